Background: an optimization exercise with open tools, aiming at small area. Do not read the settings as production practice.
In this exercise RTL edits were held to simulation tests only and were not proved equivalent to the original.
The runs stand in the order in which they began. Some may have run side by side, so a run need not build on the results above it, and the first need not be the original design.
The series may have gaps, and a smaller design here may also do less where the tests do not look.
Power and IR drop assume default switching activity.

<file path="run.sh">
#!/bin/bash
# synth_recipe.tcl (not shown) runs the flow's synth.tcl, then flattens the netlist and writes it again
# the make line also repeats each setting of config.mk as NAME=value (left out here)
make -C /OpenROAD-flow-scripts/flow DESIGN_CONFIG=/design/flow/config.mk WORK_HOME=/design/flow/orfs CLKGATE_MAP_FILE= SYNTH_SCRIPT=/design/flow/synth_recipe.tcl finish
</file>
<file path="config.mk">
export PLATFORM = sky130hd
export DESIGN_NAME = fpu_seq
export DESIGN_NICKNAME = fpu_seq
export VERILOG_FILES = /design/flow/design.v
export SDC_FILE = /design/flow/constraint.sdc
export NUM_CORES = 4
export LEC_CHECK = 0
export CAP_MARGIN = 20
export CORE_MARGIN = 2
export CORE_UTILIZATION = 40
export SLEW_MARGIN = 20
</file>
<file path="constraint.sdc">
create_clock -name core_clock -period 11.0 [get_ports {clk}]
set_input_delay 2.2000 -clock core_clock [delete_from_list [all_inputs] [get_ports {clk}]]
set_output_delay 2.2000 -clock core_clock [all_outputs]
set_load 0.01 [all_outputs]
</file>
<file path="design.v">
package fpu_pkg;
  typedef enum logic [2:0] {
    IDLE,
    UNPACK,
    ALIGN,
    EXEC,
    NORM,
    PACK,
    DONE
  } state_t;
  localparam logic [1:0] OP_NONE = 2'b00;
  localparam logic [1:0] OP_FADD = 2'b01;
  localparam logic [1:0] OP_FMUL = 2'b10;
  localparam logic [1:0] OP_RSVD = 2'b11;
  localparam int          BIAS    = 127;
  localparam logic [31:0] QNAN    = 32'h7FC0_0000;
  localparam logic [7:0]  INF_EXP = 8'hFF;
  function automatic logic [3:0] makeFlags(input logic [31:0] res, input logic ovf);
    makeFlags = {res[31], (res[30:0] == 31'd0), 1'b0, ovf};
  endfunction
endpackage
module fpu_lzc (
  input  logic [47:0] i_value,
  output logic [5:0]  o_count
);
  always_comb begin
    o_count = 6'd48;
    for (int i = 0; i < 48; i++) begin
      if (i_value[i]) o_count = 6'(47 - i);
    end
  end
endmodule
module fpu_seq (
  input  logic        clk,
  input  logic        reset,
  input  logic        Start,
  input  logic [1:0]  FPUOp,
  input  logic [31:0] SrcA,
  input  logic [31:0] SrcB,
  output logic [31:0] Result,
  output logic        Done,
  output logic        Busy,
  output logic [3:0]  FPUFlags
);
  fpu_pkg::state_t r_state;
  fpu_pkg::state_t w_nextState;
  logic [1:0]         r_op;
  logic [31:0]        r_srcA;
  logic [31:0]        r_srcB;
  logic               r_signA;
  logic               r_signB;
  logic [7:0]         r_expA;
  logic [7:0]         r_expB;
  logic [24:0]        r_manA;
  logic [24:0]        r_manB;
  logic               r_special;
  logic               r_sign;
  logic signed [11:0] r_exp;
  logic [47:0]        r_mant;
  logic [31:0]        r_result;
  logic [3:0]         r_flags;
  logic               w_accept;
  logic [7:0]         w_expA;
  logic [7:0]         w_expB;
  logic               w_aGeB;
  logic [7:0]         w_diff;
  logic [24:0]        w_small;
  logic [24:0]        w_aligned;
  logic [25:0]        w_sumMag;
  logic               w_sumSign;
  logic [47:0]        w_product;
  logic signed [11:0] w_mulExp;
  logic [5:0]         w_lz;
  logic [5:0]         w_lzm1;
  logic [47:0]        w_normMant;
  logic signed [11:0] w_normExp;
  logic [31:0]        w_packResult;
  logic               w_packOvf;
  assign w_accept = (r_state == fpu_pkg::IDLE) && Start && (FPUOp != fpu_pkg::OP_NONE);
  assign Result   = r_result;
  assign FPUFlags = r_flags;
  assign Done     = (r_state == fpu_pkg::DONE);
  assign Busy     = (r_state != fpu_pkg::IDLE);
  always_ff @(posedge clk) begin
    if (!reset) r_state <= fpu_pkg::IDLE;
    else        r_state <= w_nextState;
  end
  always_comb begin
    w_nextState = r_state;
    case (r_state)
      fpu_pkg::IDLE:    if (w_accept) w_nextState = (FPUOp == fpu_pkg::OP_RSVD) ? fpu_pkg::DONE : fpu_pkg::UNPACK;
      fpu_pkg::UNPACK:  w_nextState = (r_op == fpu_pkg::OP_FADD) ? fpu_pkg::ALIGN : fpu_pkg::EXEC;
      fpu_pkg::ALIGN:   w_nextState = fpu_pkg::EXEC;
      fpu_pkg::EXEC:    w_nextState = fpu_pkg::NORM;
      fpu_pkg::NORM:    w_nextState = fpu_pkg::PACK;
      fpu_pkg::PACK:    w_nextState = fpu_pkg::DONE;
      fpu_pkg::DONE:    w_nextState = fpu_pkg::IDLE;
      default: w_nextState = fpu_pkg::IDLE;
    endcase
  end
  assign w_expA = r_srcA[30:23];
  assign w_expB = r_srcB[30:23];
  assign w_aGeB    = (r_expA >= r_expB);
  assign w_diff    = w_aGeB ? (r_expA - r_expB) : (r_expB - r_expA);
  assign w_small   = w_aGeB ? r_manB : r_manA;
  assign w_aligned = (w_diff >= 8'd26) ? 25'd0 : (w_small >> w_diff);
  always_comb begin
    w_sumMag  = 26'd0;
    w_sumSign = r_signA;
    if (r_signA == r_signB) begin
      w_sumMag = {1'b0, r_manA} + {1'b0, r_manB};
    end else if (r_manA >= r_manB) begin
      w_sumMag = {1'b0, r_manA} - {1'b0, r_manB};
    end else begin
      w_sumMag  = {1'b0, r_manB} - {1'b0, r_manA};
      w_sumSign = r_signB;
    end
  end
  assign w_product = {24'd0, r_manA[24:1]} * {24'd0, r_manB[24:1]};
  assign w_mulExp  = $signed({4'd0, r_expA}) + $signed({4'd0, r_expB}) - $signed(12'(fpu_pkg::BIAS));
  fpu_lzc u_lzc (
    .i_value (r_mant),
    .o_count (w_lz)
  );
  assign w_lzm1 = w_lz - 6'd1;
  always_comb begin
    w_normMant = r_mant;
    w_normExp  = r_exp;
    if (r_mant[47]) begin
      w_normMant = r_mant >> 1;
      w_normExp  = r_exp + 12'sd1;
    end else if (r_mant != 48'd0) begin
      w_normMant = r_mant << w_lzm1;
      w_normExp  = r_exp - $signed({6'd0, w_lzm1});
    end
  end
  always_comb begin
    w_packResult = 32'd0;
    w_packOvf    = 1'b0;
    if (r_special) begin
      w_packResult = fpu_pkg::QNAN;
      w_packOvf    = 1'b1;
    end else if (r_mant == 48'd0) begin
      w_packResult = 32'd0;
    end else if (r_exp >= 12'sd255) begin
      w_packResult = {r_sign, fpu_pkg::INF_EXP, 23'd0};
      w_packOvf    = 1'b1;
    end else if (r_exp <= 12'sd0) begin
      w_packResult = 32'd0;
    end else begin
      w_packResult = {r_sign, r_exp[7:0], r_mant[45:23]};
    end
  end
  always_ff @(posedge clk) begin
    if (!reset) begin
      r_op      <= fpu_pkg::OP_NONE;
      r_srcA    <= 32'd0;
      r_srcB    <= 32'd0;
      r_signA   <= 1'b0;
      r_signB   <= 1'b0;
      r_expA    <= 8'd0;
      r_expB    <= 8'd0;
      r_manA    <= 25'd0;
      r_manB    <= 25'd0;
      r_special <= 1'b0;
      r_sign    <= 1'b0;
      r_exp     <= 12'sd0;
      r_mant    <= 48'd0;
      r_result  <= 32'd0;
      r_flags   <= 4'd0;
    end else begin
      case (r_state)
        fpu_pkg::IDLE: begin
          if (w_accept) begin
            r_op   <= FPUOp;
            r_srcA <= SrcA;
            r_srcB <= SrcB;
            if (FPUOp == fpu_pkg::OP_RSVD) begin
              r_result <= fpu_pkg::QNAN;
              r_flags  <= fpu_pkg::makeFlags(fpu_pkg::QNAN, 1'b1);
            end
          end
        end
        fpu_pkg::UNPACK: begin
          r_signA   <= r_srcA[31];
          r_signB   <= r_srcB[31];
          r_expA    <= w_expA;
          r_expB    <= w_expB;
          r_manA    <= (w_expA == 8'd0) ? 25'd0 : {1'b1, r_srcA[22:0], 1'b0};
          r_manB    <= (w_expB == 8'd0) ? 25'd0 : {1'b1, r_srcB[22:0], 1'b0};
          r_special <= (w_expA == fpu_pkg::INF_EXP) || (w_expB == fpu_pkg::INF_EXP);
        end
        fpu_pkg::ALIGN: begin
          r_manB <= w_aligned;
          if (w_aGeB) begin
            r_exp <= $signed({4'd0, r_expA});
          end else begin
            r_exp   <= $signed({4'd0, r_expB});
            r_manA  <= r_manB;
            r_signA <= r_signB;
            r_signB <= r_signA;
          end
        end
        fpu_pkg::EXEC: begin
          if (r_op == fpu_pkg::OP_FADD) begin
            r_mant <= {w_sumMag, 22'd0};
            r_sign <= w_sumSign;
          end else begin
            r_mant <= w_product;
            r_exp  <= w_mulExp;
            r_sign <= r_signA ^ r_signB;
          end
        end
        fpu_pkg::NORM: begin
          r_mant <= w_normMant;
          r_exp  <= w_normExp;
        end
        fpu_pkg::PACK: begin
          r_result <= w_packResult;
          r_flags  <= fpu_pkg::makeFlags(w_packResult, w_packOvf);
        end
        default: ;
      endcase
    end
  end
endmodule
</file>
==> impl_metrics.tcl, run 1 <==
set metrics [dict create \
    grt_pass1_wl_um 234000 \
    hold_buffers 0 \
    routed_wl_um 154000 \
    place_ws_ns 1.65 \
    yosys.area_share.simple 0.165 \
    crit_required_ns 11.49 \
    use_met1 0.412 \
    antenna_found_initial 1 \
    grt_use_met3 0.0584 \
    synth_compound_area_frac 0.186 \
    crit_slowest_cell "dfxtp_1" \
    final_hold_viol_count 0 \
    dpl.hpwl_um 118000 \
    status "complete, no violations" \
    ant_nets 0 \
    yosys.area_share.xor_xnor 0.0192 \
    tightest_slew_ns 1.16 \
    grt_max_degree 67 \
    wl_per_cell_um 25.3 \
    crit_chain "inv_1 > nor2_1 > fa_1 > fa_1 > fa_1 > fa_1 > fa_1 > inv_1 > fa_1 > inv_1 > fa_1 > ha_1 > a21o_1 > a2111o_1 > a311oi_1 > a2111oi_1 > o41ai_1 > buf_4 > a21oi_1 > a21boi_1 > a21oi_1 > or4_1 > a21oi_1 > o31ai_1" \
    fill_cells 9910 \
    clk_pin_slew_worst_paths_ns 0.07 \
    io_pins 107 \
    cts_made_buffers 29 \
    cts_htree_levels 1 \
    crit_path_end_kind "flip-flop" \
    layout.nets 5639 \
    synth-adder-area-share 0.346 \
    synth_comb_area_leader "adder cells" \
    post-cts-setup-buffers 0 \
    fmax_mhz 108 \
    setup_viol 0 \
    portBuffers 105 \
    synth_top_area_share 0.252 \
    synthDistinctLibCells 92 \
    drt-vias-per-instance 6.01 \
    cts_tree "done" \
    coreArea_mm2 0.0964 \
    globalplace.congestion 0.986 \
    vias 36600 \
    cts-root-buf "clkbuf_16" \
    busiest_layer "met2" \
    setup_slack_ns 1.75 \
    cts_resized 0 \
    first_pass_iters 6 \
    overflow 0 \
    cp_common_cell "fa_1" \
    fin_skew_ns 0.0276 \
    grt_setup_unrepaired "no" \
    crit_family "adder cells" \
    synth.area.top_cells "fa_1 25%, dfxtp_1 12%, ha_1 9.4%" \
    route.detailed.drc 0 \
    startpoint_type "flip-flop" \
    clk_latency_ns 0.61 \
    die_area_mm2 0.0996 \
    ys_ff_latch 233 \
    die_w_um 316 \
    grt_pass1_vias 36400 \
    ys_warn_count 2 \
    fin_tns_setup_ns 0 \
    layout-drive-gt1-share 0.0615 \
    area_growth_pct 8.05 \
    hold_class "flip-flop to flip-flop" \
    mappedNetlistArea_mm2 0.0388 \
    fin_crit_sh 0.840 \
    setup.worst_path.class "flip-flop to flip-flop" \
    yosys-top-cells-count "761 x nand2_1, 625 x inv_1, 489 x fa_1" \
    initial_core_util 0.403 \
    cp_num_buf_inv 4 \
    fp.dieH_um 316 \
    cp_data_arrival_time_ns 9.74 \
    synthMuxAreaShare 0.0644 \
    rows 114 \
    maxCapViolCount 0 \
    yosysSeqAreaShare 0.120 \
    slew_headroom 0.224 \
    yosysMostFrequentCell "nand2_1" \
    synth-edff-count 0 \
    final_max_slew_viol_count 0 \
    clockBufferDepth 3 \
    numClockSinks 233 \
    met2_usage 0.498 \
    grt_use_total 0.311 \
    drt_iter0_drc 3712 \
    synthFlopType "dfxtp_1" \
    yosys.area.top_type "fa_1" \
    crit_fanout 16 \
    async_reset_ff_frac 0 \
    syn_inst 4909 \
    synth_nets 5759 \
    final.min_clock_period_ns 9.25 \
    max_stage_delay_ns 0.96 \
    avgSynthCellArea_um2 7.91 \
]
[final cells by class]
| class | count | area, µm² | area share |
|---|---|---|---|
| diodes | 2 | 5.00 | 0.000119 |
| clock buffers | 31 | 733 | 0.0175 |
| clock inverters | 23 | 230 | 0.00549 |
| inverters | 636 | 2390 | 0.0570 |
| multi-input cells | 3675 | 30500 | 0.726 |
| flip-flops and latches | 233 | 4670 | 0.111 |
| well taps | 1276 | 1600 | 0.0380 |
| repair buffers | 214 | 1860 | 0.0444 |
[per-layer routing]
metal	up-vias	wire, µm
met1	18200	62900
met2	1830	69600
met5	-	10
met4	2	7670
met3	363	14100
li1	16200	-
[through the flow]
stage | hold slack (ns) | utilization | std cells | instance area [µm²]
finish | 0.450 | 0.435 | 6090 | 42000
CTS | 0.453 | 0.435 | 6088 | 41900
floorplan | 0.433 | - | 4909 | 38800
global placement | 0.439 | 0.425 | 6034 | 41000
detailed placement | 0.446 | 0.425 | 6034 | 41000
global route | 0.472 | 0.435 | 6088 | 42000
[worst paths after layout]
| path | end | startpoint | slack (ns) | cells after the start |
|---|---|---|---|---|
| max | r_mant[46] | r_manA[17] | 1.75 | 24 |
| min | r_srcB[0] | r_srcB[0] | 0.45 | 2 |
| min reg2reg | r_srcB[0] | r_srcB[0] | 0.45 | 2 |
| max reg2reg | r_mant[46] | r_manA[17] | 1.75 | 24 |
[worst reg2reg max path, cell delays in order, from the launching register on]
cell       delay (ns)
dfxtp_1          0.96
inv_1            0.51
nor2_1           0.26
fa_1             0.48
fa_1             0.53
fa_1             0.58
fa_1             0.47
fa_1             0.54
inv_1            0.05
fa_1             0.48
inv_1            0.05
fa_1             0.44
ha_1             0.35
a21o_1           0.19
a2111o_1         0.43
a311oi_1         0.54
a2111oi_1        0.31
o41ai_1          0.50
buf_4            0.24
a21oi_1          0.12
a21boi_1         0.27
a21oi_1          0.12
or4_1            0.42
a21oi_1          0.21
o31ai_1          0.10
[state kept, by name, summed over array words and instances (netlist names)]
name / count
r_mant: 48
r_srcA: 32
r_srcB: 32
r_result: 31
r_manA: 25
r_manB: 25
r_exp: 12
r_expA: 8
r_expB: 8
r_flags: 3
r_state: 3
r_op: 2
r_sign: 1
r_signA: 1
r_signB: 1
r_special: 1
[placed cells by master (no fill, tap or decap), drive strengths merged, types with 18 or more instances in the layout]
cell type,n
nand2,761
inv,632
fa,489
nor2,432
a21oi,349
ha,292
dfxtp,233
o21ai,208
buf,110
clkdlybuf4s50,104
mux2i,102
a211oi,89
nand3,73
xnor2,68
nor3,68
a22oi,57
a21o,55
mux4,55
a31oi,35
a221oi,34
o211ai,32
clkbuf,31
o22ai,28
o221ai,26
nor4,26
nand4,23
o21bai,23
nor2b,23
and3,21
mux2,21
o31ai,19
clkinv,18
[cell families after synthesis]
kind of cell,after synthesis
buffers and inverters,1001
adders and majority gates,781
other,1
muxes,178
AOI/OAI and AO/OA,1110
and+or+nand+nor,1520
xor gates and xnor gates,85
DFF,233
Power of run 1 is left out: the tool's default activity adds up to more than one toggle a clock period on the data nets, which glitch-free logic cannot reach.
==> inputs of run 2 (changes only) <==
==> design.v (replaced) <==
package fpu_pkg;
  localparam logic [1:0] OP_NONE = 2'b00;
  localparam logic [1:0] OP_FADD = 2'b01;
  localparam logic [1:0] OP_FMUL = 2'b10;
  localparam logic [1:0] OP_RSVD = 2'b11;
endpackage
module fpu_seq (
  input  logic        clk,
  input  logic        reset,
  input  logic        Start,
  input  logic [1:0]  FPUOp,
  input  logic [31:0] SrcA,
  input  logic [31:0] SrcB,
  output logic [31:0] Result,
  output logic        Done,
  output logic        Busy,
  output logic [3:0]  FPUFlags
);
  localparam logic [3:0] S_IDLE = 4'd0;
  localparam logic [3:0] S_A1   = 4'd1;   
  localparam logic [3:0] S_A2   = 4'd2;   
  localparam logic [3:0] S_A3   = 4'd3;   
  localparam logic [3:0] S_AL   = 4'd4;   
  localparam logic [3:0] S_ML   = 4'd5;   
  localparam logic [3:0] S_M4   = 4'd6;   
  localparam logic [3:0] S_NORM = 4'd7;   
  localparam logic [3:0] S_PACK = 4'd8;   
  localparam logic [3:0] S_RSV  = 4'd9;   
  localparam logic [3:0] S_DONE = 4'd10;
  logic [3:0]  r_state;
  logic [3:0]  w_next;
  logic [31:0] r_a;
  logic [31:0] r_b;
  logic [25:0] r_acc;
  logic [9:0]  r_ex;
  logic        r_swap;
  logic [7:0] w_eA, w_eB;
  logic       w_hA, w_hB, w_infA, w_infB;
  assign w_eA   = r_a[30:23];
  assign w_eB   = r_b[30:23];
  assign w_hA   = |w_eA;
  assign w_hB   = |w_eB;
  assign w_infA = &w_eA;
  assign w_infB = &w_eB;
  logic w_accZ, w_exNZ;
  assign w_accZ = ~|r_acc;
  assign w_exNZ = |r_ex;
  assign Result   = {r_a[31], r_ex[7:0], r_acc[23:1]};
  assign FPUFlags = {r_a[31], ~|r_ex[7:0], 1'b0, &r_ex[7:0]};
  assign Done     = (r_state == S_DONE);
  assign Busy     = (r_state != S_IDLE);
  logic        w_ySelB;    
  logic        w_yEn;      
  logic        w_sub;
  logic [24:0] w_x, w_y;
  logic [25:0] w_sum;
  logic        w_neg;
  assign w_x = r_acc[25:1] ^ {25{w_sub}};
  assign w_y = {w_yEn, (w_ySelB ? r_b[22:0] : r_a[22:0]) & {23{w_yEn}}, 1'b0};
  logic [25:0] w_c;
  assign w_c[0] = w_sub;
  for (genvar i = 0; i < 25; i++) begin : g_add
    assign w_sum[i]  = w_x[i] ^ w_y[i] ^ w_c[i];
    assign w_c[i+1]  = (w_x[i] & w_y[i]) | (w_c[i] & (w_x[i] ^ w_y[i]));
  end
  assign w_sum[25] = w_c[25];
  assign w_neg = w_sub & ~w_sum[25];
  logic [9:0] w_p, w_q, w_exSum;
  logic       w_cin;
  logic [10:0] w_ec;
  assign w_ec[0] = w_cin;
  for (genvar i = 0; i < 10; i++) begin : g_eadd
    assign w_exSum[i] = w_p[i] ^ w_q[i] ^ w_ec[i];
    assign w_ec[i+1]  = (w_p[i] & w_q[i]) | (w_ec[i] & (w_p[i] ^ w_q[i]));
  end
  logic w_ovf, w_unf, w_special;
  assign w_ovf     = ~r_ex[9] & (r_ex[8] | (&r_ex[7:0]));
  assign w_unf     = r_ex[9] | ~w_exNZ;
  assign w_special = (r_state == S_RSV) | w_infA | w_infB;
  logic       w_accept;
  logic [1:0] w_accOp;    
  logic       w_accNan;
  logic       w_bShift;
  logic [1:0] w_signOp;   
  assign w_accept = (r_state == S_IDLE) && Start && (FPUOp != 2'b00);
  always_comb begin
    w_next   = r_state;
    w_ySelB  = 1'b0;
    w_yEn    = 1'b0;
    w_sub    = 1'b0;
    w_p      = r_ex;
    w_q      = 10'd0;
    w_cin    = 1'b0;
    w_accOp  = 2'd0;
    w_accNan = 1'b0;
    w_bShift = 1'b0;
    w_signOp = 2'd0;
    case (r_state)
      S_IDLE: begin
        w_accOp = 2'd3;
        w_p     = 10'd0;
        w_q     = 10'h3E8;         
        if (w_accept) begin
          case (FPUOp)
            2'b01:   w_next = S_A1;
            2'b10:   w_next = S_ML;
            default: w_next = S_RSV;
          endcase
        end
      end
      S_A1: begin
        w_p    = {2'b00, w_eA};
        w_q    = {2'b11, ~w_eB};
        w_cin  = 1'b1;
        w_next = S_A2;
      end
      S_A2: begin
        w_ySelB = ~r_swap;
        w_yEn   = r_swap ? w_hA : w_hB;
        w_accOp = 2'd1;
        w_next  = S_A3;
      end
      S_A3: begin
        w_accOp = 2'd2;
        w_next  = S_AL;
      end
      S_AL: begin
        if (w_exNZ && !w_accZ) begin
          w_accOp = 2'd1;
          w_q     = {{9{~r_ex[9]}}, 1'b1};
        end else begin
          w_ySelB = r_swap;
          w_yEn   = r_swap ? w_hB : w_hA;
          w_sub   = r_a[31] ^ r_b[31];
          if (w_neg) begin
            w_accOp = 2'd3;
            w_next  = S_A2;
          end else begin
            w_accOp  = 2'd1;
            w_p      = r_swap ? {2'b00, w_eB} : {2'b00, w_eA};
            w_signOp = 2'd2;
            w_next   = S_NORM;
          end
        end
      end
      S_ML: begin
        if (w_exNZ) begin
          w_yEn    = r_b[0] & w_hA & w_hB;
          w_accOp  = 2'd1;
          w_cin    = 1'b1;
          w_bShift = 1'b1;
        end else begin
          w_p    = {2'b00, w_eA};
          w_q    = {2'b00, w_eB};
          w_next = S_M4;
        end
      end
      S_M4: begin
        w_q      = 10'h381;        
        w_signOp = 2'd1;
        w_next   = S_NORM;
      end
      S_NORM: begin
        if (r_acc[25]) begin
          w_accOp = 2'd1;
          w_cin   = 1'b1;
          w_next  = S_PACK;
        end else if (!r_acc[24] && !w_accZ) begin
          w_accOp = 2'd2;
          w_q     = 10'h3FF;
        end else begin
          w_next = S_PACK;
        end
      end
      S_PACK, S_RSV: begin
        w_next = S_DONE;
        if (w_special) begin
          w_accOp  = 2'd3;
          w_accNan = 1'b1;
          w_p      = 10'd0;
          w_q      = 10'h0FF;
          w_signOp = 2'd3;
        end else if (!r_acc[24]) begin
          w_accOp  = 2'd3;
          w_p      = 10'd0;
          w_signOp = 2'd3;
        end else if (w_ovf) begin
          w_accOp  = 2'd3;
          w_p      = 10'd0;
          w_q      = 10'h0FF;
        end else if (w_unf) begin
          w_accOp  = 2'd3;
          w_p      = 10'd0;
          w_signOp = 2'd3;
        end
      end
      S_DONE: begin
        w_next = S_IDLE;
      end
      default: w_next = S_IDLE;
    endcase
  end
  always_ff @(posedge clk) begin
    if (!reset) r_state <= S_IDLE;
    else        r_state <= w_next;
  end
  always_ff @(posedge clk) begin
    r_ex <= w_exSum;
    case (w_accOp)
      2'd1:    r_acc <= {w_sum[25] & ~w_sub, w_sum[24:0]};
      2'd2:    r_acc <= {r_acc[24:0], 1'b0};
      2'd3:    r_acc <= {2'b00, w_accNan, 23'd0};
      default: ;
    endcase
    if (r_state == S_A1) r_swap <= w_exSum[9];
    else if (r_state == S_AL && w_neg) r_swap <= ~r_swap;
    if (w_accept) begin
      r_a <= SrcA;
      r_b <= SrcB;
    end else begin
      if (w_bShift) r_b[22:0] <= {w_hB, r_b[22:1]};
      case (w_signOp)
        2'd1:    r_a[31] <= r_a[31] ^ r_b[31];
        2'd2:    r_a[31] <= r_swap ? r_b[31] : r_a[31];
        2'd3:    r_a[31] <= 1'b0;
        default: ;
      endcase
    end
  end
endmodule
--- a/config.mk
+++ b/config.mk
@@ -5,6 +5,7 @@
 export SDC_FILE = /design/flow/constraint.sdc
 export NUM_CORES = 4
 export LEC_CHECK = 0
+export ABC_AREA = 1
 export CAP_MARGIN = 20
 export CORE_MARGIN = 2
 export CORE_UTILIZATION = 40
==> impl_metrics.tcl, run 2 <==
set metrics [dict create \
    ir_worst_vdd_uv 117 \
    power_leakage_nw 3.99 \
    holdPathStages 2 \
    crit_fanout 5 \
    yosysMostFrequentCell "nand2_1" \
    async_reset_ff_frac 0 \
    final_max_slew_viol_count 0 \
    route.detailed.drc 0 \
    place_ws_ns -2.66 \
    fp.dieH_um 134 \
    clk_latency_ns 0.36 \
    cp_common_cell "fa_2" \
    r2r-end "r_swap" \
    cts_htree_levels 3 \
    cts_tree "done" \
    hp-start "r_state[2]" \
    cp_data_arrival_time_ns 13.76 \
    crit_path_end_kind "flip-flop" \
    synth.area.top_cells "edfxtp_1 40%, nand2_1 11%, fa_1 9.8%" \
    vias 5679 \
    final_area_mm2 0.00939 \
    tightest_slew_ns 0.966 \
    slew_headroom 0.354 \
    reg2reg_slack_ns -2.64 \
    maxCapViolCount 0 \
    crit_slowest_cell "edfxtp_1" \
    final_cell_mix "199 x nand2_1, 123 x buf_4, 105 x clkdlybuf4s50_1" \
    p_sw_mw 0.955 \
    yosysSeqAreaShare 0.445 \
    clockBufferDepth 2 \
    r2r-start "r_acc[18]" \
    reg_top3 "r_a: 32 flops, r_b: 32 flops, r_acc: 26 flops" \
    yosys-top-cells-count "207 x nand2_1, 91 x edfxtp_1, 88 x inv_1" \
    wl_met1_um 8590 \
    dr_wl_met2_um 7840 \
    layout_commonest_cell "nand2_1" \
    area_growth_pct 38.6 \
    avgSynthCellArea_um2 8.97 \
    io_pins 107 \
    regArea_mm2 0.00301 \
    power_frac_comb 0.570 \
    power_mw 2.38 \
    seq_power_share 0.295 \
    wl_met3_um 971 \
    layout.nets 1058 \
    multi_input_area_mm2 0.00321 \
    synth_top_area_share 0.403 \
    p_int_mw 1.42 \
    dpl.hpwl_um 13000 \
    yosys.area.top_type "edfxtp_1" \
    wl_per_cell_um 15.1 \
    initial_core_util 0.408 \
    setup.worst_path.class "flip-flop to flip-flop" \
    setup_slack_ns -2.64 \
    first_pass_iters 6 \
    final.min_clock_period_ns 13.64 \
    violations "negative setup slack" \
    synthDistinctLibCells 39 \
    overflow 0 \
    setup_viol 33 \
    numClockSinks 105 \
    syn_inst 755 \
    routed_wl_um 17700 \
    fin_crit_sh 1.24 \
    holdWs_ns 0.520 \
    final_hold_viol_count 0 \
    grt_max_degree 68 \
    rows 47 \
    stdcell_count 1176 \
    fin_skew_ns 0.0118 \
    synth-edff-count 91 \
    die_w_um 134 \
    holdPathEnd "r_state[2]" \
    mappedNetlistArea_mm2 0.00677 \
    grt_pass1_vias 5430 \
    cts-root-buf "clkbuf_16" \
    ant_nets 0 \
    synth_nets 862 \
    globalplace.congestion 0.889 \
    startpoint_type "flip-flop" \
    max_stage_delay_ns 0.41 \
    clk_pin_slew_worst_paths_ns 0.08 \
    fmax_mhz 73.3 \
    portBuffers 105 \
    placedCellCount 1138 \
    drt-vias-per-instance 4.83 \
    diodes 0 \
    layout-drive-gt1-share 0.264 \
    cts_made_buffers 9 \
    top_layer_used "met4" \
    drt_iter0_drc 316 \
    p_sw_frac 0.402 \
    clkPwrFrac 0.136 \
    antenna_found_initial 0 \
    fin_tns_setup_ns -15.49 \
    ys_ff_latch 105 \
    final_util 0.566 \
    status "complete, but fails checks" \
    crit_required_ns 11.13 \
    fill_cells 1458 \
    p_per_area_mw_per_mm2 253 \
    hold_class "flip-flop to flip-flop" \
    ff2ff_path_depth 59 \
    coreArea_mm2 0.0166 \
    ys_warn_count 1 \
    grt_pass1_wl_um 27500 \
    synthFlopType "edfxtp_1" \
    grt_use_total 0.194 \
    die_area_mm2 0.0180 \
    grt_setup_unrepaired "yes" \
    dpl-instance-area_mm2 0.00871 \
]
==> run 2: power by group through the flow <==
| stage | combinational, mW | clock [mW] | sequential [mW] |
|---|---|---|---|
| finish | 1.35 | 0.323 | 0.700 |
| global route | 1.49 | 0.342 | 0.716 |
| CTS | 1.17 | 0.328 | 0.700 |
| detailed placement | 1.15 | 0 | 0.708 |
| global placement | 1.13 | 0 | 0.703 |
| floorplan | 0.724 | 0 | 0.713 |
==> run 2: repair_timing <==
item                                    in CTS  in global routing
setup buffers                                7                  6
endpoints found under the setup margin      12                 68
gates cloned                                 0                  9
pin swaps                                    5                  7
gates resized for setup                      6                 20
hold buffers                                 0                  0
==> run 2: layer usage <==
| layer | track usage | up-vias |
|---|---|---|
| li1 | - | 2826 |
| met1 | 0.290 | 2628 |
| met2 | 0.293 | 203 |
| met3 | 0.0272 | 22 |
| met4 | 0.0608 | 0 |
| met5 | 0 | - |
==> run 2: logic make-up (layout without fill, tap and decap cells) <==
group / Yosys count / count (layout) / synth area share
fa+ha+maj: 38 / 38 / 0.107
flops: 105 / 105 / 0.445
other cells: 1 / 1 / 0.000554
simple gates: 346 / 346 / 0.226
buf+inv: 148 / 349 / 0.110
xor+xnor: 24 / 24 / 0.0310
compound gates: 93 / 93 / 0.0805
==> run 2: worst max path at each step <==
stage                         start  endpoint  slack, ns  cells past startpoint
after CTS                  r_acc[4]    r_swap      -2.58                     59
after floorplan           r_acc[17]    r_swap      -2.28                     59
after global routing       r_acc[6]    r_swap      -3.14                     59
after global placement    r_acc[24]    r_swap      -2.53                     57
final                     r_acc[18]    r_swap      -2.64                     59
after detailed placement  r_acc[24]    r_swap      -2.66                     57
==> run 2: area by class of cell <==
cell class / count / share of cell area
Tap cell: 220 / 0.0293
Clock buffer: 9 / 0.0240
Timing Repair Buffer: 241 / 0.239
Clock inverter: 7 / 0.00706
Sequential cell: 105 / 0.321
Inverter: 92 / 0.0371
Multi-Input combinational cell: 502 / 0.342
==> run 2: critical path: cells and delay by family, from the launching register on <==
family,cells,cell delay (ns)
flip-flops,1,0.41
AND/OR/NAND/NOR,17,1.34
buffers and inverters,6,0.33
AO/OA/AOI/OAI,3,0.23
adder cells (fa/ha/maj),33,11.05
==> inputs of run 3 (changes only) <==
--- a/design.v
+++ b/design.v
@@ -27,6 +27,9 @@
   localparam logic [3:0] S_PACK = 4'd8;   
   localparam logic [3:0] S_RSV  = 4'd9;   
   localparam logic [3:0] S_DONE = 4'd10;
+  localparam logic [3:0] S_A5   = 4'd11;  
+  localparam logic [3:0] S_A6   = 4'd12;  
+  localparam logic [3:0] S_M3   = 4'd13;  
   logic [3:0]  r_state;
   logic [3:0]  w_next;
   logic [31:0] r_a;
@@ -54,7 +57,6 @@
   logic        w_sub;
   logic [24:0] w_x, w_y;
   logic [25:0] w_sum;
-  logic        w_neg;
   assign w_x = r_acc[25:1] ^ {25{w_sub}};
   assign w_y = {w_yEn, (w_ySelB ? r_b[22:0] : r_a[22:0]) & {23{w_yEn}}, 1'b0};
   logic [25:0] w_c;
@@ -64,7 +66,8 @@
     assign w_c[i+1]  = (w_x[i] & w_y[i]) | (w_c[i] & (w_x[i] ^ w_y[i]));
   end
   assign w_sum[25] = w_c[25];
-  assign w_neg = w_sub & ~w_sum[25];
+  logic w_redo;
+  assign w_redo = r_acc[25] & (r_a[31] ^ r_b[31]);
   logic [9:0] w_p, w_q, w_exSum;
   logic       w_cin;
   logic [10:0] w_ec;
@@ -109,6 +112,7 @@
         end
       end
       S_A1: begin
+        w_accOp = 2'd3;
         w_p    = {2'b00, w_eA};
         w_q    = {2'b11, ~w_eB};
         w_cin  = 1'b1;
@@ -129,31 +133,32 @@
           w_accOp = 2'd1;
           w_q     = {{9{~r_ex[9]}}, 1'b1};
         end else begin
-          w_ySelB = r_swap;
-          w_yEn   = r_swap ? w_hB : w_hA;
-          w_sub   = r_a[31] ^ r_b[31];
-          if (w_neg) begin
-            w_accOp = 2'd3;
-            w_next  = S_A2;
-          end else begin
-            w_accOp  = 2'd1;
-            w_p      = r_swap ? {2'b00, w_eB} : {2'b00, w_eA};
-            w_signOp = 2'd2;
-            w_next   = S_NORM;
-          end
-        end
+          w_next  = S_A5;
+        end
+      end
+      S_A5: begin
+        w_ySelB  = r_swap;
+        w_yEn    = r_swap ? w_hB : w_hA;
+        w_sub    = r_a[31] ^ r_b[31];
+        w_accOp  = 2'd1;
+        w_p      = r_swap ? {2'b00, w_eB} : {2'b00, w_eA};
+        w_signOp = 2'd2;
+        w_next   = S_A6;
+      end
+      S_A6: begin
+        w_next = w_redo ? S_A1 : S_NORM;
       end
       S_ML: begin
-        if (w_exNZ) begin
-          w_yEn    = r_b[0] & w_hA & w_hB;
-          w_accOp  = 2'd1;
-          w_cin    = 1'b1;
-          w_bShift = 1'b1;
-        end else begin
-          w_p    = {2'b00, w_eA};
-          w_q    = {2'b00, w_eB};
-          w_next = S_M4;
-        end
+        w_yEn    = r_b[0] & w_hA & w_hB;
+        w_accOp  = 2'd1;
+        w_cin    = 1'b1;
+        w_bShift = 1'b1;
+        if (&r_ex) w_next = S_M3;
+      end
+      S_M3: begin
+        w_p    = {2'b00, w_eA};
+        w_q    = {2'b00, w_eB};
+        w_next = S_M4;
       end
       S_M4: begin
         w_q      = 10'h381;        
@@ -207,13 +212,14 @@
   always_ff @(posedge clk) begin
     r_ex <= w_exSum;
     case (w_accOp)
-      2'd1:    r_acc <= {w_sum[25] & ~w_sub, w_sum[24:0]};
+      2'd1:    r_acc <= {w_sum[25] ^ w_sub, w_sum[24:0]};
       2'd2:    r_acc <= {r_acc[24:0], 1'b0};
       2'd3:    r_acc <= {2'b00, w_accNan, 23'd0};
       default: ;
     endcase
-    if (r_state == S_A1) r_swap <= w_exSum[9];
-    else if (r_state == S_AL && w_neg) r_swap <= ~r_swap;
+    if (r_state == S_IDLE)    r_swap <= 1'b0;
+    else if (r_state == S_A1) r_swap <= r_swap | w_exSum[9];
+    else if (r_state == S_A6) r_swap <= r_swap ^ w_redo;
     if (w_accept) begin
       r_a <= SrcA;
       r_b <= SrcB;
==> impl_metrics.tcl, run 3 <==
set metrics [dict create \
    status "complete, no violations" \
    coreArea_mm2 0.0159 \
    globalplace.congestion 0.886 \
    power_leakage_nw 3.20 \
    max_stage_delay_ns 0.43 \
    ant_nets 0 \
    fill_cells 1521 \
    cts_tree "done" \
    cp_num_buf_inv 9 \
    io_pins 107 \
    cts_htree_levels 3 \
    power_frac_comb 0.505 \
    dpl.hpwl_um 12700 \
    final.min_clock_period_ns 10.57 \
    clkPwrFrac 0.161 \
    layout_commonest_cell "nand2_1" \
    wl_per_cell_um 16.1 \
    yosys.area.top_type "edfxtp_1" \
    die_w_um 132 \
    synth.area.top_cells "edfxtp_1 41%, nand2_1 13%, fa_1 10%" \
    setup.worst_path.class "flip-flop to flip-flop" \
    clk_pin_slew_worst_paths_ns 0.07 \
    drt_iter0_drc 392 \
    r2r-start "r_state[3]" \
    yosys-top-cells-count "218 x nand2_1, 90 x edfxtp_1, 85 x inv_1" \
    vias 5002 \
    dpl-instance-area_mm2 0.00763 \
    layout-drive-gt1-share 0.112 \
    ys_ff_latch 105 \
    ir_worst_vdd_uv 103 \
    synth-edff-count 90 \
    ys_warn_count 1 \
    reg_top3 "r_a: 32 flops, r_b: 32 flops, r_acc: 26 flops" \
    maxCapViolCount 0 \
    yosysSeqAreaShare 0.461 \
    final_max_slew_viol_count 0 \
    grt_max_degree 67 \
    crit_path_start "r_state[3]" \
    async_reset_ff_frac 0 \
    crit_slowest_cell "fa_1" \
    clk_latency_ns 0.35 \
    hold_class "flip-flop to flip-flop" \
    fin_tns_setup_ns 0 \
    cts_made_buffers 9 \
    cp_common_cell "fa_2" \
    grt_pass1_vias 4996 \
    r2r-end "r_acc[25]" \
    initial_core_util 0.410 \
    p_sw_frac 0.432 \
    overflow 0 \
    grt_pass1_wl_um 26200 \
    area_growth_pct 22.6 \
    die_area_mm2 0.0173 \
    yosysMostFrequentCell "nand2_1" \
    diodes 0 \
    p_int_mw 1.23 \
    reg2reg_slack_ns 0.43 \
    routed_wl_um 16300 \
    synthFlopType "edfxtp_1" \
    drt-vias-per-instance 4.94 \
    synthDistinctLibCells 42 \
    numClockSinks 105 \
    synth_nets 817 \
    p_sw_mw 0.936 \
    synth_top_area_share 0.415 \
    hold_buffers 0 \
    clockBufferDepth 2 \
    rows 46 \
    setup_viol 0 \
    cts-root-buf "clkbuf_16" \
    fin_crit_sh 0.961 \
    crit_path_end_kind "flip-flop" \
    crit_required_ns 11.08 \
    slew_headroom 0.332 \
    crit_end "r_acc[25]" \
    cp_data_arrival_time_ns 10.64 \
    p_per_area_mw_per_mm2 272 \
    final_cell_mix "218 x nand2_1, 105 x clkdlybuf4s50_1, 90 x edfxtp_1" \
    antenna_found_initial 0 \
    syn_inst 710 \
    route.detailed.drc 0 \
    final_hold_viol_count 0 \
    seq_power_share 0.334 \
    ff2ff_path_depth 42 \
    regArea_mm2 0.00301 \
    crit_family "adder cells" \
    crit_fanout 4 \
    fmax_mhz 94.6 \
    first_pass_iters 5 \
    multi_input_area_mm2 0.00287 \
    fin_skew_ns 0.00741 \
    crit_cells 42 \
    startpoint_type "flip-flop" \
    layout.nets 899 \
    portBuffers 105 \
    tightest_slew_ns 1.00 \
    mappedNetlistArea_mm2 0.00651 \
    final_area_mm2 0.00798 \
    grt_use_total 0.191 \
    avgSynthCellArea_um2 9.17 \
    grt_setup_unrepaired "no" \
    fp.dieH_um 132 \
]
[run 3: kinds of logic after synthesis]
| family | share of synthesized area |
|---|---|
| AO/OA/AOI/OAI | 0.0744 |
| XOR/XNOR | 0.0350 |
| adder cells (fa/ha/maj) | 0.111 |
| buffers and inverters | 0.108 |
| flip-flops | 0.461 |
| other | 0.000576 |
| AND/OR/NAND/NOR | 0.210 |
[run 3: how the worst min path moves through the flow]
stage | start | end | slack (ns) | cells past startpoint
3_5_place_dp | r_swap | r_swap | 0.52 | 2
5_1_grt | r_swap | r_swap | 0.56 | 2
3_3_place_gp | r_swap | r_swap | 0.52 | 2
6_report | r_swap | r_swap | 0.54 | 2
4_1_cts | r_swap | r_swap | 0.53 | 2
2_1_floorplan | r_swap | r_swap | 0.47 | 2
[run 3: per-layer routing]
metal	vias to the layer above	global-route usage	wire length, µm
li1	2436	-	-
met1	2394	0.284	7980
met2	156	0.289	7230
met3	16	0.0282	860
met4	0	0.0592	224
met5	-	0	0
[run 3: repair_timing]
item | in CTS | in global routing
setup buffers | 0 | 0
pin swaps | 2 | 14
setup endpoints to repair | 2 | 2
gates resized for setup | 3 | 12
[run 3: final cells by class]
cell class	count	area share
Multi-Input combinational cell	462	0.359
Inverter	93	0.0437
Tap cell	216	0.0339
Clock buffer	9	0.0282
Clock inverter	7	0.0116
Timing Repair Buffer	121	0.147
Sequential cell	105	0.377
[run 3: metrics by stage]
step / cells / util / hold WS [ns] / setup WS, ns / total power [mW]
floorplan: 710 / - / 0.473 / 0.0556 / 1.50
global placement: 997 / 0.481 / 0.521 / 0.0839 / 1.80
detailed placement: 997 / 0.481 / 0.522 / -0.0711 / 1.82
CTS: 1013 / 0.501 / 0.532 / 0.0305 / 2.18
global route: 1013 / 0.503 / 0.558 / 0.0528 / 2.34
finish: 1013 / 0.503 / 0.543 / 0.434 / 2.17
[run 3: power groups by stage]
stage | logic, mW | clock network [mW] | registers, mW
final | 1.10 | 0.349 | 0.723
after detailed placement | 1.09 | 0 | 0.729
after global routing | 1.23 | 0.370 | 0.737
after global placement | 1.07 | 0 | 0.726
after CTS | 1.10 | 0.355 | 0.721
after floorplan | 0.805 | 0 | 0.698
[run 3: worst min-delay path, cell delays in order, from the launching register on]
cell,delay [ns]
dfxtp_1,0.36
o31ai_1,0.08
a21oi_1,0.06
==> inputs of run 4 (changes only) <==
--- a/config.mk
+++ b/config.mk
@@ -6,7 +6,7 @@
 export NUM_CORES = 4
 export LEC_CHECK = 0
 export ABC_AREA = 1
-export CAP_MARGIN = 20
+export CAP_MARGIN = 0
 export CORE_MARGIN = 2
 export CORE_UTILIZATION = 40
-export SLEW_MARGIN = 20
+export SLEW_MARGIN = 0
==> impl_metrics.tcl, run 4 <==
set metrics [dict create \
    crit_slowest_cell "fa_1" \
    cp_data_arrival_time_ns 10.64 \
    rows 46 \
    initial_core_util 0.410 \
    setup_viol 0 \
    io_pins 107 \
    final_area_mm2 0.00798 \
    final.min_clock_period_ns 10.57 \
    cts_htree_levels 3 \
    crit_fanout 4 \
    crit_cells 42 \
    grt_use_total 0.191 \
    grt_setup_unrepaired "no" \
    fin_crit_sh 0.961 \
    ys_warn_count 1 \
    async_reset_ff_frac 0 \
    yosys.area.top_type "edfxtp_1" \
    tightest_slew_ns 1.00 \
    post-cts-setup-buffers 0 \
    regArea_mm2 0.00301 \
    avgSynthCellArea_um2 9.17 \
    mappedNetlistArea_mm2 0.00651 \
    wl_met3_um 860 \
    synth.area.top_cells "edfxtp_1 41%, nand2_1 13%, fa_1 10%" \
    synth-edff-count 90 \
    p_per_area_mw_per_mm2 272 \
    dpl-instance-area_mm2 0.00763 \
    wl_met1_um 7980 \
    layout.nets 899 \
    startpoint_type "flip-flop" \
    setup.worst_path.class "flip-flop to flip-flop" \
    synthFlopType "edfxtp_1" \
    clk_pin_slew_worst_paths_ns 0.07 \
    top_layer_used "met4" \
    drt-vias-per-instance 4.94 \
    cts_made_buffers 9 \
    r2r-end "r_acc[25]" \
    power_leakage_nw 3.20 \
    yosysMostFrequentCell "nand2_1" \
    cts_tree "done" \
    dr_wl_met2_um 7230 \
    synth_nets 817 \
    hold_class "flip-flop to flip-flop" \
    synthDistinctLibCells 42 \
    wl_per_cell_um 16.1 \
    hold_buffers 0 \
    final_max_slew_viol_count 0 \
    final_util 0.503 \
    ir_worst_vdd_uv 103 \
    fin_tns_setup_ns 0 \
    syn_inst 710 \
    grt_max_degree 67 \
    grt_pass1_vias 4996 \
    portBuffers 105 \
    cp_common_cell "fa_2" \
    synth_top_area_share 0.415 \
    ys_ff_latch 105 \
    die_w_um 132 \
    status "complete, no violations" \
    cp_num_buf_inv 9 \
    reg2reg_slack_ns 0.43 \
    drt_iter0_drc 392 \
    ant_nets 0 \
    maxCapViolCount 0 \
    antenna_found_initial 0 \
    yosys-top-cells-count "218 x nand2_1, 90 x edfxtp_1, 85 x inv_1" \
    clockBufferDepth 2 \
    first_pass_iters 5 \
    max_stage_delay_ns 0.43 \
    layout-drive-gt1-share 0.112 \
    cts-root-buf "clkbuf_16" \
    diodes 0 \
    globalplace.congestion 0.886 \
    dpl.hpwl_um 12700 \
    area_growth_pct 22.6 \
    route.detailed.drc 0 \
    fp.dieH_um 132 \
    vias 5002 \
    fmax_mhz 94.6 \
    ff2ff_path_depth 42 \
    crit_required_ns 11.08 \
    final_hold_viol_count 0 \
    layout_commonest_cell "nand2_1" \
    reg_top3 "r_a: 32 flops, r_b: 32 flops, r_acc: 26 flops" \
    crit_path_start "r_state[3]" \
    multi_input_area_mm2 0.00287 \
    grt_pass1_wl_um 26200 \
    fin_skew_ns 0.00741 \
    yosysSeqAreaShare 0.461 \
    crit_path_end_kind "flip-flop" \
    die_area_mm2 0.0173 \
    crit_end "r_acc[25]" \
    clk_latency_ns 0.35 \
    slew_headroom 0.332 \
    numClockSinks 105 \
    coreArea_mm2 0.0159 \
    final_cell_mix "218 x nand2_1, 105 x clkdlybuf4s50_1, 90 x edfxtp_1" \
    overflow 0 \
    fill_cells 1521 \
    crit_family "adder cells" \
    routed_wl_um 16300 \
    r2r-start "r_state[3]" \
]
## run 4: stage by stage
stage	worst slack [ns]	hold WS (ns)	instances	power, mW
after CTS	0.0305	0.532	1013	2.18
after detailed placement	-0.0711	0.522	997	1.82
after floorplan	0.0556	0.473	710	1.50
after global routing	0.0528	0.558	1013	2.34
after global placement	0.0839	0.521	997	1.80
final	0.434	0.543	1013	2.17
## run 4: area by class of cell
class	instances	share of cell area
flip-flops and latches	105	0.377
multi-input cells	462	0.359
repair buffers	121	0.147
inverters	93	0.0437
well taps	216	0.0339
clock buffers	9	0.0282
clock inverters	7	0.0116
## run 4: logic make-up (layout without fill, tap and decap cells)
logic type,Yosys count,in the layout,share of synthesized area
and+or+nand+nor,321,321,0.210
buffers and inverters,143,230,0.108
DFF,105,105,0.461
AOI/OAI and AO/OA,76,76,0.0744
adders and majority gates,38,38,0.111
xor gates and xnor gates,26,26,0.0350
other,1,1,0.000576
## run 4: how the worst min path moves through the flow
| stage | from | to | slack [ns] | cells past startpoint |
|---|---|---|---|---|
| 3_3_place_gp | r_swap | r_swap | 0.52 | 2 |
| 3_5_place_dp | r_swap | r_swap | 0.52 | 2 |
| 2_1_floorplan | r_swap | r_swap | 0.47 | 2 |
| 5_1_grt | r_swap | r_swap | 0.56 | 2 |
| 6_report | r_swap | r_swap | 0.54 | 2 |
| 4_1_cts | r_swap | r_swap | 0.53 | 2 |
## run 4: report_power, final
part,internal [mW],switching (mW)
combinational,0.403,0.693
clock,0.200,0.149
sequential,0.629,0.0944
total,1.23,0.936
## run 4: tightest hold or removal path: stages, from the launching register on
cell,delay [ns]
dfxtp_1,0.36
o31ai_1,0.08
a21oi_1,0.06
## run 4: repair_timing
item	CTS	global route
pin swaps	2	14
resized for setup	3	12
hold endpoints to repair	0	0
setup endpoints to repair	2	2
## run 4: layer usage
layer  up-vias  global-route usage
met2       156               0.289
met5         -                   0
li1       2436                   -
met4         0              0.0592
met1      2394               0.284
met3        16              0.0282
==> inputs of run 5 (changes only) <==
==> flow/run.sh (new file) <==
#!/bin/bash
set -euo pipefail
export BUFFER_PORTS_ARGS="-buffer_cell sky130_fd_sc_hd__buf_1"
bash standard.sh > standard_flow.log 2>&1
==> standard.sh (new file) <==
#!/bin/bash
# synth_recipe.tcl (not shown) runs the flow's synth.tcl, then flattens the netlist and writes it again
# the make line also repeats each setting of config.mk as NAME=value (left out here)
make -C /OpenROAD-flow-scripts/flow DESIGN_CONFIG=/design/flow/config.mk WORK_HOME=/design/flow/orfs CLKGATE_MAP_FILE= SYNTH_SCRIPT=/design/flow/synth_recipe.tcl "${@:-finish}"
--- a/config.mk
+++ b/config.mk
@@ -8,5 +8,5 @@
 export ABC_AREA = 1
 export CAP_MARGIN = 0
 export CORE_MARGIN = 2
-export CORE_UTILIZATION = 40
+export CORE_UTILIZATION = 65
 export SLEW_MARGIN = 0
removed: run.sh
==> impl_metrics.tcl, run 5 <==
set metrics [dict create \
    status "complete, no violations" \
    cts-root-buf "clkbuf_8" \
    clockBufferDepth 2 \
    reg_top3 "r_a: 32 flops, r_b: 32 flops, r_acc: 26 flops" \
    cp_common_cell "fa_2" \
    fp.dieH_um 104 \
    ys_warn_count 1 \
    yosys.area.top_type "edfxtp_1" \
    grt_use_total 0.287 \
    final_max_slew_viol_count 0 \
    fin_tns_setup_ns 0 \
    synth_nets 817 \
    synth_top_area_share 0.415 \
    layout.nets 900 \
    fin_skew_ns 0.0163 \
    initial_core_util 0.669 \
    setup_viol 0 \
    yosysMostFrequentCell "nand2_1" \
    mappedNetlistArea_mm2 0.00651 \
    clk_latency_ns 0.38 \
    p_sw_frac 0.464 \
    seq_power_share 0.362 \
    dpl.hpwl_um 11200 \
    final.min_clock_period_ns 10.56 \
    hold_class "flip-flop to flip-flop" \
    p_per_area_mw_per_mm2 280 \
    maxCapViolCount 0 \
    clkPwrFrac 0.123 \
    power_leakage_nw 2.87 \
    r2r-start "r_state[3]" \
    ant_nets 0 \
    io_pins 107 \
    synthDistinctLibCells 42 \
    die_area_mm2 0.0108 \
    dpl-instance-area_mm2 0.00687 \
    max_stage_delay_ns 0.57 \
    place_ws_ns -0.107 \
    grt_max_degree 67 \
    drt_iter0_drc 376 \
    coreArea_mm2 0.00973 \
    layout-drive-gt1-share 0.115 \
    routed_wl_um 14800 \
    numClockSinks 105 \
    area_growth_pct 9.09 \
    first_pass_iters 7 \
    r2r-end "r_acc[24]" \
    reg2reg_slack_ns 0.44 \
    tightest_slew_ns 0.992 \
    crit_fanout 3 \
    diodes 0 \
    crit_end "r_acc[24]" \
    ys_ff_latch 105 \
    cts_htree_levels 3 \
    cts_made_buffers 9 \
    p_sw_mw 0.923 \
    async_reset_ff_frac 0 \
    power_mw 1.99 \
    yosysSeqAreaShare 0.461 \
    rows 36 \
    crit_path_start "r_state[3]" \
    setup_slack_ns 0.436 \
    wl_per_cell_um 15.9 \
    overflow 0 \
    grt_pass1_vias 4946 \
    final_util 0.730 \
    slew_headroom 0.337 \
    setup.worst_path.class "flip-flop to flip-flop" \
    synthFlopType "edfxtp_1" \
    globalplace.congestion 1.01 \
    crit_slowest_cell "fa_2" \
    startpoint_type "flip-flop" \
    cts_tree "done" \
    final_area_mm2 0.00710 \
    crit_required_ns 11.10 \
    hold_buffers 0 \
    route.detailed.drc 0 \
    layout_commonest_cell "nand2_1" \
    portBuffers 105 \
    vias 5114 \
    drt-vias-per-instance 5.49 \
    grt_pass1_wl_um 24500 \
    fmax_mhz 94.7 \
    final_hold_viol_count 0 \
    synth.area.top_cells "edfxtp_1 41%, nand2_1 13%, fa_1 10%" \
    fin_crit_sh 0.960 \
    p_int_mw 1.06 \
    ir_worst_vdd_uv 183 \
    antenna_found_initial 0 \
    die_w_um 104 \
    power_frac_comb 0.515 \
    crit_path_end_kind "flip-flop" \
    avgSynthCellArea_um2 9.17 \
    cp_data_arrival_time_ns 10.67 \
    synth-edff-count 90 \
    syn_inst 710 \
    yosys-top-cells-count "218 x nand2_1, 90 x edfxtp_1, 85 x inv_1" \
    ff2ff_path_depth 39 \
    final_cell_mix "218 x nand2_1, 105 x buf_1, 90 x edfxtp_1" \
    clk_pin_slew_worst_paths_ns 0.11 \
]
## run 5: worst min-delay path by stage
stage / from / end / cells past startpoint
floorplan: r_swap / r_swap / 2
global placement: r_swap / r_swap / 2
detailed placement: r_swap / r_swap / 2
CTS: r_swap / r_swap / 2
global route: r_swap / r_swap / 2
finish: r_swap / r_swap / 2
## run 5: what timing repair did
item / 4_1_cts / 5_1_grt
cloned: 0 / 0
pin swaps: 3 / 14
endpoints found under the setup margin: 2 / 3
setup buffers: 2 / 0
resized for setup: 5 / 10
## run 5: kinds of logic (layout without fill, tap and decap cells)
logic type,after synthesis,in the layout,synth area share
xor+xnor,26,26,0.0350
buf+inv,143,231,0.108
other cells,1,1,0.000576
compound gates,76,76,0.0744
flops,105,105,0.461
fa+ha+maj,38,38,0.111
simple gates,321,321,0.210
## run 5: metal layers
layer	global-route usage	part of all wire	vias to the layer above
met5	0	0	-
met3	0.0432	0.078	19
met2	0.426	0.44	259
met1	0.443	0.47	2398
li1	-	-	2438
met4	0.0849	0.014	0
## run 5: stage by stage
step	hold slack, ns	instances
floorplan	0.473	710
global placement	0.496	913
detailed placement	0.509	913
CTS	0.526	931
global route	0.551	931
finish	0.524	931
## run 5: area by class of cell
class	count	area (µm²)
clock buffers	9	124
flip-flops and latches	105	3010
repair buffers	122	522
well taps	133	166
fillers	763	2630
clock inverters	7	68.8
multi-input cells	462	2870
inverters	93	349
## run 5: power groups by stage
| stage | logic, mW | clock network, mW | registers [mW] |
|---|---|---|---|
| global route | 1.16 | 0.258 | 0.731 |
| detailed placement | 0.996 | 0 | 0.725 |
| global placement | 0.960 | 0 | 0.719 |
| finish | 1.02 | 0.245 | 0.719 |
| CTS | 1.01 | 0.245 | 0.716 |
| floorplan | 0.805 | 0 | 0.698 |
## run 5: critical path: cells and delay by family, from the launching register on
family / cells / cell delay (ns)
fa+ha+maj: 24 / 8.48
buf+inv: 8 / 0.62
simple gates: 5 / 0.51
flops: 1 / 0.37
compound gates: 2 / 0.34
==> inputs of run 6 (changes only) <==
==> flow/run.sh (replaced) <==
#!/bin/bash
# The standard layout with two changes:
#  - synthesis maps the logic with an area-oriented ABC script (flow/area.abc);
#    registers are untouched, so they are the standard synthesis's registers;
#  - the port buffers use the smallest buffer cell.
set -euo pipefail
W=$(pwd)
sed "s#^source \$::env(SCRIPTS_DIR)/synth_preamble.tcl#&\nset abc_args [list -script $W/flow/area.abc {*}[lrange \$abc_args 2 end]]#" \
  "$FLOW_HOME/scripts/synth.tcl" > my_synth.tcl
grep -q "flow/area.abc" my_synth.tcl
sed "s#source \$::env(SCRIPTS_DIR)/synth.tcl#source $W/my_synth.tcl#" synth_recipe.tcl > my_synth_recipe.tcl
grep -q "my_synth.tcl" my_synth_recipe.tcl
sed "s#SYNTH_SCRIPT=[^ ]*#SYNTH_SCRIPT=$W/my_synth_recipe.tcl#" standard.sh > my_standard.sh
grep -q "my_synth_recipe.tcl" my_standard.sh
export BUFFER_PORTS_ARGS="-buffer_cell sky130_fd_sc_hd__buf_1"
bash my_standard.sh > standard_flow.log 2>&1
==> flow/area.abc (new file) <==
strash
&get -n
&st
&dch
&nf -R 1000
&st
&dch
&nf -R 1000
&put
topo
==> impl_metrics.tcl, run 6 <==
set metrics [dict create \
    fin_skew_ns 0.0204 \
    ir_worst_vdd_uv 138 \
    synthDistinctLibCells 41 \
    yosys-top-cells-count "161 x nand2_1, 90 x edfxtp_1, 34 x buf_4" \
    grt_use_total 0.289 \
    final.min_clock_period_ns 10.73 \
    die_w_um 100 \
    fin_tns_setup_ns 0 \
    clk_pin_slew_worst_paths_ns 0.12 \
    crit_path_end_kind "flip-flop" \
    crit_slowest_cell "fa_1" \
    final_hold_viol_count 0 \
    startpoint_type "flip-flop" \
    synth_nets 684 \
    grt_pass1_wl_um 22000 \
    synthFlopType "edfxtp_1" \
    p_int_mw 1.06 \
    stdcell_count 794 \
    routed_wl_um 13900 \
    async_reset_ff_frac 0 \
    portBuffers 105 \
    grt_max_degree 63 \
    yosysMostFrequentCell "nand2_1" \
    fin_crit_sh 0.976 \
    rows 35 \
    dpl.hpwl_um 10200 \
    clockBufferDepth 2 \
    tightest_slew_ns 1.29 \
    setup_viol 0 \
    clkPwrFrac 0.134 \
    synth.area.top_cells "edfxtp_1 45%, fa_1 11%, nand2_1 10%" \
    crit_fanout 5 \
    power_frac_comb 0.469 \
    ys_warn_count 1 \
    p_sw_frac 0.438 \
    avgSynthCellArea_um2 10.5 \
    cts-root-buf "clkbuf_8" \
    area_growth_pct 12.3 \
    final_util 0.745 \
    slew_headroom 0.140 \
    crit_required_ns 11.09 \
    vias 4713 \
    overflow 0 \
    synth-edff-count 90 \
    ant_nets 0 \
    final_cell_mix "159 x nand2_1, 105 x buf_1, 90 x edfxtp_1" \
    mappedNetlistArea_mm2 0.00604 \
    layout_commonest_cell "nand2_1" \
    synth_top_area_share 0.448 \
    layout-drive-gt1-share 0.113 \
    setup_slack_ns 0.266 \
    globalplace.congestion 0.900 \
    drt_iter0_drc 412 \
    coreArea_mm2 0.00911 \
    hold_class "flip-flop to flip-flop" \
    fmax_mhz 93.2 \
    p_per_area_mw_per_mm2 277 \
    seq_power_share 0.397 \
    antenna_found_initial 0 \
    ys_ff_latch 105 \
    cp_common_cell "fa_2" \
    reg_top3 "r_a: 32 flops, r_b: 32 flops, r_acc: 26 flops" \
    power_mw 1.88 \
    io_pins 107 \
    placedCellCount 769 \
    cts_made_buffers 9 \
    max_stage_delay_ns 0.42 \
    syn_inst 577 \
    yosysSeqAreaShare 0.497 \
    final_max_slew_viol_count 0 \
    yosys.area.top_type "edfxtp_1" \
    layout.nets 785 \
    p_sw_mw 0.824 \
    drt-vias-per-instance 5.94 \
    fp.dieH_um 100 \
    first_pass_iters 6 \
    maxCapViolCount 0 \
    clk_latency_ns 0.37 \
    die_area_mm2 0.0101 \
    cp_data_arrival_time_ns 10.82 \
    grt_pass1_vias 4282 \
    numClockSinks 105 \
    power_leakage_nw 2.38 \
    initial_core_util 0.663 \
    diodes 0 \
    wl_per_cell_um 17.6 \
    cts_htree_levels 3 \
    route.detailed.drc 0 \
    status "complete, no violations" \
    cts_tree "done" \
    place_ws_ns -0.0618 \
    setup.worst_path.class "flip-flop to flip-flop" \
]
-- run 6: cell count changes after synthesis, sizes merged, moves of 9 or more --
cell | before | now
clkinv | 0 | 30
nand3 | 17 | 6
xnor2 | 8 | 21
a21o | 0 | 20
o22ai | 19 | 1
inv | 93 | 0
xor2 | 18 | 9
nor2 | 57 | 25
nand2 | 222 | 161
buf | 44 | 34
-- run 6: worst paths after layout --
path | end | slack (ns) | depth (start not counted) | startpoint
min | r_b[9] | 0.56 | 2 | r_b[10]
max reg2reg | r_acc[25] | 0.27 | 39 | r_state[1]
min reg2reg | r_b[9] | 0.56 | 2 | r_b[10]
max | r_acc[25] | 0.27 | 39 | r_state[1]
-- run 6: layer usage --
metal | vias up | part of all wire | GRT usage
met2 | 269 | 0.44 | 0.420
met3 | 13 | 0.12 | 0.0703
li1 | 2200 | - | -
met1 | 2231 | 0.43 | 0.451
met5 | - | 0 | 0
met4 | 0 | 0.011 | 0.0601
-- run 6: cell families after synthesis --
group           share of synthesized area
fa+ha+maj                           0.120
other cells                      0.000621
simple gates                        0.167
compound gates                      0.110
flops                               0.497
xor+xnor                           0.0435
buf+inv                            0.0609
-- run 6: layout make-up --
cell class / instances / area, µm²
clock buffer: 9 / 124
sequential: 105 / 3010
multi-input combinational: 408 / 2780
inverter: 30 / 113
fill: 631 / 2320
clock inverter: 7 / 85.1
timing repair buffer: 124 / 537
tap: 111 / 139
-- run 6: repair_timing --
| action | 4_1_cts | 5_1_grt |
|---|---|---|
| pin swaps | 2 | 21 |
| setup buffers | 6 | 3 |
| hold buffers | 0 | 0 |
| endpoints found under the setup margin | 2 | 2 |
| gates resized for setup | 4 | 13 |
-- run 6: power by group through the flow --
stage	Combinational (mW)	Clock, mW	Sequential, mW
after global routing	0.992	0.267	0.760
final	0.883	0.251	0.747
after detailed placement	0.849	0	0.753
after CTS	0.869	0.254	0.742
after global placement	0.817	0	0.748
after floorplan	0.661	0	0.716
-- run 6: metrics by stage --
stage          instance area (µm²)  hold WS [ns]
3_3_place_gp                  6480         0.523
6_report                      6780         0.560
4_1_cts                       6740         0.556
3_5_place_dp                  6480         0.530
5_1_grt                       6780         0.600
2_1_floorplan                 6120         0.498
-- run 6: critical path, delay by kind of cell, from the launching register on --
kind | cells | cell delay, ns
adder cells (fa/ha/maj) | 24 | 8.45
AND/OR/NAND/NOR | 3 | 0.47
buffers and inverters | 7 | 0.39
XOR/XNOR | 1 | 0.20
AO/OA/AOI/OAI | 4 | 0.52
flip-flops | 1 | 0.39
==> inputs of run 7 (changes only) <==
--- a/design.v
+++ b/design.v
@@ -30,6 +30,8 @@
   localparam logic [3:0] S_A5   = 4'd11;  
   localparam logic [3:0] S_A6   = 4'd12;  
   localparam logic [3:0] S_M3   = 4'd13;  
+  localparam logic [3:0] S_M3B  = 4'd14;
+  localparam logic [3:0] S_A0   = 4'd15;
   logic [3:0]  r_state;
   logic [3:0]  w_next;
   logic [31:0] r_a;
@@ -105,15 +107,20 @@
         w_q     = 10'h3E8;         
         if (w_accept) begin
           case (FPUOp)
-            2'b01:   w_next = S_A1;
+            2'b01:   w_next = S_A0;
             2'b10:   w_next = S_ML;
             default: w_next = S_RSV;
           endcase
         end
       end
+      S_A0: begin
+        w_accOp = 2'd3;
+        w_p     = 10'd0;
+        w_q     = {2'b00, w_eA};
+        w_next  = S_A1;
+      end
       S_A1: begin
         w_accOp = 2'd3;
-        w_p    = {2'b00, w_eA};
         w_q    = {2'b11, ~w_eB};
         w_cin  = 1'b1;
         w_next = S_A2;
@@ -141,12 +148,13 @@
         w_yEn    = r_swap ? w_hB : w_hA;
         w_sub    = r_a[31] ^ r_b[31];
         w_accOp  = 2'd1;
-        w_p      = r_swap ? {2'b00, w_eB} : {2'b00, w_eA};
+        w_p      = 10'd0;
+        w_q      = r_swap ? {2'b00, w_eB} : {2'b00, w_eA};
         w_signOp = 2'd2;
         w_next   = S_A6;
       end
       S_A6: begin
-        w_next = w_redo ? S_A1 : S_NORM;
+        w_next = w_redo ? S_A0 : S_NORM;
       end
       S_ML: begin
         w_yEn    = r_b[0] & w_hA & w_hB;
@@ -156,7 +164,11 @@
         if (&r_ex) w_next = S_M3;
       end
       S_M3: begin
-        w_p    = {2'b00, w_eA};
+        w_p    = 10'd0;
+        w_q    = {2'b00, w_eA};
+        w_next = S_M3B;
+      end
+      S_M3B: begin
         w_q    = {2'b00, w_eB};
         w_next = S_M4;
       end
@@ -220,7 +232,7 @@
     if (r_state == S_IDLE)    r_swap <= 1'b0;
     else if (r_state == S_A1) r_swap <= r_swap | w_exSum[9];
     else if (r_state == S_A6) r_swap <= r_swap ^ w_redo;
-    if (w_accept) begin
+    if (r_state == S_IDLE) begin
       r_a <= SrcA;
       r_b <= SrcB;
     end else begin
==> impl_metrics.tcl, run 7 <==
set metrics [dict create \
    clkPwrFrac 0.117 \
    maxCapViolCount 0 \
    synth_nets 668 \
    async_reset_ff_frac 0 \
    drt_iter0_drc 347 \
    avgSynthCellArea_um2 10.6 \
    first_pass_iters 5 \
    regArea_mm2 0.00300 \
    power_leakage_nw 2.65 \
    cp_data_arrival_time_ns 10.89 \
    hold_class "flip-flop to flip-flop" \
    cts_tree "done" \
    fmax_mhz 93.8 \
    final_max_slew_viol_count 0 \
    ant_nets 0 \
    wl_per_cell_um 18.0 \
    cts-root-buf "clkbuf_8" \
    rows 34 \
    startpoint_type "flip-flop" \
    multi_input_area_mm2 0.00276 \
    syn_inst 562 \
    crit_required_ns 11.23 \
    clockBufferDepth 2 \
    setup.worst_path.class "flip-flop to flip-flop" \
    p_int_mw 1.16 \
    die_w_um 99.9 \
    ys_ff_latch 105 \
    yosys-top-cells-count "148 x nand2_1, 90 x edfxtp_1, 37 x a21oi_1" \
    crit_path_end_kind "flip-flop" \
    p_per_area_mw_per_mm2 313 \
    diodes 0 \
    synthDistinctLibCells 39 \
    fill_cells 646 \
    setup_viol 0 \
    numClockSinks 105 \
    status "complete, no violations" \
    clk_pin_slew_worst_paths_ns 0.12 \
    tightest_slew_ns 1.30 \
    hold_buffers 0 \
    final_util 0.768 \
    coreArea_mm2 0.00881 \
    io_pins 107 \
    cp_common_cell "fa_2" \
    die_area_mm2 0.00998 \
    slew_headroom 0.131 \
    reg_top3 "r_a: 32 flops, r_b: 32 flops, r_acc: 26 flops" \
    drt-vias-per-instance 6.07 \
    synth.area.top_cells "edfxtp_1 45%, fa_1 11%, nand2_1 9.3%" \
    holdWs_ns 0.558 \
    routed_wl_um 14100 \
    p_sw_frac 0.450 \
    fp.dieH_um 99.9 \
    ir_worst_vdd_uv 158 \
    final.min_clock_period_ns 10.66 \
    grt_pass1_vias 4475 \
    antenna_found_initial 0 \
    grt_use_total 0.294 \
    overflow 0 \
    initial_core_util 0.679 \
    cts_made_buffers 9 \
    layout_commonest_cell "nand2_1" \
    crit_fanout 3 \
    yosysSeqAreaShare 0.502 \
    globalplace.congestion 1.01 \
    vias 4749 \
    placedCellCount 762 \
    ys_warn_count 1 \
    final_hold_viol_count 0 \
    portBuffers 105 \
    cp_num_buf_inv 1 \
    fin_crit_sh 0.969 \
    grt_max_degree 67 \
    layout.nets 775 \
    crit_slowest_cell "edfxtp_1" \
    route.detailed.drc 0 \
    crit_family "adder cells" \
    power_mw 2.12 \
    seq_power_share 0.413 \
    dpl.hpwl_um 10400 \
    mappedNetlistArea_mm2 0.00598 \
    synth_top_area_share 0.452 \
    cts_htree_levels 3 \
    yosysMostFrequentCell "nand2_1" \
    layout-drive-gt1-share 0.107 \
    grt_pass1_wl_um 22400 \
    clk_latency_ns 0.39 \
    fin_skew_ns 0.0137 \
    fin_tns_setup_ns 0 \
    stdcell_count 782 \
    synthFlopType "edfxtp_1" \
    p_sw_mw 0.952 \
    area_growth_pct 13.1 \
    yosys.area.top_type "edfxtp_1" \
    power_frac_comb 0.471 \
    synth-edff-count 90 \
    final_cell_mix "148 x nand2_1, 105 x buf_1, 90 x edfxtp_1" \
    max_stage_delay_ns 0.45 \
]
-- run 7: cells by family (layout without fill, tap and decap cells) --
group                    count (synthesis)  after routing  synth area share
flip-flops                             105            105             0.502
XOR/XNOR                                29             29            0.0425
adder cells (fa/ha/maj)                 37             37             0.119
other                                    1              1          0.000627
AO/OA/AOI/OAI                           97             97             0.107
buffers and inverters                   53            165            0.0546
AND/OR/NAND/NOR                        240            240             0.175
-- run 7: timing repair --
action                                  CTS  global route
cloned                                    0             0
setup buffers                             2             2
pin swaps                                 1            15
gates resized for setup                   2             4
endpoints found under the hold margin     0             0
endpoints found under the setup margin    2             3
-- run 7: area by class of cell --
cell class | instances | area share
Inverter | 19 | 0.0105
Sequential cell | 105 | 0.444
Tap cell | 108 | 0.0200
Clock inverter | 7 | 0.0122
Clock buffer | 9 | 0.0183
Timing Repair Buffer | 130 | 0.0866
Multi-Input combinational cell | 404 | 0.408
-- run 7: metrics by stage --
step	instance area [µm²]	setup WS [ns]
2_1_floorplan	6060	0.0207
3_3_place_gp	6490	0.0563
3_5_place_dp	6490	-0.0415
4_1_cts	6730	0.00368
5_1_grt	6770	-0.0353
6_report	6770	0.339
-- run 7: final timing paths --
| path | start | endpoint | slack [ns] | cells past startpoint |
|---|---|---|---|---|
| setup / recovery | r_b[26] | r_acc[24] | 0.34 | 32 |
| setup reg to reg | r_b[26] | r_acc[24] | 0.34 | 32 |
| hold / removal | r_b[19] | r_b[18] | 0.56 | 2 |
| hold reg to reg | r_b[19] | r_b[18] | 0.56 | 2 |
-- run 7: metal layers --
| metal | global-route usage | wire length (µm) | share of wire | vias up |
|---|---|---|---|---|
| met2 | 0.440 | 6290 | 0.45 | 275 |
| met4 | 0.0516 | 109 | 0.0077 | 0 |
| met5 | 0 | 0 | 0 | - |
| met1 | 0.462 | 6420 | 0.46 | 2290 |
| li1 | - | - | - | 2173 |
| met3 | 0.0543 | 1260 | 0.089 | 11 |
-- run 7: worst register-to-register path, delay by kind of cell, from the launching register on --
family / cells / cell delay (ns)
DFF: 1 / 0.45
and+or+nand+nor: 3 / 0.70
adders and majority gates: 24 / 8.79
buffers and inverters: 1 / 0.08
AOI/OAI and AO/OA: 4 / 0.51
-- run 7: power groups by stage --
stage          Sequential, mW  Combinational (mW)  Clock [mW]
2_1_floorplan           0.839               0.721           0
5_1_grt                 0.896                1.11       0.264
3_5_place_dp            0.873               0.971           0
6_report                0.874               0.996       0.247
3_3_place_gp            0.864               0.935           0
4_1_cts                 0.866               0.984       0.250
==> inputs of run 8 (changes only) <==
--- a/flow/run.sh
+++ b/flow/run.sh
@@ -13,4 +13,5 @@
 sed "s#SYNTH_SCRIPT=[^ ]*#SYNTH_SCRIPT=$W/my_synth_recipe.tcl#" standard.sh > my_standard.sh
 grep -q "my_synth_recipe.tcl" my_standard.sh
 export BUFFER_PORTS_ARGS="-buffer_cell sky130_fd_sc_hd__buf_1"
+export CTS_ARGS="-sink_clustering_enable -repair_clock_nets -dont_use_dummy_load -sink_clustering_size 30 -sink_clustering_max_diameter 80"
 bash my_standard.sh > standard_flow.log 2>&1
==> impl_metrics.tcl, run 8 <==
set metrics [dict create \
    grt_use_total 0.292 \
    ff2ff_path_depth 32 \
    drt-vias-per-instance 6.07 \
    clockBufferDepth 2 \
    crit_required_ns 11.20 \
    yosys-top-cells-count "148 x nand2_1, 90 x edfxtp_1, 37 x a21oi_1" \
    startpoint_type "flip-flop" \
    regArea_mm2 0.00300 \
    crit_fanout 3 \
    reg2reg_slack_ns 0.35 \
    final.min_clock_period_ns 10.65 \
    crit_family "adder cells" \
    diodes 0 \
    layout_commonest_cell "nand2_1" \
    setup.worst_path.class "flip-flop to flip-flop" \
    cts-root-buf "clkbuf_8" \
    cts_tree "done" \
    avgSynthCellArea_um2 10.6 \
    globalplace.congestion 1.01 \
    portBuffers 105 \
    hold_class "flip-flop to flip-flop" \
    antenna_found_initial 0 \
    yosysMostFrequentCell "nand2_1" \
    synth-edff-count 90 \
    area_growth_pct 11.8 \
    grt_max_degree 67 \
    max_stage_delay_ns 0.42 \
    p_per_area_mw_per_mm2 308 \
    routed_wl_um 13900 \
    fin_skew_ns 0.0421 \
    holdPathEnd "r_b[18]" \
    crit_slowest_cell "edfxtp_1" \
    synth_nets 668 \
    final_hold_viol_count 0 \
    synth_top_area_share 0.452 \
    tightest_slew_ns 1.26 \
    rows 34 \
    synth.area.top_cells "edfxtp_1 45%, fa_1 11%, nand2_1 9.3%" \
    layout.nets 775 \
    fill_cells 649 \
    r2r-end "r_acc[24]" \
    route.detailed.drc 0 \
    overflow 0 \
    vias 4708 \
    crit_path_start "r_b[26]" \
    cp_common_cell "fa_2" \
    r2r-start "r_b[26]" \
    final_cell_mix "148 x nand2_1, 105 x buf_1, 90 x edfxtp_1" \
    wl_per_cell_um 17.9 \
    reg_top3 "r_a: 32 flops, r_b: 32 flops, r_acc: 26 flops" \
    hold_buffers 0 \
    drt_iter0_drc 410 \
    grt_pass1_vias 4434 \
    ant_nets 0 \
    coreArea_mm2 0.00881 \
    power_mw 2.06 \
    cts_made_buffers 9 \
    ys_warn_count 1 \
    layout-drive-gt1-share 0.0990 \
    status "complete, no violations" \
    yosys.area.top_type "edfxtp_1" \
    ir_worst_vdd_uv 157 \
    hp-start "r_b[19]" \
    die_w_um 99.9 \
    synthDistinctLibCells 39 \
    maxCapViolCount 0 \
    grt_pass1_wl_um 22200 \
    crit_path_end_kind "flip-flop" \
    setup_viol 0 \
    synthFlopType "edfxtp_1" \
    first_pass_iters 5 \
    slew_headroom 0.158 \
    clk_latency_ns 0.39 \
    holdPathStages 2 \
    async_reset_ff_frac 0 \
    fin_tns_setup_ns 0 \
    cp_num_buf_inv 1 \
    dpl.hpwl_um 10400 \
    cp_data_arrival_time_ns 10.86 \
    multi_input_area_mm2 0.00277 \
    die_area_mm2 0.00998 \
    ys_ff_latch 105 \
    syn_inst 562 \
    fin_crit_sh 0.968 \
    numClockSinks 105 \
    final_max_slew_viol_count 0 \
    mappedNetlistArea_mm2 0.00598 \
    cts_htree_levels 3 \
    yosysSeqAreaShare 0.502 \
    power_leakage_nw 2.61 \
    clk_pin_slew_worst_paths_ns 0.12 \
    io_pins 107 \
    grt_setup_unrepaired "no" \
    fp.dieH_um 99.9 \
    final_util 0.759 \
    initial_core_util 0.679 \
    fmax_mhz 93.9 \
]
## run 8: tightest hold or removal path, stage by stage, from the launching register on
cell,delay [ns]
edfxtp_1,0.36
nand2_1,0.05
nand2_1,0.05
## run 8: metrics by stage
stage / cells / worst slack, ns / hold slack, ns / instance area [µm²]
2_1_floorplan: 562 / 0.0207 / 0.516 / 6060
3_3_place_gp: 762 / 0.0563 / 0.523 / 6490
3_5_place_dp: 762 / -0.0415 / 0.534 / 6490
4_1_cts: 773 / 0.00566 / 0.542 / 6650
5_1_grt: 775 / 0.000172 / 0.568 / 6690
6_report: 775 / 0.349 / 0.541 / 6690
## run 8: area by class of cell
| cell class | instances | share of cell area |
|---|---|---|
| timing repair buffer | 130 | 0.0876 |
| sequential | 105 | 0.449 |
| clock buffer | 9 | 0.0185 |
| multi-input combinational | 404 | 0.414 |
| tap | 108 | 0.0202 |
| inverter | 19 | 0.0107 |
## run 8: how the worst max path moves through the flow
stage	cells past startpoint	slack, ns	end
3_5_place_dp	33	-0.04	r_acc[25]
4_1_cts	32	0.006	r_acc[24]
2_1_floorplan	32	0.02	r_acc[24]
5_1_grt	33	0.0002	r_acc[25]
6_report	32	0.35	r_acc[24]
3_3_place_gp	32	0.06	r_acc[24]
## run 8: per-layer routing
layer / vias up / GRT usage / part of all wire
li1: 2164 / - / -
met1: 2257 / 0.459 / 0.46
met2: 268 / 0.437 / 0.44
met3: 19 / 0.0522 / 0.090
met4: 0 / 0.0537 / 0.012
met5: - / 0 / 0
## run 8: kinds of logic (layout without fill, tap and decap cells)
family,after synthesis,in the layout,synth area share
AO/OA/AOI/OAI,97,97,0.107
XOR/XNOR,29,29,0.0425
adder cells (fa/ha/maj),37,37,0.119
buffers and inverters,53,158,0.0546
flip-flops,105,105,0.502
other,1,1,0.000627
AND/OR/NAND/NOR,240,240,0.175
## run 8: what timing repair did
item / in CTS / in global routing
pin swaps: 2 / 12
setup buffers: 2 / 2
setup endpoints to repair: 2 / 3
gates cloned: 0 / 0
gates resized for setup: 3 / 4
## run 8: where the power goes
part / switching (mW) / total [mW] / internal [mW] / leakage (nW)
Combinational: 0.644 / 0.990 / 0.346 / 1.49
Sequential: 0.146 / 0.872 / 0.726 / 1.05
Clock: 0.120 / 0.194 / 0.0738 / 0.0647
Total: 0.911 / 2.06 / 1.15 / 2.61
==> inputs of run 9 (changes only) <==
--- a/flow/run.sh
+++ b/flow/run.sh
@@ -13,5 +13,5 @@
 sed "s#SYNTH_SCRIPT=[^ ]*#SYNTH_SCRIPT=$W/my_synth_recipe.tcl#" standard.sh > my_standard.sh
 grep -q "my_synth_recipe.tcl" my_standard.sh
 export BUFFER_PORTS_ARGS="-buffer_cell sky130_fd_sc_hd__buf_1"
-export CTS_ARGS="-sink_clustering_enable -repair_clock_nets -dont_use_dummy_load -sink_clustering_size 30 -sink_clustering_max_diameter 80"
+export CTS_ARGS="-sink_clustering_enable -repair_clock_nets -dont_use_dummy_load"
 bash my_standard.sh > standard_flow.log 2>&1
==> impl_metrics.tcl, run 9 <==
set metrics [dict create \
    synth.area.top_cells "edfxtp_1 45%, fa_1 11%, nand2_1 9.3%" \
    crit_slowest_cell "edfxtp_1" \
    place_ws_ns -0.0415 \
    synthFlopType "edfxtp_1" \
    max_stage_delay_ns 0.42 \
    drt_iter0_drc 410 \
    yosys-top-cells-count "148 x nand2_1, 90 x edfxtp_1, 37 x a21oi_1" \
    cp_common_cell "fa_2" \
    power_leakage_nw 2.61 \
    fin_tns_setup_ns 0 \
    hold_buffers 0 \
    reg2reg_slack_ns 0.35 \
    ys_warn_count 1 \
    coreArea_mm2 0.00881 \
    grt_pass1_wl_um 22200 \
    cp_data_arrival_time_ns 10.86 \
    synthDistinctLibCells 39 \
    numClockSinks 105 \
    synth_nets 668 \
    setup.worst_path.class "flip-flop to flip-flop" \
    antenna_found_initial 0 \
    fmax_mhz 93.9 \
    final_hold_viol_count 0 \
    initial_core_util 0.679 \
    cts_tree "done" \
    avgSynthCellArea_um2 10.6 \
    ant_nets 0 \
    grt_pass1_vias 4434 \
    grt_max_degree 67 \
    cts-root-buf "clkbuf_8" \
    reg_top3 "r_a: 32 flops, r_b: 32 flops, r_acc: 26 flops" \
    routed_wl_um 13900 \
    clk_latency_ns 0.39 \
    overflow 0 \
    tightest_slew_ns 1.26 \
    p_per_area_mw_per_mm2 308 \
    io_pins 107 \
    layout_commonest_cell "nand2_1" \
    cts_made_buffers 9 \
    clockBufferDepth 2 \
    area_growth_pct 11.8 \
    synth-edff-count 90 \
    setup_slack_ns 0.349 \
    ys_ff_latch 105 \
    crit_required_ns 11.20 \
    drt-vias-per-instance 6.07 \
    final.min_clock_period_ns 10.65 \
    slew_headroom 0.158 \
    setup_viol 0 \
    fin_skew_ns 0.0421 \
    grt_setup_unrepaired "no" \
    async_reset_ff_frac 0 \
    layout.nets 775 \
    cts_htree_levels 3 \
    ir_worst_vdd_uv 157 \
    vias 4708 \
    maxCapViolCount 0 \
    diodes 0 \
    rows 34 \
    fp.dieH_um 99.9 \
    portBuffers 105 \
    startpoint_type "flip-flop" \
    die_area_mm2 0.00998 \
    yosysSeqAreaShare 0.502 \
    wl_per_cell_um 17.9 \
    first_pass_iters 5 \
    grt_use_total 0.292 \
    dpl.hpwl_um 10400 \
    yosys.area.top_type "edfxtp_1" \
    crit_path_end_kind "flip-flop" \
    synth_top_area_share 0.452 \
    layout-drive-gt1-share 0.0990 \
    final_cell_mix "148 x nand2_1, 105 x buf_1, 90 x edfxtp_1" \
    mappedNetlistArea_mm2 0.00598 \
    route.detailed.drc 0 \
    status "complete, no violations" \
    die_w_um 99.9 \
    crit_fanout 3 \
    clk_pin_slew_worst_paths_ns 0.12 \
    fin_crit_sh 0.968 \
    hold_class "flip-flop to flip-flop" \
    final_max_slew_viol_count 0 \
    yosysMostFrequentCell "nand2_1" \
    globalplace.congestion 1.01 \
    syn_inst 562 \
]
-- run 9: path summary, 6_finish.rpt --
| path | from | to | cells past startpoint |
|---|---|---|---|
| max | r_b[26] | r_acc[24] | 32 |
| min reg2reg | r_b[19] | r_b[18] | 2 |
| max reg2reg | r_b[26] | r_acc[24] | 32 |
| min | r_b[19] | r_b[18] | 2 |
-- run 9: layout make-up --
type | count | area (µm²)
flip-flops and latches | 105 | 3000
multi-input cells | 404 | 2770
repair buffers | 130 | 586
inverters | 19 | 71.3
fillers | 649 | 2120
well taps | 108 | 135
clock buffers | 9 | 124
-- run 9: cell families (layout without fill, tap and decap cells) --
kind of cell,after synthesis,after routing,synth area share
and+or+nand+nor,240,240,0.175
DFF,105,105,0.502
AOI/OAI and AO/OA,97,97,0.107
buffers and inverters,53,158,0.0546
adders and majority gates,37,37,0.119
xor gates and xnor gates,29,29,0.0425
other,1,1,0.000627
-- run 9: power by group --
group | switching (mW) | internal [mW] | leakage, nW
combinational | 0.644 | 0.346 | 1.49
sequential | 0.146 | 0.726 | 1.05
clock | 0.120 | 0.0738 | 0.0647
-- run 9: per-layer routing --
layer / up-vias / share of wire / track usage
met5: - / 0 / 0
met1: 2257 / 0.46 / 0.459
li1: 2164 / - / -
met2: 268 / 0.44 / 0.437
met4: 0 / 0.012 / 0.0537
met3: 19 / 0.090 / 0.0522
-- run 9: what timing repair did --
action                                  4_1_cts  5_1_grt
pin swaps                                     2       12
setup buffers                                 2        2
hold endpoints to repair                      0        0
endpoints found under the setup margin        2        3
resized for setup                             3        4
-- run 9: critical path, delay by kind of cell, from the launching register on --
| family | cells | cell delay [ns] |
|---|---|---|
| compound gates | 4 | 0.48 |
| fa+ha+maj | 24 | 8.83 |
| buf+inv | 1 | 0.08 |
| flops | 1 | 0.42 |
| simple gates | 3 | 0.67 |
-- run 9: per-stage QoR --
stage | total power, mW | area, µm² | instances | utilization | hold slack (ns)
after CTS | 2.04 | 6650 | 773 | 0.755 | 0.542
after floorplan | 1.56 | 6060 | 562 | - | 0.516
after detailed placement | 1.84 | 6490 | 762 | 0.738 | 0.534
after global routing | 2.21 | 6690 | 775 | 0.759 | 0.568
final | 2.06 | 6690 | 775 | 0.759 | 0.541
after global placement | 1.80 | 6490 | 762 | 0.738 | 0.523
==> inputs of run 10 (changes only) <==
--- a/flow/run.sh
+++ b/flow/run.sh
@@ -13,5 +13,6 @@
 sed "s#SYNTH_SCRIPT=[^ ]*#SYNTH_SCRIPT=$W/my_synth_recipe.tcl#" standard.sh > my_standard.sh
 grep -q "my_synth_recipe.tcl" my_standard.sh
 export BUFFER_PORTS_ARGS="-buffer_cell sky130_fd_sc_hd__buf_1"
+export SYNTH_INSBUF=0
 export CTS_ARGS="-sink_clustering_enable -repair_clock_nets -dont_use_dummy_load"
 bash my_standard.sh > standard_flow.log 2>&1
--- a/config.mk
+++ b/config.mk
@@ -9,4 +9,5 @@
 export CAP_MARGIN = 0
 export CORE_MARGIN = 2
 export CORE_UTILIZATION = 65
+export GPL_TIMING_DRIVEN = 0
 export SLEW_MARGIN = 0
==> impl_metrics.tcl, run 10 <==
set metrics [dict create \
    p_sw_mw 0.917 \
    crit_fanout 3 \
    setup.worst_path.class "flip-flop to flip-flop" \
    syn_inst 528 \
    final_util 0.776 \
    cts-root-buf "clkbuf_8" \
    grt_setup_unrepaired "no" \
    layout-drive-gt1-share 0.104 \
    place_ws_ns -0.716 \
    power_mw 2.06 \
    coreArea_mm2 0.00864 \
    final.min_clock_period_ns 10.66 \
    synth_top_area_share 0.472 \
    die_w_um 97.8 \
    grt_pass1_wl_um 22200 \
    maxCapViolCount 0 \
    wl_per_cell_um 18.6 \
    fin_skew_ns 0.0383 \
    stdcell_count 765 \
    vias 4676 \
    seq_power_share 0.434 \
    async_reset_ff_frac 0 \
    synthFlopType "edfxtp_1" \
    setup_viol 0 \
    tightest_slew_ns 1.28 \
    numClockSinks 105 \
    startpoint_type "flip-flop" \
    crit_slowest_cell "edfxtp_1" \
    max_stage_delay_ns 0.43 \
    synth_nets 634 \
    setup_slack_ns 0.342 \
    synth-edff-count 90 \
    synth.area.top_cells "edfxtp_1 47%, fa_1 12%, nand2_1 9.7%" \
    cts_htree_levels 3 \
    synthMuxAreaShare 0 \
    globalplace.congestion 0.903 \
    fmax_mhz 93.8 \
    clkPwrFrac 0.092 \
    ir_worst_vdd_uv 174 \
    io_pins 107 \
    cp_common_cell "fa_2" \
    placedCellCount 742 \
    hold_class "flip-flop to flip-flop" \
    r2r-start "r_b[24]" \
    yosysMostFrequentCell "nand2_1" \
    hp-start "r_b[16]" \
    synth-adder-area-share 0.124 \
    holdPathEnd "r_b[15]" \
    synthDistinctLibCells 38 \
    holdPathStages 2 \
    synth_compound_area_frac 0.111 \
    yosys.area.top_type "edfxtp_1" \
    rows 34 \
    drt-vias-per-instance 6.11 \
    slew_headroom 0.144 \
    crit_required_ns 11.08 \
    p_per_area_mw_per_mm2 308 \
    clockBufferDepth 2 \
    power_leakage_nw 2.57 \
    yosys.area_share.simple 0.182 \
    reg2reg_slack_ns 0.34 \
    yosys.area_share.xor_xnor 0.0444 \
    cp_data_arrival_time_ns 10.74 \
    ff2ff_path_depth 33 \
    ant_nets 0 \
    layout_commonest_cell "nand2_1" \
    yosys-top-cells-count "148 x nand2_1, 90 x edfxtp_1, 37 x a21oi_1" \
    diodes 0 \
    final_max_slew_viol_count 0 \
    grt_use_total 0.300 \
    p_sw_frac 0.444 \
    dpl.hpwl_um 9750 \
    hold_buffers 0 \
    synth_comb_area_leader "simple AND/OR/NAND/NOR gates" \
    routed_wl_um 14300 \
    yosysSeqAreaShare 0.525 \
    portBuffers 105 \
    grt_max_degree 64 \
    mappedNetlistArea_mm2 0.00572 \
    crit_path_end_kind "flip-flop" \
    layout.nets 765 \
    cts_made_buffers 9 \
    ys_warn_count 1 \
    fp.dieH_um 97.8 \
    dpl-instance-area_mm2 0.00637 \
    area_growth_pct 17.1 \
    power_frac_comb 0.474 \
    final_area_mm2 0.00670 \
    antenna_found_initial 0 \
    first_pass_iters 5 \
    final_cell_mix "147 x nand2_1, 105 x buf_1, 90 x edfxtp_1" \
    reg_top3 "r_a: 32 flops, r_b: 32 flops, r_acc: 26 flops" \
    cts_tree "done" \
    avgSynthCellArea_um2 10.8 \
    route.detailed.drc 0 \
    fin_crit_sh 0.969 \
    ys_ff_latch 105 \
    drt_iter0_drc 405 \
    p_int_mw 1.15 \
    clk_pin_slew_worst_paths_ns 0.11 \
    r2r-end "r_acc[25]" \
    die_area_mm2 0.00957 \
    grt_pass1_vias 4280 \
    status "complete, no violations" \
    clk_latency_ns 0.37 \
    final_hold_viol_count 0 \
    initial_core_util 0.663 \
    overflow 0 \
]
-- run 10: final cells by class --
cell class,instances,area [µm²]
inverters,19,72.6
repair buffers,116,497
clock buffers,9,124
multi-input cells,408,2860
flip-flops and latches,105,3020
well taps,108,135
fillers,594,1930
-- run 10: worst max path at each step --
stage / startpoint / end / slack (ns) / depth (start not counted)
floorplan: r_b[24] / r_acc[24] / 0.02 / 32
global placement: r_state[0] / r_acc[24] / -0.62 / 31
detailed placement: r_b[24] / r_acc[24] / -0.72 / 32
CTS: r_b[25] / r_acc[24] / 0.05 / 32
global route: r_b[24] / r_acc[25] / 0.04 / 33
finish: r_b[24] / r_acc[25] / 0.34 / 33
-- run 10: timing repair --
action | CTS | global route
cloned | 4 | 0
pin swaps | 10 | 20
gates resized for setup | 22 | 3
setup buffers | 6 | 4
setup endpoints to repair | 5 | 3
-- run 10: logic make-up after synthesis --
group	after synthesis
buf+inv	19
xor+xnor	29
simple gates	240
compound gates	97
fa+ha+maj	37
other cells	1
flops	105
-- run 10: power groups by stage --
| stage | registers [mW] | logic, mW | clock network, mW |
|---|---|---|---|
| finish | 0.895 | 0.978 | 0.191 |
| global route | 0.918 | 1.09 | 0.205 |
| CTS | 0.888 | 0.962 | 0.191 |
| detailed placement | 0.887 | 0.921 | 0 |
| global placement | 0.884 | 0.855 | 0 |
| floorplan | 0.865 | 0.637 | 0 |
-- run 10: through the flow --
step                TNS, ns  hold WS [ns]
floorplan                 0         0.516
global placement      -1.86         0.522
detailed placement    -2.20         0.534
CTS                       0         0.544
global route              0         0.586
finish                    0         0.540
-- run 10: critical path: cells and delay by family, from the launching register on --
kind / cells / cell delay [ns]
adders and majority gates: 24 / 8.46
AOI/OAI and AO/OA: 4 / 0.50
buffers and inverters: 1 / 0.08
xor gates and xnor gates: 1 / 0.14
DFF: 1 / 0.43
and+or+nand+nor: 3 / 0.74
-- run 10: layer usage --
layer | track usage | wire [µm] | vias to the layer above
met5 | 0 | 0 | -
met2 | 0.430 | 6350 | 274
met4 | 0.0940 | 247 | 0
met1 | 0.485 | 6290 | 2225
li1 | - | - | 2160
met3 | 0.0387 | 1360 | 17
==> inputs of run 11 (changes only) <==
--- a/flow/run.sh
+++ b/flow/run.sh
@@ -13,6 +13,5 @@
 sed "s#SYNTH_SCRIPT=[^ ]*#SYNTH_SCRIPT=$W/my_synth_recipe.tcl#" standard.sh > my_standard.sh
 grep -q "my_synth_recipe.tcl" my_standard.sh
 export BUFFER_PORTS_ARGS="-buffer_cell sky130_fd_sc_hd__buf_1"
-export SYNTH_INSBUF=0
 export CTS_ARGS="-sink_clustering_enable -repair_clock_nets -dont_use_dummy_load"
 bash my_standard.sh > standard_flow.log 2>&1
--- a/config.mk
+++ b/config.mk
@@ -8,6 +8,5 @@
 export ABC_AREA = 1
 export CAP_MARGIN = 0
 export CORE_MARGIN = 2
-export CORE_UTILIZATION = 65
-export GPL_TIMING_DRIVEN = 0
+export CORE_UTILIZATION = 72
 export SLEW_MARGIN = 0
==> impl_metrics.tcl, run 11 <==
set metrics [dict create \
    cts_tree "done" \
    yosys.area_share.simple 0.175 \
    yosysMostFrequentCell "nand2_1" \
    yosys.area_share.xor_xnor 0.0425 \
    synth_comb_area_leader "simple AND/OR/NAND/NOR gates" \
    final_cell_mix "148 x nand2_1, 105 x buf_1, 90 x edfxtp_1" \
    area_growth_pct 11.6 \
    setup_slack_ns 0.329 \
    clk_latency_ns 0.37 \
    initial_core_util 0.735 \
    cts_made_buffers 9 \
    hold_class "flip-flop to flip-flop" \
    async_reset_ff_frac 0 \
    die_area_mm2 0.00905 \
    coreArea_mm2 0.00813 \
    cp_data_arrival_time_ns 10.77 \
    clockBufferDepth 2 \
    maxCapViolCount 0 \
    vias 4816 \
    cts-root-buf "clkbuf_8" \
    final.min_clock_period_ns 10.67 \
    use_met1 0.529 \
    drt-vias-per-instance 6.25 \
    cp_common_cell "fa_2" \
    synth-edff-count 90 \
    cp_num_buf_inv 1 \
    tightest_slew_ns 1.23 \
    place_ws_ns -0.103 \
    reg2reg_slack_ns 0.33 \
    r2r-end "r_acc[25]" \
    ant_nets 0 \
    numClockSinks 105 \
    dpl.hpwl_um 10800 \
    synth-adder-area-share 0.119 \
    met2_usage 0.472 \
    diodes 0 \
    die_w_um 95.1 \
    grt_setup_unrepaired "no" \
    yosys-top-cells-count "148 x nand2_1, 90 x edfxtp_1, 37 x a21oi_1" \
    mappedNetlistArea_mm2 0.00598 \
    ir_worst_vdd_uv 165 \
    max_stage_delay_ns 0.43 \
    wl_per_cell_um 18.8 \
    fill_cells 514 \
    hold_buffers 0 \
    holdPathEnd "r_b[19]" \
    drt_iter0_drc 592 \
    final_area_mm2 0.00668 \
    fmax_mhz 93.7 \
    fin_skew_ns 0.0434 \
    layout-drive-gt1-share 0.0977 \
    syn_inst 562 \
    crit_required_ns 11.09 \
    grt_pass1_vias 4444 \
    setup_viol 0 \
    portBuffers 105 \
    grt_pass1_wl_um 22400 \
    clk_pin_slew_worst_paths_ns 0.08 \
    dpl-instance-area_mm2 0.00648 \
    fin_crit_sh 0.970 \
    crit_path_end_kind "flip-flop" \
    synth.area.top_cells "edfxtp_1 45%, fa_1 11%, nand2_1 9.3%" \
    crit_family "adder cells" \
    status "complete, no violations" \
    cts_htree_levels 3 \
    grt_use_total 0.330 \
    ys_warn_count 1 \
    reg_top3 "r_a: 32 flops, r_b: 32 flops, r_acc: 26 flops" \
    setup.worst_path.class "flip-flop to flip-flop" \
    grt_use_met3 0.0530 \
    synth_top_area_share 0.452 \
    first_pass_iters 5 \
    routed_wl_um 14500 \
    final_max_slew_viol_count 0 \
    p_per_area_mw_per_mm2 311 \
    ys_ff_latch 105 \
    synthDistinctLibCells 39 \
    yosysSeqAreaShare 0.502 \
    synthFlopType "edfxtp_1" \
    layout_commonest_cell "nand2_1" \
    ff2ff_path_depth 33 \
    fp.dieH_um 95.1 \
    hp-start "r_b[20]" \
    r2r-start "r_b[24]" \
    holdPathStages 2 \
    antenna_found_initial 0 \
    rows 33 \
    crit_fanout 3 \
    final_hold_viol_count 0 \
    layout.nets 773 \
    crit_slowest_cell "fa_1" \
    io_pins 107 \
    route.detailed.drc 0 \
    synthMuxAreaShare 0 \
    synth_compound_area_frac 0.107 \
    startpoint_type "flip-flop" \
    avgSynthCellArea_um2 10.6 \
    power_leakage_nw 2.60 \
    overflow 0 \
    grt_max_degree 68 \
    synth_nets 668 \
    slew_headroom 0.182 \
    busiest_layer "met1" \
    globalplace.congestion 0.992 \
    yosys.area.top_type "edfxtp_1" \
]
-- run 11: logic make-up after synthesis --
| group | after synthesis |
|---|---|
| simple gates | 240 |
| other cells | 1 |
| flops | 105 |
| xor+xnor | 29 |
| buf+inv | 53 |
| fa+ha+maj | 37 |
| compound gates | 97 |
-- run 11: metrics by stage --
step	setup TNS [ns]	utilization	instances	hold WS (ns)	power [mW]
floorplan	0	-	562	0.516	1.56
global placement	0	0.797	758	0.524	1.79
detailed placement	-0.179	0.797	758	0.539	1.85
CTS	0	0.816	769	0.558	2.05
global route	0	0.821	770	0.594	2.22
finish	0	0.821	770	0.559	2.08
-- run 11: per-layer routing --
layer | up-vias | part of all wire | wire length (µm)
li1 | 2166 | - | -
met1 | 2258 | 0.42 | 6130
met2 | 365 | 0.44 | 6420
met3 | 27 | 0.11 | 1650
met4 | 0 | 0.018 | 262
met5 | - | 0 | 0
-- run 11: area by class of cell --
class	count	area, µm²	area share
multi-input cells	404	2780	0.416
flip-flops and latches	105	3000	0.450
inverters	19	71.3	0.0107
repair buffers	128	567	0.0849
well taps	105	131	0.0197
clock buffers	9	124	0.0186
-- run 11: timing repair --
item	CTS	global route
endpoints found under the setup margin	3	3
pin swaps	9	17
gates cloned	0	0
setup buffers	2	1
gates resized for setup	4	4
endpoints found under the hold margin	0	0
-- run 11: how the worst max path moves through the flow --
stage	from	end	slack (ns)	cells past startpoint
floorplan	r_b[24]	r_acc[24]	0.02	32
global placement	r_b[24]	r_acc[24]	0.07	32
detailed placement	r_b[24]	r_acc[24]	-0.10	32
CTS	r_b[25]	r_acc[25]	0.02	33
global route	r_b[24]	r_acc[25]	0.02	33
finish	r_b[24]	r_acc[25]	0.33	33
-- run 11: worst reg2reg max path, delay by kind of cell, from the launching register on --
family,cells,cell delay (ns)
adder cells (fa/ha/maj),24,8.61
buffers and inverters,1,0.08
XOR/XNOR,1,0.18
flip-flops,1,0.42
AND/OR/NAND/NOR,3,0.70
AO/OA/AOI/OAI,4,0.45
-- run 11: where the power goes --
group	switching, mW	leakage (nW)	internal, mW
clock	0.118	0.0647	0.0739
sequential	0.159	1.05	0.727
combinational	0.651	1.48	0.349
==> inputs of run 12 (changes only) <==
--- a/flow/run.sh
+++ b/flow/run.sh
@@ -13,5 +13,5 @@
 sed "s#SYNTH_SCRIPT=[^ ]*#SYNTH_SCRIPT=$W/my_synth_recipe.tcl#" standard.sh > my_standard.sh
 grep -q "my_synth_recipe.tcl" my_standard.sh
 export BUFFER_PORTS_ARGS="-buffer_cell sky130_fd_sc_hd__buf_1"
-export CTS_ARGS="-sink_clustering_enable -repair_clock_nets -dont_use_dummy_load"
+export CTS_ARGS="-sink_clustering_enable -repair_clock_nets -dont_use_dummy_load -sink_clustering_size 40 -sink_clustering_max_diameter 150 -sink_clustering_levels 1 -buf_list sky130_fd_sc_hd__clkbuf_8"
 bash my_standard.sh > standard_flow.log 2>&1
==> impl_metrics.tcl, run 12 <==
set metrics [dict create \
    status "complete, no violations" \
    dpl.hpwl_um 10800 \
    final_max_slew_viol_count 0 \
    avgSynthCellArea_um2 10.6 \
    syn_inst 562 \
    diodes 0 \
    yosysMostFrequentCell "nand2_1" \
    fmax_mhz 93.7 \
    max_stage_delay_ns 0.43 \
    layout_commonest_cell "nand2_1" \
    vias 4816 \
    holdPathStages 2 \
    reg_top3 "r_a: 32 flops, r_b: 32 flops, r_acc: 26 flops" \
    wl_per_cell_um 18.8 \
    ys_ff_latch 105 \
    ff2ff_path_depth 33 \
    initial_core_util 0.735 \
    cts-root-buf "clkbuf_8" \
    fill_cells 514 \
    first_pass_iters 5 \
    crit_path_end_kind "flip-flop" \
    numClockSinks 105 \
    io_pins 107 \
    final_hold_viol_count 0 \
    ir_worst_vdd_uv 165 \
    setup_slack_ns 0.329 \
    routed_wl_um 14500 \
    fp.dieH_um 95.1 \
    mappedNetlistArea_mm2 0.00598 \
    clk_latency_ns 0.37 \
    rows 33 \
    ant_nets 0 \
    overflow 0 \
    die_w_um 95.1 \
    fin_crit_sh 0.970 \
    antenna_found_initial 0 \
    hold_buffers 0 \
    grt_pass1_vias 4444 \
    async_reset_ff_frac 0 \
    die_area_mm2 0.00905 \
    grt_pass1_wl_um 22400 \
    yosys.area.top_type "edfxtp_1" \
    yosys-top-cells-count "148 x nand2_1, 90 x edfxtp_1, 37 x a21oi_1" \
    maxCapViolCount 0 \
    p_per_area_mw_per_mm2 311 \
    drt-vias-per-instance 6.25 \
    crit_required_ns 11.09 \
    final_area_mm2 0.00668 \
    fin_skew_ns 0.0434 \
    final_cell_mix "148 x nand2_1, 105 x buf_1, 90 x edfxtp_1" \
    yosysSeqAreaShare 0.502 \
    ys_warn_count 1 \
    cts_tree "done" \
    tightest_slew_ns 1.23 \
    grt_max_degree 68 \
    portBuffers 105 \
    crit_slowest_cell "fa_1" \
    dpl-instance-area_mm2 0.00648 \
    crit_path_start "r_b[24]" \
    grt_use_total 0.330 \
    reg2reg_slack_ns 0.33 \
    crit_fanout 3 \
    r2r-start "r_b[24]" \
    synth-edff-count 90 \
    setup_viol 0 \
    clk_pin_slew_worst_paths_ns 0.08 \
    grt_setup_unrepaired "no" \
    layout.nets 773 \
    r2r-end "r_acc[25]" \
    cp_data_arrival_time_ns 10.77 \
    area_growth_pct 11.6 \
    power_leakage_nw 2.60 \
    startpoint_type "flip-flop" \
    route.detailed.drc 0 \
    layout-drive-gt1-share 0.0977 \
    holdPathEnd "r_b[19]" \
    place_ws_ns -0.103 \
    cp_common_cell "fa_2" \
    drt_iter0_drc 592 \
    synthFlopType "edfxtp_1" \
    setup.worst_path.class "flip-flop to flip-flop" \
    synth.area.top_cells "edfxtp_1 45%, fa_1 11%, nand2_1 9.3%" \
    cts_made_buffers 9 \
    coreArea_mm2 0.00813 \
    hold_class "flip-flop to flip-flop" \
    clockBufferDepth 2 \
    synth_nets 668 \
    cts_htree_levels 3 \
    final.min_clock_period_ns 10.67 \
    globalplace.congestion 0.992 \
    slew_headroom 0.182 \
    hp-start "r_b[20]" \
    synth_top_area_share 0.452 \
    synthDistinctLibCells 39 \
]
run 12: cell counts after synthesis:
No cell type changed its count.
run 12: how the worst max path moves through the flow:
stage | endpoint | slack, ns
floorplan | r_acc[24] | 0.02
global placement | r_acc[24] | 0.07
detailed placement | r_acc[24] | -0.10
CTS | r_acc[25] | 0.02
global route | r_acc[25] | 0.02
finish | r_acc[25] | 0.33
run 12: final cells by class:
class                   count  area [µm²]  share of cell area
multi-input cells         404        2780               0.416
flip-flops and latches    105        3000               0.450
inverters                  19        71.3              0.0107
clock buffers               9         124              0.0186
well taps                 105         131              0.0197
repair buffers            128         567              0.0849
run 12: metrics by stage:
step	util	instances	setup TNS (ns)	hold slack (ns)	power (mW)
after floorplan	-	562	0	0.516	1.56
after global placement	0.797	758	0	0.524	1.79
after detailed placement	0.797	758	-0.179	0.539	1.85
after CTS	0.816	769	0	0.558	2.05
after global routing	0.821	770	0	0.594	2.22
final	0.821	770	0	0.559	2.08
run 12: metal layers:
metal  part of all wire  up-vias  GRT usage  routed length, µm
met5                  0        -          0                  0
met1               0.42     2258      0.529               6130
li1                   -     2166          -                  -
met4              0.018        0     0.0894                262
met2               0.44      365      0.472               6420
met3               0.11       27     0.0530               1650
run 12: kinds of logic (layout without fill, tap and decap cells):
kind of cell,count (synthesis),in the layout,share of synthesized area
flops,105,105,0.502
other cells,1,1,0.000627
simple gates,240,240,0.175
fa+ha+maj,37,37,0.119
compound gates,97,97,0.107
buf+inv,53,156,0.0546
xor+xnor,29,29,0.0425
run 12: where the power goes:
group / total [mW] / switching [mW] / internal (mW)
logic: 1.00 / 0.651 / 0.349
registers: 0.886 / 0.159 / 0.727
clock network: 0.192 / 0.118 / 0.0739
run 12: repair_timing:
item                                    4_1_cts  5_1_grt
setup buffers                                 2        1
pin swaps                                     9       17
resized for setup                             4        4
endpoints found under the setup margin        3        3
run 12: worst max-delay path, delay by kind of cell, from the launching register on:
kind / cells / cell delay (ns)
buffers and inverters: 1 / 0.08
AND/OR/NAND/NOR: 3 / 0.70
flip-flops: 1 / 0.42
AO/OA/AOI/OAI: 4 / 0.45
XOR/XNOR: 1 / 0.18
adder cells (fa/ha/maj): 24 / 8.61
==> inputs of run 13 (changes only) <==
--- a/flow/run.sh
+++ b/flow/run.sh
@@ -13,5 +13,5 @@
 sed "s#SYNTH_SCRIPT=[^ ]*#SYNTH_SCRIPT=$W/my_synth_recipe.tcl#" standard.sh > my_standard.sh
 grep -q "my_synth_recipe.tcl" my_standard.sh
 export BUFFER_PORTS_ARGS="-buffer_cell sky130_fd_sc_hd__buf_1"
-export CTS_ARGS="-sink_clustering_enable -repair_clock_nets -dont_use_dummy_load -sink_clustering_size 40 -sink_clustering_max_diameter 150 -sink_clustering_levels 1 -buf_list sky130_fd_sc_hd__clkbuf_8"
+export CTS_ARGS="-sink_clustering_enable -repair_clock_nets -dont_use_dummy_load -root_buf sky130_fd_sc_hd__clkbuf_8 -buf_list sky130_fd_sc_hd__clkbuf_4"
 bash my_standard.sh > standard_flow.log 2>&1
==> impl_metrics.tcl, run 13 <==
set metrics [dict create \
    initial_core_util 0.735 \
    power_leakage_nw 2.60 \
    antenna_found_initial 0 \
    layout.nets 773 \
    cts_htree_levels 3 \
    final_cell_mix "148 x nand2_1, 105 x buf_1, 90 x edfxtp_1" \
    synthFlopType "edfxtp_1" \
    maxCapViolCount 0 \
    vias 4816 \
    ant_nets 0 \
    crit_slowest_cell "fa_1" \
    routed_wl_um 14500 \
    first_pass_iters 5 \
    yosys.area_share.simple 0.175 \
    cp_common_cell "fa_2" \
    holdPathStages 2 \
    rows 33 \
    overflow 0 \
    fp.dieH_um 95.1 \
    ff2ff_path_depth 33 \
    crit_path_end_kind "flip-flop" \
    cts_tree "done" \
    die_w_um 95.1 \
    cts-root-buf "clkbuf_8" \
    layout-drive-gt1-share 0.0977 \
    setup_viol 0 \
    reg_top3 "r_a: 32 flops, r_b: 32 flops, r_acc: 26 flops" \
    crit_fanout 3 \
    fmax_mhz 93.7 \
    grt_pass1_vias 4444 \
    startpoint_type "flip-flop" \
    portBuffers 105 \
    wl_per_cell_um 18.8 \
    synth_top_area_share 0.452 \
    power_mw 2.08 \
    hold_class "flip-flop to flip-flop" \
    drt-vias-per-instance 6.25 \
    reg2reg_slack_ns 0.33 \
    fin_skew_ns 0.0434 \
    layout_commonest_cell "nand2_1" \
    numClockSinks 105 \
    slew_headroom 0.182 \
    cp_data_arrival_time_ns 10.77 \
    final_max_slew_viol_count 0 \
    yosys-top-cells-count "148 x nand2_1, 90 x edfxtp_1, 37 x a21oi_1" \
    async_reset_ff_frac 0 \
    synth_comb_area_leader "simple AND/OR/NAND/NOR gates" \
    yosys.area_share.xor_xnor 0.0425 \
    coreArea_mm2 0.00813 \
    fin_crit_sh 0.970 \
    synth.area.top_cells "edfxtp_1 45%, fa_1 11%, nand2_1 9.3%" \
    yosys.area.top_type "edfxtp_1" \
    clk_pin_slew_worst_paths_ns 0.08 \
    synth-edff-count 90 \
    grt_pass1_wl_um 22400 \
    globalplace.congestion 0.992 \
    synth_compound_area_frac 0.107 \
    io_pins 107 \
    mappedNetlistArea_mm2 0.00598 \
    grt_setup_unrepaired "no" \
    final_util 0.821 \
    dpl.hpwl_um 10800 \
    grt_max_degree 68 \
    synthMuxAreaShare 0 \
    yosysMostFrequentCell "nand2_1" \
    ys_ff_latch 105 \
    final.min_clock_period_ns 10.67 \
    status "complete, no violations" \
    synth_nets 668 \
    crit_required_ns 11.09 \
    synth-adder-area-share 0.119 \
    ir_worst_vdd_uv 165 \
    clk_latency_ns 0.37 \
    tightest_slew_ns 1.23 \
    max_stage_delay_ns 0.43 \
    die_area_mm2 0.00905 \
    final_hold_viol_count 0 \
    yosysSeqAreaShare 0.502 \
    setup.worst_path.class "flip-flop to flip-flop" \
    diodes 0 \
    synthDistinctLibCells 39 \
    area_growth_pct 11.6 \
    cts_made_buffers 9 \
    avgSynthCellArea_um2 10.6 \
    ys_warn_count 1 \
    clockBufferDepth 2 \
    fin_tns_setup_ns 0 \
    route.detailed.drc 0 \
    drt_iter0_drc 592 \
    p_per_area_mw_per_mm2 311 \
    syn_inst 562 \
    hold_buffers 0 \
    grt_use_total 0.330 \
]
-- run 13: kinds of logic (layout without fill, tap and decap cells) --
kind of cell	count (synthesis)	count (layout)
xor+xnor	29	29
simple gates	240	240
flops	105	105
buf+inv	53	156
other cells	1	1
fa+ha+maj	37	37
compound gates	97	97
-- run 13: metal layers --
| layer | GRT usage | vias to the layer above | routed length [µm] |
|---|---|---|---|
| met5 | 0 | - | 0 |
| met4 | 0.0894 | 0 | 262 |
| met3 | 0.0530 | 27 | 1650 |
| met2 | 0.472 | 365 | 6420 |
| met1 | 0.529 | 2258 | 6130 |
| li1 | - | 2166 | - |
-- run 13: through the flow --
step	setup WS (ns)	cells	cell area, µm²	hold WS, ns
2_1_floorplan	0.0207	562	6060	0.516
3_3_place_gp	0.0723	758	6480	0.524
3_5_place_dp	-0.103	758	6480	0.539
4_1_cts	0.0241	769	6640	0.558
5_1_grt	0.0185	770	6680	0.594
6_report	0.329	770	6680	0.559
-- run 13: worst paths after layout --
path / to / from
worst max-delay path: r_acc[25] / r_b[24]
worst min-delay path: r_b[19] / r_b[20]
worst max register to register: r_acc[25] / r_b[24]
worst min register to register: r_b[19] / r_b[20]
-- run 13: critical path, delay by kind of cell, from the launching register on --
family	cells	cell delay, ns
DFF	1	0.42
AOI/OAI and AO/OA	4	0.45
adders and majority gates	24	8.61
xor gates and xnor gates	1	0.18
buffers and inverters	1	0.08
and+or+nand+nor	3	0.70
-- run 13: where the power goes --
group          switching [mW]  total [mW]  leakage, nW  internal, mW
registers               0.159       0.886         1.05         0.727
logic                   0.651        1.00         1.48         0.349
clock network           0.118       0.192       0.0647        0.0739
-- run 13: cell type report --
type / instances / area, µm²
clock buffer: 9 / 124
fill: 514 / 1460
inverter: 19 / 71.3
multi-input combinational: 404 / 2780
sequential: 105 / 3000
tap: 105 / 131
timing repair buffer: 128 / 567
-- run 13: timing repair --
action,4_1_cts,5_1_grt
endpoints found under the setup margin,3,3
resized for setup,4,4
pin swaps,9,17
setup buffers,2,1
==> inputs of run 14 (changes only) <==
--- a/design.v
+++ b/design.v
@@ -54,9 +54,13 @@
   assign FPUFlags = {r_a[31], ~|r_ex[7:0], 1'b0, &r_ex[7:0]};
   assign Done     = (r_state == S_DONE);
   assign Busy     = (r_state != S_IDLE);
-  logic        w_ySelB;    
-  logic        w_yEn;      
-  logic        w_sub;
+  logic        r_ySelB;    
+  logic        r_yEn;      
+  logic        r_sub;      
+  logic        w_ySelB, w_yEn, w_sub;
+  assign w_ySelB = r_ySelB;
+  assign w_yEn   = r_yEn;
+  assign w_sub   = r_sub;
   logic [24:0] w_x, w_y;
   logic [25:0] w_sum;
   assign w_x = r_acc[25:1] ^ {25{w_sub}};
@@ -90,9 +94,6 @@
   assign w_accept = (r_state == S_IDLE) && Start && (FPUOp != 2'b00);
   always_comb begin
     w_next   = r_state;
-    w_ySelB  = 1'b0;
-    w_yEn    = 1'b0;
-    w_sub    = 1'b0;
     w_p      = r_ex;
     w_q      = 10'd0;
     w_cin    = 1'b0;
@@ -126,8 +127,6 @@
         w_next = S_A2;
       end
       S_A2: begin
-        w_ySelB = ~r_swap;
-        w_yEn   = r_swap ? w_hA : w_hB;
         w_accOp = 2'd1;
         w_next  = S_A3;
       end
@@ -144,9 +143,6 @@
         end
       end
       S_A5: begin
-        w_ySelB  = r_swap;
-        w_yEn    = r_swap ? w_hB : w_hA;
-        w_sub    = r_a[31] ^ r_b[31];
         w_accOp  = 2'd1;
         w_p      = 10'd0;
         w_q      = r_swap ? {2'b00, w_eB} : {2'b00, w_eA};
@@ -157,13 +153,13 @@
         w_next = w_redo ? S_A0 : S_NORM;
       end
       S_ML: begin
-        w_yEn    = r_b[0] & w_hA & w_hB;
         w_accOp  = 2'd1;
         w_cin    = 1'b1;
         w_bShift = 1'b1;
         if (&r_ex) w_next = S_M3;
       end
       S_M3: begin
+        if (!(w_hA && w_hB)) w_accOp = 2'd3;    
         w_p    = 10'd0;
         w_q    = {2'b00, w_eA};
         w_next = S_M3B;
@@ -217,6 +213,22 @@
       default: w_next = S_IDLE;
     endcase
   end
+  logic w_swapN, w_ySelBN, w_rb0N;
+  always_comb begin
+    w_swapN = r_swap;
+    if (r_state == S_IDLE)    w_swapN = 1'b0;
+    else if (r_state == S_A1) w_swapN = r_swap | w_exSum[9];
+    else if (r_state == S_A6) w_swapN = r_swap ^ w_redo;
+  end
+  assign w_ySelBN = w_swapN ^ (w_next == S_A2);
+  assign w_rb0N   = (r_state == S_IDLE) ? SrcB[0] : (w_bShift ? r_b[1] : r_b[0]);
+  always_ff @(posedge clk) begin
+    r_swap  <= w_swapN;
+    r_ySelB <= w_ySelBN;
+    r_yEn   <= (w_next == S_ML) ? w_rb0N
+             : (((w_next == S_A2) || (w_next == S_A5)) && (w_ySelBN ? w_hB : w_hA));
+    r_sub   <= (w_next == S_A5) && (r_a[31] ^ r_b[31]);
+  end
   always_ff @(posedge clk) begin
     if (!reset) r_state <= S_IDLE;
     else        r_state <= w_next;
@@ -229,9 +241,6 @@
       2'd3:    r_acc <= {2'b00, w_accNan, 23'd0};
       default: ;
     endcase
-    if (r_state == S_IDLE)    r_swap <= 1'b0;
-    else if (r_state == S_A1) r_swap <= r_swap | w_exSum[9];
-    else if (r_state == S_A6) r_swap <= r_swap ^ w_redo;
     if (r_state == S_IDLE) begin
       r_a <= SrcA;
       r_b <= SrcB;
--- a/flow/run.sh
+++ b/flow/run.sh
@@ -13,5 +13,5 @@
 sed "s#SYNTH_SCRIPT=[^ ]*#SYNTH_SCRIPT=$W/my_synth_recipe.tcl#" standard.sh > my_standard.sh
 grep -q "my_synth_recipe.tcl" my_standard.sh
 export BUFFER_PORTS_ARGS="-buffer_cell sky130_fd_sc_hd__buf_1"
-export CTS_ARGS="-sink_clustering_enable -repair_clock_nets -dont_use_dummy_load -root_buf sky130_fd_sc_hd__clkbuf_8 -buf_list sky130_fd_sc_hd__clkbuf_4"
+export CTS_ARGS="-sink_clustering_enable -repair_clock_nets -dont_use_dummy_load"
 bash my_standard.sh > standard_flow.log 2>&1
==> impl_metrics.tcl, run 14 <==
set metrics [dict create \
    status "complete, no violations" \
    ant_nets 0 \
    dpl-instance-area_mm2 0.00646 \
    overflow 0 \
    rows 33 \
    reg_top3 "r_a: 32 flops, r_b: 32 flops, r_acc: 26 flops" \
    async_reset_ff_frac 0 \
    stdcell_count 760 \
    ir_worst_vdd_uv 162 \
    yosysSeqAreaShare 0.503 \
    holdPathStages 2 \
    crit_fanout 4 \
    maxCapViolCount 0 \
    grt_max_degree 71 \
    dpl.hpwl_um 10000 \
    final_max_slew_viol_count 0 \
    coreArea_mm2 0.00822 \
    io_pins 107 \
    fmax_mhz 94.0 \
    holdWs_ns 0.542 \
    fp.dieH_um 96.0 \
    area_growth_pct 8.65 \
    vias 4625 \
    drt-vias-per-instance 6.09 \
    numClockSinks 108 \
    fin_crit_sh 0.967 \
    setup_slack_ns 0.363 \
    setup_viol 0 \
    ff2ff_path_depth 31 \
    synth.area.top_cells "edfxtp_1 44%, fa_1 11%, nand2_1 7.2%" \
    final_util 0.805 \
    place_ws_ns -0.117 \
    slew_headroom 0.219 \
    hp-start "r_b[3]" \
    placedCellCount 750 \
    grt_pass1_vias 4440 \
    diodes 0 \
    yosysMostFrequentCell "nand2_1" \
    r2r-end "r_acc[24]" \
    crit_required_ns 11.12 \
    holdPathEnd "r_b[2]" \
    wl_met3_um 1090 \
    die_area_mm2 0.00921 \
    portBuffers 105 \
    cp_data_arrival_time_ns 10.75 \
    clockBufferDepth 2 \
    initial_core_util 0.741 \
    final_area_mm2 0.00662 \
    drt_iter0_drc 443 \
    yosys-top-cells-count "116 x nand2_1, 90 x edfxtp_1, 43 x o21ai_0" \
    layout.nets 763 \
    cts-root-buf "clkbuf_8" \
    setup.worst_path.class "flip-flop to flip-flop" \
    synthFlopType "edfxtp_1" \
    fin_skew_ns 0.0443 \
    route.detailed.drc 0 \
    yosys.area.top_type "edfxtp_1" \
    dr_wl_met2_um 6810 \
    cp_num_buf_inv 5 \
    wl_met1_um 5670 \
    antenna_found_initial 0 \
    grt_setup_unrepaired "no" \
    hold_buffers 0 \
    final_hold_viol_count 0 \
    tightest_slew_ns 1.17 \
    top_layer_used "met4" \
    final.min_clock_period_ns 10.64 \
    first_pass_iters 6 \
    grt_use_total 0.318 \
    final_cell_mix "116 x nand2_1, 105 x buf_1, 90 x edfxtp_1" \
    cts_made_buffers 9 \
    crit_slowest_cell "edfxtp_1" \
    p_per_area_mw_per_mm2 305 \
    clk_pin_slew_worst_paths_ns 0.09 \
    synth_nets 673 \
    avgSynthCellArea_um2 10.7 \
    mappedNetlistArea_mm2 0.00609 \
    cts_htree_levels 3 \
    ys_ff_latch 108 \
    grt_pass1_wl_um 21700 \
    wl_per_cell_um 18.1 \
    crit_family "adder cells" \
    syn_inst 567 \
    clk_latency_ns 0.37 \
    startpoint_type "flip-flop" \
    reg2reg_slack_ns 0.36 \
    power_mw 2.02 \
    crit_path_end_kind "flip-flop" \
    die_w_um 96.0 \
    layout_commonest_cell "nand2_1" \
    cp_common_cell "fa_2" \
    ys_warn_count 1 \
    layout-drive-gt1-share 0.0626 \
    synth-edff-count 90 \
    r2r-start "r_acc[2]" \
    globalplace.congestion 0.907 \
    cts_tree "done" \
    power_leakage_nw 2.23 \
    routed_wl_um 13800 \
    fin_tns_setup_ns 0 \
    hold_class "flip-flop to flip-flop" \
    synthDistinctLibCells 35 \
    max_stage_delay_ns 0.45 \
    synth_top_area_share 0.444 \
]
run 14: cell types whose count changed after synthesis, moves of 3 or more:
cell and delta:
a211oi_1 +4, o21ai_0 +27, o211ai_1 +17, clkinv_1 +7, xnor2_1 +20, and2_0 +3, a21oi_1 -26, nand2_1 -32
a22o_1 -16, nand2b_1 +21, dfxtp_1 +3, xor2_1 -18
run 14: report_power, final:
part           switching [mW]  total, mW  internal, mW  leakage [nW]
clock network           0.122      0.196        0.0741        0.0647
logic                   0.624      0.928         0.304          1.08
registers               0.142      0.891         0.749          1.09
run 14: what timing repair did:
item                                    4_1_cts  5_1_grt
pin swaps                                     0        1
setup buffers                                 0        1
endpoints found under the setup margin        1        2
hold endpoints to repair                      0        0
resized for setup                             3        5
run 14: routing by layer:
layer  GRT usage  vias to the layer above
met5           0                        -
met4       0.100                        0
met3      0.0658                       24
met2       0.519                      260
met1       0.435                     2195
li1            -                     2146
run 14: how the worst max path moves through the flow:
| stage | from | end | depth (start not counted) |
|---|---|---|---|
| 2_1_floorplan | r_sub | r_acc[24] | 32 |
| 5_1_grt | r_acc[2] | r_acc[24] | 31 |
| 6_report | r_acc[2] | r_acc[24] | 31 |
| 4_1_cts | r_acc[1] | r_acc[24] | 33 |
| 3_3_place_gp | r_acc[1] | r_acc[24] | 33 |
| 3_5_place_dp | r_acc[1] | r_acc[24] | 33 |
run 14: cell families (layout without fill, tap and decap cells):
| logic type | count (synthesis) | count (layout) | synth area share |
|---|---|---|---|
| buf+inv | 60 | 148 | 0.0580 |
| flops | 108 | 108 | 0.503 |
| xor+xnor | 31 | 31 | 0.0446 |
| simple gates | 233 | 233 | 0.178 |
| fa+ha+maj | 37 | 37 | 0.117 |
| other cells | 1 | 1 | 0.000616 |
| compound gates | 97 | 97 | 0.0986 |
run 14: area by class of cell:
| cell class | instances | area [µm²] |
|---|---|---|
| multi-input cells | 399 | 2740 |
| inverters | 26 | 97.6 |
| fillers | 489 | 1600 |
| clock buffers | 9 | 124 |
| flip-flops and latches | 108 | 3070 |
| repair buffers | 113 | 454 |
| well taps | 105 | 131 |
run 14: worst reg2reg max path: cells and delay by family, from the launching register on:
family	cells	cell delay (ns)
AOI/OAI and AO/OA	1	0.20
xor gates and xnor gates	1	0.19
adders and majority gates	24	9.15
buffers and inverters	5	0.41
DFF	1	0.45
==> inputs of run 15 (changes only) <==
--- a/flow/run.sh
+++ b/flow/run.sh
@@ -10,7 +10,7 @@
 grep -q "flow/area.abc" my_synth.tcl
 sed "s#source \$::env(SCRIPTS_DIR)/synth.tcl#source $W/my_synth.tcl#" synth_recipe.tcl > my_synth_recipe.tcl
 grep -q "my_synth.tcl" my_synth_recipe.tcl
-sed "s#SYNTH_SCRIPT=[^ ]*#SYNTH_SCRIPT=$W/my_synth_recipe.tcl#" standard.sh > my_standard.sh
+sed "s#SYNTH_SCRIPT=[^ ]*#SYNTH_SCRIPT=$W/my_synth_recipe.tcl ADDER_MAP_FILE=#" standard.sh > my_standard.sh
 grep -q "my_synth_recipe.tcl" my_standard.sh
 export BUFFER_PORTS_ARGS="-buffer_cell sky130_fd_sc_hd__buf_1"
 export CTS_ARGS="-sink_clustering_enable -repair_clock_nets -dont_use_dummy_load"
==> impl_metrics.tcl, run 15 <==
set metrics [dict create \
    synthDistinctLibCells 44 \
    synth-adder-area-share 0.0113 \
    drt_iter0_drc 340 \
    io_pins 107 \
    ir_worst_vdd_uv 162 \
    rows 33 \
    maxCapViolCount 0 \
    synth_top_area_share 0.436 \
    die_area_mm2 0.00937 \
    vias 5207 \
    met2_usage 0.521 \
    grt_max_degree 46 \
    use_met1 0.432 \
    area_growth_pct 7.77 \
    seq_power_share 0.425 \
    ant_nets 0 \
    power_leakage_nw 2.46 \
    fp.dieH_um 96.8 \
    overflow 0 \
    route.detailed.drc 0 \
    yosys-top-cells-count "90 x edfxtp_1, 81 x nand2_1, 57 x o21ai_0" \
    yosysSeqAreaShare 0.494 \
    synth_compound_area_frac 0.177 \
    grt_pass1_vias 5033 \
    portBuffers 105 \
    p_sw_mw 0.886 \
    async_reset_ff_frac 0 \
    crit_required_ns 11.10 \
    antenna_found_initial 0 \
    numClockSinks 108 \
    busiest_layer "met2" \
    yosys.area_share.simple 0.155 \
    yosysMostFrequentCell "edfxtp_1" \
    status "complete, no violations" \
    p_int_mw 1.15 \
    final_hold_viol_count 0 \
    fmax_mhz 96.5 \
    synth_comb_area_leader "compound AO/OA/AOI/OAI gates" \
    setup_viol 0 \
    layout_commonest_cell "buf_1" \
    synth_nets 683 \
    p_sw_frac 0.435 \
    fin_crit_sh 0.942 \
    grt_use_total 0.318 \
    layout.nets 773 \
    cts_made_buffers 9 \
    stdcell_count 807 \
    clkPwrFrac 0.096 \
    diodes 0 \
    final_max_slew_viol_count 0 \
    fin_tns_setup_ns 0 \
    mappedNetlistArea_mm2 0.00620 \
    crit_fanout 25 \
    synthFlopType "edfxtp_1" \
    avgSynthCellArea_um2 10.1 \
    startpoint_type "flip-flop" \
    yosys.area_share.xor_xnor 0.104 \
    layout-drive-gt1-share 0.0313 \
    globalplace.congestion 0.929 \
    placedCellCount 798 \
    holdWs_ns 0.640 \
    final.min_clock_period_ns 10.36 \
    first_pass_iters 5 \
    synth-edff-count 90 \
    die_w_um 96.8 \
    cts_htree_levels 3 \
    cp_data_arrival_time_ns 10.46 \
    setup.worst_path.class "flip-flop to flip-flop" \
    dpl.hpwl_um 10700 \
    crit_slowest_cell "or3_1" \
    synth.area.top_cells "edfxtp_1 44%, dfxtp_1 5.8%, nand2_1 4.9%" \
    p_per_area_mw_per_mm2 305 \
    cts-root-buf "clkbuf_8" \
    coreArea_mm2 0.00830 \
    power_frac_comb 0.480 \
    hold_class "flip-flop to flip-flop" \
    synthMuxAreaShare 0 \
    grt_use_met3 0.0556 \
    drt-vias-per-instance 6.45 \
    fin_skew_ns 0.0303 \
    cts_tree "done" \
    grt_pass1_wl_um 24400 \
    syn_inst 614 \
    final_cell_mix "105 x buf_1, 90 x edfxtp_1, 81 x nand2_1" \
    clk_latency_ns 0.37 \
    power_mw 2.04 \
    crit_path_end_kind "flip-flop" \
    wl_per_cell_um 18.6 \
    max_stage_delay_ns 0.42 \
    fill_cells 529 \
    slew_headroom 0.371 \
    ys_warn_count 1 \
    reg_top3 "r_a: 32 flops, r_b: 32 flops, r_acc: 26 flops" \
    ys_ff_latch 108 \
    clk_pin_slew_worst_paths_ns 0.11 \
    clockBufferDepth 2 \
    cp_common_cell "or2_0" \
    tightest_slew_ns 0.936 \
    yosys.area.top_type "edfxtp_1" \
    routed_wl_um 15000 \
    initial_core_util 0.747 \
]
## run 15: changes by cell type in the layout (fill, tap and decap cells not counted), sizes merged, moves of 14 or more
cell / previous run / this run
a21boi: 0 / 17
a21oi: 11 / 34
a32o: 0 / 20
fa: 33 / 0
nand2: 116 / 81
nand2b: 25 / 7
o211ai: 22 / 4
o21ai: 43 / 57
or2: 2 / 17
xor2: 7 / 33
## run 15: final timing paths
kind | end | slack [ns] | cells past startpoint | start
setup / recovery | r_acc[25] | 0.64 | 47 | r_sub
hold / removal | r_b[9] | 0.64 | 2 | r_b[10]
setup reg to reg | r_acc[25] | 0.64 | 47 | r_sub
hold reg to reg | r_b[9] | 0.64 | 2 | r_b[10]
## run 15: worst max-delay path: cells and delay by family (launching register included)
family	cells	cell delay, ns
flops	1	0.38
xor+xnor	1	0.14
buf+inv	2	0.42
compound gates	25	4.06
simple gates	19	5.06
## run 15: metrics by stage
step / setup slack [ns] / utilization / instance area (µm²)
final: 0.641 / 0.806 / 6690
after global routing: -0.0168 / 0.806 / 6690
after CTS: 0.439 / 0.803 / 6670
after detailed placement: 0.585 / 0.788 / 6540
after global placement: 1.29 / 0.788 / 6540
after floorplan: 1.15 / - / 6200
## run 15: timing repair
item	in CTS	in global routing
setup buffers	0	0
hold buffers	0	0
gates resized for setup	0	11
setup endpoints to repair	0	4
## run 15: cells by family after synthesis
group	after synthesis
AND/OR/NAND/NOR	203
adder cells (fa/ha/maj)	7
flip-flops	108
buffers and inverters	62
AO/OA/AOI/OAI	167
XOR/XNOR	66
other	1
## run 15: per-layer routing
metal  vias to the layer above  share of wire
li1                       2408              -
met1                      2454           0.40
met2                       310           0.48
met3                        35          0.094
met4                         0          0.019
met5                         -              0
## run 15: layout make-up
cell class / count / area (µm²) / share of cell area
clock buffer: 9 / 124 / 0.0185
inverter: 28 / 105 / 0.0157
multi-input combinational: 444 / 2790 / 0.418
sequential: 108 / 3070 / 0.459
tap: 105 / 131 / 0.0197
timing repair buffer: 113 / 465 / 0.0696
## run 15: power groups by stage
stage	combinational (mW)	sequential (mW)	clock, mW
after global routing	1.07	0.882	0.209
after floorplan	0.744	0.838	0
after CTS	0.960	0.857	0.197
final	0.977	0.865	0.195
after global placement	0.901	0.858	0
after detailed placement	0.950	0.864	0
==> inputs of run 16 (changes only) <==
--- a/flow/run.sh
+++ b/flow/run.sh
@@ -10,7 +10,7 @@
 grep -q "flow/area.abc" my_synth.tcl
 sed "s#source \$::env(SCRIPTS_DIR)/synth.tcl#source $W/my_synth.tcl#" synth_recipe.tcl > my_synth_recipe.tcl
 grep -q "my_synth.tcl" my_synth_recipe.tcl
-sed "s#SYNTH_SCRIPT=[^ ]*#SYNTH_SCRIPT=$W/my_synth_recipe.tcl ADDER_MAP_FILE=#" standard.sh > my_standard.sh
+sed "s#SYNTH_SCRIPT=[^ ]*#SYNTH_SCRIPT=$W/my_synth_recipe.tcl#" standard.sh > my_standard.sh
 grep -q "my_synth_recipe.tcl" my_standard.sh
 export BUFFER_PORTS_ARGS="-buffer_cell sky130_fd_sc_hd__buf_1"
 export CTS_ARGS="-sink_clustering_enable -repair_clock_nets -dont_use_dummy_load"
--- a/config.mk
+++ b/config.mk
@@ -8,5 +8,5 @@
 export ABC_AREA = 1
 export CAP_MARGIN = 0
 export CORE_MARGIN = 2
-export CORE_UTILIZATION = 72
+export CORE_UTILIZATION = 76
 export SLEW_MARGIN = 0
==> impl_metrics.tcl, run 16 <==
set metrics [dict create \
    status "complete, no violations" \
    diodes 0 \
    grt_setup_unrepaired "no" \
    cts_made_buffers 9 \
    first_pass_iters 7 \
    reg_top3 "r_a: 32 flops, r_b: 32 flops, r_acc: 26 flops" \
    cp_common_cell "fa_2" \
    crit_required_ns 11.12 \
    fp.dieH_um 93.5 \
    ys_ff_latch 108 \
    synthDistinctLibCells 35 \
    cts_htree_levels 3 \
    rows 32 \
    grt_use_total 0.375 \
    grt_use_met3 0.0548 \
    grt_max_degree 72 \
    yosys.area.top_type "edfxtp_1" \
    portBuffers 105 \
    clk_pin_slew_worst_paths_ns 0.09 \
    synth-edff-count 90 \
    power_leakage_nw 2.23 \
    hold_class "flip-flop to flip-flop" \
    ys_warn_count 1 \
    crit_slowest_cell "fa_1" \
    power_mw 2.09 \
    initial_core_util 0.788 \
    clk_latency_ns 0.37 \
    wl_per_cell_um 20.7 \
    yosysSeqAreaShare 0.503 \
    multi_input_area_mm2 0.00274 \
    final_max_slew_viol_count 0 \
    die_w_um 93.5 \
    stdcell_count 756 \
    cts-root-buf "clkbuf_8" \
    dpl-instance-area_mm2 0.00646 \
    drt-vias-per-instance 6.42 \
    dpl.hpwl_um 11700 \
    coreArea_mm2 0.00773 \
    globalplace.congestion 0.992 \
    max_stage_delay_ns 0.43 \
    crit_fanout 2 \
    cts_tree "done" \
    startpoint_type "flip-flop" \
    async_reset_ff_frac 0 \
    use_met1 0.486 \
    final_hold_viol_count 0 \
    fin_tns_setup_ns 0 \
    io_pins 107 \
    drt_iter0_drc 543 \
    met2_usage 0.636 \
    crit_path_end_kind "flip-flop" \
    synthFlopType "edfxtp_1" \
    ir_worst_vdd_uv 174 \
    final_cell_mix "116 x nand2_1, 105 x buf_1, 90 x edfxtp_1" \
    route.detailed.drc 0 \
    fill_cells 419 \
    busiest_layer "met2" \
    overflow 0 \
    slew_headroom 0.227 \
    synth_nets 673 \
    setup_viol 0 \
    fin_crit_sh 0.976 \
    mappedNetlistArea_mm2 0.00609 \
    antenna_found_initial 0 \
    syn_inst 567 \
    maxCapViolCount 0 \
    hold_buffers 0 \
    yosysMostFrequentCell "nand2_1" \
    fin_skew_ns 0.0300 \
    setup.worst_path.class "flip-flop to flip-flop" \
    yosys-top-cells-count "116 x nand2_1, 90 x edfxtp_1, 43 x o21ai_0" \
    fmax_mhz 93.2 \
    synth.area.top_cells "edfxtp_1 44%, fa_1 11%, nand2_1 7.2%" \
    cp_data_arrival_time_ns 10.85 \
    area_growth_pct 8.53 \
    numClockSinks 108 \
    layout.nets 762 \
    vias 4850 \
    holdWs_ns 0.545 \
    layout_commonest_cell "nand2_1" \
    tightest_slew_ns 1.16 \
    routed_wl_um 15700 \
    grt_pass1_vias 4847 \
    ant_nets 0 \
    regArea_mm2 0.00307 \
    layout-drive-gt1-share 0.0627 \
    placedCellCount 747 \
    grt_pass1_wl_um 24400 \
    die_area_mm2 0.00874 \
    synth_top_area_share 0.444 \
    clockBufferDepth 2 \
    avgSynthCellArea_um2 10.7 \
    final_area_mm2 0.00661 \
    p_per_area_mw_per_mm2 316 \
    final.min_clock_period_ns 10.73 \
]
run 16: changes by cell type in the layout (fill, tap and decap cells not counted), sizes merged, moves of 20 or more:
| cell | delta |
|---|---|
| fa | +33 |
| a21oi | -23 |
| a32o | -20 |
| xor2 | -26 |
| nand2 | +35 |
run 16: kinds of logic after synthesis:
group                      after synthesis  synth area share
DFF                                    108             0.503
other                                    1          0.000616
and+or+nand+nor                        233             0.178
AOI/OAI and AO/OA                       97            0.0986
xor gates and xnor gates                31            0.0446
buffers and inverters                   60            0.0580
adders and majority gates               37             0.117
run 16: final cells by class:
class	count	share of cell area
clock buffer	9	0.0187
inverter	26	0.0148
multi-input combinational	399	0.414
sequential	108	0.465
tap	102	0.0193
timing repair buffer	112	0.0682
run 16: path summary, 6_finish.rpt:
| check | from | to | slack, ns | cells after the start |
|---|---|---|---|---|
| worst max-delay path | r_acc[1] | r_acc[24] | 0.27 | 33 |
| worst min-delay path | r_b[19] | r_b[18] | 0.55 | 2 |
| worst max register to register | r_acc[1] | r_acc[24] | 0.27 | 33 |
| worst min register to register | r_b[19] | r_b[18] | 0.55 | 2 |
run 16: repair_timing:
action | in CTS | in global routing
endpoints found under the setup margin | 2 | 2
gates resized for setup | 6 | 4
setup buffers | 0 | 0
pin swaps | 1 | 3
run 16: critical path, delay by kind of cell (launching register included):
kind / cells / cell delay (ns)
AO/OA/AOI/OAI: 1 / 0.20
adder cells (fa/ha/maj): 25 / 9.25
buffers and inverters: 7 / 0.57
flip-flops: 1 / 0.42
run 16: per-stage QoR:
stage | worst slack [ns] | util
final | 0.266 | 0.855
after global routing | 0.00427 | 0.855
after CTS | 0.0279 | 0.854
after detailed placement | -0.339 | 0.836
after global placement | 0.0837 | 0.836
after floorplan | 0.0370 | -
run 16: power by group:
part	switching [mW]	internal (mW)
Combinational	0.682	0.312
Sequential	0.154	0.750
Clock	0.118	0.0738
Total	0.955	1.14
run 16: routing by layer:
metal | wire length [µm] | part of all wire
met1 | 5520 | 0.35
met2 | 7770 | 0.50
met3 | 1650 | 0.11
met4 | 719 | 0.046
met5 | 0 | 0
==> inputs of run 17 (changes only) <==
--- a/design.v
+++ b/design.v
@@ -38,7 +38,7 @@
   logic [31:0] r_b;
   logic [25:0] r_acc;
   logic [9:0]  r_ex;
-  logic        r_swap;
+  logic        w_swap;     
   logic [7:0] w_eA, w_eB;
   logic       w_hA, w_hB, w_infA, w_infB;
   assign w_eA   = r_a[30:23];
@@ -145,7 +145,7 @@
       S_A5: begin
         w_accOp  = 2'd1;
         w_p      = 10'd0;
-        w_q      = r_swap ? {2'b00, w_eB} : {2'b00, w_eA};
+        w_q      = w_swap ? {2'b00, w_eB} : {2'b00, w_eA};
         w_signOp = 2'd2;
         w_next   = S_A6;
       end
@@ -215,15 +215,15 @@
   end
   logic w_swapN, w_ySelBN, w_rb0N;
   always_comb begin
-    w_swapN = r_swap;
+    w_swapN = w_swap;
     if (r_state == S_IDLE)    w_swapN = 1'b0;
-    else if (r_state == S_A1) w_swapN = r_swap | w_exSum[9];
-    else if (r_state == S_A6) w_swapN = r_swap ^ w_redo;
+    else if (r_state == S_A1) w_swapN = w_swap | w_exSum[9];
+    else if (r_state == S_A6) w_swapN = w_swap ^ w_redo;
   end
   assign w_ySelBN = w_swapN ^ (w_next == S_A2);
   assign w_rb0N   = (r_state == S_IDLE) ? SrcB[0] : (w_bShift ? r_b[1] : r_b[0]);
+  assign w_swap = r_ySelB ^ (r_state == S_A2);
   always_ff @(posedge clk) begin
-    r_swap  <= w_swapN;
     r_ySelB <= w_ySelBN;
     r_yEn   <= (w_next == S_ML) ? w_rb0N
              : (((w_next == S_A2) || (w_next == S_A5)) && (w_ySelBN ? w_hB : w_hA));
@@ -248,7 +248,7 @@
       if (w_bShift) r_b[22:0] <= {w_hB, r_b[22:1]};
       case (w_signOp)
         2'd1:    r_a[31] <= r_a[31] ^ r_b[31];
-        2'd2:    r_a[31] <= r_swap ? r_b[31] : r_a[31];
+        2'd2:    r_a[31] <= w_swap ? r_b[31] : r_a[31];
         2'd3:    r_a[31] <= 1'b0;
         default: ;
       endcase
--- a/flow/run.sh
+++ b/flow/run.sh
@@ -1,8 +1,9 @@
 #!/bin/bash
-# The standard layout with two changes:
+# The standard layout with these changes:
 #  - synthesis maps the logic with an area-oriented ABC script (flow/area.abc);
 #    registers are untouched, so they are the standard synthesis's registers;
-#  - the port buffers use the smallest buffer cell.
+#  - the port buffers use the smallest buffer cell;
+#  - clock tree synthesis adds no dummy loads.
 set -euo pipefail
 W=$(pwd)
 sed "s#^source \$::env(SCRIPTS_DIR)/synth_preamble.tcl#&\nset abc_args [list -script $W/flow/area.abc {*}[lrange \$abc_args 2 end]]#" \
--- a/config.mk
+++ b/config.mk
@@ -8,5 +8,5 @@
 export ABC_AREA = 1
 export CAP_MARGIN = 0
 export CORE_MARGIN = 2
-export CORE_UTILIZATION = 76
+export CORE_UTILIZATION = 72
 export SLEW_MARGIN = 0
==> impl_metrics.tcl, run 17 <==
set metrics [dict create \
    status "complete, no violations" \
    yosysSeqAreaShare 0.501 \
    cts-root-buf "clkbuf_8" \
    coreArea_mm2 0.00822 \
    io_pins 107 \
    power_leakage_nw 2.22 \
    die_w_um 95.9 \
    yosys-top-cells-count "112 x nand2_1, 90 x edfxtp_1, 35 x o21ai_0" \
    cts_made_buffers 9 \
    synth-edff-count 90 \
    reg_top3 "r_a: 32 flops, r_b: 32 flops, r_acc: 26 flops" \
    layout_commonest_cell "nand2_1" \
    clk_latency_ns 0.36 \
    wl_per_cell_um 17.5 \
    grt_pass1_vias 4448 \
    fin_crit_sh 0.965 \
    slew_headroom 0.159 \
    crit_fanout 2 \
    seq_power_share 0.449 \
    diodes 0 \
    final_cell_mix "112 x nand2_1, 105 x buf_1, 90 x edfxtp_1" \
    async_reset_ff_frac 0 \
    p_int_mw 1.16 \
    placedCellCount 748 \
    grt_pass1_wl_um 21300 \
    fp.dieH_um 95.9 \
    first_pass_iters 6 \
    holdWs_ns 0.534 \
    clkPwrFrac 0.092 \
    final_max_slew_viol_count 0 \
    drt_iter0_drc 361 \
    startpoint_type "flip-flop" \
    power_frac_comb 0.460 \
    p_per_area_mw_per_mm2 315 \
    clk_pin_slew_worst_paths_ns 0.10 \
    globalplace.congestion 1.00 \
    syn_inst 565 \
    cts_htree_levels 3 \
    routed_wl_um 13300 \
    layout.nets 760 \
    numClockSinks 107 \
    yosysMostFrequentCell "nand2_1" \
    setup_viol 0 \
    drt-vias-per-instance 6.08 \
    antenna_found_initial 0 \
    clockBufferDepth 2 \
    post-cts-setup-buffers 0 \
    crit_path_end_kind "flip-flop" \
    synth_top_area_share 0.445 \
    p_sw_mw 0.913 \
    die_area_mm2 0.00919 \
    grt_setup_unrepaired "no" \
    ys_warn_count 1 \
    mappedNetlistArea_mm2 0.00608 \
    hold_class "flip-flop to flip-flop" \
    cp_data_arrival_time_ns 10.71 \
    dpl.hpwl_um 9920 \
    yosys.area.top_type "edfxtp_1" \
    place_ws_ns -0.135 \
    setup.worst_path.class "flip-flop to flip-flop" \
    fin_skew_ns 0.0317 \
    vias 4604 \
    stdcell_count 757 \
    area_growth_pct 8.40 \
    max_stage_delay_ns 0.46 \
    crit_slowest_cell "fa_1" \
    synthDistinctLibCells 40 \
    synth.area.top_cells "edfxtp_1 44%, fa_1 11%, nand2_1 6.9%" \
    final_util 0.802 \
    route.detailed.drc 0 \
    grt_use_total 0.308 \
    synth_nets 671 \
    fmax_mhz 94.2 \
    avgSynthCellArea_um2 10.8 \
    crit_required_ns 11.09 \
    ys_ff_latch 107 \
    cp_common_cell "fa_2" \
    overflow 0 \
    grt_max_degree 47 \
    rows 33 \
    synthFlopType "edfxtp_1" \
    cts_tree "done" \
    initial_core_util 0.740 \
    setup_slack_ns 0.384 \
    ant_nets 0 \
    layout-drive-gt1-share 0.0583 \
    p_sw_frac 0.440 \
    final_hold_viol_count 0 \
    final.min_clock_period_ns 10.62 \
    ir_worst_vdd_uv 159 \
    portBuffers 105 \
    tightest_slew_ns 1.26 \
    maxCapViolCount 0 \
]
## run 17: cell count changes after synthesis, sizes merged, moves of 4 or more
cell   delta
a21oi     +4
nand2     -4
nor2b     -4
nor2      +8
o21ai     -8
## run 17: final timing paths
| path | from | end | slack [ns] | depth (start not counted) |
|---|---|---|---|---|
| max | r_acc[1] | r_acc[24] | 0.38 | 31 |
| min | r_b[18] | r_b[17] | 0.53 | 2 |
| max reg2reg | r_acc[1] | r_acc[24] | 0.38 | 31 |
| min reg2reg | r_b[18] | r_b[17] | 0.53 | 2 |
## run 17: critical path: cells and delay by family, from the launching register on
family	cells	cell delay (ns)
AO/OA/AOI/OAI	1	0.20
adder cells (fa/ha/maj)	25	9.38
buffers and inverters	5	0.40
flip-flops	1	0.40
## run 17: power by group through the flow
stage	Combinational, mW	Clock, mW	Sequential (mW)
5_1_grt	1.08	0.205	0.956
6_report	0.954	0.191	0.931
4_1_cts	0.954	0.191	0.926
2_1_floorplan	0.731	0	0.895
3_3_place_gp	0.892	0	0.928
3_5_place_dp	0.948	0	0.934
## run 17: logic make-up after synthesis
logic type	Yosys count	synth area share
and+or+nand+nor	236	0.181
xor gates and xnor gates	30	0.0432
AOI/OAI and AO/OA	95	0.100
adders and majority gates	37	0.117
buffers and inverters	59	0.0574
DFF	107	0.501
other	1	0.000617
## run 17: what timing repair did
item / in CTS / in global routing
resized for setup: 3 / 5
cloned: 0 / 0
hold buffers: 0 / 0
endpoints found under the setup margin: 1 / 2
## run 17: metrics by stage
step,TNS (ns),total power [mW],instance area (µm²)
6_report,0,2.08,6590
5_1_grt,0,2.24,6590
4_1_cts,0,2.07,6580
3_5_place_dp,-0.135,1.88,6440
3_3_place_gp,0,1.82,6440
2_1_floorplan,0,1.63,6120
## run 17: final cells by class
type,count,area (µm²)
timing repair buffer,112,447
tap,105,131
inverter,25,93.8
fill,525,1630
clock buffer,9,124
multi-input combinational,399,2740
sequential,107,3050
## run 17: routing by layer
layer	track usage	vias up	part of all wire
li1	-	2136	-
met1	0.420	2181	0.40
met2	0.508	260	0.48
met3	0.0697	27	0.10
met4	0.0786	0	0.017
met5	0	-	0
==> inputs of run 18 (changes only) <==
==> flow/area.abc (replaced) <==
strash
&get -n
&st
&deepsyn -T 60
&dch
&nf -R 1000
&st
&dch
&nf -R 1000
&put
topo
==> impl_metrics.tcl, run 18 <==
set metrics [dict create \
    status "complete, no violations" \
    ant_nets 0 \
    hold_class "flip-flop to flip-flop" \
    fin_tns_setup_ns 0 \
    initial_core_util 0.730 \
    synthFlopType "edfxtp_1" \
    synth_top_area_share 0.457 \
    synth.area.top_cells "edfxtp_1 46%, fa_1 11%, dfxtp_1 5.8%" \
    area_growth_pct 9.31 \
    ys_warn_count 1 \
    die_area_mm2 0.00895 \
    numClockSinks 107 \
    syn_inst 533 \
    fin_skew_ns 0.0321 \
    synthDistinctLibCells 41 \
    vias 4393 \
    layout_commonest_cell "buf_1" \
    cts_tree "done" \
    p_int_mw 1.11 \
    overflow 0 \
    clockBufferDepth 2 \
    clkPwrFrac 0.098 \
    dpl-instance-area_mm2 0.00631 \
    ir_worst_vdd_uv 175 \
    yosysMostFrequentCell "edfxtp_1" \
    max_stage_delay_ns 0.44 \
    grt_setup_unrepaired "no" \
    final_area_mm2 0.00646 \
    dr_wl_met2_um 6490 \
    io_pins 107 \
    ys_ff_latch 107 \
    cp_common_cell "fa_2" \
    top_layer_used "met4" \
    wl_met3_um 1060 \
    wl_per_cell_um 18.2 \
    final_cell_mix "105 x buf_1, 90 x edfxtp_1, 89 x nor2_1" \
    grt_pass1_wl_um 20900 \
    cts_htree_levels 3 \
    crit_fanout 2 \
    seq_power_share 0.444 \
    crit_slowest_cell "fa_1" \
    final.min_clock_period_ns 10.68 \
    layout-drive-gt1-share 0.0756 \
    slew_headroom 0.188 \
    synth-edff-count 90 \
    antenna_found_initial 0 \
    first_pass_iters 5 \
    diodes 0 \
    drt_iter0_drc 352 \
    p_sw_mw 0.864 \
    fp.dieH_um 94.6 \
    power_frac_comb 0.459 \
    async_reset_ff_frac 0 \
    fill_cells 499 \
    fmax_mhz 93.7 \
    coreArea_mm2 0.00809 \
    final_max_slew_viol_count 0 \
    mappedNetlistArea_mm2 0.00591 \
    p_per_area_mw_per_mm2 306 \
    final_util 0.798 \
    synth_nets 639 \
    regArea_mm2 0.00305 \
    cts-root-buf "clkbuf_8" \
    wl_met1_um 5340 \
    yosys-top-cells-count "90 x edfxtp_1, 89 x nor2_1, 55 x nand2_1" \
    globalplace.congestion 0.977 \
    clk_pin_slew_worst_paths_ns 0.08 \
    die_w_um 94.6 \
    tightest_slew_ns 1.22 \
    yosysSeqAreaShare 0.515 \
    rows 33 \
    layout.nets 730 \
    drt-vias-per-instance 6.04 \
    grt_max_degree 67 \
    final_hold_viol_count 0 \
    cts_made_buffers 9 \
    p_sw_frac 0.437 \
    multi_input_area_mm2 0.00261 \
    post-cts-setup-buffers 0 \
    crit_family "adder cells" \
    clk_latency_ns 0.38 \
    setup_viol 0 \
    avgSynthCellArea_um2 11.1 \
    route.detailed.drc 0 \
    cp_data_arrival_time_ns 10.76 \
    crit_required_ns 11.09 \
    power_leakage_nw 2.11 \
    maxCapViolCount 0 \
    cp_num_buf_inv 6 \
    setup.worst_path.class "flip-flop to flip-flop" \
    startpoint_type "flip-flop" \
    yosys.area.top_type "edfxtp_1" \
    grt_pass1_vias 4351 \
    fin_crit_sh 0.971 \
    grt_use_total 0.312 \
    portBuffers 105 \
    crit_path_end_kind "flip-flop" \
    dpl.hpwl_um 9600 \
    routed_wl_um 13200 \
    reg_top3 "r_a: 32 flops, r_b: 32 flops, r_acc: 26 flops" \
]
[run 18: worst reg2reg max path, delay by kind of cell, from the launching register on]
kind / cells / cell delay (ns)
AOI/OAI and AO/OA: 1 / 0.07
adders and majority gates: 25 / 9.43
buffers and inverters: 6 / 0.49
DFF: 1 / 0.42
[run 18: worst paths after layout]
| path | start | end | slack (ns) | depth (start not counted) |
|---|---|---|---|---|
| hold reg to reg | r_acc[0] | r_acc[1] | 0.60 | 2 |
| hold / removal | r_acc[0] | r_acc[1] | 0.60 | 2 |
| setup reg to reg | r_acc[1] | r_acc[24] | 0.32 | 32 |
| setup / recovery | r_acc[1] | r_acc[24] | 0.32 | 32 |
[run 18: power by group through the flow]
stage / Combinational (mW) / Clock [mW] / Sequential, mW
3_3_place_gp: 0.864 / 0 / 0.869
2_1_floorplan: 0.687 / 0 / 0.843
4_1_cts: 0.913 / 0.194 / 0.873
6_report: 0.908 / 0.193 / 0.878
3_5_place_dp: 0.906 / 0 / 0.881
5_1_grt: 1.03 / 0.208 / 0.896
[run 18: kinds of logic after synthesis]
family | Yosys count | share of synthesized area
flops | 107 | 0.515
other cells | 1 | 0.000634
fa+ha+maj | 38 | 0.122
compound gates | 92 | 0.102
xor+xnor | 30 | 0.0445
buf+inv | 58 | 0.0584
mux | 2 | 0.00339
simple gates | 205 | 0.155
[run 18: routing by layer]
layer / GRT usage / vias to the layer above
met5: 0 / -
met4: 0.129 / 0
met3: 0.0495 / 37
met2: 0.505 / 245
met1: 0.425 / 2078
li1: - / 2033
[run 18: layout make-up]
cell class                      count  share of cell area
Clock buffer                        9              0.0192
Sequential cell                   107               0.472
Timing Repair Buffer              114              0.0715
Inverter                           24              0.0139
Multi-Input combinational cell    368               0.403
Tap cell                          105              0.0203
[run 18: timing repair]
item,4_1_cts,5_1_grt
hold endpoints to repair,0,0
cloned,0,0
endpoints found under the setup margin,2,2
hold buffers,0,0
gates resized for setup,8,4
[run 18: per-stage QoR]
stage	hold WS, ns	power, mW	setup slack [ns]	instances
2_1_floorplan	0.523	1.53	0.0496	533
3_3_place_gp	0.552	1.73	0.0446	718
3_5_place_dp	0.578	1.79	-0.318	718
4_1_cts	0.596	1.98	0.0307	727
5_1_grt	0.633	2.13	0.0399	727
6_report	0.598	1.98	0.323	727
==> inputs of run 19 (changes only) <==
--- a/design.v
+++ b/design.v
@@ -22,9 +22,7 @@
   localparam logic [3:0] S_A3   = 4'd3;   
   localparam logic [3:0] S_AL   = 4'd4;   
   localparam logic [3:0] S_ML   = 4'd5;   
-  localparam logic [3:0] S_M4   = 4'd6;   
   localparam logic [3:0] S_NORM = 4'd7;   
-  localparam logic [3:0] S_PACK = 4'd8;   
   localparam logic [3:0] S_RSV  = 4'd9;   
   localparam logic [3:0] S_DONE = 4'd10;
   localparam logic [3:0] S_A5   = 4'd11;  
@@ -82,9 +80,8 @@
     assign w_exSum[i] = w_p[i] ^ w_q[i] ^ w_ec[i];
     assign w_ec[i+1]  = (w_p[i] & w_q[i]) | (w_ec[i] & (w_p[i] ^ w_q[i]));
   end
-  logic w_ovf, w_unf, w_special;
-  assign w_ovf     = ~r_ex[9] & (r_ex[8] | (&r_ex[7:0]));
-  assign w_unf     = r_ex[9] | ~w_exNZ;
+  logic w_ovf, w_special;
+  assign w_ovf     = ~r_ex[9] & (r_ex[8] | (&r_ex[7:1]));    
   assign w_special = (r_state == S_RSV) | w_infA | w_infB;
   logic       w_accept;
   logic [1:0] w_accOp;    
@@ -92,20 +89,21 @@
   logic       w_bShift;
   logic [1:0] w_signOp;   
   assign w_accept = (r_state == S_IDLE) && Start && (FPUOp != 2'b00);
+  logic w_pack;
   always_comb begin
     w_next   = r_state;
     w_p      = r_ex;
     w_q      = 10'd0;
     w_cin    = 1'b0;
-    w_accOp  = 2'd0;
+    w_accOp  = 2'd3;
     w_accNan = 1'b0;
     w_bShift = 1'b0;
     w_signOp = 2'd0;
+    w_pack   = 1'b0;
     case (r_state)
       S_IDLE: begin
-        w_accOp = 2'd3;
         w_p     = 10'd0;
-        w_q     = 10'h3E8;         
+        w_q     = 10'h369;         
         if (w_accept) begin
           case (FPUOp)
             2'b01:   w_next = S_A0;
@@ -115,13 +113,11 @@
         end
       end
       S_A0: begin
-        w_accOp = 2'd3;
         w_p     = 10'd0;
         w_q     = {2'b00, w_eA};
         w_next  = S_A1;
       end
       S_A1: begin
-        w_accOp = 2'd3;
         w_q    = {2'b11, ~w_eB};
         w_cin  = 1'b1;
         w_next = S_A2;
@@ -132,15 +128,12 @@
       end
       S_A3: begin
         w_accOp = 2'd2;
-        w_next  = S_AL;
+        w_next  = w_exNZ ? S_AL : S_A5;
       end
       S_AL: begin
-        if (w_exNZ && !w_accZ) begin
-          w_accOp = 2'd1;
-          w_q     = {{9{~r_ex[9]}}, 1'b1};
-        end else begin
-          w_next  = S_A5;
-        end
+        w_accOp = 2'd1;
+        w_q     = {{9{~r_ex[9]}}, 1'b1};
+        if ((r_ex == 10'd1) || (&r_ex) || w_accZ) w_next = S_A5;
       end
       S_A5: begin
         w_accOp  = 2'd1;
@@ -150,68 +143,64 @@
         w_next   = S_A6;
       end
       S_A6: begin
-        w_next = w_redo ? S_A0 : S_NORM;
+        if (w_redo) w_next = S_A0;
+        else        w_pack = 1'b1;
       end
       S_ML: begin
         w_accOp  = 2'd1;
         w_cin    = 1'b1;
         w_bShift = 1'b1;
-        if (&r_ex) w_next = S_M3;
+        if (r_ex == 10'h380) w_next = S_M3;
       end
       S_M3: begin
-        if (!(w_hA && w_hB)) w_accOp = 2'd3;    
-        w_p    = 10'd0;
+        if (w_hA && w_hB) w_accOp = 2'd1;    
         w_q    = {2'b00, w_eA};
         w_next = S_M3B;
       end
       S_M3B: begin
-        w_q    = {2'b00, w_eB};
-        w_next = S_M4;
-      end
-      S_M4: begin
-        w_q      = 10'h381;        
+        w_accOp  = 2'd2;
+        w_q      = {2'b00, w_eB};
         w_signOp = 2'd1;
         w_next   = S_NORM;
       end
       S_NORM: begin
-        if (r_acc[25]) begin
-          w_accOp = 2'd1;
-          w_cin   = 1'b1;
-          w_next  = S_PACK;
-        end else if (!r_acc[24] && !w_accZ) begin
-          w_accOp = 2'd2;
-          w_q     = 10'h3FF;
-        end else begin
-          w_next = S_PACK;
-        end
-      end
-      S_PACK, S_RSV: begin
+        w_pack = 1'b1;
+      end
+      S_RSV: begin
+        w_pack = 1'b1;
+      end
+      S_DONE: begin
+        w_next = S_IDLE;
+      end
+      default: w_next = S_IDLE;
+    endcase
+    if (w_pack) begin
+      if (!r_acc[25] && !w_accZ && !w_special) begin
+        w_accOp = 2'd2;
+        w_q     = 10'h3FF;
+        w_next  = S_NORM;
+      end else begin
         w_next = S_DONE;
         if (w_special) begin
-          w_accOp  = 2'd3;
           w_accNan = 1'b1;
           w_p      = 10'd0;
           w_q      = 10'h0FF;
           w_signOp = 2'd3;
-        end else if (!r_acc[24]) begin
-          w_accOp  = 2'd3;
+        end else if (!r_acc[25]) begin
           w_p      = 10'd0;
           w_signOp = 2'd3;
         end else if (w_ovf) begin
-          w_accOp  = 2'd3;
           w_p      = 10'd0;
           w_q      = 10'h0FF;
-        end else if (w_unf) begin
-          w_accOp  = 2'd3;
+        end else if (r_ex[9]) begin
           w_p      = 10'd0;
           w_signOp = 2'd3;
+        end else begin
+          w_accOp  = 2'd1;
+          w_cin    = 1'b1;
         end
       end
-      S_DONE: begin
-        w_next = S_IDLE;
-      end
-      default: w_next = S_IDLE;
-    endcase
+    end
   end
   logic w_swapN, w_ySelBN, w_rb0N;
   always_comb begin
@@ -236,10 +225,9 @@
   always_ff @(posedge clk) begin
     r_ex <= w_exSum;
     case (w_accOp)
-      2'd1:    r_acc <= {w_sum[25] ^ w_sub, w_sum[24:0]};
       2'd2:    r_acc <= {r_acc[24:0], 1'b0};
       2'd3:    r_acc <= {2'b00, w_accNan, 23'd0};
-      default: ;
+      default: r_acc <= {w_sum[25] ^ w_sub, w_sum[24:0]};
     endcase
     if (r_state == S_IDLE) begin
       r_a <= SrcA;
==> impl_metrics.tcl, run 19 <==
set metrics [dict create \
    status "complete, no violations" \
    tightest_slew_ns 1.16 \
    max_stage_delay_ns 0.44 \
    overflow 0 \
    synth-edff-count 64 \
    cp_data_arrival_time_ns 10.93 \
    dpl.hpwl_um 9740 \
    initial_core_util 0.743 \
    ys_warn_count 1 \
    globalplace.congestion 0.954 \
    ys_ff_latch 107 \
    final_max_slew_viol_count 0 \
    cts-root-buf "clkbuf_8" \
    ir_worst_vdd_uv 424 \
    cts_htree_levels 3 \
    synth_comb_area_leader "simple AND/OR/NAND/NOR gates" \
    fill_cells 485 \
    route.detailed.drc 0 \
    fin_tns_setup_ns 0 \
    yosysSeqAreaShare 0.487 \
    synth_nets 658 \
    area_growth_pct 9.40 \
    synthFlopType "edfxtp_1" \
    die_area_mm2 0.00866 \
    cts_tree "done" \
    fmax_mhz 94.0 \
    yosys.area_share.xor_xnor 0.0445 \
    cp_common_cell "fa_2" \
    grt_pass1_vias 4383 \
    clk_pin_slew_worst_paths_ns 0.08 \
    setup_viol 0 \
    p_per_area_mw_per_mm2 316 \
    rows 32 \
    grt_use_total 0.316 \
    coreArea_mm2 0.00769 \
    hold_class "flip-flop to flip-flop" \
    crit_fanout 2 \
    dpl-instance-area_mm2 0.00611 \
    synth.area.top_cells "edfxtp_1 34%, dfxtp_1 15%, fa_1 12%" \
    wl_per_cell_um 18.0 \
    portBuffers 105 \
    holdPathStages 2 \
    final_area_mm2 0.00625 \
    final_cell_mix "122 x nand2_1, 105 x buf_1, 64 x edfxtp_1" \
    synth-adder-area-share 0.129 \
    synthDistinctLibCells 40 \
    fin_crit_sh 0.967 \
    yosys-top-cells-count "122 x nand2_1, 64 x edfxtp_1, 43 x dfxtp_1" \
    fp.dieH_um 93.1 \
    crit_path_end_kind "flip-flop" \
    drt-vias-per-instance 6.12 \
    crit_required_ns 11.28 \
    antenna_found_initial 1 \
    synthMuxAreaShare 0.00175 \
    mappedNetlistArea_mm2 0.00571 \
    layout.nets 747 \
    reg_top3 "r_a: 32 flops, r_b: 32 flops, r_acc: 26 flops" \
    grt_pass1_wl_um 21000 \
    layout_commonest_cell "nand2_1" \
    syn_inst 550 \
    ant_nets 0 \
    startpoint_type "flip-flop" \
    clk_latency_ns 0.38 \
    vias 4528 \
    grt_max_degree 67 \
    yosys.area.top_type "edfxtp_1" \
    power_leakage_nw 2.05 \
    yosysMostFrequentCell "nand2_1" \
    synth_compound_area_frac 0.110 \
    clockBufferDepth 2 \
    maxCapViolCount 0 \
    yosys.area_share.simple 0.168 \
    setup.worst_path.class "flip-flop to flip-flop" \
    crit_slowest_cell "fa_1" \
    final.min_clock_period_ns 10.64 \
    numClockSinks 107 \
    io_pins 107 \
    first_pass_iters 7 \
    async_reset_ff_frac 0 \
    routed_wl_um 13300 \
    grt_setup_unrepaired "no" \
    fin_skew_ns 0.0347 \
    drt_iter0_drc 369 \
    avgSynthCellArea_um2 10.4 \
    synth_top_area_share 0.336 \
    final_hold_viol_count 0 \
    layout-drive-gt1-share 0.0769 \
    cts_made_buffers 9 \
    post-cts-setup-buffers 0 \
    die_w_um 93.1 \
    slew_headroom 0.225 \
    ff2ff_path_depth 31 \
]
-- run 19: cell types whose count changed in the layout (fill, tap and decap cells not counted), moves of 5 or more --
cell and change:
dfxtp_1 +25, o31ai_1 -6, edfxtp_1 -26, nor2_1 -57
nand2b_1 +5, a21oi_1 +6, nand2_1 +67, a221oi_1 +5
-- run 19: cells by family after synthesis --
group	after synthesis
other	1
multiplexers	1
flip-flops	107
XOR/XNOR	29
AND/OR/NAND/NOR	218
buffers and inverters	57
adder cells (fa/ha/maj)	39
AO/OA/AOI/OAI	98
-- run 19: critical path: cells and delay by family, from the launching register on --
family | cells | cell delay [ns]
simple gates | 1 | 0.13
fa+ha+maj | 24 | 9.50
flops | 1 | 0.34
xor+xnor | 1 | 0.15
buf+inv | 3 | 0.22
compound gates | 2 | 0.25
-- run 19: final cells by class --
class,count,area [µm²],area share
clock buffer,9,124,0.0198
tap,102,128,0.0204
multi-input combinational,386,2670,0.427
sequential,107,2790,0.446
antenna,1,2.50,0.000400
inverter,23,87.6,0.0140
timing repair buffer,112,450,0.0721
-- run 19: power by group --
part	internal (mW)	switching, mW	total [mW]	leakage, nW
clock network	0.0739	0.119	0.193	0.0647
logic	0.325	0.600	0.925	1.00
registers	0.688	0.166	0.855	0.990
-- run 19: what timing repair did --
| item | CTS | global route |
|---|---|---|
| gates resized for setup | 2 | 6 |
| hold buffers | 0 | 0 |
| endpoints found under the hold margin | 0 | 0 |
| pin swaps | 0 | 2 |
| endpoints found under the setup margin | 1 | 2 |
-- run 19: per-stage QoR --
step	utilization	power [mW]	hold slack, ns	cells	worst slack (ns)
2_1_floorplan	-	1.51	0.426	550	0.0138
3_3_place_gp	0.795	1.71	0.444	730	0.180
3_5_place_dp	0.795	1.77	0.468	730	-0.0722
4_1_cts	0.811	1.96	0.488	739	0.0366
5_1_grt	0.813	2.12	0.541	739	0.0162
6_report	0.813	1.97	0.493	740	0.359
-- run 19: path summary, 6_finish.rpt --
kind,start,end,slack [ns]
worst max register to register,r_yEn,r_acc[25],0.36
worst min register to register,r_acc[0],r_acc[1],0.49
worst max-delay path,r_yEn,r_acc[25],0.36
worst min-delay path,r_acc[0],r_acc[1],0.49
-- run 19: routing by layer --
layer | global-route usage | vias to the layer above | wire length, µm
met1 | 0.407 | 2159 | 5290
met2 | 0.536 | 261 | 6570
met5 | 0 | - | 0
met3 | 0.0669 | 51 | 1040
met4 | 0.107 | 0 | 396
li1 | - | 2057 | -

[afterwards: timing with drivers on the ports]
Ports are ideal in the flow. The routed layouts listed here were re-timed in OpenROAD.
Step 1: set_driving_cell puts a clkbuf_16 on clk and a buf_2 on each other input, an assumption about the parent block.
Step 2, shift: input delay + t, output delay - t, t = (earliest + latest rising clock arrival at the registers) / 2. This alone moves slack from input paths to output paths.
Three values: ideal ports, drivers, drivers and shift; two values: the first two.
run	t, ns	setup slack, ns	clock arrival spread, ns	pins driven straight from the clock port
run 1	0.659	1.755 / 1.755 / 1.755	0.033 / 0.033	1
run 2	0.394	-2.639 / -2.639 / -2.639	0.012 / 0.012	1
run 3	0.387	0.434 / 0.434 / 0.434	0.008 / 0.007	1
run 4	0.387	0.434 / 0.434 / 0.434	0.008 / 0.007	1
run 5	0.407	0.436 / 0.436 / 0.436	0.017 / 0.017	1
run 6	0.399	0.266 / 0.266 / 0.266	0.021 / 0.022	1
run 7	0.415	0.339 / 0.339 / 0.339	0.014 / 0.013	1
run 8	0.403	0.349 / 0.349 / 0.349	0.042 / 0.043	1
run 9	0.403	0.349 / 0.349 / 0.349	0.042 / 0.043	1
run 10	0.388	0.342 / 0.342 / 0.342	0.038 / 0.038	1
run 11	0.388	0.329 / 0.329 / 0.329	0.044 / 0.044	1
run 12	0.388	0.329 / 0.329 / 0.329	0.044 / 0.044	1
run 13	0.388	0.329 / 0.329 / 0.329	0.044 / 0.044	1
run 14	0.386	0.363 / 0.363 / 0.363	0.044 / 0.044	1
run 15	0.388	0.641 / 0.641 / 0.641	0.031 / 0.030	1
run 16	0.389	0.266 / 0.266 / 0.266	0.030 / 0.030	1
run 17	0.378	0.384 / 0.384 / 0.384	0.032 / 0.032	1
run 18	0.392	0.323 / 0.323 / 0.323	0.032 / 0.032	1
run 19	0.389	0.359 / 0.359 / 0.359	0.035 / 0.035	1
